Context: an optimization exercise on an open-source flow, tuned for small area, a short achievable clock period and few clock cycles. The choices shown serve that exercise and are no tape-out recipe.
Only simulation tests tie the RTL to the original design; equivalence was not proved.
The runs stand in the order in which they began. Some may have run side by side, so a run need not build on the results above it, and the first need not be the original design.
Not every run is shown, and edits may drop behaviour that the tests do not exercise.

File: flow/design.v
`default_nettype none
package mold_pkg;
	typedef struct packed {
		logic                    valid;
		logic                    last;
		logic [8-1:0] keep;
		logic [64-1:0] data;
	} axis_beat_t;
	typedef struct packed {
		logic [80-1:0] sid;
		logic [64-1:0] seq;
		logic [16-1:0]  msg_cnt;
	} mold_header_t;
	typedef struct packed {
		logic [4-1:0]  cnt;
		logic [64-1:0] data;
	} byte_push_t;
	typedef struct packed {
		logic                    valid;
		logic                    start;
		logic                    last;
		logic [8-1:0] mask;
		logic [64-1:0] data;
	} mold_word_t;
	typedef struct packed {
		logic [80-1:0] sid;
		logic [64-1:0] seq;
	} mold_id_t;
endpackage
`default_nettype wire
`timescale 1ns/1ps
`default_nettype none
module mold_header_parse
(
	input  wire          clk,
	input  wire          nreset,
	input  mold_pkg::axis_beat_t   beat_i,
	input  wire          room_i,
	input  wire          hdr_take_i,
	output logic         tready_o,
	output mold_pkg::byte_push_t   push_o,
	output mold_pkg::mold_header_t hdr_o,
	output logic         hdr_valid_o
);
localparam int HDR_LANES = 20 - 2 * 8;
logic [1:0]              beat_cnt_q;
logic                    accept;
logic [64-1:0] swapped;
logic                    hdr_valid_q;
mold_pkg::mold_header_t            hdr_q;
function automatic logic [4-1:0] kept_count(input logic [8-1:0] keep);
	logic [4-1:0] n;
	n = '0;
	for (int i = 0; i < 8; i++) begin
		n = n + {{(4-1){1'b0}}, keep[i]};
	end
	kept_count = n;
endfunction
assign tready_o = room_i & ~((beat_cnt_q == 2'd0) & hdr_valid_q);
assign accept   = beat_i.valid & tready_o;
always_comb begin
	for (int i = 0; i < 8; i++) begin
		swapped[8*(8-1-i) +: 8] = beat_i.data[8*i +: 8];
	end
end
always_comb begin
	push_o.cnt  = '0;
	push_o.data = beat_i.data;
	if (accept) begin
		if (beat_cnt_q == 2'd2) begin
			push_o.cnt  = kept_count(beat_i.keep >> HDR_LANES);
			push_o.data = beat_i.data >> (8 * HDR_LANES);
		end else if (beat_cnt_q == 2'd3) begin
			push_o.cnt = kept_count(beat_i.keep);
		end
	end
end
always_ff @(posedge clk) begin
	if (!nreset) begin
		beat_cnt_q  <= 2'd0;
		hdr_valid_q <= 1'b0;
	end else begin
		if (accept) begin
			if (beat_i.last)
				beat_cnt_q <= 2'd0;
			else if (beat_cnt_q != 2'd3)
				beat_cnt_q <= beat_cnt_q + 2'd1;
		end
		if (accept && beat_cnt_q == 2'd2)
			hdr_valid_q <= 1'b1;
		else if (hdr_take_i)
			hdr_valid_q <= 1'b0;
	end
end
always_ff @(posedge clk) begin
	if (accept) begin
		case (beat_cnt_q)
			2'd0: hdr_q.sid[79:16] <= swapped;
			2'd1: begin
				hdr_q.sid[15:0]  <= swapped[63:48];
				hdr_q.seq[63:16] <= swapped[47:0];
			end
			2'd2: begin
				hdr_q.seq[15:0] <= swapped[63:48];
				hdr_q.msg_cnt   <= swapped[47:32];
			end
			default: ;
		endcase
	end
end
assign hdr_o       = hdr_q;
assign hdr_valid_o = hdr_valid_q;
endmodule
`default_nettype wire
`timescale 1ns/1ps
`default_nettype none
module mold_byte_buffer
(
	input  wire                     clk,
	input  wire                     nreset,
	input  mold_pkg::byte_push_t              push_i,
	input  wire [4-1:0]   pop_cnt_i,
	output logic [64-1:0] head_o,
	output logic [5-1:0] fill_o,
	output logic                    room_o
);
localparam int STORE_W = 8 * 24;
localparam int ROOM_MAX = 24 - 8;
logic [STORE_W-1:0]      store_q;
logic [STORE_W-1:0]      store_next;
logic [STORE_W-1:0]      shifted;
logic [STORE_W-1:0]      keep_mask;
logic [STORE_W-1:0]      placed;
logic [5-1:0] fill_q;
logic [5-1:0] rem;
assign rem = fill_q - {{(5-4){1'b0}}, pop_cnt_i};
always_comb begin
	shifted   = store_q >> {pop_cnt_i, 3'b000};
	keep_mask = ~({STORE_W{1'b1}} << {rem, 3'b000});
	placed    = {{(STORE_W-64){1'b0}}, push_i.data} << {rem, 3'b000};
	store_next = (shifted & keep_mask) | placed;
end
always_ff @(posedge clk) begin
	if (!nreset) begin
		fill_q <= '0;
	end else begin
		fill_q <= rem + {{(5-4){1'b0}}, push_i.cnt};
	end
end
always_ff @(posedge clk) begin
	store_q <= store_next;
end
assign head_o = store_q[64-1:0];
assign fill_o = fill_q;
assign room_o = (fill_q <= ROOM_MAX[5-1:0]);
endmodule
`default_nettype wire
`timescale 1ns/1ps
`default_nettype none
module mold_msg_framer
(
	input  wire                     clk,
	input  wire                     nreset,
	input  mold_pkg::mold_header_t            hdr_i,
	input  wire                     hdr_valid_i,
	input  wire [64-1:0]  head_i,
	input  wire [5-1:0]  fill_i,
	output logic                    hdr_take_o,
	output logic [4-1:0]  pop_cnt_o,
	output mold_pkg::mold_word_t              msg_o,
	output mold_pkg::mold_id_t                id_o
);
typedef enum logic [1:0] {ST_IDLE, ST_LEN, ST_BODY} state_t;
state_t                  state_q, state_next;
logic [16-1:0]   cnt_q, cnt_next;
logic [16-1:0]   len_q, len_next;
logic                    first_q, first_next;
logic [16-1:0]   field_len;
logic [4-1:0]  take;
logic                    last_word;
logic                    load_hdr;
logic                    step_msg;
logic                    word_v;
logic [8-1:0] word_mask;
logic [64-1:0] word_data;
logic [80-1:0]  sid_q;
logic [64-1:0]  seq_q;
mold_pkg::mold_word_t              msg_q;
mold_pkg::mold_id_t                id_q;
assign field_len = {head_i[7:0], head_i[15:8]};
assign last_word = (len_q <= 8);
assign take      = last_word ? len_q[4-1:0] : 8;
always_comb begin
	for (int i = 0; i < 8; i++) begin
		word_mask[i]          = (i < take);
		word_data[8*i +: 8]   = word_mask[i] ? head_i[8*i +: 8] : 8'h00;
	end
end
always_comb begin
	state_next = state_q;
	cnt_next   = cnt_q;
	len_next   = len_q;
	first_next = first_q;
	hdr_take_o = 1'b0;
	pop_cnt_o  = '0;
	load_hdr   = 1'b0;
	step_msg   = 1'b0;
	word_v     = 1'b0;
	case (state_q)
		ST_IDLE: if (hdr_valid_i) begin
			hdr_take_o = 1'b1;
			load_hdr   = 1'b1;
			cnt_next   = hdr_i.msg_cnt;
			if (hdr_i.msg_cnt != '0 && hdr_i.msg_cnt != '1)
				state_next = ST_LEN;
		end
		ST_LEN: if (fill_i >= 2) begin
			pop_cnt_o = 2;
			if (field_len == '0) begin
				step_msg = 1'b1;
			end else begin
				len_next   = field_len;
				first_next = 1'b1;
				state_next = ST_BODY;
			end
		end
		default: if ({1'b0, take} <= fill_i) begin
			pop_cnt_o  = take;
			word_v     = 1'b1;
			len_next   = len_q - {{(16-4){1'b0}}, take};
			first_next = 1'b0;
			step_msg   = last_word;
		end
	endcase
	if (step_msg) begin
		cnt_next   = cnt_q - 1'b1;
		state_next = (cnt_q == 1) ? ST_IDLE : ST_LEN;
	end
end
always_ff @(posedge clk) begin
	if (!nreset) begin
		state_q <= ST_IDLE;
		cnt_q   <= '0;
		len_q   <= '0;
		first_q <= 1'b0;
	end else begin
		state_q <= state_next;
		cnt_q   <= cnt_next;
		len_q   <= len_next;
		first_q <= first_next;
	end
end
always_ff @(posedge clk) begin
	if (load_hdr) begin
		sid_q <= hdr_i.sid;
		seq_q <= hdr_i.seq;
	end else if (step_msg) begin
		seq_q <= seq_q + 1'b1;
	end
end
always_ff @(posedge clk) begin
	if (!nreset)
		msg_q.valid <= 1'b0;
	else
		msg_q.valid <= word_v;
	if (word_v) begin
		msg_q.start <= first_q;
		msg_q.last  <= last_word;
		msg_q.mask  <= word_mask;
		msg_q.data  <= word_data;
		id_q.sid    <= sid_q;
		id_q.seq    <= seq_q;
	end
end
assign msg_o = msg_q;
assign id_o  = id_q;
endmodule
`default_nettype wire
`timescale 1ns/1ps
`default_nettype none
module moldudp64_rx
(
	input  wire        clk,
	input  wire        nreset,
	input  mold_pkg::axis_beat_t udp_axis_i,
	output logic       udp_axis_tready_o,
	output mold_pkg::mold_word_t mold_msg_o,
	output mold_pkg::mold_id_t   mold_id_o
);
mold_pkg::byte_push_t              push;
mold_pkg::mold_header_t            hdr;
logic                    hdr_valid;
logic                    hdr_take;
logic                    room;
logic [64-1:0] head;
logic [5-1:0] fill;
logic [4-1:0]  pop_cnt;
mold_header_parse u_header_parse (
	.clk        (clk),
	.nreset     (nreset),
	.beat_i     (udp_axis_i),
	.room_i     (room),
	.hdr_take_i (hdr_take),
	.tready_o   (udp_axis_tready_o),
	.push_o     (push),
	.hdr_o      (hdr),
	.hdr_valid_o(hdr_valid)
);
mold_byte_buffer u_byte_buffer (
	.clk      (clk),
	.nreset   (nreset),
	.push_i   (push),
	.pop_cnt_i(pop_cnt),
	.head_o   (head),
	.fill_o   (fill),
	.room_o   (room)
);
mold_msg_framer u_msg_framer (
	.clk        (clk),
	.nreset     (nreset),
	.hdr_i      (hdr),
	.hdr_valid_i(hdr_valid),
	.head_i     (head),
	.fill_i     (fill),
	.hdr_take_o (hdr_take),
	.pop_cnt_o  (pop_cnt),
	.msg_o      (mold_msg_o),
	.id_o       (mold_id_o)
);
endmodule
`default_nettype wire
`timescale 1ns/1ps
`default_nettype none
module moldudp64_rx_top
(
	input  wire        clk,
	input  wire        nreset,
	input  wire        s_tvalid,
	input  wire        s_tlast,
	input  wire [7:0]  s_tkeep,
	input  wire [63:0] s_tdata,
	output logic       s_tready,
	output logic       msg_valid,
	output logic       msg_start,
	output logic       msg_last,
	output logic [7:0] msg_mask,
	output logic [63:0] msg_data,
	output logic [79:0] msg_sid,
	output logic [63:0] msg_seq
);
mold_pkg::axis_beat_t beat;
mold_pkg::mold_word_t word;
mold_pkg::mold_id_t   id;
assign beat.valid = s_tvalid;
assign beat.last  = s_tlast;
assign beat.keep  = s_tkeep;
assign beat.data  = s_tdata;
moldudp64_rx u_rx (
	.clk              (clk),
	.nreset           (nreset),
	.udp_axis_i       (beat),
	.udp_axis_tready_o(s_tready),
	.mold_msg_o       (word),
	.mold_id_o        (id)
);
assign msg_valid = word.valid;
assign msg_start = word.start;
assign msg_last  = word.last;
assign msg_mask  = word.mask;
assign msg_data  = word.data;
assign msg_sid   = id.sid;
assign msg_seq   = id.seq;
endmodule
`default_nettype wire
File: flow/run.sh
#!/bin/bash
# synth_recipe.tcl (not shown) runs the flow's synth.tcl, then flattens the netlist and writes it again
# the make line also repeats each setting of config.mk as NAME=value (left out here)
make -C /OpenROAD-flow-scripts/flow DESIGN_CONFIG=/design/flow/config.mk WORK_HOME=/design/flow/orfs CLKGATE_MAP_FILE= SYNTH_SCRIPT=/design/flow/synth_recipe.tcl finish
File: flow/config.mk
export PLATFORM = sky130hd
export DESIGN_NAME = moldudp64_rx_top
export DESIGN_NICKNAME = moldudp64_rx_top
export VERILOG_FILES = /design/flow/design.v
export SDC_FILE = /design/flow/constraint.sdc
export NUM_CORES = 4
export LEC_CHECK = 0
export CAP_MARGIN = 20
export CORE_MARGIN = 2
export CORE_UTILIZATION = 40
export SLEW_MARGIN = 20
File: flow/constraint.sdc
create_clock -name core_clock -period 6.5 [get_ports {clk}]
set_input_delay 1.3000 -clock core_clock [delete_from_list [all_inputs] [get_ports {clk}]]
set_output_delay 1.3000 -clock core_clock [all_outputs]
set_load 0.01 [all_outputs]
==> impl_metrics.py, run 1 <==
metrics = {
    "global_routing": {
        "antenna_found_initial": 7,
        "grt_start_max_net_pins": 149,
        "grtUsageTotal": 0.3187,
        "grt_pass1_wl_um": 220500,
        "grt_overflow": 0,
        "grt_pass1_vias": 30580,
    },
    "die": {
        "io-pin-count": 296,
        "die_w_um": 309.7,
        "start_util": 0.4024,
        "core_area_mm2": 0.09291,
        "die-area_mm2": 0.09592,
        "dieHeight_um": 309.7,
        "rows": 112,
    },
    "timing": {
        "max_freq_ghz": 0.1597,
        "clock_skew_ps": 44.21,
        "finalHoldViolCount": 0,
        "finalSetupViolations": 0,
        "grt_setup_unrepaired": "no",
        "setup_ws_ps": 238.6,
        "slew_viol_final": 0,
        "period_share": 0.9633,
        "worst_pin_slew_ps": 1150,
        "tns_ps": 0,
        "relSlewSlack": 0.2113,
        "period_needed_ps": 6261,
    },
    "clock_network": {
        "clk_path_buf_depth": 3,
        "cts_resized": 0,
        "clock-sinks": 758,
        "cts_max_level": 3,
        "cts_tree": "built",
        "cts_setup_buffers": 0,
        "cts_root_buf": "clkbuf_16",
        "holdBufCountCts": 0,
        "path_clk_slew_ps": 60,
        "numCtsBuffers": 84,
        "clk_latency_ps": 680,
    },
    "run": {
        "max_cap_viol_count": 0,
    },
    "placement": {
        "port_buffers": 295,
        "gp_congestion": 1.009,
        "place_ws_ps": 448.6,
        "place_inst": 4989,
        "dp_hpwl_um": 114100,
    },
    "routing": {
        "drt-initial-drc-count": 4139,
        "drt-wirelength-per-cell_um": 30.33,
        "drc": 0,
        "num_vias": 32490,
        "drtPass1Iterations": 6,
        "wl_um": 156100,
        "ant_nets": 0,
        "viasPerCell": 6.311,
    },
    "synthesis": {
        "ys_seq_area_frac": 0.5457,
        "synth-simple-area-share": 0.1413,
        "ys_top_cells_by_area": "edfxtp_1 (42%), dfxtp_1 (13%), mux2i_1 (5.9%), nand2_1 (4.7%), nor2_1 (2.6%)",
        "yosysWarnings": 3,
        "yosysTopAreaCell": "edfxtp_1",
        "synth_flop_cell": "edfxtp_1",
        "synth_nets": 3646,
        "yosysTopAreaCellShare": 0.4193,
        "synth_cells": 3537,
        "synthXorXnorAreaFrac": 0.01684,
        "syn_area_per_cell_um2": 10.57,
        "netlist_area_mm2": 0.03738,
        "ys_ff_latch": 758,
        "synth_compound_area_frac": 0.1862,
        "synthArstFlopShare": 0,
        "synth.area.mux_share": 0.06527,
        "synth_edf_count": 522,
        "synth_adder_area_share": 0.01245,
        "synth_comb_area_leader": "compound AO/OA/AOI/OAI gates",
        "synth.distinct_cells": 85,
    },
    "setup_path": {
        "crit_fanout": 16,
        "startpoint_type": "flip-flop",
        "crit_type": "flip-flop to flip-flop",
        "crit_required_ps": 7080,
        "endpoint_kind": "flip-flop",
        "worstPathArrival_ps": 6840,
    },
    "worst_hold_path": {
        "hold_path.class": "flip-flop to flip-flop",
    },
    "cells_and_area": {
        "syn_to_final_growth_pct": 20.08,
        "final_cells": 5149,
        "drive_gt1_frac": 0.08091,
        "final_common_cell": "edfxtp_1",
        "final_cell_mix": "edfxtp_1 (522), nand2_1 (468), clkdlybuf4s50_1 (295), nor2_1 (254), dfxtp_1 (236)",
        "nNetsFinal": 3930,
    },
    "status": {
        "status": "finished clean",
    },
}
-- per-layer routing --
metal | wire length (µm) | GRT usage | part of all wire | vias to the layer above
li1 | - | - | - | 14120
met1 | 62270 | 0.4215 | 0.40 | 16060
met2 | 70600 | 0.4971 | 0.45 | 1898
met3 | 13640 | 0.05185 | 0.087 | 414
met4 | 9624 | 0.1807 | 0.062 | 2
met5 | 12 | 0 | 0.000077 | -
-- final timing paths --
kind,startpoint,endpoint,slack (ps),cells after the start
hold reg to reg,u_rx.u_header_parse.hdr_q[131]$_DFFE_PP_,u_rx.u_msg_framer.sid_q[51]$_DFFE_PP_,390,0
setup / recovery,u_rx.u_msg_framer.len_q[6]$_SDFFE_PN0P_,u_rx.u_byte_buffer.store_q[70]$_DFF_P_,240,19
hold / removal,u_rx.u_header_parse.hdr_q[131]$_DFFE_PP_,u_rx.u_msg_framer.sid_q[51]$_DFFE_PP_,390,0
setup reg to reg,u_rx.u_msg_framer.len_q[6]$_SDFFE_PN0P_,u_rx.u_byte_buffer.store_q[70]$_DFF_P_,240,19
-- worst max-delay path: stages, from the launching register on --
cell,delay [ps]
dfxtp_1,370
nor4_4,420
and4_1,290
inv_2,190
nor2_1,200
inv_1,130
ha_1,300
a41o_1,170
and2_1,250
o211ai_1,250
inv_4,150
ha_4,130
inv_1,40
fa_4,780
clkinv_1,520
nand2_1,590
nor2_1,110
a221oi_1,890
a21oi_1,260
nand3_1,140
-- synthesized netlist by cell type (all sizes together), types with 20 or more instances --
master  instances
edfxtp        522
a22o           30
a222oi         20
a21oi         190
and3           61
a31oi          62
nand2         471
mux2i         222
nand3         106
o211ai         46
a22oi          67
nor4           33
inv            64
o221ai         46
clkbuf        129
buf            87
a221oi         57
nor3           57
a21boi         23
a21o           20
nor2          259
o21ai         153
and2           66
ha             26
a32oi          20
o22ai          82
xnor2          38
nand4          30
dfxtp         236
nor2b          32
xor2           33
a211oi         73
-- sequential cells by signal (all words and copies together) (netlist names) --
signal                           cells
u_rx.u_msg_framer.sid_q             80
u_rx.u_msg_framer.state_q            2
u_rx.u_byte_buffer.store_q         192
u_rx.u_msg_framer.cnt_q             16
u_rx.u_msg_framer.seq_q             64
u_rx.u_msg_framer.id_q             144
u_rx.u_msg_framer.len_q             16
u_rx.u_header_parse.hdr_valid_q      1
u_rx.u_msg_framer.first_q            1
u_rx.u_byte_buffer.fill_q            5
u_rx.u_msg_framer.msg_q             75
u_rx.u_header_parse.beat_cnt_q       2
u_rx.u_header_parse.hdr_q          160
-- cell type report --
class	count	area, µm²
repair buffers	414	3971
multi-input cells	2498	15860
diodes	2	5.005
fillers	8533	48020
clock buffers	119	2313
clock inverters	39	505.5
inverters	65	265.3
well taps	1254	1569
flip-flops and latches	758	20400
-- metrics by stage --
stage          cell area (µm²)  hold WS [ps]  utilization
2_1_floorplan            37380         400.3            -
3_3_place_gp             42060         400.7       0.4527
3_5_place_dp             42060         404.5       0.4527
4_1_cts                  44880         387.1       0.4830
5_1_grt                  44880         389.5       0.4831
6_report                 44890         393.7       0.4832
-- cell families (layout without fill, tap and decap cells) --
kind of cell               Yosys count  after routing
DFF                                758            758
muxes                              241            241
and+or+nand+nor                   1149           1149
xor gates and xnor gates            71             71
buffers and inverters              281            637
other                                1              3
AOI/OAI and AO/OA                 1003           1003
adders and majority gates           33             33
Testbench counts, summed over its fixed seeds: cycles 18,741.
Power of run 1 is not shown: the default activity estimate is doubtful for this run.
==> run 2: changes to the inputs <==
==> flow/design.v (replaced) <==
`default_nettype none
package mold_pkg;
	typedef struct packed {
		logic                    valid;
		logic                    last;
		logic [8-1:0] keep;
		logic [64-1:0] data;
	} axis_beat_t;
	typedef struct packed {
		logic [80-1:0] sid;
		logic [64-1:0] seq;
		logic [16-1:0]  msg_cnt;
	} mold_header_t;
	typedef struct packed {
		logic [4-1:0]  cnt;
		logic [64-1:0] data;
	} byte_push_t;
	typedef struct packed {
		logic                    valid;
		logic                    start;
		logic                    last;
		logic [8-1:0] mask;
		logic [64-1:0] data;
	} mold_word_t;
	typedef struct packed {
		logic [80-1:0] sid;
		logic [64-1:0] seq;
	} mold_id_t;
endpackage
`default_nettype wire
`timescale 1ns/1ps
`default_nettype none
module moldudp64_rx_top
(
	input  wire        clk,
	input  wire        nreset,
	input  wire        s_tvalid,
	input  wire        s_tlast,
	input  wire [7:0]  s_tkeep,
	input  wire [63:0] s_tdata,
	output logic       s_tready,
	output logic       msg_valid,
	output logic       msg_start,
	output logic       msg_last,
	output logic [7:0] msg_mask,
	output logic [63:0] msg_data,
	output logic [79:0] msg_sid,
	output logic [63:0] msg_seq
);
localparam logic [2:0] M_H0 = 3'd0;    
localparam logic [2:0] M_H1 = 3'd1;    
localparam logic [2:0] M_H2 = 3'd2;    
localparam logic [2:0] M_LEN = 3'd3;   
localparam logic [2:0] M_BODY = 3'd4;  
logic [2:0]  mode_q;
logic [63:0] w0_q;
logic [3:0]  c_q;       
logic [15:0] rem_q;     
logic [3:0]  lw_q;      
logic [3:0]  np_q;      
logic        npok_q;    
logic [3:0]  lsel_q;    
logic        lastw_q;   
logic        zl_q;      
logic        first_q;   
logic [15:0] cnt_q;     
logic        lastmsg_q;
logic        fresh_q;   
logic        want_q;    
logic        need_q;    
logic        hold_q;    
logic [79:0] sid_q;
logic [63:0] seq_q;
logic        ov_q, os_q, ol_q;
logic [7:0]  om_q;
logic [63:0] od_q;
logic [7:0]  win [0:15];
logic [15:0] win_z;     
logic [15:0] win_le8;   
always_comb begin
	for (int i = 0; i < 8; i++) begin
		win[i]   = w0_q[8*i +: 8];
		win[i+8] = s_tdata[8*i +: 8];
	end
	for (int i = 0; i < 16; i++) begin
		win_z[i]   = (win[i] == 8'd0);
		win_le8[i] = (win[i] <= 8'd8);
	end
end
logic [127:0] win_flat;
logic [63:0]  word;
assign win_flat = {s_tdata, w0_q};
assign word = win_flat[{c_q[2:0], 3'b000} +: 64];
logic [3:0]  lsel1;
logic [15:0] lfield;
logic        lf_zero;
logic        lf_le8;
assign lsel1   = lsel_q + 4'd1;
assign lfield  = {win[lsel_q], win[lsel1]};
assign lf_zero = win_z[lsel_q] & win_z[lsel1];
assign lf_le8  = win_z[lsel_q] & win_le8[lsel1];
logic [15:0] hcnt;
logic        nomsg;
assign hcnt = {s_tdata[23:16], s_tdata[31:24]};
assign nomsg = s_tlast && !s_tkeep[4];
logic       emit;
logic       seq_evt;
logic       load_len;
logic       msg_end;
logic [2:0] mode_n;
logic [4:0] cn;        
always_comb begin
	emit     = 1'b0;
	seq_evt  = 1'b0;
	load_len = 1'b0;
	msg_end  = 1'b0;
	mode_n   = mode_q;
	cn       = {1'b0, c_q};
	case (mode_q)
		M_H0: mode_n = M_H1;
		M_H1: mode_n = M_H2;
		M_H2: begin
			if (nomsg) begin
				mode_n = M_H0;
			end else begin
				load_len = 1'b1;
				mode_n   = M_BODY;
				cn       = 5'd14;
			end
		end
		M_LEN: begin
			if (!c_q[3]) begin
				load_len = 1'b1;
				mode_n   = M_BODY;
				cn       = {1'b0, c_q} + 5'd2;
			end
		end
		default: begin
			if (c_q[3]) begin
			end else if (zl_q) begin
				seq_evt = 1'b1;
				msg_end = 1'b1;
				if (lastmsg_q) begin
					if (c_q == 4'd0) begin
						mode_n = M_H1;
					end else begin
						mode_n = M_H0;
						cn     = 5'd8;
					end
				end else begin
					mode_n = M_LEN;
				end
			end else if (!lastw_q) begin
				emit    = 1'b1;
				seq_evt = first_q;
				cn      = {1'b0, c_q} + 5'd8;
			end else begin
				emit    = 1'b1;
				seq_evt = first_q;
				msg_end = 1'b1;
				if (lastmsg_q) begin
					mode_n = M_H0;
					cn     = (np_q > 4'd8) ? 5'd16 : 5'd8;
				end else if (np_q >= 4'd14) begin
					mode_n = M_LEN;
					cn     = {1'b0, np_q};
				end else begin
					load_len = 1'b1;
					cn       = {1'b0, np_q} + 5'd2;
				end
			end
		end
	endcase
end
logic act;
logic accept;
assign act      = !hold_q && (!need_q || s_tvalid);
assign accept   = want_q && s_tvalid;
assign s_tready = want_q;
logic [2:0] mode_adv;
always_comb begin
	mode_adv = mode_n;
	if (mode_n == M_H0 && accept && mode_q == M_BODY && cn == 5'd8)
		mode_adv = M_H1;
end
logic [4:0] c_adv;
assign c_adv = accept ? cn - 5'd8 : cn;
logic [2:0] mode_d;
logic [3:0] c_d;
logic       lastw_d;
logic       zl_d;
logic       lastmsg_d;
logic       npok_d;
logic [3:0] np_src;
always_comb begin
	mode_d    = mode_q;
	c_d       = c_q;
	lastw_d   = lastw_q;
	zl_d      = zl_q;
	lastmsg_d = lastmsg_q;
	if (act) begin
		mode_d = mode_adv;
		c_d    = c_adv[3:0];
		if (emit && !lastw_q)
			lastw_d = (rem_q <= 16'd16);
		if (load_len) begin
			lastw_d = lf_le8;
			zl_d    = lf_zero;
		end
		if (msg_end)
			lastmsg_d = (cnt_q == 16'd2);
		if (mode_q == M_H2)
			lastmsg_d = (hcnt == 16'd1);
	end
	npok_d = !(act && load_len);
	np_src = c_q[3] ? lw_q : c_q + lw_q;
end
logic want_d, need_d, hold_d;
always_comb begin
	want_d = 1'b1;
	need_d = 1'b1;
	hold_d = 1'b0;
	if (mode_d == M_H0 || mode_d == M_H1 || mode_d == M_H2 || c_d[3]) begin
		want_d = 1'b1;
		need_d = 1'b1;
	end else if (mode_d == M_LEN) begin
		want_d = (c_d >= 4'd6);
		need_d = (c_d == 4'd7);
	end else if (!npok_d) begin
		want_d = !lastw_d;
		need_d = !lastw_d && (c_d != 4'd0);
		hold_d = lastw_d;
	end else if (zl_d) begin
		want_d = lastmsg_d && (c_d != 4'd0);
		need_d = 1'b0;
	end else if (!lastw_d) begin
		want_d = 1'b1;
		need_d = (c_d != 4'd0);
	end else if (lastmsg_d) begin
		want_d = 1'b1;
		need_d = (np_src > 4'd8);
	end else begin
		want_d = (np_src >= 4'd6);
		need_d = (np_src >= 4'd7);
	end
end
logic [3:0] lsel_d;
always_comb begin
	if (mode_d == M_H2)
		lsel_d = 4'd12;
	else if (mode_d == M_LEN)
		lsel_d = c_d;
	else
		lsel_d = np_src;
end
always_ff @(posedge clk) begin
	if (!nreset) begin
		mode_q <= M_H0;
		ov_q   <= 1'b0;
		want_q <= 1'b1;
		need_q <= 1'b1;
		hold_q <= 1'b0;
	end else begin
		mode_q <= mode_d;
		ov_q   <= act && emit;
		want_q <= want_d;
		need_q <= need_d;
		hold_q <= hold_d;
	end
end
always_ff @(posedge clk) begin
	if (accept)
		w0_q <= s_tdata;
	c_q       <= c_d;
	lastw_q   <= lastw_d;
	zl_q      <= zl_d;
	lastmsg_q <= lastmsg_d;
	npok_q    <= npok_d;
	np_q      <= np_src;
	lsel_q    <= lsel_d;
	if (act) begin
		if (emit) begin
			first_q <= 1'b0;
			if (!lastw_q)
				rem_q <= rem_q - 16'd8;
		end
		if (load_len) begin
			rem_q   <= lfield;
			lw_q    <= (lfield[2:0] == 3'd0) ? 4'd8 : {1'b0, lfield[2:0]};
			first_q <= 1'b1;
		end
		if (msg_end)
			cnt_q <= cnt_q - 16'd1;
		if (mode_q == M_H2)
			cnt_q <= hcnt;
	end
end
always_ff @(posedge clk) begin
	if (act) begin
		if (mode_q == M_H1) begin
			sid_q        <= {w0_q[7:0], w0_q[15:8], w0_q[23:16], w0_q[31:24],
			                 w0_q[39:32], w0_q[47:40], w0_q[55:48], w0_q[63:56],
			                 s_tdata[7:0], s_tdata[15:8]};
			seq_q[63:16] <= {s_tdata[23:16], s_tdata[31:24], s_tdata[39:32],
			                 s_tdata[47:40], s_tdata[55:48], s_tdata[63:56]};
		end else if (mode_q == M_H2) begin
			seq_q[15:0] <= {s_tdata[7:0], s_tdata[15:8]};
			fresh_q     <= 1'b1;
		end else if (seq_evt) begin
			if (!fresh_q)
				seq_q <= seq_q + 64'd1;
			fresh_q <= 1'b0;
		end
	end
end
always_ff @(posedge clk) begin
	os_q <= first_q;
	ol_q <= lastw_q;
	od_q <= word;
	for (int i = 0; i < 8; i++)
		om_q[i] <= !lastw_q || (i < lw_q);
end
assign msg_valid = ov_q;
assign msg_start = os_q;
assign msg_last  = ol_q;
assign msg_mask  = om_q;
assign msg_data  = od_q;
assign msg_sid   = sid_q;
assign msg_seq   = seq_q;
endmodule
`default_nettype wire
==> run 2 against run 1 <==
  * Area after synthesis down 50%
  * First-iteration DRC count shrank 54%
  * Die area down 49%
  * Maximum frequency up 56%
  * Worst hold slack improved by 61 ps
  * Clock-buffer cell count is 66 lower
  * Synthesized cell count down 46%
  * Flip-flop and latch count shrank 416
  * Via count shrank 47%
  * Critical path type unchanged
  * Critical endpoint is now lw_q[3]$_DFFE_PP_
  * Highest routed layer is now met4
==> impl_metrics.py, run 2 <==
metrics = {
    "cells_and_area": {
        "nNetsFinal": 2243,
        "final_util": 0.5078,
        "largest_register_ffs": 80,
        "syn_to_final_growth_pct": 25.54,
        "drive_gt1_frac": 0.08716,
        "finish.instance_area_mm2": 0.02364,
        "final_cells": 2789,
        "final_common_cell": "nand2_1",
        "final_cell_mix": "nand2_1 (329), clkdlybuf4s50_1 (288), edfxtp_1 (246), o21ai_0 (175), nor2_1 (101)",
        "regMostFlops": "sid_q",
    },
    "clock_network": {
        "numCtsBuffers": 38,
        "path_clk_slew_ps": 60,
        "clk_path_buf_depth": 3,
        "holdBufCountCts": 0,
        "cts_tree": "built",
        "cts_root_buf": "clkbuf_16",
        "cts_resized": 0,
        "cts_setup_buffers": 0,
        "clock-sinks": 342,
        "clk_latency_ps": 570,
        "cts_max_level": 2,
    },
    "setup_path": {
        "crit_required_ps": 6760,
        "regToRegStartpoint": "lsel_q[0]$_SDFF_PP0_",
        "worstPathArrival_ps": 4270,
        "path_buf_inv": 3,
        "path_delay_family": "compound AO/OA/AOI/OAI gates",
        "crit_path_max_incr_delay_ps": 800,
        "startpoint_type": "flip-flop",
        "crit_type": "flip-flop to flip-flop",
        "r2r_slack_ps": 2490,
        "worst_path_most_repeated_cell": "buf_4",
        "endpoint_kind": "flip-flop",
        "worst_path_max_delay_cell": "a31oi_1",
        "r2r_cells": 9,
        "crit_fanout": 36,
        "path_cells": "buf_4, ha_1, buf_4, xnor2_2, buf_4, nand2_1, a2111o_1, a31oi_1, nor3_1",
        "worstReg2RegEnd": "lw_q[3]$_DFFE_PP_",
    },
    "die": {
        "dieHeight_um": 221.0,
        "io-pin-count": 296,
        "core_area_mm2": 0.04656,
        "rows": 79,
        "die_w_um": 221.0,
        "start_util": 0.4044,
        "die-area_mm2": 0.04883,
    },
    "worst_hold_path": {
        "whs_path_depth": 0,
        "hold_path.class": "flip-flop to flip-flop",
        "min_to": "os_q$_DFF_P_",
        "min_from": "first_q$_SDFFCE_PN1P_",
    },
    "global_routing": {
        "grt_pass1_wl_um": 107600,
        "grtUsageTotal": 0.2902,
        "grt_start_max_net_pins": 111,
        "grt_pass1_vias": 15990,
        "antenna_found_initial": 4,
        "grt_overflow": 0,
    },
    "synthesis": {
        "ys_top_cells_by_area": "edfxtp_1 (39%), dfxtp_1 (10%), nand2_1 (6.6%), o21ai_0 (4.7%), mux2i_1 (4.3%)",
        "syn_area_per_cell_um2": 9.848,
        "netlist_area_mm2": 0.01883,
        "synth_edf_count": 246,
        "yosysTopAreaCellShare": 0.3923,
        "synth_nets": 2005,
        "synth_flop_cell": "edfxtp_1",
        "ys_top_cells_by_count": "nand2_1 (329), edfxtp_1 (246), o21ai_0 (175)",
        "synth_cells": 1912,
        "yosysWarnings": 2,
        "synth.distinct_cells": 80,
        "ys_ff_latch": 342,
        "ys_seq_area_frac": 0.4944,
        "yosysTopAreaCell": "edfxtp_1",
        "synthArstFlopShare": 0,
        "synth.most_common_cell": "nand2_1",
    },
    "timing": {
        "slew_viol_final": 0,
        "clock_skew_ps": 22.15,
        "finalHoldViolCount": 0,
        "period_share": 0.6163,
        "max_freq_ghz": 0.2496,
        "relSlewSlack": 0.2804,
        "tns_ps": 0,
        "period_needed_ps": 4006,
        "worst_pin_slew_ps": 1070,
        "grt_setup_unrepaired": "no",
        "finalSetupViolations": 0,
    },
    "routing": {
        "num_vias": 17120,
        "viasPerCell": 6.139,
        "wl_um": 73070,
        "ant_nets": 0,
        "drt-initial-drc-count": 1911,
        "drc": 0,
        "drt-wirelength-per-cell_um": 26.20,
        "drtPass1Iterations": 7,
    },
    "status": {
        "status": "finished clean",
    },
    "placement": {
        "port_buffers": 288,
        "gp_congestion": 0.9877,
        "dp_hpwl_um": 51450,
        "place_inst": 2717,
        "placed_cell_area_mm2": 0.02233,
    },
    "run": {
        "max_cap_viol_count": 0,
    },
}
[run 2: changes by cell type after synthesis, sizes merged, moves of 58 or more]
cell | before | now
nand2 | 471 | 329
dfxtp | 236 | 96
edfxtp | 522 | 246
mux2i | 222 | 81
o22ai | 82 | 3
a21oi | 190 | 97
a211oi | 73 | 15
nor2 | 259 | 103
[run 2: cell type report]
| type | instances | area, µm² |
|---|---|---|
| Sequential cell | 342 | 9321 |
| Antenna cell | 2 | 5.005 |
| Inverter | 28 | 105.1 |
| Timing Repair Buffer | 329 | 3191 |
| Clock buffer | 53 | 1104 |
| Clock inverter | 17 | 187.7 |
| Multi-Input combinational cell | 1411 | 8966 |
| Fill cell | 4276 | 22920 |
| Tap cell | 607 | 759.5 |
[run 2: worst max path at each step]
stage	startpoint	end	slack, ps	cells after the start
global route	s_tdata[22]	need_q$_SDFF_PP1_	2300	9
global placement	s_tdata[22]	need_q$_SDFF_PP1_	1950	9
detailed placement	s_tdata[23]	need_q$_SDFF_PP1_	1980	9
finish	lsel_q[0]$_SDFF_PP0_	lw_q[3]$_DFFE_PP_	2490	9
CTS	s_tdata[23]	need_q$_SDFF_PP1_	2560	9
floorplan	s_tvalid	seq_q[16]$_DFFE_PP_	710	5
[run 2: routing by layer]
metal | wire length (µm) | global-route usage | up-vias
met5 | 0 | 0 | -
met4 | 3488 | 0.1340 | 0
met3 | 7437 | 0.06905 | 191
met2 | 30840 | 0.4138 | 1045
met1 | 31310 | 0.4152 | 8258
li1 | - | - | 7627
[run 2: cell families after synthesis]
| kind of cell | Yosys count | synth area share |
|---|---|---|
| simple gates | 689 | 0.1682 |
| compound gates | 480 | 0.1627 |
| flops | 342 | 0.4944 |
| buf+inv | 159 | 0.03303 |
| mux | 135 | 0.08811 |
| xor+xnor | 90 | 0.04186 |
| fa+ha+maj | 17 | 0.01170 |
[run 2: through the flow]
stage	hold WS [ps]	setup WS, ps
after CTS	450.6	2558
after floorplan	342.7	705.4
after global placement	433.4	1949
final	454.3	2494
after global routing	451.7	2298
after detailed placement	434.2	1983
[run 2: worst register-to-register path: stages, from the launching register on]
cell and delay (ps):
dfxtp_1 310, buf_4 320, ha_1 450, buf_4 400, xnor2_2 150, buf_4 400
nand2_1 170, a2111o_1 600, a31oi_1 800, nor3_1 110
Testbench counts for the RTL of run 2, summed over its fixed seeds: cycles 15,554.
Power of run 2 is not shown: the default activity estimate is doubtful for this run.
==> run 3: changes to the inputs <==
--- a/flow/config.mk
+++ b/flow/config.mk
@@ -10,2 +10,3 @@
 export CORE_UTILIZATION = 40
+export SETUP_SLACK_MARGIN = 3.5
 export SLEW_MARGIN = 20
==> run 3 against run 2 <==
  * Still clean on timing, DRC and antenna
  * Clock-buffer cell count unchanged
  * Flip-flop and latch count unchanged
  * Worst hold slack worse by 19 ps
  * Critical path depth unchanged
  * Sequential share of layout area down 1.5 points
  * Non-clock buffer count up 40
  * Core utilization up 2.1 points
  * Critical path type is now input pin to flip-flop
==> impl_metrics.py, run 3 <==
metrics = {
    "synthesis": {
        "synth.distinct_cells": 80,
        "yosysTopAreaCellShare": 0.3923,
        "netlist_area_mm2": 0.01883,
        "synth_cells": 1912,
        "ys_seq_area_frac": 0.4944,
        "synth_flop_cell": "edfxtp_1",
        "ys_ff_latch": 342,
        "ys_top_cells_by_area": "edfxtp_1 (39%), dfxtp_1 (10%), nand2_1 (6.6%), o21ai_0 (4.7%), mux2i_1 (4.3%)",
        "yosysWarnings": 2,
        "synthArstFlopShare": 0,
        "synth_nets": 2005,
        "syn_area_per_cell_um2": 9.848,
        "ys_top_cells_by_count": "nand2_1 (329), edfxtp_1 (246), o21ai_0 (175)",
        "yosysTopAreaCell": "edfxtp_1",
        "synth.most_common_cell": "nand2_1",
        "synth_edf_count": 246,
    },
    "setup_path": {
        "worstPathArrival_ps": 3490,
        "crit_fanout": 8,
        "crit_required_ps": 6930,
        "endpoint_kind": "flip-flop",
        "path_cells": "clkdlybuf4s15_2, or3_4, nor3_4, or3_4, o311ai_4, o32ai_4, nand3_2, a311oi_2, o21ai_1",
        "worst_path_max_delay_cell": "or3_4",
        "crit_path_max_incr_delay_ps": 480,
        "worstReg2RegEnd": "need_q$_SDFF_PP1_",
        "worst_path_most_repeated_cell": "or3_4",
        "r2r_slack_ps": 3460,
        "crit_type": "input pin to flip-flop",
        "r2r_cells": 8,
        "regToRegStartpoint": "w0_q[36]$_DFFE_PP_",
        "startpoint_type": "input pin",
    },
    "timing": {
        "slew_viol_final": 0,
        "finalSetupViolations": 0,
        "period_share": 0.4705,
        "max_freq_ghz": 0.3270,
        "worst_pin_slew_ps": 1131,
        "tns_ps": 0,
        "finalHoldViolCount": 0,
        "clock_skew_ps": 23.78,
        "period_needed_ps": 3058,
        "relSlewSlack": 0.2390,
        "grt_setup_unrepaired": "yes",
    },
    "cells_and_area": {
        "fillerInstances": 4211,
        "syn_to_final_growth_pct": 30.83,
        "final_cell_mix": "nand2_1 (328), edfxtp_1 (246), clkdlybuf4s50_1 (227), o21ai_0 (174), nor2_1 (98)",
        "final_common_cell": "nand2_1",
        "largest_register_ffs": 80,
        "drive_gt1_frac": 0.1506,
        "nNetsFinal": 2287,
        "regMostFlops": "sid_q",
    },
    "die": {
        "dieHeight_um": 221.0,
        "die_w_um": 221.0,
        "die-area_mm2": 0.04883,
        "core_area_mm2": 0.04656,
        "io-pin-count": 296,
        "rows": 79,
        "start_util": 0.4044,
    },
    "worst_hold_path": {
        "whs_path_depth": 0,
        "min_from": "first_q$_SDFFCE_PN1P_",
        "hold_path.class": "flip-flop to flip-flop",
        "min_to": "os_q$_DFF_P_",
    },
    "status": {
        "status": "finished clean",
    },
    "global_routing": {
        "grt_pass1_vias": 16200,
        "grt_pass1_wl_um": 111500,
        "antenna_found_initial": 1,
        "grt_start_max_net_pins": 111,
        "grt_overflow": 0,
        "grtUsageTotal": 0.3044,
    },
    "routing": {
        "num_vias": 17380,
        "wl_um": 77370,
        "drt-initial-drc-count": 2043,
        "drtPass1Iterations": 8,
        "drc": 0,
        "drt-wirelength-per-cell_um": 27.31,
        "ant_nets": 0,
        "viasPerCell": 6.134,
    },
    "clock_network": {
        "cts_max_level": 2,
        "holdBufCountCts": 0,
        "clk_latency_ps": 580,
        "numCtsBuffers": 39,
        "cts_tree": "built",
        "path_clk_slew_ps": 60,
        "clock-sinks": 342,
        "cts_root_buf": "clkbuf_16",
        "clk_path_buf_depth": 3,
    },
    "placement": {
        "dp_hpwl_um": 51930,
        "gp_congestion": 0.9816,
        "port_buffers": 288,
    },
    "run": {
        "max_cap_viol_count": 0,
    },
}
## run 3: cell types whose count changed in the layout (fill, tap and decap cells not counted), moves of 8 or more
| cell | previous run | this run |
|---|---|---|
| clkbuf_16 | 41 | 49 |
| dlygate4sd2_1 | 0 | 22 |
| buf_4 | 41 | 60 |
| buf_6 | 0 | 18 |
| clkdlybuf4s50_1 | 288 | 227 |
| buf_2 | 0 | 11 |
## run 3: through the flow
step           hold WS [ps]  instances  area, µm²  worst slack, ps    util
6_report              434.9       2833      24630             3442  0.5291
5_1_grt               455.6       2832      24630             3413  0.5291
4_1_cts               444.6       2818      24260             3407  0.5211
3_5_place_dp          432.2       2713      22370             2023  0.4806
3_3_place_gp          425.7       2713      22360             2072  0.4803
2_1_floorplan         342.7       1912      18940             3094       -
## run 3: repair_timing
item                       CTS  global route
pin swaps                   20            21
setup endpoints to repair  204            54
resized for setup          203            88
setup buffers               30            11
cloned                       3             3
## run 3: metal layers
layer | track usage | routed length (µm) | vias up
li1 | - | - | 7707
met1 | 0.4208 | 31680 | 8386
met2 | 0.4480 | 33410 | 1081
met3 | 0.07834 | 8495 | 205
met4 | 0.1381 | 3789 | 0
met5 | 0 | 0 | -
## run 3: final cells by class
class | instances | area, µm² | share of cell area
Multi-Input combinational cell | 1414 | 9440 | 0.3832
Sequential cell | 342 | 9338 | 0.3791
Timing Repair Buffer | 369 | 3556 | 0.1444
Clock buffer | 53 | 1212 | 0.04922
Tap cell | 607 | 759.5 | 0.03083
Clock inverter | 19 | 207.7 | 0.008432
Inverter | 28 | 117.6 | 0.004774
Antenna cell | 1 | 2.502 | 0.0001016
## run 3: worst max-delay path by stage
| stage | to | cells past startpoint | start |
|---|---|---|---|
| 6_report | need_q$_SDFF_PP1_ | 9 | s_tdata[2] |
| 3_5_place_dp | need_q$_SDFF_PP1_ | 9 | s_tdata[6] |
| 3_3_place_gp | need_q$_SDFF_PP1_ | 9 | s_tdata[6] |
| 4_1_cts | need_q$_SDFF_PP1_ | 8 | s_tvalid |
| 2_1_floorplan | seq_q[16]$_DFFE_PP_ | 5 | s_tvalid |
| 5_1_grt | need_q$_SDFF_PP1_ | 10 | s_tdata[5] |
## run 3: critical path, delay by kind of cell
family | cells | cell delay, ps
and+or+nand+nor | 4 | 980
AOI/OAI and AO/OA | 4 | 870
buffers and inverters | 1 | 340
## run 3: logic make-up (layout without fill, tap and decap cells)
group / after synthesis / in the layout / share of synthesized area
mux: 135 / 135 / 0.08811
xor+xnor: 90 / 90 / 0.04186
simple gates: 689 / 692 / 0.1682
other cells: 0 / 1 / 0
compound gates: 480 / 480 / 0.1627
flops: 342 / 342 / 0.4944
fa+ha+maj: 17 / 17 / 0.01170
buf+inv: 159 / 469 / 0.03303
Power of run 3 is not shown: the default activity estimate is doubtful for this run.
==> run 4: changes to the inputs <==
--- a/flow/design.v
+++ b/flow/design.v
@@ -73,2 +73,5 @@
 logic [63:0] seq_q;
+logic        iv_q;
+logic        inomsg_q;
+logic [63:0] in_q;
 logic        ov_q, os_q, ol_q;
@@ -82,3 +85,3 @@
 		win[i]   = w0_q[8*i +: 8];
-		win[i+8] = s_tdata[8*i +: 8];
+		win[i+8] = in_q[8*i +: 8];
 	end
@@ -91,5 +94,14 @@
 logic [63:0]  word;
-assign win_flat = {s_tdata, w0_q};
+assign win_flat = {in_q, w0_q};
 assign word = win_flat[{c_q[2:0], 3'b000} +: 64];
-logic [3:0]  lsel1;
+logic [7:0]  winn [0:15];
+logic [15:0] winn_le8;
+always_comb begin
+	for (int i = 0; i < 15; i++) begin
+		winn[i]     = win[i+1];
+		winn_le8[i] = win_le8[i+1];
+	end
+	winn[15]     = 8'd0;
+	winn_le8[15] = 1'b0;
+end
 logic [15:0] lfield;
@@ -97,10 +109,9 @@
 logic        lf_le8;
-assign lsel1   = lsel_q + 4'd1;
-assign lfield  = {win[lsel_q], win[lsel1]};
-assign lf_zero = win_z[lsel_q] & win_z[lsel1];
-assign lf_le8  = win_z[lsel_q] & win_le8[lsel1];
+assign lfield  = {win[lsel_q], winn[lsel_q]};
+assign lf_zero = (lfield == 16'd0);
+assign lf_le8  = win_z[lsel_q] & winn_le8[lsel_q];
 logic [15:0] hcnt;
 logic        nomsg;
-assign hcnt = {s_tdata[23:16], s_tdata[31:24]};
-assign nomsg = s_tlast && !s_tkeep[4];
+assign hcnt  = {in_q[23:16], in_q[31:24]};
+assign nomsg = inomsg_q;
 logic       emit;
@@ -176,5 +187,17 @@
 logic accept;
-assign act      = !hold_q && (!need_q || s_tvalid);
-assign accept   = want_q && s_tvalid;
-assign s_tready = want_q;
+assign act      = !hold_q && (!need_q || iv_q);
+assign accept   = want_q && iv_q;
+assign s_tready = !iv_q || want_q;
+always_ff @(posedge clk) begin
+	if (!nreset)
+		iv_q <= 1'b0;
+	else if (s_tready)
+		iv_q <= s_tvalid;
+end
+always_ff @(posedge clk) begin
+	if (s_tready && s_tvalid) begin
+		in_q <= s_tdata;
+		inomsg_q <= s_tlast && !s_tkeep[4];
+	end
+end
 logic [2:0] mode_adv;
@@ -272,3 +295,3 @@
 	if (accept)
-		w0_q <= s_tdata;
+		w0_q <= in_q;
 	c_q       <= c_d;
@@ -302,7 +325,7 @@
 			                 w0_q[39:32], w0_q[47:40], w0_q[55:48], w0_q[63:56],
-			                 s_tdata[7:0], s_tdata[15:8]};
-			seq_q[63:16] <= {s_tdata[23:16], s_tdata[31:24], s_tdata[39:32],
-			                 s_tdata[47:40], s_tdata[55:48], s_tdata[63:56]};
+			                 in_q[7:0], in_q[15:8]};
+			seq_q[63:16] <= {in_q[23:16], in_q[31:24], in_q[39:32],
+			                 in_q[47:40], in_q[55:48], in_q[63:56]};
 		end else if (mode_q == M_H2) begin
-			seq_q[15:0] <= {s_tdata[7:0], s_tdata[15:8]};
+			seq_q[15:0] <= {in_q[7:0], in_q[15:8]};
 			fresh_q     <= 1'b1;
==> flow/flow/run.sh (new file) <==
#!/bin/bash
# Layout: the standard flow (standard.sh, all steps to finish), with
# sky130_fd_sc_hd__buf_1 as the cell that buffers each input and output port.
# The full output of the run goes to standard.log in this folder; ORFS keeps
# each step's own log under orfs/logs.
set -uo pipefail
export BUFFER_PORTS_ARGS="-buffer_cell sky130_fd_sc_hd__buf_1"
bash standard.sh > standard.log 2>&1
status=$?
tail -n 20 standard.log
exit $status
==> flow/standard.sh (new file) <==
#!/bin/bash
# synth_recipe.tcl (not shown) runs the flow's synth.tcl, then flattens the netlist and writes it again
# the make line also repeats each setting of config.mk as NAME=value (left out here)
make -C /OpenROAD-flow-scripts/flow DESIGN_CONFIG=/design/flow/config.mk WORK_HOME=/design/flow/orfs CLKGATE_MAP_FILE= SYNTH_SCRIPT=/design/flow/synth_recipe.tcl "${@:-finish}"
removed: flow/run.sh
==> run 4 against run 3 <==
  * Worst setup slack worse by 48 ps
  * Clock-buffer cell count grew 3
  * Still clean
  * Register-to-register slack got worse by 70 ps
  * Routed wire length up 4.7%
  * Critical endpoint is now zl_q$_DFF_P_
==> impl_metrics.py, run 4 <==
metrics = {
    "setup_path": {
        "worst_path_max_delay_cell": "dfxtp_4",
        "path_buf_inv": 1,
        "path_cells": "buf_6, and4b_2, a22oi_1, nand4_1, o32ai_4, or4b_1, o31ai_1",
        "crit_start": "lsel_q[0]$_SDFF_PP0_",
        "crit_cells": 7,
        "startpoint_type": "flip-flop",
        "r2r_cells": 7,
        "crit_required_ps": 6990,
        "worstReg2RegEnd": "zl_q$_DFF_P_",
        "crit_fanout": 31,
        "r2r_slack_ps": 3390,
        "worstSetupEndpoint": "zl_q$_DFF_P_",
        "crit_path_max_incr_delay_ps": 580,
        "crit_type": "flip-flop to flip-flop",
        "endpoint_kind": "flip-flop",
        "path_delay_family": "simple AND/OR/NAND/NOR gates",
        "regToRegStartpoint": "lsel_q[0]$_SDFF_PP0_",
        "worstPathArrival_ps": 3600,
    },
    "routing": {
        "num_vias": 17880,
        "viasPerCell": 6.125,
        "ant_nets": 0,
        "drc": 0,
        "drt-initial-drc-count": 2253,
        "drtPass1Iterations": 6,
        "drt-wirelength-per-cell_um": 27.75,
        "wl_um": 81010,
    },
    "timing": {
        "clock_skew_ps": 24.30,
        "grt_setup_unrepaired": "yes",
        "finalHoldViolCount": 0,
        "tns_ps": 0,
        "worst_pin_slew_ps": 1062,
        "max_freq_ghz": 0.3219,
        "relSlewSlack": 0.2910,
        "finalSetupViolations": 0,
        "period_needed_ps": 3107,
        "slew_viol_final": 0,
        "hold_slack_ps": 505.1,
        "period_share": 0.4780,
    },
    "cells_and_area": {
        "final_common_cell": "edfxtp_1",
        "fillerInstances": 4862,
        "multi_input_area_mm2": 0.008991,
        "nNetsFinal": 2290,
        "finish.instance_area_mm2": 0.02434,
        "regArea_mm2": 0.01130,
        "syn_to_final_growth_pct": 17.32,
        "final_cell_mix": "edfxtp_1 (311), buf_1 (288), nand2_1 (254), o21ai_0 (154), nor2_1 (120)",
        "largest_register_ffs": 80,
        "regMostFlops": "sid_q",
        "final_cells": 2919,
        "drive_gt1_frac": 0.1014,
    },
    "synthesis": {
        "yosysTopAreaCell": "edfxtp_1",
        "synth_edf_count": 311,
        "synth_cells": 1949,
        "ys_top_cells_by_area": "edfxtp_1 (45%), dfxtp_1 (9.4%), nand2_1 (4.6%), mux2i_1 (4.1%), o21ai_0 (3.7%)",
        "synth_nets": 2035,
        "synth_comb_area_leader": "simple AND/OR/NAND/NOR gates",
        "netlist_area_mm2": 0.02075,
        "synth.most_common_cell": "edfxtp_1",
        "yosysWarnings": 3,
        "synth-simple-area-share": 0.1707,
        "ys_top_cells_by_count": "edfxtp_1 (311), nand2_1 (255), o21ai_0 (154)",
        "synthArstFlopShare": 0,
        "syn_area_per_cell_um2": 10.65,
        "synth_compound_area_frac": 0.1422,
        "synth.distinct_cells": 91,
        "synth.area.mux_share": 0.06760,
        "synth_adder_area_share": 0.006392,
        "ys_ff_latch": 408,
        "synth_flop_cell": "edfxtp_1",
        "yosysTopAreaCellShare": 0.4501,
        "synthXorXnorAreaFrac": 0.03630,
        "ys_seq_area_frac": 0.5437,
    },
    "clock_network": {
        "numCtsBuffers": 45,
        "clk_latency_ps": 610,
        "cts_tree": "built",
        "path_clk_slew_ps": 60,
        "cts_root_buf": "clkbuf_16",
        "clk_path_buf_depth": 3,
        "clock-sinks": 408,
        "cts_max_level": 2,
    },
    "placement": {
        "port_buffers": 288,
        "place_inst": 2824,
        "placed_cell_area_mm2": 0.02252,
        "dp_hpwl_um": 55620,
        "gp_congestion": 0.9869,
    },
    "status": {
        "status": "finished clean",
    },
    "die": {
        "core_area_mm2": 0.05130,
        "io-pin-count": 296,
        "start_util": 0.4044,
        "die-area_mm2": 0.05371,
        "rows": 83,
        "dieHeight_um": 231.8,
        "die_w_um": 231.8,
    },
    "global_routing": {
        "grt_start_max_net_pins": 93,
        "gr-usage-met1": 0.4185,
        "grtUsageMet3": 0.06790,
        "antenna_found_initial": 2,
        "grt_util_met2": 0.4343,
        "busiest_layer": "met2",
        "grt_pass1_wl_um": 115200,
        "grt_overflow": 0,
        "grtUsageTotal": 0.2939,
        "grt_pass1_vias": 16540,
    },
    "run": {
        "max_cap_viol_count": 0,
    },
    "worst_hold_path": {
        "hold_path.class": "flip-flop to flip-flop",
    },
}
-- run 4: stage by stage --
stage,worst slack (ps),util
6_report,3393,0.4745
5_1_grt,3347,0.4744
4_1_cts,3218,0.4714
3_5_place_dp,2817,0.4390
3_3_place_gp,2833,0.4379
2_1_floorplan,3536,-
-- run 4: worst register-to-register path: stages, from the launching register on --
cell and delay [ps]:
dfxtp_4 580, buf_6 330, and4b_2 410, a22oi_1 250
nand4_1 210, o32ai_4 450, or4b_1 510, o31ai_1 280
-- run 4: worst min path at each step --
stage,start,endpoint,slack (ps),depth (start not counted)
6_report,first_q$_SDFFCE_PN1P_,os_q$_DFF_P_,510,0
5_1_grt,first_q$_SDFFCE_PN1P_,os_q$_DFF_P_,530,0
4_1_cts,first_q$_SDFFCE_PN1P_,os_q$_DFF_P_,510,0
3_5_place_dp,first_q$_SDFFCE_PN1P_,os_q$_DFF_P_,480,0
3_3_place_gp,first_q$_SDFFCE_PN1P_,os_q$_DFF_P_,490,0
2_1_floorplan,lastw_q$_DFF_P_,ol_q$_DFF_P_,330,0
-- run 4: cell type report --
class                   instances  share of cell area
flip-flops and latches        408              0.4644
multi-input cells            1381              0.3694
repair buffers                335             0.06117
clock buffers                  56             0.05012
well taps                     680             0.03495
clock inverters                25             0.01465
inverters                      33            0.005294
diodes                          1           0.0001028
-- run 4: repair_timing --
action                     CTS  global route
setup endpoints to repair   35            56
hold buffers                 0             0
setup buffers                4             9
pin swaps                    2             2
gates resized for setup     12            19
-- run 4: kinds of logic after synthesis --
logic type,Yosys count
buffers and inverters,160
XOR/XNOR,86
multiplexers,124
AND/OR/NAND/NOR,694
flip-flops,408
AO/OA/AOI/OAI,467
adder cells (fa/ha/maj),10
-- run 4: layer usage --
metal / wire (µm) / vias up / part of all wire
li1: - / 7836 / -
met1: 33990 / 8738 / 0.42
met2: 34850 / 1114 / 0.43
met3: 8786 / 192 / 0.11
met4: 3381 / 0 / 0.042
met5: 0 / - / 0
Testbench counts for the RTL of run 4, summed over its fixed seeds: cycles 15,562.
Power of run 4 is not shown: the default activity estimate is doubtful for this run.
==> run 5: changes to the inputs <==
==> flow/run.sh (new file) <==
#!/bin/bash
# synth_recipe.tcl (not shown) runs the flow's synth.tcl, then flattens the netlist and writes it again
# the make line also repeats each setting of config.mk as NAME=value (left out here)
make -C /OpenROAD-flow-scripts/flow DESIGN_CONFIG=/design/flow/config.mk WORK_HOME=/design/flow/orfs CLKGATE_MAP_FILE= SYNTH_SCRIPT=/design/flow/synth_recipe.tcl finish
--- a/flow/config.mk
+++ b/flow/config.mk
@@ -10,3 +10,3 @@
 export CORE_UTILIZATION = 40
-export SETUP_SLACK_MARGIN = 3.5
+export SETUP_SLACK_MARGIN = 4.0
 export SLEW_MARGIN = 20
removed: flow/flow/run.sh
removed: flow/standard.sh
==> run 5 against run 4 <==
  * First-iteration DRC count down 6.1%
  * Clock-buffer cell count increased by 8
  * Cell count rose by 4.3%
  * Non-clock buffer count is 121 higher
  * Largest cell class unchanged
==> impl_metrics.py, run 5 <==
metrics = {
    "synthesis": {
        "ys_top_cells_by_count": "edfxtp_1 (311), nand2_1 (255), o21ai_0 (154)",
        "ys_ff_latch": 408,
        "netlist_area_mm2": 0.02075,
        "ys_seq_area_frac": 0.5437,
        "synth_flop_cell": "edfxtp_1",
        "synth.area.mux_share": 0.06760,
        "synth_cells": 1949,
        "synth_comb_area_leader": "simple AND/OR/NAND/NOR gates",
        "synth.distinct_cells": 91,
        "ys_top_cells_by_area": "edfxtp_1 (45%), dfxtp_1 (9.4%), nand2_1 (4.6%), mux2i_1 (4.1%), o21ai_0 (3.7%)",
        "synth.most_common_cell": "edfxtp_1",
        "yosysTopAreaCellShare": 0.4501,
        "synth_edf_count": 311,
        "synthArstFlopShare": 0,
        "synth-simple-area-share": 0.1707,
        "synth_adder_area_share": 0.006392,
        "yosysWarnings": 3,
        "synth_nets": 2035,
        "synth_compound_area_frac": 0.1422,
        "synthXorXnorAreaFrac": 0.03630,
        "syn_area_per_cell_um2": 10.65,
        "yosysTopAreaCell": "edfxtp_1",
    },
    "routing": {
        "wl_um": 84000,
        "drt-initial-drc-count": 2116,
        "ant_nets": 0,
        "viasPerCell": 6.127,
        "drt-wirelength-per-cell_um": 27.60,
        "num_vias": 18650,
        "drc": 0,
        "drtPass1Iterations": 6,
    },
    "cells_and_area": {
        "nNetsFinal": 2411,
        "drive_gt1_frac": 0.2325,
        "regMostFlops": "sid_q",
        "syn_to_final_growth_pct": 28.51,
        "largest_register_ffs": 80,
        "final_cell_mix": "edfxtp_1 (311), nand2_1 (253), o21ai_0 (154), buf_4 (148), buf_2 (122)",
        "final_common_cell": "edfxtp_1",
    },
    "timing": {
        "grt_setup_unrepaired": "yes",
        "tns_ps": 0,
        "worst_pin_slew_ps": 868.5,
        "slew_viol_final": 0,
        "clock_skew_ps": 21.49,
        "period_share": 0.4297,
        "relSlewSlack": 0.4210,
        "max_freq_ghz": 0.3580,
        "finalHoldViolCount": 0,
        "finalSetupViolations": 0,
        "period_needed_ps": 2793,
    },
    "global_routing": {
        "grtUsageTotal": 0.3037,
        "grtUsageMet3": 0.06962,
        "grt_util_met2": 0.4659,
        "grt_overflow": 0,
        "antenna_found_initial": 5,
        "grt_start_max_net_pins": 93,
        "busiest_layer": "met2",
        "grt_pass1_vias": 17460,
        "grt_pass1_wl_um": 119500,
        "gr-usage-met1": 0.4114,
    },
    "status": {
        "status": "finished clean",
    },
    "setup_path": {
        "endpoint_kind": "flip-flop",
        "worstPathArrival_ps": 3230,
        "crit_type": "flip-flop to flip-flop",
        "startpoint_type": "flip-flop",
        "crit_fanout": 4,
        "crit_required_ps": 6930,
    },
    "placement": {
        "dp_hpwl_um": 55700,
        "port_buffers": 288,
        "gp_congestion": 0.9783,
    },
    "die": {
        "die-area_mm2": 0.05371,
        "io-pin-count": 296,
        "start_util": 0.4044,
        "rows": 83,
        "die_w_um": 231.8,
        "core_area_mm2": 0.05130,
        "dieHeight_um": 231.8,
    },
    "clock_network": {
        "numCtsBuffers": 44,
        "cts_root_buf": "clkbuf_16",
        "clock-sinks": 408,
        "path_clk_slew_ps": 60,
        "holdBufCountCts": 0,
        "cts_max_level": 2,
        "cts_tree": "built",
        "clk_path_buf_depth": 3,
        "clk_latency_ps": 590,
    },
    "worst_hold_path": {
        "hold_path.class": "flip-flop to flip-flop",
    },
    "run": {
        "max_cap_viol_count": 0,
    },
}
## run 5: cell counts after synthesis
No cell type changed its count.
## run 5: per-layer routing
metal	vias up	wire length [µm]
li1	8103	-
met1	9115	34160
met2	1213	37510
met3	219	8466
met4	0	3859
met5	-	0
## run 5: critical path: stages (launching register included)
cell and delay, ps:
edfxtp_1 460, or4_4 580, or4_4 510, a221oi_4 360, or4_4 210, o2111ai_4 150, a32oi_1 220, o221ai_1 150
## run 5: through the flow
stage	worst slack, ps	cells	area, µm²	hold WS [ps]	utilization
after CTS	3730	2992	26090	486.5	0.5086
after detailed placement	2898	2820	24280	466.1	0.4733
final	3707	3044	26660	491.2	0.5198
after floorplan	3898	1949	20800	329.0	-
after global placement	2933	2820	24280	479.9	0.4733
after global routing	3676	3041	26660	496.9	0.5196
## run 5: layout make-up
type	instances	area [µm²]
Antenna cell	3	7.507
Tap cell	680	850.8
Fill cell	4670	24640
Clock inverter	18	148.9
Sequential cell	408	11320
Multi-Input combinational cell	1382	9284
Timing Repair Buffer	456	3607
Clock buffer	64	1321
Inverter	33	128.9
## run 5: worst paths after layout
path	end	startpoint	cells after the start	slack, ps
max reg2reg	need_q$_SDFF_PP1_	w0_q[44]$_DFFE_PP_	7	3710
min	ol_q$_DFF_P_	lastw_q$_DFF_P_	0	490
max	need_q$_SDFF_PP1_	w0_q[44]$_DFFE_PP_	7	3710
min reg2reg	ol_q$_DFF_P_	lastw_q$_DFF_P_	0	490
## run 5: repair_timing
action	in CTS	in global routing
pin swaps	9	23
setup endpoints to repair	403	292
setup buffers	90	47
cloned	0	2
gates resized for setup	738	89
## run 5: kinds of logic after synthesis
family                     Yosys count
and+or+nand+nor                    694
AOI/OAI and AO/OA                  467
DFF                                408
buffers and inverters              160
muxes                              124
xor gates and xnor gates            86
adders and majority gates           10
Power of run 5 is not shown: the default activity estimate is doubtful for this run.
==> run 6: changes to the inputs <==
--- a/flow/design.v
+++ b/flow/design.v
@@ -98,2 +98,3 @@
 logic [15:0] winn_le8;
+logic [15:0] winn_z;
 always_comb begin
@@ -102,2 +103,3 @@
 		winn_le8[i] = win_le8[i+1];
+		winn_z[i]   = win_z[i+1];
 	end
@@ -105,2 +107,3 @@
 	winn_le8[15] = 1'b0;
+	winn_z[15]   = 1'b0;
 end
@@ -109,4 +112,13 @@
 logic        lf_le8;
-assign lfield  = {win[lsel_q], winn[lsel_q]};
-assign lf_zero = (lfield == 16'd0);
+logic [7:0]  lf_hi;
+always_comb begin
+	if (mode_q == M_LEN)
+		lf_hi = word[7:0];
+	else if (mode_q == M_H2)
+		lf_hi = in_q[39:32];
+	else
+		lf_hi = 8'h00;
+end
+assign lfield  = {lf_hi, winn[lsel_q]};
+assign lf_zero = win_z[lsel_q] & winn_z[lsel_q];
 assign lf_le8  = win_z[lsel_q] & winn_le8[lsel_q];
@@ -174,8 +186,10 @@
 					cn     = (np_q > 4'd8) ? 5'd16 : 5'd8;
-				end else if (np_q >= 4'd14) begin
-					mode_n = M_LEN;
-					cn     = {1'b0, np_q};
 				end else begin
 					load_len = 1'b1;
-					cn       = {1'b0, np_q} + 5'd2;
+					if (np_q >= 4'd14 || !win_z[lsel_q]) begin
+						mode_n = M_LEN;
+						cn     = {1'b0, np_q};
+					end else begin
+						cn     = {1'b0, np_q} + 5'd2;
+					end
 				end
@@ -241,2 +255,5 @@
 logic want_d, need_d, hold_d;
+logic hz_next;   
+assign hz_next = accept ? (np_src[0] ? win_z[15] : win_z[14])
+                        : (np_src[0] ? win_z[7]  : win_z[6]);
 always_comb begin
@@ -265,3 +282,3 @@
 	end else begin
-		want_d = (np_src >= 4'd6);
+		want_d = (np_src >= 4'd8) || ((np_src >= 4'd6) && hz_next);
 		need_d = (np_src >= 4'd7);
==> flow/flow/run.sh (new file) <==
#!/bin/bash
# Layout: the standard flow (standard.sh, all steps to finish), with
# sky130_fd_sc_hd__buf_1 as the cell that buffers each input and output port.
# The full output of the run goes to standard.log in this folder; ORFS keeps
# each step's own log under orfs/logs.
set -uo pipefail
export BUFFER_PORTS_ARGS="-buffer_cell sky130_fd_sc_hd__buf_1"
bash standard.sh > standard.log 2>&1
status=$?
tail -n 20 standard.log
exit $status
==> flow/standard.sh (new file) <==
#!/bin/bash
# synth_recipe.tcl (not shown) runs the flow's synth.tcl, then flattens the netlist and writes it again
# the make line also repeats each setting of config.mk as NAME=value (left out here)
make -C /OpenROAD-flow-scripts/flow DESIGN_CONFIG=/design/flow/config.mk WORK_HOME=/design/flow/orfs CLKGATE_MAP_FILE= SYNTH_SCRIPT=/design/flow/synth_recipe.tcl "${@:-finish}"
removed: flow/run.sh
==> run 6 against run 5 <==
  * Via count is 6.9% lower
  * Worst hold slack got worse by 47 ps
  * Clock-buffer cell count down 5
  * Cell count down 3.6%
  * Still clean on timing, DRC and antenna
  * Worst setup slack worse by 410 ps
  * Flip-flop and latch count stayed put
==> impl_metrics.py, run 6 <==
metrics = {
    "die": {
        "start_util": 0.4061,
        "core_area_mm2": 0.04915,
        "rows": 81,
        "dieHeight_um": 227.4,
        "die-area_mm2": 0.05171,
        "die_w_um": 227.4,
        "io-pin-count": 296,
    },
    "placement": {
        "dp_hpwl_um": 53670,
        "gp_congestion": 0.9901,
        "port_buffers": 288,
    },
    "timing": {
        "clock_skew_ps": 23.15,
        "finalHoldViolCount": 0,
        "period_needed_ps": 3199,
        "worst_pin_slew_ps": 969.4,
        "tns_ps": 0,
        "grt_setup_unrepaired": "yes",
        "period_share": 0.4922,
        "finalSetupViolations": 0,
        "max_freq_ghz": 0.3126,
        "slew_viol_final": 0,
        "relSlewSlack": 0.3538,
    },
    "synthesis": {
        "yosysWarnings": 3,
        "ys_ff_latch": 408,
        "synth_cells": 1806,
        "synth.distinct_cells": 81,
        "syn_area_per_cell_um2": 11.05,
        "ys_top_cells_by_count": "edfxtp_1 (311), nand2_1 (230), o21ai_0 (167)",
        "yosysTopAreaCellShare": 0.4678,
        "netlist_area_mm2": 0.01996,
        "yosysTopAreaCell": "edfxtp_1",
        "synth_edf_count": 311,
        "synthArstFlopShare": 0,
        "synth_nets": 1892,
        "synth.most_common_cell": "edfxtp_1",
        "synth_flop_cell": "edfxtp_1",
        "ys_seq_area_frac": 0.5651,
        "ys_top_cells_by_area": "edfxtp_1 (47%), dfxtp_1 (9.7%), mux2i_1 (5.1%), nand2_1 (4.3%), o21ai_0 (4.2%)",
    },
    "cells_and_area": {
        "syn_to_final_growth_pct": 26.17,
        "final_cell_mix": "edfxtp_1 (311), buf_1 (262), nand2_1 (226), buf_4 (164), o21ai_0 (159)",
        "fillerInstances": 4426,
        "regMostFlops": "sid_q",
        "nNetsFinal": 2319,
        "drive_gt1_frac": 0.1975,
        "largest_register_ffs": 80,
        "final_common_cell": "edfxtp_1",
    },
    "clock_network": {
        "cts_root_buf": "clkbuf_16",
        "clk_latency_ps": 590,
        "clk_path_buf_depth": 3,
        "cts_max_level": 2,
        "holdBufCountCts": 0,
        "path_clk_slew_ps": 60,
        "cts_tree": "built",
        "clock-sinks": 408,
        "numCtsBuffers": 45,
    },
    "routing": {
        "ant_nets": 0,
        "drt-initial-drc-count": 2298,
        "drtPass1Iterations": 6,
        "viasPerCell": 5.918,
        "wl_um": 80270,
        "num_vias": 17360,
        "drt-wirelength-per-cell_um": 27.37,
        "drc": 0,
    },
    "global_routing": {
        "grt_pass1_vias": 16150,
        "grt_pass1_wl_um": 111300,
        "antenna_found_initial": 3,
        "grt_overflow": 0,
        "grt_start_max_net_pins": 100,
        "grtUsageTotal": 0.2997,
    },
    "setup_path": {
        "worstPathArrival_ps": 3710,
        "crit_required_ps": 7010,
        "crit_fanout": 5,
        "path_cells": "or4_4, or4_4, o211ai_4, o311ai_4, o211ai_4, buf_12, mux2i_4, o22a_1, or3b_1, nand3_1",
        "crit_type": "flip-flop to flip-flop",
        "crit_path_max_incr_delay_ps": 570,
        "startpoint_type": "flip-flop",
        "endpoint_kind": "flip-flop",
        "worst_path_max_delay_cell": "or4_4",
        "path_buf_inv": 1,
        "path_delay_family": "simple AND/OR/NAND/NOR gates",
    },
    "run": {
        "max_cap_viol_count": 0,
    },
    "status": {
        "status": "finished clean",
    },
    "worst_hold_path": {
        "hold_path.class": "flip-flop to flip-flop",
    },
}
[run 6: cell count changes in the layout (fill, tap and decap cells not counted), sizes merged, moves of 9 or more]
| cell | previous run | this run |
|---|---|---|
| dlygate4sd2 | 42 | 0 |
| mux2i | 85 | 101 |
| inv | 35 | 26 |
| buf | 302 | 469 |
| clkdlybuf4s15 | 32 | 0 |
| nor3 | 37 | 28 |
| and3 | 30 | 17 |
| nand2 | 255 | 230 |
| xor2 | 30 | 51 |
| mux2 | 29 | 45 |
| clkdlybuf4s50 | 68 | 0 |
| xnor2 | 56 | 37 |
| a22oi | 58 | 10 |
[run 6: cell families after synthesis]
logic type	synth area share
multiplexers	0.09521
AND/OR/NAND/NOR	0.1406
XOR/XNOR	0.03861
AO/OA/AOI/OAI	0.1279
flip-flops	0.5651
adder cells (fa/ha/maj)	0.006644
buffers and inverters	0.02595
[run 6: worst paths after layout]
path / slack (ps) / cells past startpoint / endpoint / from
setup / recovery: 3300 / 10 / need_q$_SDFF_PP1_ / w0_q[46]$_DFFE_PP_
hold / removal: 440 / 0 / os_q$_DFF_P_ / first_q$_SDFFCE_PN1P_
setup reg to reg: 3300 / 10 / need_q$_SDFF_PP1_ / w0_q[46]$_DFFE_PP_
hold reg to reg: 440 / 0 / os_q$_DFF_P_ / first_q$_SDFFCE_PN1P_
[run 6: cell type report]
type | instances | area, µm² | area share
inverters | 28 | 122.6 | 0.004868
flip-flops and latches | 408 | 11310 | 0.4490
multi-input cells | 1267 | 8577 | 0.3405
clock inverters | 23 | 217.7 | 0.008644
repair buffers | 481 | 2878 | 0.1143
clock buffers | 59 | 1240 | 0.04923
well taps | 664 | 830.8 | 0.03299
repair inverters | 2 | 10.01 | 0.0003974
diodes | 1 | 2.502 | 0.00009935
[run 6: stage by stage]
stage	util	instances	cell area (µm²)	setup WS [ps]	hold WS, ps
after global placement	0.4445	2690	21850	2734	435.5
after detailed placement	0.4446	2691	21860	2651	427.7
final	0.5124	2933	25190	3301	444.2
after CTS	0.4967	2867	24410	3296	442.3
after global routing	0.5124	2932	25180	3264	458.2
after floorplan	-	1806	20080	3664	349.0
[run 6: layer usage]
layer / global-route usage / share of wire / vias to the layer above
li1: - / - / 7605
met1: 0.4073 / 0.41 / 8528
met2: 0.4521 / 0.44 / 1012
met3: 0.06711 / 0.10 / 212
met4: 0.1484 / 0.056 / 0
met5: 0 / 0 / -
[run 6: timing repair]
| item | CTS | global route |
|---|---|---|
| gates cloned | 3 | 3 |
| setup buffers | 91 | 62 |
| setup endpoints to repair | 280 | 193 |
| pin swaps | 18 | 26 |
| gates resized for setup | 96 | 72 |
Testbench counts for the RTL of run 6, summed over its fixed seeds: cycles 15,562.
Power of run 6 is not shown: the default activity estimate is doubtful for this run.
==> run 7: changes to the inputs <==
--- a/flow/design.v
+++ b/flow/design.v
@@ -80,2 +80,3 @@
 logic [7:0]  win [0:15];
+logic [7:0]  in_z_q, in_le8_q, w0_z_q, w0_le8_q;
 logic [15:0] win_z;     
@@ -87,6 +88,4 @@
 	end
-	for (int i = 0; i < 16; i++) begin
-		win_z[i]   = (win[i] == 8'd0);
-		win_le8[i] = (win[i] <= 8'd8);
-	end
+	win_z   = {in_z_q, w0_z_q};
+	win_le8 = {in_le8_q, w0_le8_q};
 end
@@ -214,2 +213,6 @@
 		inomsg_q <= s_tlast && !s_tkeep[4];
+		for (int i = 0; i < 8; i++) begin
+			in_z_q[i]   <= (s_tdata[8*i +: 8] == 8'd0);
+			in_le8_q[i] <= (s_tdata[8*i +: 8] <= 8'd8);
+		end
 	end
@@ -311,4 +314,7 @@
 always_ff @(posedge clk) begin
-	if (accept)
-		w0_q <= in_q;
+	if (accept) begin
+		w0_q     <= in_q;
+		w0_z_q   <= in_z_q;
+		w0_le8_q <= in_le8_q;
+	end
 	c_q       <= c_d;
==> run 7 against run 6 <==
  * Still clean on timing, DRC and antenna
  * Clock-buffer cell count rose by 2
  * Register-to-register slack gained 620 ps
  * Critical path depth is 9 lower
  * Core utilization shrank 0.80 points
==> impl_metrics.py, run 7 <==
metrics = {
    "placement": {
        "place_ws_ps": 2826,
        "placed_cell_area_mm2": 0.02250,
        "dp_hpwl_um": 50860,
        "port_buffers": 288,
        "gp_congestion": 0.9308,
        "place_inst": 2689,
    },
    "run": {
        "max_cap_viol_count": 0,
    },
    "setup_path": {
        "crit_path_max_incr_delay_ps": 510,
        "path_buf_inv": 1,
        "crit_required_ps": 5200,
        "worst_path_max_delay_cell": "edfxtp_1",
        "path_cells": "buf_1",
        "crit_fanout": 1,
        "worstPathArrival_ps": 1290,
        "path_delay_family": "flip-flops",
        "startpoint_type": "flip-flop",
        "crit_type": "flip-flop to output pin",
        "endpoint_kind": "output pin",
    },
    "cells_and_area": {
        "regArea_mm2": 0.01225,
        "nNetsFinal": 2277,
        "syn_to_final_growth_pct": 24.51,
        "largest_register_ffs": 80,
        "fillerInstances": 4656,
        "multi_input_area_mm2": 0.008386,
        "drive_gt1_frac": 0.1893,
        "finish.instance_area_mm2": 0.02588,
        "final_common_cell": "edfxtp_1",
        "final_cells": 2910,
        "final_cell_mix": "edfxtp_1 (342), buf_1 (254), nand2_1 (204), o21ai_0 (151), nor2_1 (131)",
        "regMostFlops": "sid_q",
    },
    "die": {
        "die_w_um": 231.9,
        "die-area_mm2": 0.05380,
        "dieHeight_um": 231.9,
        "rows": 83,
        "io-pin-count": 296,
        "start_util": 0.4051,
        "core_area_mm2": 0.05130,
    },
    "clock_network": {
        "cts_root_buf": "clkbuf_16",
        "clk_path_buf_depth": 3,
        "holdBufCountCts": 0,
        "cts_max_level": 2,
        "path_clk_slew_ps": 60,
        "numCtsBuffers": 48,
        "cts_tree": "built",
        "clock-sinks": 439,
        "clk_latency_ps": 600,
    },
    "global_routing": {
        "grt_pass1_wl_um": 110000,
        "grt_pass1_vias": 16150,
        "grt_overflow": 0,
        "grtUsageTotal": 0.2789,
        "antenna_found_initial": 9,
        "grt_start_max_net_pins": 77,
    },
    "routing": {
        "wl_met3_um": 8242,
        "viasPerCell": 5.896,
        "drt-initial-drc-count": 2045,
        "met1_length_um": 30450,
        "drt-wirelength-per-cell_um": 26.42,
        "num_vias": 17160,
        "wl_met2_um": 34750,
        "top_layer": "met5",
        "drc": 0,
        "wl_um": 76890,
        "ant_nets": 0,
        "drtPass1Iterations": 6,
    },
    "synthesis": {
        "synth_flop_cell": "edfxtp_1",
        "ys_seq_area_frac": 0.5876,
        "synthArstFlopShare": 0,
        "ys_top_cells_by_area": "edfxtp_1 (49%), dfxtp_1 (9.3%), mux2i_1 (4.6%), o21ai_0 (3.9%), nand2_1 (3.7%)",
        "synth_edf_count": 342,
        "netlist_area_mm2": 0.02078,
        "yosysTopAreaCellShare": 0.4941,
        "synth_cells": 1806,
        "syn_area_per_cell_um2": 11.51,
        "synth.most_common_cell": "edfxtp_1",
        "ys_top_cells_by_count": "edfxtp_1 (342), nand2_1 (206), o21ai_0 (161)",
        "yosysWarnings": 3,
        "synth_nets": 1892,
        "yosysTopAreaCell": "edfxtp_1",
        "ys_ff_latch": 439,
        "synth.distinct_cells": 79,
    },
    "timing": {
        "slew_viol_final": 0,
        "period_needed_ps": 2588,
        "grt_setup_unrepaired": "yes",
        "max_freq_ghz": 0.3864,
        "setup_ws_ps": 3912,
        "finalHoldViolCount": 0,
        "worst_pin_slew_ps": 1002,
        "finalSetupViolations": 0,
        "period_share": 0.3982,
        "tns_ps": 0,
        "relSlewSlack": 0.3323,
        "clock_skew_ps": 29.74,
    },
    "worst_hold_path": {
        "hold_path.class": "flip-flop to flip-flop",
    },
    "status": {
        "status": "finished clean",
    },
}
[run 7: cell types whose count changed after synthesis, sizes merged, moves of 9 or more]
cell / delta
mux4: +9
inv: +11
nor2: +22
xnor2: +10
xor2: -12
o31ai: -10
edfxtp: +31
nor4: -17
nand2: -24
[run 7: metal layers]
| layer | up-vias | global-route usage |
|---|---|---|
| li1 | 7516 | - |
| met1 | 8435 | 0.3704 |
| met2 | 994 | 0.4316 |
| met3 | 202 | 0.07146 |
| met4 | 10 | 0.1212 |
| met5 | - | 0 |
[run 7: cell type report]
class	instances	share of cell area
diodes	1	0.00009670
clock buffers	61	0.05207
clock inverters	27	0.009815
inverters	39	0.006092
multi-input cells	1226	0.3241
flip-flops and latches	439	0.4733
well taps	680	0.03288
repair buffers	437	0.1017
[run 7: path summary, 6_finish.rpt]
kind                    startpoint               endpoint  slack [ps]  cells past startpoint
min reg2reg  in_le8_q[2]$_DFFE_PP_  w0_le8_q[2]$_DFFE_PP_         450                      0
min          in_le8_q[2]$_DFFE_PP_  w0_le8_q[2]$_DFFE_PP_         450                      0
max reg2reg   lsel_q[0]$_SDFF_PP0_      want_q$_SDFF_PP1_        3920                     11
max            sid_q[19]$_DFFE_PP_            msg_sid[19]        3910                      1
[run 7: kinds of logic after synthesis]
| kind of cell | share of synthesized area |
|---|---|
| xor+xnor | 0.03624 |
| compound gates | 0.1184 |
| simple gates | 0.1279 |
| mux | 0.09560 |
| fa+ha+maj | 0.006381 |
| buf+inv | 0.02793 |
| flops | 0.5876 |
[run 7: what timing repair did]
action                                  in CTS  in global routing
pin swaps                                   22                 25
setup buffers                               84                 39
gates cloned                                 9                  0
endpoints found under the setup margin     352                155
gates resized for setup                    101                 66
[run 7: through the flow]
stage / utilization / hold slack [ps]
after detailed placement: 0.4386 / 437.5
after CTS: 0.4950 / 444.8
after global placement: 0.4386 / 433.1
final: 0.5044 / 452.0
after global routing: 0.5044 / 439.2
after floorplan: - / 329.0
Testbench counts for the RTL of run 7, summed over its fixed seeds: cycles 15,562.
Power of run 7 is not shown: the default activity estimate is doubtful for this run.
==> run 8: changes to the inputs <==
--- a/flow/config.mk
+++ b/flow/config.mk
@@ -9,3 +9,3 @@
 export CORE_MARGIN = 2
-export CORE_UTILIZATION = 40
+export CORE_UTILIZATION = 60
 export SETUP_SLACK_MARGIN = 4.0
==> run 8 against run 7 <==
  * Via count is 0.13% lower
  * Highest routed layer unchanged
  * Critical path depth grew 8
  * Cell count is 8.5% lower
  * Maximum frequency shrank 0.13%
  * Die area fell by 33%
  * Area after synthesis stayed put
==> impl_metrics.py, run 8 <==
metrics = {
    "status": {
        "status": "finished clean",
    },
    "cells_and_area": {
        "final_common_cell": "edfxtp_1",
        "fillerInstances": 2362,
        "drive_gt1_frac": 0.1740,
        "multi_input_area_mm2": 0.008448,
        "syn_to_final_growth_pct": 22.10,
        "regMostFlops": "sid_q",
        "regArea_mm2": 0.01225,
        "largest_register_ffs": 80,
        "final_cell_mix": "edfxtp_1 (342), buf_1 (282), nand2_1 (203), o21ai_0 (156), nor2_1 (131)",
        "n_antenna_cell": 0,
        "nNetsFinal": 2257,
    },
    "timing": {
        "finalHoldViolCount": 0,
        "tns_ps": 0,
        "grt_setup_unrepaired": "yes",
        "clock_skew_ps": 19.60,
        "period_share": 0.3987,
        "worst_pin_slew_ps": 1095,
        "slew_viol_final": 0,
        "finalSetupViolations": 0,
        "period_needed_ps": 2592,
        "relSlewSlack": 0.2699,
        "max_freq_ghz": 0.3859,
    },
    "clock_network": {
        "clk_latency_ps": 560,
        "numCtsBuffers": 44,
        "cts_max_level": 2,
        "cts_root_buf": "clkbuf_16",
        "holdBufCountCts": 0,
        "path_clk_slew_ps": 70,
        "cts_tree": "built",
        "clk_path_buf_depth": 3,
        "clock-sinks": 439,
    },
    "routing": {
        "top_layer": "met5",
        "wl_met2_um": 30140,
        "viasPerCell": 6.437,
        "wl_met3_um": 8709,
        "drtPass1Iterations": 5,
        "drt-wirelength-per-cell_um": 26.08,
        "ant_nets": 0,
        "drt-initial-drc-count": 2210,
        "wl_um": 69430,
        "drc": 0,
        "num_vias": 17130,
        "met1_length_um": 26660,
    },
    "placement": {
        "gp_congestion": 0.9532,
        "dp_hpwl_um": 45450,
        "port_buffers": 288,
    },
    "worst_hold_path": {
        "min_to": "w0_le8_q[5]$_DFFE_PP_",
        "hold_path.class": "flip-flop to flip-flop",
        "min_from": "in_le8_q[5]$_DFFE_PP_",
        "whs_path_depth": 0,
    },
    "die": {
        "die_w_um": 190.1,
        "core_area_mm2": 0.03429,
        "start_util": 0.6062,
        "die-area_mm2": 0.03614,
        "io-pin-count": 296,
        "rows": 68,
        "dieHeight_um": 190.1,
    },
    "setup_path": {
        "crit_fanout": 7,
        "r2r_cells": 9,
        "r2r_slack_ps": 3910,
        "endpoint_kind": "flip-flop",
        "worstPathArrival_ps": 3020,
        "regToRegStartpoint": "lsel_q[1]$_SDFF_PP0_",
        "worstReg2RegEnd": "need_q$_SDFF_PP1_",
        "startpoint_type": "flip-flop",
        "crit_type": "flip-flop to flip-flop",
        "crit_required_ps": 6920,
    },
    "global_routing": {
        "grt_pass1_wl_um": 98360,
        "grt_overflow": 0,
        "antenna_found_initial": 5,
        "grtUsageTotal": 0.3703,
        "grt_pass1_vias": 15410,
        "grt_start_max_net_pins": 89,
    },
    "synthesis": {
        "ys_ff_latch": 439,
        "syn_area_per_cell_um2": 11.51,
        "synth_cells": 1806,
        "ys_top_cells_by_count": "edfxtp_1 (342), nand2_1 (206), o21ai_0 (161)",
        "synth_flop_cell": "edfxtp_1",
        "synth.most_common_cell": "edfxtp_1",
        "synth_nets": 1892,
        "ys_top_cells_by_area": "edfxtp_1 (49%), dfxtp_1 (9.3%), mux2i_1 (4.6%), o21ai_0 (3.9%), nand2_1 (3.7%)",
        "synth.distinct_cells": 79,
        "synth_edf_count": 342,
        "yosysWarnings": 3,
        "netlist_area_mm2": 0.02078,
        "yosysTopAreaCellShare": 0.4941,
        "ys_seq_area_frac": 0.5876,
        "synthArstFlopShare": 0,
        "yosysTopAreaCell": "edfxtp_1",
    },
    "run": {
        "max_cap_viol_count": 0,
    },
}
## run 8: cell counts after synthesis
Identical to the previous run, type by type.
## run 8: worst max-delay path, stage by stage (launching register included)
cell	delay [ps]
dfxtp_4	360
buf_12	130
mux2i_2	160
a221o_1	420
o22a_4	290
o211a_4	280
or4_4	430
nand3_4	120
nand4bb_1	160
o311ai_2	100
## run 8: cell type report
class	count	share of cell area
multi-input cells	1225	0.3329
repair buffers	422	0.09595
inverters	39	0.006212
clock buffers	57	0.05024
well taps	455	0.02243
flip-flops and latches	439	0.4827
clock inverters	25	0.009516
## run 8: logic make-up (layout without fill, tap and decap cells)
family                   Yosys count  in the layout  share of synthesized area
AND/OR/NAND/NOR                  564            567                     0.1279
XOR/XNOR                          86             86                    0.03624
AO/OA/AOI/OAI                    401            401                     0.1184
multiplexers                     161            161                    0.09560
buffers and inverters            145            543                    0.02793
adder cells (fa/ha/maj)           10             10                   0.006381
flip-flops                       439            439                     0.5876
## run 8: worst max-delay path by stage
stage / startpoint / end / slack, ps / cells past startpoint
3_3_place_gp: mode_q[0]$_SDFF_PN0_ / want_q$_SDFF_PP1_ / 2690 / 10
3_5_place_dp: mode_q[0]$_SDFF_PN0_ / want_q$_SDFF_PP1_ / 2630 / 10
4_1_cts: mode_q[2]$_SDFF_PN0_ / want_q$_SDFF_PP1_ / 3850 / 9
5_1_grt: c_q[3]$_DFF_P_ / want_q$_SDFF_PP1_ / 3850 / 11
2_1_floorplan: mode_q[2]$_SDFF_PN0_ / seq_q[16]$_DFFE_PP_ / 3720 / 8
6_report: lsel_q[1]$_SDFF_PP0_ / need_q$_SDFF_PP1_ / 3910 / 9
## run 8: repair_timing
action | 4_1_cts | 5_1_grt
gates cloned | 7 | 4
endpoints found under the hold margin | 0 | 0
setup buffers | 46 | 63
pin swaps | 20 | 28
gates resized for setup | 77 | 66
setup endpoints to repair | 316 | 98
## run 8: per-stage QoR
stage / utilization / cell area (µm²) / setup slack, ps / hold WS (ps) / cells
2_1_floorplan: - / 20900 / 3724 / 329.0 / 1806
3_3_place_gp: 0.6468 / 22180 / 2689 / 430.2 / 2459
3_5_place_dp: 0.6473 / 22190 / 2627 / 438.0 / 2460
4_1_cts: 0.7158 / 24540 / 3849 / 450.6 / 2595
5_1_grt: 0.7401 / 25380 / 3848 / 462.3 / 2662
6_report: 0.7401 / 25380 / 3908 / 447.7 / 2662
## run 8: metal layers
layer,global-route usage,vias up
li1,-,7473
met1,0.5215,8175
met2,0.5462,1270
met3,0.08744,212
met4,0.1750,4
met5,0,-
Power of run 8 is not shown: the default activity estimate is doubtful for this run.
==> run 9: changes to the inputs <==
--- a/flow/design.v
+++ b/flow/design.v
@@ -80,3 +80,5 @@
 logic [7:0]  win [0:15];
-logic [7:0]  in_z_q, in_le8_q, w0_z_q, w0_le8_q;
+logic [7:0]  in_hn_q, w0_hn_q;
+logic [15:0] win_hn;
+assign win_hn = {in_hn_q, w0_hn_q};
 logic [15:0] win_z;     
@@ -88,9 +90,15 @@
 	end
-	win_z   = {in_z_q, w0_z_q};
-	win_le8 = {in_le8_q, w0_le8_q};
+	for (int i = 0; i < 16; i++) begin
+		win_z[i]   = win_hn[i] && (win[i][3:0] == 4'd0);
+		win_le8[i] = win_hn[i] && (!win[i][3] || win[i][2:0] == 3'd0);
+	end
 end
-logic [127:0] win_flat;
+logic [135:0] win_flat;
 logic [63:0]  word;
-assign win_flat = {in_q, w0_q};
-assign word = win_flat[{c_q[2:0], 3'b000} +: 64];
+assign win_flat = {8'h00, in_q, w0_q};
+logic [103:0] word_s4;
+logic [79:0]  word_s2;
+assign word_s4 = c_q[2] ? win_flat[135:32] : win_flat[103:0];
+assign word_s2 = c_q[1] ? word_s4[95:16] : word_s4[79:0];
+assign word    = c_q[0] ? word_s2[71:8] : word_s2[63:0];
 logic [7:0]  winn [0:15];
@@ -213,6 +221,4 @@
 		inomsg_q <= s_tlast && !s_tkeep[4];
-		for (int i = 0; i < 8; i++) begin
-			in_z_q[i]   <= (s_tdata[8*i +: 8] == 8'd0);
-			in_le8_q[i] <= (s_tdata[8*i +: 8] <= 8'd8);
-		end
+		for (int i = 0; i < 8; i++)
+			in_hn_q[i] <= (s_tdata[8*i+4 +: 4] == 4'd0);
 	end
@@ -316,4 +322,3 @@
 		w0_q     <= in_q;
-		w0_z_q   <= in_z_q;
-		w0_le8_q <= in_le8_q;
+		w0_hn_q  <= in_hn_q;
 	end
--- a/flow/config.mk
+++ b/flow/config.mk
@@ -9,3 +9,3 @@
 export CORE_MARGIN = 2
-export CORE_UTILIZATION = 60
+export CORE_UTILIZATION = 40
 export SETUP_SLACK_MARGIN = 4.0
==> run 9 against run 8 <==
  * Area after synthesis down 2.9%
  * Core utilization fell by 22 points
  * Routed wire length up 9.1%
  * Worst hold slack better by 3.4 ps
  * Synthesized cell count down 3.0%
==> impl_metrics.py, run 9 <==
metrics = {
    "synthesis": {
        "synthArstFlopShare": 0,
        "synth_nets": 1838,
        "netlist_area_mm2": 0.02017,
        "yosysTopAreaCellShare": 0.4867,
        "yosysWarnings": 3,
        "ys_top_cells_by_count": "edfxtp_1 (327), nand2_1 (205), o21ai_0 (137)",
        "synth.distinct_cells": 87,
        "synth_edf_count": 327,
        "yosysTopAreaCell": "edfxtp_1",
        "ys_seq_area_frac": 0.5830,
        "ys_ff_latch": 424,
        "syn_area_per_cell_um2": 11.52,
        "synth_flop_cell": "edfxtp_1",
        "synth_cells": 1752,
        "ys_top_cells_by_area": "edfxtp_1 (49%), dfxtp_1 (9.6%), mux2i_1 (5.8%), nand2_1 (3.8%), o21ai_0 (3.4%)",
        "synth.most_common_cell": "edfxtp_1",
    },
    "timing": {
        "tns_ps": 0,
        "worst_pin_slew_ps": 1079,
        "clock_skew_ps": 25.09,
        "setup_ws_ps": 3735,
        "grt_setup_unrepaired": "yes",
        "slew_viol_final": 0,
        "period_share": 0.4253,
        "max_freq_ghz": 0.3617,
        "finalHoldViolCount": 0,
        "relSlewSlack": 0.2806,
        "period_needed_ps": 2765,
        "finalSetupViolations": 0,
    },
    "setup_path": {
        "crit_start": "w0_q[0]$_DFFE_PP_",
        "worstPathArrival_ps": 3220,
        "crit_path_max_incr_delay_ps": 470,
        "r2r_cells": 10,
        "regToRegStartpoint": "w0_q[0]$_DFFE_PP_",
        "worstReg2RegEnd": "need_q$_SDFF_PP1_",
        "worst_path_max_delay_cell": "edfxtp_1",
        "endpoint_kind": "flip-flop",
        "crit_cells": 10,
        "path_cells": "nor4_4, nand3_2, a2111oi_4, buf_4, nor3_4, nand2_2, mux2i_2, o21ai_4, nor4_2, o221ai_1",
        "startpoint_type": "flip-flop",
        "path_delay_family": "simple AND/OR/NAND/NOR gates",
        "crit_required_ps": 6950,
        "crit_fanout": 5,
        "r2r_slack_ps": 3740,
        "path_buf_inv": 1,
        "worstSetupEndpoint": "need_q$_SDFF_PP1_",
        "crit_type": "flip-flop to flip-flop",
    },
    "global_routing": {
        "grt_overflow": 0,
        "antenna_found_initial": 1,
        "grtUsageTotal": 0.2806,
        "grt_pass1_vias": 15930,
        "grt_start_max_net_pins": 97,
        "grt_pass1_wl_um": 108200,
    },
    "clock_network": {
        "holdBufCountCts": 0,
        "clock-sinks": 424,
        "numCtsBuffers": 47,
        "cts_max_level": 2,
        "cts_root_buf": "clkbuf_16",
        "clk_latency_ps": 600,
        "path_clk_slew_ps": 60,
        "clk_path_buf_depth": 3,
        "cts_tree": "built",
    },
    "routing": {
        "drtPass1Iterations": 6,
        "drc": 0,
        "num_vias": 16740,
        "ant_nets": 0,
        "drt-initial-drc-count": 1924,
        "viasPerCell": 5.759,
        "wl_um": 75790,
        "drt-wirelength-per-cell_um": 26.07,
    },
    "cells_and_area": {
        "largest_register_ffs": 80,
        "final_util": 0.5160,
        "regMostFlops": "sid_q",
        "final_cells": 2907,
        "final_cell_mix": "edfxtp_1 (327), buf_1 (255), nand2_1 (199), buf_4 (173), o21ai_0 (127)",
        "syn_to_final_growth_pct": 27.78,
        "final_common_cell": "edfxtp_1",
        "nNetsFinal": 2283,
        "drive_gt1_frac": 0.2247,
    },
    "die": {
        "rows": 82,
        "die-area_mm2": 0.05225,
        "core_area_mm2": 0.04997,
        "dieHeight_um": 228.6,
        "die_w_um": 228.6,
        "io-pin-count": 296,
        "start_util": 0.4038,
    },
    "status": {
        "status": "finished clean",
    },
    "placement": {
        "dp_hpwl_um": 51130,
        "place_ws_ps": 2624,
        "place_inst": 2647,
        "gp_congestion": 0.9393,
        "port_buffers": 288,
    },
    "run": {
        "max_cap_viol_count": 0,
    },
    "worst_hold_path": {
        "whs_path_depth": 0,
        "hold_path.class": "flip-flop to flip-flop",
    },
}
## run 9: changes by cell type after synthesis, moves of 22 or more
cell,previous run,this run
a21oi_1,95,57
nand3_1,42,67
nor2_1,142,77
o21ai_0,161,137
mux2i_1,95,117
mux4_2,26,2
## run 9: metrics by stage
stage	instance area, µm²	hold WS [ps]
after floorplan	20320	342.7
final	25780	451.1
after global placement	22040	430.6
after CTS	25100	454.0
after detailed placement	22040	441.5
after global routing	25780	477.3
## run 9: final cells by class
cell class / count / area, µm²
Clock buffer: 59 / 1328
Sequential cell: 424 / 11790
Inverter: 30 / 128.9
Multi-Input combinational cell: 1204 / 8521
Clock inverter: 27 / 300.3
Fill cell: 4464 / 24190
Antenna cell: 1 / 2.502
Timing Repair Buffer: 490 / 2869
Tap cell: 672 / 840.8
## run 9: timing repair
action | 4_1_cts | 5_1_grt
resized for setup | 123 | 92
pin swaps | 27 | 34
setup buffers | 123 | 49
setup endpoints to repair | 226 | 135
gates cloned | 1 | 0
## run 9: logic make-up (layout without fill, tap and decap cells)
family	Yosys count	after routing	share of synthesized area
AOI/OAI and AO/OA	382	382	0.1217
adders and majority gates	10	10	0.006574
muxes	172	172	0.08987
buffers and inverters	124	606	0.02450
other	0	1	0
DFF	424	424	0.5830
and+or+nand+nor	554	554	0.1371
xor gates and xnor gates	86	86	0.03734
## run 9: metal layers
layer,global-route usage,part of all wire,vias to the layer above,routed length (µm)
li1,-,-,7477,-
met1,0.3834,0.41,8239,30990
met2,0.4420,0.46,877,34810
met3,0.05377,0.090,149,6792
met4,0.1083,0.042,0,3192
met5,0,0,-,0
## run 9: worst min path at each step
stage | slack (ps) | end | from
after CTS | 450 | sid_q[55]$_DFFE_PP_ | w0_q[31]$_DFFE_PP_
after global routing | 480 | sid_q[55]$_DFFE_PP_ | w0_q[31]$_DFFE_PP_
after global placement | 430 | sid_q[79]$_DFFE_PP_ | w0_q[7]$_DFFE_PP_
final | 450 | sid_q[55]$_DFFE_PP_ | w0_q[31]$_DFFE_PP_
after detailed placement | 440 | sid_q[55]$_DFFE_PP_ | w0_q[31]$_DFFE_PP_
after floorplan | 340 | os_q$_DFF_P_ | first_q$_SDFFCE_PN1P_
## run 9: worst reg2reg max path, cell delays in order (launching register included)
cell       delay, ps
edfxtp_1         470
nor4_4           400
nand3_2          140
a2111oi_4        440
buf_4            190
nor3_4            50
nand2_2          110
mux2i_2          270
o21ai_4          120
nor4_2           280
o221ai_1         160
Testbench counts for the RTL of run 9, summed over its fixed seeds: cycles 15,562.
Power of run 9 is not shown: the default activity estimate is doubtful for this run.
==> run 10: changes to the inputs <==
--- a/flow/design.v
+++ b/flow/design.v
@@ -80,5 +80,3 @@
 logic [7:0]  win [0:15];
-logic [7:0]  in_hn_q, w0_hn_q;
-logic [15:0] win_hn;
-assign win_hn = {in_hn_q, w0_hn_q};
+logic [7:0]  in_z_q, in_le8_q, w0_z_q, w0_le8_q;
 logic [15:0] win_z;     
@@ -90,6 +88,4 @@
 	end
-	for (int i = 0; i < 16; i++) begin
-		win_z[i]   = win_hn[i] && (win[i][3:0] == 4'd0);
-		win_le8[i] = win_hn[i] && (!win[i][3] || win[i][2:0] == 3'd0);
-	end
+	win_z   = {in_z_q, w0_z_q};
+	win_le8 = {in_le8_q, w0_le8_q};
 end
@@ -221,4 +217,6 @@
 		inomsg_q <= s_tlast && !s_tkeep[4];
-		for (int i = 0; i < 8; i++)
-			in_hn_q[i] <= (s_tdata[8*i+4 +: 4] == 4'd0);
+		for (int i = 0; i < 8; i++) begin
+			in_z_q[i]   <= (s_tdata[8*i +: 8] == 8'd0);
+			in_le8_q[i] <= (s_tdata[8*i +: 8] <= 8'd8);
+		end
 	end
@@ -322,3 +320,4 @@
 		w0_q     <= in_q;
-		w0_hn_q  <= in_hn_q;
+		w0_z_q   <= in_z_q;
+		w0_le8_q <= in_le8_q;
 	end
--- a/flow/config.mk
+++ b/flow/config.mk
@@ -9,3 +9,3 @@
 export CORE_MARGIN = 2
-export CORE_UTILIZATION = 40
+export CORE_UTILIZATION = 60
 export SETUP_SLACK_MARGIN = 4.0
==> run 10 against run 9 <==
  * Largest cell class unchanged
  * Via count down 2.4%
  * Clock-buffer cell count down 3
  * Critical path depth unchanged
  * First-iteration DRC count up 16%
  * Flip-flop and latch count up 15
  * Cell count down 12%
  * Maximum frequency up 1.1%
  * Routed wire length down 11%
  * Area after synthesis up 0.34%
  * Sequential share of layout area up 4.2 points
  * Register-to-register slack better by 30 ps
  * Critical endpoint unchanged
==> impl_metrics.py, run 10 <==
metrics = {
    "synthesis": {
        "ys_top_cells_by_count": "edfxtp_1 (342), nand2_1 (171), o21ai_0 (131)",
        "synth.most_common_cell": "edfxtp_1",
        "syn_area_per_cell_um2": 11.85,
        "yosysTopAreaCell": "edfxtp_1",
        "synth_flop_cell": "edfxtp_1",
        "yosysWarnings": 3,
        "synthArstFlopShare": 0,
        "ys_top_cells_by_area": "edfxtp_1 (51%), dfxtp_1 (9.6%), mux2i_1 (6.0%), mux2_2 (3.4%), o21ai_0 (3.2%)",
        "synth_cells": 1709,
        "ys_seq_area_frac": 0.6033,
        "netlist_area_mm2": 0.02024,
        "synth_nets": 1795,
        "yosysTopAreaCellShare": 0.5073,
        "synth.distinct_cells": 79,
        "ys_ff_latch": 439,
        "synth_edf_count": 342,
    },
    "timing": {
        "tns_ps": 0,
        "relSlewSlack": 0.3034,
        "setup_ws_ps": 3765,
        "finalHoldViolCount": 0,
        "grt_setup_unrepaired": "yes",
        "finalSetupViolations": 0,
        "max_freq_ghz": 0.3657,
        "period_share": 0.4207,
        "slew_viol_final": 0,
        "clock_skew_ps": 12.85,
        "period_needed_ps": 2735,
        "hold_slack_ps": 450.8,
        "worst_pin_slew_ps": 1045,
    },
    "placement": {
        "gp_congestion": 0.9384,
        "placed_cell_area_mm2": 0.02172,
        "place_ws_ps": 2958,
        "dp_hpwl_um": 45410,
        "port_buffers": 288,
    },
    "setup_path": {
        "worstPathArrival_ps": 3230,
        "crit_fanout": 10,
        "crit_type": "flip-flop to flip-flop",
        "crit_path_max_incr_delay_ps": 480,
        "crit_required_ps": 7000,
        "path_cells": "buf_12, mux2i_1, a22oi_2, nand3b_1, buf_4, a31oi_1, a211oi_2, o211ai_2, or3b_1, o221ai_1",
        "r2r_slack_ps": 3770,
        "startpoint_type": "flip-flop",
        "worst_path_max_delay_cell": "or3b_1",
        "endpoint_kind": "flip-flop",
    },
    "clock_network": {
        "numCtsBuffers": 45,
        "cts_root_buf": "clkbuf_16",
        "clk_path_buf_depth": 3,
        "cts_tree": "built",
        "clock-sinks": 439,
        "cts_max_level": 2,
        "path_clk_slew_ps": 70,
        "clk_latency_ps": 580,
    },
    "global_routing": {
        "grtUsageTotal": 0.3747,
        "antenna_found_initial": 1,
        "grt_start_max_net_pins": 98,
        "grt_pass1_wl_um": 96380,
        "grt_overflow": 0,
        "grt_pass1_vias": 14840,
    },
    "routing": {
        "drt-wirelength-per-cell_um": 26.49,
        "drt-initial-drc-count": 2236,
        "ant_nets": 0,
        "viasPerCell": 6.384,
        "drc": 0,
        "wl_um": 67780,
        "num_vias": 16340,
        "drtPass1Iterations": 7,
    },
    "cells_and_area": {
        "final_cell_mix": "edfxtp_1 (342), buf_1 (275), nand2_1 (167), o21ai_0 (129)",
        "nNetsFinal": 2161,
        "regMostFlops": "sid_q",
        "fillerInstances": 2376,
        "finish.instance_area_mm2": 0.02451,
        "n_antenna_cell": 0,
        "largest_register_ffs": 80,
        "syn_to_final_growth_pct": 21.09,
        "drive_gt1_frac": 0.1710,
        "final_common_cell": "edfxtp_1",
    },
    "status": {
        "status": "finished clean",
    },
    "die": {
        "rows": 67,
        "die_w_um": 187.7,
        "dieHeight_um": 187.7,
        "io-pin-count": 296,
        "start_util": 0.6067,
        "die-area_mm2": 0.03522,
        "core_area_mm2": 0.03336,
    },
    "run": {
        "max_cap_viol_count": 0,
    },
    "worst_hold_path": {
        "hold_path.class": "flip-flop to flip-flop",
    },
}
==> run 10: worst max-delay path: cells and delay by family (launching register included) <==
kind	cells	cell delay, ps
buf+inv	2	280
compound gates	5	990
flops	1	360
simple gates	2	650
mux	1	360
==> run 10: metrics by stage <==
| stage | util | cells |
|---|---|---|
| 3_3_place_gp | 0.6511 | 2377 |
| 2_1_floorplan | - | 1709 |
| 3_5_place_dp | 0.6511 | 2377 |
| 6_report | 0.7347 | 2559 |
| 4_1_cts | 0.7237 | 2528 |
| 5_1_grt | 0.7347 | 2559 |
==> run 10: cells by family after synthesis <==
logic type               after synthesis  share of synthesized area
buffers and inverters                121                    0.02491
flip-flops                           439                     0.6033
AND/OR/NAND/NOR                      511                     0.1210
adder cells (fa/ha/maj)               10                   0.006552
AO/OA/AOI/OAI                        350                     0.1033
multiplexers                         191                     0.1034
XOR/XNOR                              87                    0.03764
==> run 10: area by class of cell <==
type	count	area, µm²	share of cell area
multi-input combinational	1150	7835	0.3196
clock buffer	56	1240	0.05058
timing repair inverter	1	5.005	0.0002042
inverter	30	120.1	0.004900
tap	448	560.5	0.02287
clock inverter	27	249.0	0.01016
sequential	439	12250	0.4997
timing repair buffer	408	2255	0.09198
==> run 10: what timing repair did <==
action	4_1_cts	5_1_grt
cloned	5	2
pin swaps	16	5
gates resized for setup	75	42
endpoints found under the setup margin	277	119
setup buffers	63	29
hold buffers	0	0
==> run 10: metal layers <==
| layer | GRT usage | routed length [µm] |
|---|---|---|
| met5 | 0 | 0 |
| met4 | 0.1554 | 3347 |
| met3 | 0.1044 | 9082 |
| met2 | 0.5627 | 29660 |
| met1 | 0.5181 | 25690 |
==> run 10: final timing paths <==
| kind | startpoint | endpoint | depth (start not counted) |
|---|---|---|---|
| min reg2reg | w0_q[1]$_DFFE_PP_ | sid_q[73]$_DFFE_PP_ | 0 |
| max | lsel_q[1]$_SDFF_PP0_ | need_q$_SDFF_PP1_ | 10 |
| max reg2reg | lsel_q[1]$_SDFF_PP0_ | need_q$_SDFF_PP1_ | 10 |
| min | w0_q[1]$_DFFE_PP_ | sid_q[73]$_DFFE_PP_ | 0 |
Testbench counts for the RTL of run 10, summed over its fixed seeds: cycles 15,562.
Power of run 10 is not shown: the default activity estimate is doubtful for this run.
==> run 11: changes to the inputs <==
==> flow/flow/run.sh (replaced) <==
#!/bin/bash
# Layout: the standard flow (standard.sh, all steps to finish), with
# - sky130_fd_sc_hd__buf_1 as the cell that buffers each input and output port;
# - clock tree synthesis on larger sink clusters driven by clkbuf_16 cells,
#   without dummy loads (the other CTS options are the standard ones).
# The full output of the run goes to standard.log in this folder; ORFS keeps
# each step's own log under orfs/logs.
set -uo pipefail
export BUFFER_PORTS_ARGS="-buffer_cell sky130_fd_sc_hd__buf_1"
export CTS_ARGS="-sink_clustering_enable -repair_clock_nets -dont_use_dummy_load -sink_clustering_size 25 -sink_clustering_max_diameter 60 -buf_list {sky130_fd_sc_hd__clkbuf_16}"
bash standard.sh > standard.log 2>&1
status=$?
tail -n 20 standard.log
exit $status
==> run 11 against run 10 <==
  * Flip-flop and latch count did not move
  * Via count fell by 2.4%
  * Worst hold slack got worse by 11 ps
  * Critical path depth did not move
  * Clock skew rose by 42 ps
  * First-iteration DRC count fell by 10%
  * Clock-buffer cell count fell by 22
  * Non-clock buffer count fell by 16
  * Area after synthesis did not move
==> impl_metrics.py, run 11 <==
metrics = {
    "synthesis": {
        "synth.most_common_cell": "edfxtp_1",
        "synth_cells": 1709,
        "synth_nets": 1795,
        "synth_edf_count": 342,
        "netlist_area_mm2": 0.02024,
        "ys_top_cells_by_area": "edfxtp_1 (51%), dfxtp_1 (9.6%), mux2i_1 (6.0%), mux2_2 (3.4%), o21ai_0 (3.2%)",
        "ys_top_cells_by_count": "edfxtp_1 (342), nand2_1 (171), o21ai_0 (131)",
        "synth.distinct_cells": 79,
        "synth_flop_cell": "edfxtp_1",
        "syn_area_per_cell_um2": 11.85,
        "ys_ff_latch": 439,
        "yosysWarnings": 3,
        "yosysTopAreaCellShare": 0.5073,
        "synthArstFlopShare": 0,
        "ys_seq_area_frac": 0.6033,
        "yosysTopAreaCell": "edfxtp_1",
    },
    "timing": {
        "slew_viol_final": 0,
        "period_needed_ps": 2768,
        "tns_ps": 0,
        "hold_slack_ps": 439.6,
        "grt_setup_unrepaired": "yes",
        "max_freq_ghz": 0.3613,
        "period_share": 0.4258,
        "clock_skew_ps": 54.83,
        "relSlewSlack": 0.3031,
        "finalHoldViolCount": 0,
        "worst_pin_slew_ps": 1045,
        "finalSetupViolations": 0,
        "setup_ws_ps": 3732,
    },
    "global_routing": {
        "grtUsageTotal": 0.3673,
        "grt_overflow": 0,
        "busiest_layer": "met2",
        "grt_pass1_vias": 14510,
        "grt_pass1_wl_um": 95020,
        "antenna_found_initial": 0,
        "grt_start_max_net_pins": 98,
        "gr-usage-met1": 0.5147,
        "grt_util_met2": 0.5470,
        "grtUsageMet3": 0.09789,
    },
    "cells_and_area": {
        "nNetsFinal": 2132,
        "drive_gt1_frac": 0.1477,
        "regMostFlops": "sid_q",
        "largest_register_ffs": 80,
        "n_antenna_cell": 0,
        "final_cell_mix": "edfxtp_1 (342), buf_1 (281), nand2_1 (166), o21ai_0 (126), nor2_1 (117)",
        "finish.instance_area_mm2": 0.02384,
        "final_common_cell": "edfxtp_1",
        "syn_to_final_growth_pct": 17.75,
    },
    "placement": {
        "port_buffers": 288,
        "gp_congestion": 0.9384,
        "placed_cell_area_mm2": 0.02172,
        "place_ws_ps": 2958,
        "dp_hpwl_um": 45410,
    },
    "routing": {
        "drtPass1Iterations": 6,
        "drt-initial-drc-count": 2002,
        "wl_um": 66330,
        "num_vias": 15940,
        "drc": 0,
        "drt-wirelength-per-cell_um": 26.62,
        "ant_nets": 0,
        "viasPerCell": 6.397,
    },
    "die": {
        "die_w_um": 187.7,
        "rows": 67,
        "start_util": 0.6067,
        "io-pin-count": 296,
        "die-area_mm2": 0.03522,
        "core_area_mm2": 0.03336,
        "dieHeight_um": 187.7,
    },
    "setup_path": {
        "path_buf_inv": 1,
        "crit_fanout": 10,
        "startpoint_type": "flip-flop",
        "worstPathArrival_ps": 3150,
        "crit_type": "flip-flop to flip-flop",
        "path_cells": "buf_12, mux2i_4, a221oi_2, nand3b_1, nand2_2, mux2i_2, o21ai_2, or4_4, o2111ai_1, nand3_1",
        "crit_required_ps": 6880,
        "worst_path_max_delay_cell": "or4_4",
        "crit_path_max_incr_delay_ps": 590,
        "path_delay_family": "simple AND/OR/NAND/NOR gates",
        "r2r_slack_ps": 3730,
        "endpoint_kind": "flip-flop",
    },
    "status": {
        "status": "finished clean",
    },
    "clock_network": {
        "cts_max_level": 2,
        "path_clk_slew_ps": 70,
        "numCtsBuffers": 34,
        "cts_root_buf": "clkbuf_16",
        "holdBufCountCts": 0,
        "clk_latency_ps": 540,
        "clk_path_buf_depth": 3,
        "cts_tree": "built",
        "clock-sinks": 439,
    },
    "run": {
        "max_cap_viol_count": 0,
    },
    "worst_hold_path": {
        "hold_path.class": "flip-flop to flip-flop",
    },
}
## run 11: cell counts after synthesis
Identical to the previous run, type by type.
## run 11: cell families (layout without fill, tap and decap cells)
family,after synthesis,in the layout,share of synthesized area
buf+inv,121,456,0.02491
flops,439,439,0.6033
compound gates,350,350,0.1033
simple gates,511,511,0.1210
fa+ha+maj,10,10,0.006552
mux,191,191,0.1034
xor+xnor,87,87,0.03764
## run 11: repair_timing
| item | 4_1_cts | 5_1_grt |
|---|---|---|
| gates resized for setup | 78 | 49 |
| cloned | 6 | 1 |
| pin swaps | 18 | 18 |
| setup buffers | 35 | 39 |
| setup endpoints to repair | 240 | 109 |
## run 11: cell type report
cell class	instances	area [µm²]
multi-input cells	1149	7845
inverters	30	120.1
repair buffers	392	2215
well taps	448	560.5
clock buffers	34	850.8
flip-flops and latches	439	12240
fillers	2456	9529
## run 11: path summary, 6_finish.rpt
kind | from | end | depth (start not counted)
setup reg to reg | lsel_q[1]$_SDFF_PP0_ | want_q$_SDFF_PP1_ | 10
hold reg to reg | w0_q[4]$_DFFE_PP_ | sid_q[76]$_DFFE_PP_ | 0
hold / removal | w0_q[4]$_DFFE_PP_ | sid_q[76]$_DFFE_PP_ | 0
setup / recovery | lsel_q[1]$_SDFF_PP0_ | want_q$_SDFF_PP1_ | 10
## run 11: per-stage QoR
step                      utilization  std cells
after floorplan                     -       1709
final                          0.7144       2492
after detailed placement       0.6511       2377
after CTS                      0.6996       2452
after global routing           0.7144       2492
after global placement         0.6511       2377
## run 11: metal layers
| layer | vias up | part of all wire |
|---|---|---|
| met4 | 0 | 0.046 |
| met2 | 1109 | 0.44 |
| met5 | - | 0 |
| met1 | 7650 | 0.38 |
| li1 | 7017 | - |
| met3 | 166 | 0.14 |
Power of run 11 is not shown: the default activity estimate is doubtful for this run.
==> run 12: changes to the inputs <==
--- a/flow/design.v
+++ b/flow/design.v
@@ -91,10 +91,6 @@
 end
-logic [135:0] win_flat;
+logic [127:0] win_flat;
 logic [63:0]  word;
-assign win_flat = {8'h00, in_q, w0_q};
-logic [103:0] word_s4;
-logic [79:0]  word_s2;
-assign word_s4 = c_q[2] ? win_flat[135:32] : win_flat[103:0];
-assign word_s2 = c_q[1] ? word_s4[95:16] : word_s4[79:0];
-assign word    = c_q[0] ? word_s2[71:8] : word_s2[63:0];
+assign win_flat = {in_q, w0_q};
+assign word = win_flat[{c_q[2:0], 3'b000} +: 64];
 logic [7:0]  winn [0:15];
==> run 12 against run 11 <==
  * Flip-flop and latch count did not move
  * First-iteration DRC count is 2.5% lower
  * Clock-buffer cell count rose by 1
  * Cell count increased by 4.5%
  * Critical path depth up 3
  * Worst hold slack gained 17 ps
  * Die area is 2.6% higher
  * Critical endpoint unchanged
  * Via count up 6.0%
  * Synthesized cell count rose by 5.7%
==> impl_metrics.py, run 12 <==
metrics = {
    "setup_path": {
        "crit_type": "flip-flop to flip-flop",
        "crit_fanout": 6,
        "r2r_cells": 13,
        "worstPathArrival_ps": 3040,
        "worst_path_max_delay_cell": "dfxtp_4",
        "worst_path_most_repeated_cell": "buf_4",
        "crit_start": "lsel_q[1]$_SDFF_PP0_",
        "endpoint_kind": "flip-flop",
        "startpoint_type": "flip-flop",
        "crit_required_ps": 6920,
        "crit_path_max_incr_delay_ps": 350,
        "regToRegStartpoint": "lsel_q[1]$_SDFF_PP0_",
        "r2r_slack_ps": 3890,
        "worstSetupEndpoint": "want_q$_SDFF_PP1_",
        "path_cells": "buf_12, buf_4, mux2_2, o22ai_4, buf_4, o22ai_4, nand2_2, a221o_1, buf_4, buf_4, a31oi_1, nor2_2, o211ai_1",
        "worstReg2RegEnd": "want_q$_SDFF_PP1_",
    },
    "synthesis": {
        "yosysWarnings": 3,
        "synth_edf_count": 342,
        "synthArstFlopShare": 0,
        "yosysTopAreaCell": "edfxtp_1",
        "synth_adder_area_share": 0.006381,
        "synth.distinct_cells": 79,
        "ys_top_cells_by_area": "edfxtp_1 (49%), dfxtp_1 (9.3%), mux2i_1 (4.6%), o21ai_0 (3.9%), nand2_1 (3.7%)",
        "synth_flop_cell": "edfxtp_1",
        "synth_nets": 1892,
        "netlist_area_mm2": 0.02078,
        "ys_ff_latch": 439,
        "synth.most_common_cell": "edfxtp_1",
        "syn_area_per_cell_um2": 11.51,
        "synth-simple-area-share": 0.1279,
        "synth_cells": 1806,
        "synth.area.mux_share": 0.09560,
        "yosysTopAreaCellShare": 0.4941,
        "synthXorXnorAreaFrac": 0.03624,
        "ys_top_cells_by_count": "edfxtp_1 (342), nand2_1 (206), o21ai_0 (161)",
        "synth_compound_area_frac": 0.1184,
        "synth_comb_area_leader": "simple AND/OR/NAND/NOR gates",
        "ys_seq_area_frac": 0.5876,
    },
    "status": {
        "status": "finished clean",
    },
    "cells_and_area": {
        "regMostFlops": "sid_q",
        "drive_gt1_frac": 0.1513,
        "syn_to_final_growth_pct": 18.02,
        "fillerInstances": 2468,
        "largest_register_ffs": 80,
        "final_util": 0.7154,
        "regArea_mm2": 0.01225,
        "final_common_cell": "edfxtp_1",
        "nNetsFinal": 2236,
        "multi_input_area_mm2": 0.008422,
        "n_antenna_cell": 0,
        "final_cell_mix": "edfxtp_1 (342), buf_1 (287), nand2_1 (203), o21ai_0 (153), nor2_1 (129)",
    },
    "timing": {
        "grt_setup_unrepaired": "yes",
        "slew_viol_final": 0,
        "period_share": 0.4022,
        "finalSetupViolations": 0,
        "clock_skew_ps": 63.19,
        "relSlewSlack": 0.2685,
        "tns_ps": 0,
        "finalHoldViolCount": 0,
        "worst_pin_slew_ps": 1097,
        "max_freq_ghz": 0.3825,
        "period_needed_ps": 2614,
    },
    "run": {
        "max_cap_viol_count": 0,
    },
    "die": {
        "die-area_mm2": 0.03614,
        "dieHeight_um": 190.1,
        "die_w_um": 190.1,
        "io-pin-count": 296,
        "rows": 68,
        "start_util": 0.6062,
        "core_area_mm2": 0.03429,
    },
    "worst_hold_path": {
        "whs_path_depth": 0,
        "hold_path.class": "flip-flop to flip-flop",
    },
    "routing": {
        "drtPass1Iterations": 7,
        "wl_um": 68260,
        "num_vias": 16900,
        "drt-wirelength-per-cell_um": 26.23,
        "viasPerCell": 6.494,
        "drt-initial-drc-count": 1952,
        "ant_nets": 0,
        "drc": 0,
    },
    "global_routing": {
        "grt_start_max_net_pins": 89,
        "antenna_found_initial": 2,
        "grt_pass1_wl_um": 98050,
        "grt_pass1_vias": 15310,
        "grtUsageTotal": 0.3701,
        "grt_overflow": 0,
    },
    "clock_network": {
        "path_clk_slew_ps": 80,
        "holdBufCountCts": 0,
        "clock-sinks": 439,
        "cts_root_buf": "clkbuf_16",
        "clk_latency_ps": 540,
        "numCtsBuffers": 35,
        "cts_tree": "built",
        "cts_max_level": 2,
        "clk_path_buf_depth": 3,
    },
    "placement": {
        "dp_hpwl_um": 45450,
        "port_buffers": 288,
        "gp_congestion": 0.9532,
    },
}
[run 12: changes by cell type after synthesis, moves of 6 or more]
cell | previous run | this run
o211ai_1 | 4 | 13
nand2_1 | 171 | 206
and3_1 | 20 | 13
nand2b_1 | 6 | 12
inv_1 | 30 | 37
mux2i_1 | 121 | 95
mux4_2 | 7 | 26
a21oi_1 | 109 | 95
nor2_1 | 125 | 142
o21ai_0 | 131 | 161
mux2_2 | 62 | 40
clkbuf_1 | 56 | 78
[run 12: cell families (layout without fill, tap and decap cells)]
family	count (synthesis)	count (layout)
adder cells (fa/ha/maj)	10	10
AO/OA/AOI/OAI	401	401
AND/OR/NAND/NOR	564	568
buffers and inverters	145	483
XOR/XNOR	86	86
flip-flops	439	439
multiplexers	161	161
[run 12: timing repair]
| action | CTS | global route |
|---|---|---|
| gates cloned | 9 | 0 |
| resized for setup | 91 | 42 |
| setup buffers | 58 | 41 |
| pin swaps | 30 | 17 |
| setup endpoints to repair | 302 | 65 |
| hold endpoints to repair | 0 | 0 |
[run 12: metrics by stage]
| stage | hold WS [ps] | instance area (µm²) | instances | setup WS (ps) |
|---|---|---|---|---|
| floorplan | 329.0 | 20900 | 1806 | 3724 |
| global placement | 430.2 | 22180 | 2459 | 2689 |
| detailed placement | 438.0 | 22190 | 2460 | 2627 |
| CTS | 452.7 | 24070 | 2562 | 3874 |
| global route | 470.8 | 24530 | 2603 | 3818 |
| finish | 456.6 | 24530 | 2603 | 3886 |
[run 12: layer usage]
metal | part of all wire | GRT usage | vias up
li1 | - | - | 7397
met3 | 0.12 | 0.07102 | 224
met4 | 0.057 | 0.1667 | 0
met2 | 0.43 | 0.5547 | 1208
met5 | 0 | 0 | -
met1 | 0.39 | 0.5282 | 8075
[run 12: critical path: cells and delay by family, from the launching register on]
| family | cells | cell delay, ps |
|---|---|---|
| muxes | 1 | 260 |
| DFF | 1 | 350 |
| AOI/OAI and AO/OA | 5 | 1000 |
| and+or+nand+nor | 2 | 190 |
| buffers and inverters | 5 | 710 |
[run 12: how the worst min path moves through the flow]
stage	from	endpoint	slack [ps]
2_1_floorplan	lastw_q$_DFF_P_	ol_q$_DFF_P_	330
3_3_place_gp	w0_q[0]$_DFFE_PP_	sid_q[72]$_DFFE_PP_	430
3_5_place_dp	in_le8_q[7]$_DFFE_PP_	w0_le8_q[7]$_DFFE_PP_	440
4_1_cts	lastw_q$_DFF_P_	ol_q$_DFF_P_	450
5_1_grt	lastw_q$_DFF_P_	ol_q$_DFF_P_	470
6_report	w0_q[5]$_DFFE_PP_	sid_q[77]$_DFFE_PP_	460
[run 12: layout make-up]
class                           count  area share
Multi-Input combinational cell   1226      0.3433
Sequential cell                   439      0.4993
Inverter                           39    0.006580
Timing Repair Buffer              409     0.09192
Clock buffer                       35     0.03571
Tap cell                          455     0.02321
Testbench counts for the RTL of run 12, summed over its fixed seeds: cycles 15,562.
Power of run 12 is not shown: the default activity estimate is doubtful for this run.
==> run 13: changes to the inputs <==
--- a/flow/design.v
+++ b/flow/design.v
@@ -91,6 +91,10 @@
 end
-logic [127:0] win_flat;
+logic [135:0] win_flat;
 logic [63:0]  word;
-assign win_flat = {in_q, w0_q};
-assign word = win_flat[{c_q[2:0], 3'b000} +: 64];
+assign win_flat = {8'h00, in_q, w0_q};
+logic [103:0] word_s4;
+logic [79:0]  word_s2;
+assign word_s4 = c_q[2] ? win_flat[135:32] : win_flat[103:0];
+assign word_s2 = c_q[1] ? word_s4[95:16] : word_s4[79:0];
+assign word    = c_q[0] ? word_s2[71:8] : word_s2[63:0];
 logic [7:0]  winn [0:15];
@@ -133,2 +137,3 @@
 logic [4:0] cn;        
+logic       comb;      
 always_comb begin
@@ -138,2 +143,3 @@
 	msg_end  = 1'b0;
+	comb     = 1'b0;
 	mode_n   = mode_q;
@@ -187,8 +193,4 @@
 					load_len = 1'b1;
-					if (np_q >= 4'd14 || !win_z[lsel_q]) begin
-						mode_n = M_LEN;
-						cn     = {1'b0, np_q};
-					end else begin
-						cn     = {1'b0, np_q} + 5'd2;
-					end
+					comb     = 1'b1;
+					cn       = {1'b0, np_q} + 5'd2;
 				end
@@ -219,12 +221,21 @@
 end
-logic [2:0] mode_adv;
+logic [2:0] mode_nb;
 always_comb begin
-	mode_adv = mode_n;
+	mode_nb = mode_n;
 	if (mode_n == M_H0 && accept && mode_q == M_BODY && cn == 5'd8)
-		mode_adv = M_H1;
+		mode_nb = M_H1;
 end
+logic [4:0] c_nb;
+assign c_nb = accept ? cn - 5'd8 : cn;
+logic       fb;
+logic [4:0] c_fb;
+assign fb   = comb && (np_q >= 4'd14 || !win_z[lsel_q]);
+assign c_fb = accept ? {1'b0, np_q} - 5'd8 : {1'b0, np_q};
+logic [2:0] mode_adv;
 logic [4:0] c_adv;
-assign c_adv = accept ? cn - 5'd8 : cn;
+assign mode_adv = fb ? M_LEN : mode_nb;
+assign c_adv    = fb ? c_fb : c_nb;
 logic [2:0] mode_d;
 logic [3:0] c_d;
+logic       lastw_nl;   
 logic       lastw_d;
@@ -235,16 +246,9 @@
 always_comb begin
-	mode_d    = mode_q;
-	c_d       = c_q;
-	lastw_d   = lastw_q;
-	zl_d      = zl_q;
+	lastw_nl = (act && emit && !lastw_q) ? (rem_q <= 16'd16) : lastw_q;
+	mode_d    = act ? mode_adv : mode_q;
+	c_d       = act ? c_adv[3:0] : c_q;
+	lastw_d   = (act && load_len) ? lf_le8 : lastw_nl;
+	zl_d      = (act && load_len) ? lf_zero : zl_q;
 	lastmsg_d = lastmsg_q;
 	if (act) begin
-		mode_d = mode_adv;
-		c_d    = c_adv[3:0];
-		if (emit && !lastw_q)
-			lastw_d = (rem_q <= 16'd16);
-		if (load_len) begin
-			lastw_d = lf_le8;
-			zl_d    = lf_zero;
-		end
 		if (msg_end)
@@ -257,3 +261,2 @@
 end
-logic want_d, need_d, hold_d;
 logic hz_next;   
@@ -261,38 +264,68 @@
                         : (np_src[0] ? win_z[7]  : win_z[6]);
-always_comb begin
-	want_d = 1'b1;
-	need_d = 1'b1;
-	hold_d = 1'b0;
-	if (mode_d == M_H0 || mode_d == M_H1 || mode_d == M_H2 || c_d[3]) begin
-		want_d = 1'b1;
-		need_d = 1'b1;
-	end else if (mode_d == M_LEN) begin
-		want_d = (c_d >= 4'd6);
-		need_d = (c_d == 4'd7);
-	end else if (!npok_d) begin
-		want_d = !lastw_d;
-		need_d = !lastw_d && (c_d != 4'd0);
-		hold_d = lastw_d;
-	end else if (zl_d) begin
-		want_d = lastmsg_d && (c_d != 4'd0);
-		need_d = 1'b0;
-	end else if (!lastw_d) begin
-		want_d = 1'b1;
-		need_d = (c_d != 4'd0);
-	end else if (lastmsg_d) begin
-		want_d = 1'b1;
-		need_d = (np_src > 4'd8);
+function automatic logic [2:0] ctl(input logic [2:0] m, input logic [3:0] c,
+	input logic lastw, input logic zl, input logic lastmsg, input logic npok,
+	input logic [3:0] np, input logic hzn);
+	logic want, need, hold;
+	want = 1'b1;
+	need = 1'b1;
+	hold = 1'b0;
+	if (m == M_H0 || m == M_H1 || m == M_H2 || c[3]) begin
+		want = 1'b1;
+		need = 1'b1;
+	end else if (m == M_LEN) begin
+		want = (c >= 4'd6);
+		need = (c == 4'd7);
+	end else if (!npok) begin
+		want = !lastw;
+		need = !lastw && (c != 4'd0);
+		hold = lastw;
+	end else if (zl) begin
+		want = lastmsg && (c != 4'd0);
+		need = 1'b0;
+	end else if (!lastw) begin
+		want = 1'b1;
+		need = (c != 4'd0);
+	end else if (lastmsg) begin
+		want = 1'b1;
+		need = (np > 4'd8);
 	end else begin
-		want_d = (np_src >= 4'd8) || ((np_src >= 4'd6) && hz_next);
-		need_d = (np_src >= 4'd7);
+		want = (np >= 4'd8) || ((np >= 4'd6) && hzn);
+		need = (np >= 4'd7);
 	end
+	ctl = {want, need, hold};
+endfunction
+logic [2:0] ctl_idle, ctl_fb, ctl_nb0, ctl_nb1, ctl_d;
+always_comb begin
+	ctl_idle = ctl(mode_q, c_q, lastw_q, zl_q, lastmsg_q, 1'b1, np_src, hz_next);
+	ctl_fb   = ctl(M_LEN, c_fb[3:0], lastw_nl, zl_q, lastmsg_d, 1'b0, np_src, hz_next);
+	ctl_nb0  = ctl(mode_nb, c_nb[3:0], load_len ? 1'b0 : lastw_nl, zl_q, lastmsg_d,
+	               !load_len, np_src, hz_next);
+	ctl_nb1  = ctl(mode_nb, c_nb[3:0], load_len ? 1'b1 : lastw_nl, zl_q, lastmsg_d,
+	               !load_len, np_src, hz_next);
+	if (!act)
+		ctl_d = ctl_idle;
+	else if (fb)
+		ctl_d = ctl_fb;
+	else
+		ctl_d = lf_le8 ? ctl_nb1 : ctl_nb0;
 end
+logic want_d, need_d, hold_d;
+assign {want_d, need_d, hold_d} = ctl_d;
+function automatic logic [3:0] lpos(input logic [2:0] m, input logic [3:0] c,
+	input logic [3:0] np);
+	if (m == M_H2)
+		lpos = 4'd12;
+	else if (m == M_LEN)
+		lpos = c;
+	else
+		lpos = np;
+endfunction
 logic [3:0] lsel_d;
 always_comb begin
-	if (mode_d == M_H2)
-		lsel_d = 4'd12;
-	else if (mode_d == M_LEN)
-		lsel_d = c_d;
+	if (!act)
+		lsel_d = lpos(mode_q, c_q, np_src);
+	else if (fb)
+		lsel_d = c_fb[3:0];
 	else
-		lsel_d = np_src;
+		lsel_d = lpos(mode_nb, c_nb[3:0], np_src);
 end
==> run 13 against run 12 <==
  * Clock-buffer cell count stayed put
  * Die area shrank 1.1%
  * Flip-flop and latch count stayed put
  * Largest cell class unchanged
==> impl_metrics.py, run 13 <==
metrics = {
    "status": {
        "status": "finished clean",
    },
    "setup_path": {
        "crit_path_max_incr_delay_ps": 760,
        "endpoint_kind": "flip-flop",
        "crit_required_ps": 6930,
        "worst_path_max_delay_cell": "edfxtp_1",
        "crit_fanout": 7,
        "worst_path_most_repeated_cell": "nor4_1",
        "worstPathArrival_ps": 2980,
        "startpoint_type": "flip-flop",
        "crit_type": "flip-flop to flip-flop",
        "path_cells": "nor4_1, nand2_1, nor4_1, or3_1, a2111o_1, o2111ai_2, a41oi_2",
    },
    "routing": {
        "wl_um": 69650,
        "drtPass1Iterations": 6,
        "num_vias": 16610,
        "drt-initial-drc-count": 2454,
        "drc": 0,
        "drt-wirelength-per-cell_um": 27.67,
        "viasPerCell": 6.598,
        "ant_nets": 0,
    },
    "die": {
        "start_util": 0.6112,
        "die-area_mm2": 0.03574,
        "die_w_um": 189.1,
        "rows": 67,
        "dieHeight_um": 189.1,
        "io-pin-count": 296,
        "core_area_mm2": 0.03362,
    },
    "timing": {
        "relSlewSlack": 0.2933,
        "finalHoldViolCount": 0,
        "period_needed_ps": 2554,
        "clock_skew_ps": 53.10,
        "tns_ps": 0,
        "slew_viol_final": 0,
        "max_freq_ghz": 0.3915,
        "grt_setup_unrepaired": "yes",
        "worst_pin_slew_ps": 1060,
        "finalSetupViolations": 0,
        "hold_slack_ps": 444.9,
        "period_share": 0.3929,
    },
    "clock_network": {
        "path_clk_slew_ps": 80,
        "numCtsBuffers": 35,
        "clk_path_buf_depth": 3,
        "clock-sinks": 439,
        "cts_tree": "built",
        "clk_latency_ps": 540,
        "cts_max_level": 2,
        "cts_root_buf": "clkbuf_16",
    },
    "cells_and_area": {
        "syn_to_final_growth_pct": 17.91,
        "regMostFlops": "sid_q",
        "final_common_cell": "edfxtp_1",
        "final_cell_mix": "edfxtp_1 (347), buf_1 (285), nand2_1 (194), o21ai_0 (150), mux2i_1 (107)",
        "largest_register_ffs": 80,
        "finish.instance_area_mm2": 0.02423,
        "nNetsFinal": 2156,
        "final_cells": 2517,
        "fillerInstances": 2451,
        "drive_gt1_frac": 0.1505,
    },
    "placement": {
        "dp_hpwl_um": 45570,
        "placed_cell_area_mm2": 0.02200,
        "gp_congestion": 0.9691,
        "port_buffers": 288,
        "place_inst": 2389,
    },
    "synthesis": {
        "ys_top_cells_by_count": "edfxtp_1 (347), nand2_1 (196), o21ai_0 (156)",
        "synth_flop_cell": "edfxtp_1",
        "syn_area_per_cell_um2": 11.88,
        "netlist_area_mm2": 0.02055,
        "yosysTopAreaCell": "edfxtp_1",
        "yosysWarnings": 3,
        "synth_nets": 1816,
        "synth.most_common_cell": "edfxtp_1",
        "ys_top_cells_by_area": "edfxtp_1 (51%), dfxtp_1 (9.0%), mux2i_1 (5.4%), o21ai_0 (3.8%), nand2_1 (3.6%)",
        "ys_ff_latch": 439,
        "ys_seq_area_frac": 0.5968,
        "yosysTopAreaCellShare": 0.5071,
        "synth_cells": 1729,
        "synth_edf_count": 347,
        "synth.distinct_cells": 82,
        "synthArstFlopShare": 0,
    },
    "global_routing": {
        "antenna_found_initial": 2,
        "grt_pass1_wl_um": 98520,
        "grt_pass1_vias": 15120,
        "grt_start_max_net_pins": 101,
        "grtUsageTotal": 0.3764,
        "grt_overflow": 0,
    },
    "worst_hold_path": {
        "hold_path.class": "flip-flop to flip-flop",
    },
    "run": {
        "max_cap_viol_count": 0,
    },
}
-- run 13: cell types whose count changed after synthesis, moves of 11 or more --
cell | previous run | this run
mux4_2 | 26 | 15
nor2_1 | 142 | 92
clkbuf_1 | 78 | 63
mux2i_1 | 95 | 110
a21oi_1 | 95 | 71
nand3_1 | 42 | 31
-- run 13: layout make-up --
cell class / count / area [µm²] / share of cell area
sequential: 439 / 12280 / 0.5067
multi-input combinational: 1158 / 8190 / 0.3381
timing repair buffer: 398 / 2175 / 0.08975
clock buffer: 35 / 875.8 / 0.03615
tap: 448 / 560.5 / 0.02314
inverter: 36 / 140.1 / 0.005784
timing repair inverter: 1 / 5.005 / 0.0002066
antenna: 2 / 5.005 / 0.0002066
-- run 13: kinds of logic after synthesis --
family / synth area share
multiplexers: 0.09889
buffers and inverters: 0.02625
XOR/XNOR: 0.03836
flip-flops: 0.5968
AND/OR/NAND/NOR: 0.1234
AO/OA/AOI/OAI: 0.1092
adder cells (fa/ha/maj): 0.007064
-- run 13: metal layers --
layer,GRT usage,share of wire
met5,0,0.00020
met4,0.2154,0.066
met3,0.08582,0.14
met2,0.5354,0.42
met1,0.5344,0.38
-- run 13: worst paths after layout --
path / end / slack (ps) / startpoint / cells after the start
setup reg to reg: want_q$_SDFF_PN1_ / 3950 / in_q[16]$_DFFE_PP_ / 7
hold reg to reg: sid_q[72]$_DFFE_PP_ / 440 / w0_q[0]$_DFFE_PP_ / 0
hold / removal: sid_q[72]$_DFFE_PP_ / 440 / w0_q[0]$_DFFE_PP_ / 0
setup / recovery: want_q$_SDFF_PN1_ / 3950 / in_q[16]$_DFFE_PP_ / 7
-- run 13: what timing repair did --
item / CTS / global route
hold buffers: 0 / 0
gates resized for setup: 72 / 44
pin swaps: 25 / 16
cloned: 8 / 2
endpoints found under the setup margin: 258 / 203
setup buffers: 50 / 31
-- run 13: worst max-delay path, delay by kind of cell (launching register included) --
| kind | cells | cell delay (ps) |
|---|---|---|
| AND/OR/NAND/NOR | 4 | 1210 |
| AO/OA/AOI/OAI | 3 | 490 |
| flip-flops | 1 | 760 |
-- run 13: stage by stage --
step           setup slack [ps]  utilization
4_1_cts                    3965       0.7076
5_1_grt                    3881       0.7206
3_5_place_dp               2927       0.6544
6_report                   3946       0.7207
3_3_place_gp               2970       0.6544
2_1_floorplan              3728            -
Testbench counts for the RTL of run 13, summed over its fixed seeds: cycles 15,562.
Power of run 13 is not shown: the default activity estimate is doubtful for this run.
==> run 14: changes to the inputs <==
--- a/flow/design.v
+++ b/flow/design.v
@@ -73,2 +73,3 @@
 logic [63:0] seq_q;
+logic        c16_q;     
 logic        iv_q;
@@ -386,6 +387,10 @@
 			seq_q[15:0] <= {in_q[7:0], in_q[15:8]};
+			c16_q       <= (in_q[15:0] == 16'hffff);
 			fresh_q     <= 1'b1;
 		end else if (seq_evt) begin
-			if (!fresh_q)
-				seq_q <= seq_q + 64'd1;
+			if (!fresh_q) begin
+				seq_q[15:0]  <= seq_q[15:0] + 16'd1;
+				seq_q[63:16] <= seq_q[63:16] + {47'd0, c16_q};
+				c16_q        <= (seq_q[15:0] == 16'hfffe);
+			end
 			fresh_q <= 1'b0;
==> run 14 against run 13 <==
  * Register-to-register slack got worse by 160 ps
  * Clock skew fell by 8.6 ps
  * Worst hold slack got worse by 9.3 ps
  * Maximum frequency fell by 6.0%
  * Routed wire length barely moved
  * Cell count rose by 1.1%
  * Critical path depth rose by 2
  * First-iteration DRC count rose by 5.8%
  * Critical endpoint unchanged
  * Highest routed layer unchanged
==> impl_metrics.py, run 14 <==
metrics = {
    "setup_path": {
        "endpoint_kind": "flip-flop",
        "crit_required_ps": 6890,
        "crit_type": "flip-flop to flip-flop",
        "crit_start": "c_q[0]$_DFFE_PP_",
        "crit_fanout": 2,
        "startpoint_type": "flip-flop",
        "regToRegStartpoint": "c_q[0]$_DFFE_PP_",
        "worstPathArrival_ps": 3110,
    },
    "placement": {
        "dp_hpwl_um": 46410,
        "port_buffers": 288,
        "gp_congestion": 0.9913,
    },
    "synthesis": {
        "syn_area_per_cell_um2": 11.62,
        "synthArstFlopShare": 0,
        "yosysWarnings": 3,
        "synth_cells": 1780,
        "ys_top_cells_by_area": "edfxtp_1 (51%), dfxtp_1 (8.9%), mux2i_1 (4.6%), o21ai_0 (4.1%), nand2_1 (4.0%)",
        "synth.distinct_cells": 83,
        "yosysTopAreaCellShare": 0.5052,
        "synth_edf_count": 348,
        "synth_flop_cell": "edfxtp_1",
        "yosysTopAreaCell": "edfxtp_1",
        "ys_top_cells_by_count": "edfxtp_1 (348), nand2_1 (220), o21ai_0 (169)",
        "synth.most_common_cell": "edfxtp_1",
        "ys_seq_area_frac": 0.5942,
        "netlist_area_mm2": 0.02068,
        "ys_ff_latch": 440,
        "synth_nets": 1870,
    },
    "timing": {
        "period_needed_ps": 2717,
        "period_share": 0.4179,
        "finalHoldViolCount": 0,
        "worst_pin_slew_ps": 1033,
        "grt_setup_unrepaired": "yes",
        "relSlewSlack": 0.3044,
        "tns_ps": 0,
        "finalSetupViolations": 0,
        "max_freq_ghz": 0.3681,
        "clock_skew_ps": 44.51,
        "slew_viol_final": 0,
    },
    "run": {
        "max_cap_viol_count": 0,
    },
    "cells_and_area": {
        "largest_register_ffs": 80,
        "final_cell_mix": "edfxtp_1 (348), buf_1 (281), nand2_1 (218), o21ai_0 (166), mux2i_1 (96)",
        "syn_to_final_growth_pct": 17.05,
        "drive_gt1_frac": 0.1392,
        "fillerInstances": 2478,
        "final_common_cell": "edfxtp_1",
        "nNetsFinal": 2189,
        "regMostFlops": "sid_q",
        "n_antenna_cell": 0,
    },
    "routing": {
        "wl_um": 69660,
        "drt-initial-drc-count": 2596,
        "drtPass1Iterations": 9,
        "num_vias": 16890,
        "drt-wirelength-per-cell_um": 27.37,
        "drc": 0,
        "ant_nets": 0,
        "viasPerCell": 6.637,
    },
    "worst_hold_path": {
        "hold_path.class": "flip-flop to flip-flop",
        "min_from": "first_q$_SDFFCE_PN1P_",
    },
    "die": {
        "io-pin-count": 296,
        "dieHeight_um": 189.7,
        "die_w_um": 189.7,
        "die-area_mm2": 0.03598,
        "core_area_mm2": 0.03370,
        "start_util": 0.6138,
        "rows": 67,
    },
    "global_routing": {
        "grt_pass1_wl_um": 99260,
        "grt_pass1_vias": 15250,
        "grt_start_max_net_pins": 94,
        "grt_overflow": 0,
        "antenna_found_initial": 4,
        "grtUsageTotal": 0.3790,
    },
    "clock_network": {
        "cts_tree": "built",
        "clock-sinks": 440,
        "numCtsBuffers": 35,
        "cts_root_buf": "clkbuf_16",
        "path_clk_slew_ps": 70,
        "cts_max_level": 2,
        "clk_path_buf_depth": 3,
        "clk_latency_ps": 540,
    },
    "status": {
        "status": "finished clean",
    },
}
[run 14: final cells by class]
class / instances / area (µm²) / share of cell area
repair inverters: 2 / 10.01 / 0.0004134
clock buffers: 35 / 875.8 / 0.03618
inverters: 41 / 170.2 / 0.007028
repair buffers: 381 / 2131 / 0.08801
flip-flops and latches: 440 / 12310 / 0.5084
multi-input cells: 1198 / 8155 / 0.3368
well taps: 448 / 560.5 / 0.02315
[run 14: kinds of logic after synthesis]
group,synth area share
flops,0.5942
simple gates,0.1268
buf+inv,0.02813
xor+xnor,0.03684
compound gates,0.1161
fa+ha+maj,0.008832
mux,0.08910
[run 14: per-layer routing]
layer,up-vias,global-route usage,share of wire,routed length (µm)
li1,7235,-,-,-
met1,8080,0.5290,0.37,26050
met2,1336,0.5571,0.43,30070
met3,238,0.09629,0.13,9314
met4,2,0.1860,0.061,4215
met5,-,0,0.00020,14
[run 14: worst max-delay path: stages, from the launching register on]
cell      delay [ps]
edfxtp_1         440
buf_12           160
ha_4             200
mux2_4           310
mux4_2           560
a211oi_4         310
o21a_1           170
nand3_2          120
a22oi_2          240
o22ai_2           80
[run 14: final timing paths]
kind	to	slack, ps	cells past startpoint
setup reg to reg	want_q$_SDFF_PN1_	3780	9
hold / removal	os_q$_DFF_P_	440	0
hold reg to reg	os_q$_DFF_P_	440	0
setup / recovery	want_q$_SDFF_PN1_	3780	9
[run 14: metrics by stage]
stage	utilization	cell area, µm²	std cells	setup slack [ps]	hold WS [ps]
2_1_floorplan	-	20720	1780	3954	325.8
3_3_place_gp	0.6578	22170	2442	3141	416.1
3_5_place_dp	0.6578	22170	2442	3063	418.8
4_1_cts	0.7088	23890	2527	3846	435.2
5_1_grt	0.7184	24210	2545	3763	461.7
6_report	0.7184	24210	2545	3783	435.6
[run 14: what timing repair did]
item                                    CTS  global route
hold buffers                              0             0
endpoints found under the setup margin  209           132
gates resized for setup                  67            43
setup buffers                            40            16
pin swaps                                23             8
cloned                                   10             1
Testbench counts for the RTL of run 14, summed over its fixed seeds: cycles 15,562.
Power of run 14 is not shown: the default activity estimate is doubtful for this run.
==> run 15: changes to the inputs <==
--- a/flow/config.mk
+++ b/flow/config.mk
@@ -12 +12,2 @@
 export SLEW_MARGIN = 20
+export TNS_END_PERCENT = 30
==> run 15 against run 14 <==
  * Design area is 1.3% lower
  * Critical path depth is 1 lower
  * Die area stayed put
  * Via count fell by 1.4%
  * Synthesized cell count unchanged
  * Non-clock buffer count decreased by 16
  * Flip-flop and latch count unchanged
  * Critical endpoint unchanged
==> impl_metrics.py, run 15 <==
metrics = {
    "synthesis": {
        "synth.most_common_cell": "edfxtp_1",
        "syn_area_per_cell_um2": 11.62,
        "ys_seq_area_frac": 0.5942,
        "yosysTopAreaCellShare": 0.5052,
        "ys_top_cells_by_area": "edfxtp_1 (51%), dfxtp_1 (8.9%), mux2i_1 (4.6%), o21ai_0 (4.1%), nand2_1 (4.0%)",
        "synthArstFlopShare": 0,
        "synth_edf_count": 348,
        "ys_ff_latch": 440,
        "ys_top_cells_by_count": "edfxtp_1 (348), nand2_1 (220), o21ai_0 (169)",
        "synth_nets": 1870,
        "synth.distinct_cells": 83,
        "synth_cells": 1780,
        "netlist_area_mm2": 0.02068,
        "yosysTopAreaCell": "edfxtp_1",
        "synth_flop_cell": "edfxtp_1",
        "yosysWarnings": 3,
    },
    "global_routing": {
        "grt_pass1_vias": 15200,
        "grt_pass1_wl_um": 99590,
        "grtUsageTotal": 0.3800,
        "grt_overflow": 0,
        "grt_start_max_net_pins": 79,
        "antenna_found_initial": 5,
    },
    "setup_path": {
        "crit_path_max_incr_delay_ps": 560,
        "worstPathArrival_ps": 3070,
        "path_cells": "ha_2, mux2_4, mux4_2, a2111oi_4, o221ai_2, o41a_1, o221ai_2, o22ai_2",
        "worst_path_most_repeated_cell": "o221ai_2",
        "crit_required_ps": 6970,
        "path_delay_family": "multiplexers",
        "r2r_slack_ps": 3900,
        "worst_path_max_delay_cell": "mux4_2",
        "worstReg2RegEnd": "want_q$_SDFF_PN1_",
        "endpoint_kind": "flip-flop",
        "path_buf_inv": 0,
        "regToRegStartpoint": "c_q[0]$_DFFE_PP_",
        "startpoint_type": "flip-flop",
        "crit_start": "c_q[0]$_DFFE_PP_",
        "crit_type": "flip-flop to flip-flop",
        "crit_fanout": 5,
        "r2r_cells": 8,
    },
    "cells_and_area": {
        "regMostFlops": "sid_q",
        "drive_gt1_frac": 0.1243,
        "largest_register_ffs": 80,
        "final_cell_mix": "edfxtp_1 (348), buf_1 (288), nand2_1 (220), o21ai_0 (166), mux2i_1 (96)",
        "final_cells": 2524,
        "final_common_cell": "edfxtp_1",
        "nNetsFinal": 2167,
        "finish.instance_area_mm2": 0.02390,
        "syn_to_final_growth_pct": 15.55,
    },
    "timing": {
        "max_freq_ghz": 0.3843,
        "period_share": 0.4004,
        "clock_skew_ps": 60.98,
        "period_needed_ps": 2602,
        "tns_ps": 0,
        "relSlewSlack": 0.3346,
        "slew_viol_final": 0,
        "worst_pin_slew_ps": 998.1,
        "grt_setup_unrepaired": "yes",
        "hold_slack_ps": 441.8,
        "finalHoldViolCount": 0,
        "finalSetupViolations": 0,
    },
    "die": {
        "io-pin-count": 296,
        "core_area_mm2": 0.03370,
        "die-area_mm2": 0.03598,
        "die_w_um": 189.7,
        "start_util": 0.6138,
        "rows": 67,
        "dieHeight_um": 189.7,
    },
    "clock_network": {
        "clk_latency_ps": 600,
        "clock-sinks": 440,
        "path_clk_slew_ps": 100,
        "numCtsBuffers": 29,
        "cts_tree": "built",
        "clk_path_buf_depth": 3,
        "cts_root_buf": "clkbuf_16",
        "cts_max_level": 1,
    },
    "placement": {
        "gp_congestion": 0.9733,
        "place_inst": 2442,
        "placed_cell_area_mm2": 0.02215,
        "port_buffers": 288,
        "dp_hpwl_um": 47210,
    },
    "routing": {
        "drt-wirelength-per-cell_um": 27.70,
        "ant_nets": 0,
        "drt-initial-drc-count": 2544,
        "wl_um": 69920,
        "num_vias": 16650,
        "drtPass1Iterations": 6,
        "drc": 0,
        "viasPerCell": 6.595,
    },
    "status": {
        "status": "finished clean",
    },
    "run": {
        "max_cap_viol_count": 0,
    },
    "worst_hold_path": {
        "whs_path_depth": 0,
        "min_to": "w0_le8_q[3]$_DFFE_PP_",
        "hold_path.class": "flip-flop to flip-flop",
        "min_from": "in_le8_q[3]$_DFFE_PP_",
    },
}
-- run 15: cell count changes in the layout (fill, tap and decap cells not counted), moves of 3 or more --
cell and change:
o21ai_2 +3, buf_4 -10, buf_1 +7, clkbuf_2 -6, nor4_2 -3, clkbuf_16 -7, o21ai_1 -3
-- run 15: area by class of cell --
cell class	instances	area [µm²]
Multi-Input combinational cell	1198	8173
Inverter	41	172.7
Sequential cell	440	12300
Timing Repair Buffer	365	1954
Fill cell	2523	9798
Antenna cell	1	2.502
Tap cell	448	560.5
Clock buffer	29	725.7
Timing Repair inverter	2	10.01
-- run 15: repair_timing --
action	in CTS	in global routing
hold buffers	0	0
endpoints found under the setup margin	276	132
gates resized for setup	59	33
pin swaps	13	10
setup buffers	32	9
gates cloned	10	1
-- run 15: how the worst max path moves through the flow --
| stage | to | slack, ps | cells after the start |
|---|---|---|---|
| 2_1_floorplan | need_q$_SDFF_PN1_ | 3680 | 6 |
| 3_3_place_gp | rem_q[4]$_DFFE_PP_ | 2840 | 6 |
| 3_5_place_dp | rem_q[3]$_DFFE_PP_ | 2730 | 7 |
| 4_1_cts | want_q$_SDFF_PN1_ | 3780 | 8 |
| 5_1_grt | lsel_q[0]$_DFF_P_ | 3840 | 8 |
| 6_report | want_q$_SDFF_PN1_ | 3900 | 8 |
-- run 15: cells by family (layout without fill, tap and decap cells) --
logic type | count (synthesis) | in the layout | synth area share
compound gates | 390 | 390 | 0.1161
xor+xnor | 87 | 87 | 0.03684
fa+ha+maj | 14 | 14 | 0.008832
buf+inv | 143 | 437 | 0.02813
flops | 440 | 440 | 0.5942
mux | 161 | 161 | 0.08910
other cells | 0 | 1 | 0
simple gates | 545 | 546 | 0.1268
-- run 15: stage by stage --
step,util,worst slack (ps)
3_3_place_gp,0.6572,2836
4_1_cts,0.7013,3779
6_report,0.7093,3898
3_5_place_dp,0.6572,2735
5_1_grt,0.7092,3839
2_1_floorplan,-,3684
-- run 15: metal layers --
metal  vias up  wire, µm  global-route usage  part of all wire
met5         -        17                   0           0.00024
met4         2      4336              0.1863             0.062
met3       233      9390             0.08393              0.13
met2      1286     29970              0.5583              0.43
met1      7936     26200              0.5390              0.37
li1       7190         -                   -                 -
Power of run 15 is not shown: the default activity estimate is doubtful for this run.
==> run 16: changes to the inputs <==
--- a/flow/design.v
+++ b/flow/design.v
@@ -263,7 +263,22 @@
 logic hz_next;   
-assign hz_next = accept ? (np_src[0] ? win_z[15] : win_z[14])
-                        : (np_src[0] ? win_z[7]  : win_z[6]);
+logic np_odd;
+assign np_odd  = c_q[3] ? lw_q[0] : (c_q[0] ^ lw_q[0]);
+assign hz_next = accept ? (np_odd ? win_z[15] : win_z[14])
+                        : (np_odd ? win_z[7]  : win_z[6]);
+function automatic logic np_ge(input logic [3:0] c, input logic [3:0] lw, input int k);
+	np_ge = 1'b0;
+	if (c[3]) begin
+		np_ge = ({28'd0, lw} >= k);
+	end else begin
+		for (int i = 0; i < 8; i++)
+			if (c[2:0] == 3'(i) && {28'd0, lw} >= k - i)
+				np_ge = 1'b1;
+	end
+endfunction
+logic [3:0] np_cmp;   
+assign np_cmp = {np_ge(c_q, lw_q, 9), np_ge(c_q, lw_q, 8),
+                 np_ge(c_q, lw_q, 7), np_ge(c_q, lw_q, 6)};
 function automatic logic [2:0] ctl(input logic [2:0] m, input logic [3:0] c,
 	input logic lastw, input logic zl, input logic lastmsg, input logic npok,
-	input logic [3:0] np, input logic hzn);
+	input logic [3:0] npc, input logic hzn);
 	logic want, need, hold;
@@ -290,6 +305,6 @@
 		want = 1'b1;
-		need = (np > 4'd8);
+		need = npc[3];
 	end else begin
-		want = (np >= 4'd8) || ((np >= 4'd6) && hzn);
-		need = (np >= 4'd7);
+		want = npc[2] || (npc[0] && hzn);
+		need = npc[1];
 	end
@@ -299,8 +314,8 @@
 always_comb begin
-	ctl_idle = ctl(mode_q, c_q, lastw_q, zl_q, lastmsg_q, 1'b1, np_src, hz_next);
-	ctl_fb   = ctl(M_LEN, c_fb[3:0], lastw_nl, zl_q, lastmsg_d, 1'b0, np_src, hz_next);
+	ctl_idle = ctl(mode_q, c_q, lastw_q, zl_q, lastmsg_q, 1'b1, np_cmp, hz_next);
+	ctl_fb   = ctl(M_LEN, c_fb[3:0], lastw_nl, zl_q, lastmsg_d, 1'b0, np_cmp, hz_next);
 	ctl_nb0  = ctl(mode_nb, c_nb[3:0], load_len ? 1'b0 : lastw_nl, zl_q, lastmsg_d,
-	               !load_len, np_src, hz_next);
+	               !load_len, np_cmp, hz_next);
 	ctl_nb1  = ctl(mode_nb, c_nb[3:0], load_len ? 1'b1 : lastw_nl, zl_q, lastmsg_d,
-	               !load_len, np_src, hz_next);
+	               !load_len, np_cmp, hz_next);
 	if (!act)
--- a/flow/config.mk
+++ b/flow/config.mk
@@ -12,2 +12 @@
 export SLEW_MARGIN = 20
-export TNS_END_PERCENT = 30
==> run 16 against run 15 <==
  * Clock-buffer cell count grew 6
  * Worst hold slack lost 20 ps
  * Register-to-register slack better by 90 ps
  * Synthesized cell count rose by 0.34%
  * Area after synthesis rose by 0.26%
  * Die area rose by 0.25%
  * Critical endpoint unchanged
  * Largest cell class unchanged
==> impl_metrics.py, run 16 <==
metrics = {
    "status": {
        "status": "finished clean",
    },
    "clock_network": {
        "holdBufCountCts": 0,
        "path_clk_slew_ps": 90,
        "cts_max_level": 2,
        "cts_root_buf": "clkbuf_16",
        "clock-sinks": 440,
        "numCtsBuffers": 35,
        "clk_latency_ps": 560,
        "cts_tree": "built",
        "clk_path_buf_depth": 3,
    },
    "timing": {
        "relSlewSlack": 0.2996,
        "worst_pin_slew_ps": 1051,
        "tns_ps": 0,
        "grt_setup_unrepaired": "yes",
        "finalHoldViolCount": 0,
        "max_freq_ghz": 0.3984,
        "slew_viol_final": 0,
        "clock_skew_ps": 62.84,
        "period_needed_ps": 2510,
        "period_share": 0.3862,
        "finalSetupViolations": 0,
    },
    "die": {
        "core_area_mm2": 0.03429,
        "rows": 68,
        "die-area_mm2": 0.03607,
        "dieHeight_um": 189.9,
        "io-pin-count": 296,
        "start_util": 0.6048,
        "die_w_um": 189.9,
    },
    "run": {
        "max_cap_viol_count": 0,
    },
    "global_routing": {
        "grt_pass1_vias": 14770,
        "antenna_found_initial": 1,
        "grt_overflow": 0,
        "grt_start_max_net_pins": 96,
        "grtUsageTotal": 0.3503,
        "grt_pass1_wl_um": 93230,
    },
    "synthesis": {
        "netlist_area_mm2": 0.02074,
        "ys_ff_latch": 440,
        "yosysWarnings": 3,
        "synthArstFlopShare": 0,
        "synth_nets": 1876,
        "yosysTopAreaCellShare": 0.5039,
        "yosysTopAreaCell": "edfxtp_1",
        "ys_top_cells_by_count": "edfxtp_1 (348), nand2_1 (210), o21ai_0 (162)",
        "ys_top_cells_by_area": "edfxtp_1 (50%), dfxtp_1 (8.9%), mux2i_1 (5.5%), o21ai_0 (3.9%), nand2_1 (3.8%)",
        "synth.most_common_cell": "edfxtp_1",
        "syn_area_per_cell_um2": 11.61,
        "synth.distinct_cells": 77,
        "ys_seq_area_frac": 0.5927,
        "synth_cells": 1786,
        "synth_flop_cell": "edfxtp_1",
        "synth_edf_count": 348,
    },
    "setup_path": {
        "r2r_slack_ps": 3990,
        "endpoint_kind": "flip-flop",
        "crit_fanout": 4,
        "startpoint_type": "flip-flop",
        "worstPathArrival_ps": 2890,
        "crit_type": "flip-flop to flip-flop",
        "crit_required_ps": 6880,
    },
    "routing": {
        "num_vias": 16580,
        "drtPass1Iterations": 9,
        "viasPerCell": 6.442,
        "drt-initial-drc-count": 2181,
        "ant_nets": 0,
        "wl_um": 65460,
        "drc": 0,
        "drt-wirelength-per-cell_um": 25.44,
    },
    "cells_and_area": {
        "nNetsFinal": 2209,
        "regMostFlops": "sid_q",
        "syn_to_final_growth_pct": 17.04,
        "final_cell_mix": "edfxtp_1 (348), buf_1 (283), nand2_1 (207), o21ai_0 (158), mux2i_1 (113)",
        "largest_register_ffs": 80,
        "final_common_cell": "edfxtp_1",
        "drive_gt1_frac": 0.1379,
    },
    "placement": {
        "port_buffers": 288,
        "gp_congestion": 0.9397,
        "dp_hpwl_um": 44440,
    },
    "worst_hold_path": {
        "hold_path.class": "flip-flop to flip-flop",
    },
}
==> run 16: cell count changes after synthesis, moves of 7 or more <==
cell | before | now
xnor2_1 | 44 | 34
nor2b_1 | 32 | 24
mux4_2 | 13 | 6
a221oi_1 | 1 | 8
mux2i_1 | 96 | 114
a211oi_1 | 23 | 14
o21ai_0 | 169 | 162
nand2b_1 | 14 | 7
nand2_1 | 220 | 210
nor2_1 | 94 | 112
clkbuf_1 | 51 | 61
xor2_1 | 43 | 51
mux2_2 | 51 | 60
==> run 16: worst max-delay path, stage by stage (launching register included) <==
cell	delay, ps
edfxtp_1	460
buf_12	170
ha_4	230
mux2i_4	250
mux4_2	440
a211oi_4	290
nand3_1	130
a41oi_2	240
o211ai_1	130
==> run 16: path summary, 6_finish.rpt <==
check                                           start           endpoint  cells after the start
worst max-delay path                 c_q[0]$_DFFE_PP_  want_q$_SDFF_PN1_                      8
worst max register to register       c_q[0]$_DFFE_PP_  want_q$_SDFF_PN1_                      8
worst min-delay path            first_q$_SDFFCE_PN1P_       os_q$_DFF_P_                      0
worst min register to register  first_q$_SDFFCE_PN1P_       os_q$_DFF_P_                      0
==> run 16: cell families (layout without fill, tap and decap cells) <==
group | after synthesis | in the layout | share of synthesized area
AO/OA/AOI/OAI | 398 | 398 | 0.1178
AND/OR/NAND/NOR | 524 | 524 | 0.1171
other | 0 | 1 | 0
flip-flops | 440 | 440 | 0.5927
buffers and inverters | 141 | 472 | 0.02848
adder cells (fa/ha/maj) | 14 | 14 | 0.008809
XOR/XNOR | 85 | 85 | 0.03590
multiplexers | 184 | 184 | 0.09919
==> run 16: layout make-up <==
class	count	area (µm²)
Timing Repair Buffer	402	2227
Multi-Input combinational cell	1205	8127
Antenna cell	1	2.502
Fill cell	2552	10010
Timing Repair inverter	1	5.005
Tap cell	455	569.3
Sequential cell	440	12310
Clock buffer	35	875.8
Inverter	34	157.7
==> run 16: per-stage QoR <==
stage	instances	worst slack (ps)	util	area, µm²	hold slack, ps
floorplan	1786	3364	-	20840	342.7
global placement	2444	2615	0.6457	22140	434.7
detailed placement	2444	2507	0.6457	22140	435.2
CTS	2527	3961	0.6927	23750	413.5
global route	2572	3878	0.7079	24270	412.7
finish	2573	3990	0.7079	24270	422.2
==> run 16: timing repair <==
item	in CTS	in global routing
resized for setup	67	37
gates cloned	5	3
setup endpoints to repair	162	123
pin swaps	9	11
setup buffers	43	41
==> run 16: metal layers <==
metal / global-route usage / wire length, µm / vias up
li1: - / - / 7297
met1: 0.5135 / 26150 / 7929
met2: 0.5133 / 28350 / 1182
met3: 0.09186 / 8550 / 168
met4: 0.1103 / 2409 / 0
met5: 0 / 0 / -
Testbench counts for the RTL of run 16, summed over its fixed seeds: cycles 15,562.
Power of run 16 is not shown: the default activity estimate is doubtful for this run.
==> run 17: changes to the inputs <==
--- a/flow/config.mk
+++ b/flow/config.mk
@@ -12 +12,2 @@
 export SLEW_MARGIN = 20
+export TNS_END_PERCENT = 30
==> run 17 against run 16 <==
  * Still clean
  * Clock-buffer cell count stayed put
  * Worst hold slack better by 15 ps
  * Sequential share of layout area is 0.32 points higher
  * Synthesized cell count unchanged
  * Clock skew grew 3.4 ps
  * First-iteration DRC count down 1.2%
  * Highest routed layer unchanged
==> impl_metrics.py, run 17 <==
metrics = {
    "status": {
        "status": "finished clean",
    },
    "synthesis": {
        "synth.most_common_cell": "edfxtp_1",
        "synth_flop_cell": "edfxtp_1",
        "synth_nets": 1876,
        "netlist_area_mm2": 0.02074,
        "synthArstFlopShare": 0,
        "ys_seq_area_frac": 0.5927,
        "ys_top_cells_by_area": "edfxtp_1 (50%), dfxtp_1 (8.9%), mux2i_1 (5.5%), o21ai_0 (3.9%), nand2_1 (3.8%)",
        "synth_edf_count": 348,
        "ys_ff_latch": 440,
        "synth_cells": 1786,
        "ys_top_cells_by_count": "edfxtp_1 (348), nand2_1 (210), o21ai_0 (162)",
        "yosysWarnings": 3,
        "yosysTopAreaCellShare": 0.5039,
        "yosysTopAreaCell": "edfxtp_1",
        "syn_area_per_cell_um2": 11.61,
        "synth.distinct_cells": 77,
    },
    "setup_path": {
        "crit_path_max_incr_delay_ps": 400,
        "regToRegStartpoint": "lsel_q[0]$_DFF_P_",
        "crit_type": "flip-flop to output pin",
        "path_buf_inv": 2,
        "r2r_cells": 8,
        "endpoint_kind": "output pin",
        "worstPathArrival_ps": 1240,
        "crit_required_ps": 5200,
        "startpoint_type": "flip-flop",
        "path_delay_family": "flip-flops",
        "worst_path_max_delay_cell": "edfxtp_1",
        "r2r_slack_ps": 3970,
        "worstReg2RegEnd": "lw_q[3]$_DFFE_PP_",
        "path_cells": "buf_4, buf_1",
        "crit_fanout": 4,
    },
    "die": {
        "dieHeight_um": 189.9,
        "io-pin-count": 296,
        "die-area_mm2": 0.03607,
        "core_area_mm2": 0.03429,
        "die_w_um": 189.9,
        "start_util": 0.6048,
        "rows": 68,
    },
    "routing": {
        "viasPerCell": 6.434,
        "drt-wirelength-per-cell_um": 25.88,
        "wl_um": 65940,
        "num_vias": 16390,
        "ant_nets": 0,
        "drt-initial-drc-count": 2155,
        "drc": 0,
        "drtPass1Iterations": 8,
    },
    "timing": {
        "hold_slack_ps": 437.6,
        "grt_setup_unrepaired": "yes",
        "relSlewSlack": 0.2518,
        "period_share": 0.3914,
        "clock_skew_ps": 66.21,
        "finalHoldViolCount": 0,
        "slew_viol_final": 0,
        "finalSetupViolations": 0,
        "tns_ps": 0,
        "max_freq_ghz": 0.3931,
        "period_needed_ps": 2544,
        "worst_pin_slew_ps": 1122,
    },
    "cells_and_area": {
        "regMostFlops": "sid_q",
        "largest_register_ffs": 80,
        "final_common_cell": "edfxtp_1",
        "finish.instance_area_mm2": 0.02412,
        "n_antenna_cell": 0,
        "drive_gt1_frac": 0.1280,
        "final_cells": 2548,
        "final_cell_mix": "edfxtp_1 (348), buf_1 (288), nand2_1 (208), o21ai_0 (158), mux2i_1 (113)",
        "syn_to_final_growth_pct": 16.30,
        "nNetsFinal": 2185,
    },
    "worst_hold_path": {
        "min_to": "os_q$_DFF_P_",
        "min_from": "first_q$_SDFFCE_PN1P_",
        "hold_path.class": "flip-flop to flip-flop",
        "whs_path_depth": 0,
    },
    "global_routing": {
        "grt_pass1_vias": 14880,
        "grt_pass1_wl_um": 94590,
        "antenna_found_initial": 0,
        "grtUsageTotal": 0.3558,
        "grt_overflow": 0,
        "grt_start_max_net_pins": 96,
    },
    "clock_network": {
        "clk_latency_ps": 560,
        "holdBufCountCts": 0,
        "path_clk_slew_ps": 80,
        "cts_root_buf": "clkbuf_16",
        "cts_tree": "built",
        "cts_max_level": 2,
        "clock-sinks": 440,
        "clk_path_buf_depth": 3,
        "numCtsBuffers": 35,
    },
    "placement": {
        "gp_congestion": 0.9553,
        "port_buffers": 288,
        "place_inst": 2451,
        "placed_cell_area_mm2": 0.02219,
        "dp_hpwl_um": 44880,
    },
    "run": {
        "max_cap_viol_count": 0,
    },
}
==> run 17: cell counts after synthesis <==
Identical to the previous run, type by type.
==> run 17: routing by layer <==
metal  up-vias  share of wire  wire (µm)  global-route usage
li1       7251              -          -                   -
met1      7823           0.40      26330              0.5317
met2      1175           0.43      28590              0.5152
met3       144           0.13       8763             0.08467
met4         0          0.034       2260              0.1148
met5         -              0          0                   0
==> run 17: logic make-up after synthesis <==
kind of cell	after synthesis	share of synthesized area
XOR/XNOR	85	0.03590
adder cells (fa/ha/maj)	14	0.008809
AND/OR/NAND/NOR	524	0.1171
buffers and inverters	141	0.02848
multiplexers	184	0.09919
flip-flops	440	0.5927
AO/OA/AOI/OAI	398	0.1178
==> run 17: worst max-delay path by stage <==
stage	slack [ps]	to	depth (start not counted)	start
final	3960	msg_seq[28]	2	seq_q[28]$_DFFE_PP_
after global routing	3930	seq_q[46]$_DFFE_PP_	9	c16_q$_DFFE_PP_
after CTS	3950	seq_q[46]$_DFFE_PP_	9	c16_q$_DFFE_PP_
after detailed placement	2670	rem_q[8]$_DFFE_PP_	6	mode_q[1]$_SDFFE_PN0P_
after global placement	2730	rem_q[8]$_DFFE_PP_	6	mode_q[1]$_SDFFE_PN0P_
after floorplan	3360	sid_q[0]$_DFFE_PP_	5	iv_q$_SDFFE_PN0N_
==> run 17: cell type report <==
type                    instances  area (µm²)
clock buffers                  35       875.8
well taps                     455       569.3
fillers                      2552       10170
inverters                      34       148.9
flip-flops and latches        440       12310
multi-input cells            1205        8154
repair buffers                378        2057
repair inverters                1       5.005
==> run 17: per-stage QoR <==
stage | utilization | worst slack, ps
2_1_floorplan | - | 3364
3_3_place_gp | 0.6472 | 2728
3_5_place_dp | 0.6472 | 2667
4_1_cts | 0.6923 | 3950
5_1_grt | 0.7034 | 3934
6_report | 0.7034 | 3956
==> run 17: timing repair <==
item / 4_1_cts / 5_1_grt
gates cloned: 5 / 3
setup buffers: 37 / 17
gates resized for setup: 61 / 50
pin swaps: 9 / 13
setup endpoints to repair: 223 / 130
Power of run 17 is not shown: the default activity estimate is doubtful for this run.
==> run 18: changes to the inputs <==
--- a/flow/config.mk
+++ b/flow/config.mk
@@ -10,3 +10,3 @@
 export CORE_UTILIZATION = 60
-export SETUP_SLACK_MARGIN = 4.0
+export SETUP_SLACK_MARGIN = 4.3
 export SLEW_MARGIN = 20
==> run 18 against run 17 <==
  * Core utilization rose by 6.9 points
  * Maximum frequency rose by 0.92%
  * Clock-buffer cell count did not move
  * Global-route usage grew 2.3 points
  * Die area unchanged
  * Sequential share of layout area decreased by 4.5 points
  * Worst setup slack better by 23 ps
  * Critical path type unchanged
==> impl_metrics.py, run 18 <==
metrics = {
    "global_routing": {
        "grt_pass1_vias": 15580,
        "grtUsageTotal": 0.3785,
        "grt_pass1_wl_um": 100200,
        "grt_overflow": 0,
        "antenna_found_initial": 1,
        "grt_start_max_net_pins": 82,
    },
    "synthesis": {
        "ys_top_cells_by_count": "edfxtp_1 (348), nand2_1 (210), o21ai_0 (162)",
        "syn_area_per_cell_um2": 11.61,
        "yosysWarnings": 3,
        "ys_ff_latch": 440,
        "synth_compound_area_frac": 0.1178,
        "synth_nets": 1876,
        "synthXorXnorAreaFrac": 0.03590,
        "synthArstFlopShare": 0,
        "synth_cells": 1786,
        "ys_seq_area_frac": 0.5927,
        "synth_adder_area_share": 0.008808,
        "yosysTopAreaCell": "edfxtp_1",
        "synth.area.mux_share": 0.09919,
        "netlist_area_mm2": 0.02074,
        "synth_comb_area_leader": "compound AO/OA/AOI/OAI gates",
        "synth-simple-area-share": 0.1171,
        "synth.distinct_cells": 77,
        "synth_flop_cell": "edfxtp_1",
        "synth_edf_count": 348,
        "synth.most_common_cell": "edfxtp_1",
        "ys_top_cells_by_area": "edfxtp_1 (50%), dfxtp_1 (8.9%), mux2i_1 (5.5%), o21ai_0 (3.9%), nand2_1 (3.8%)",
        "yosysTopAreaCellShare": 0.5039,
    },
    "placement": {
        "place_ws_ps": 2667,
        "dp_hpwl_um": 44880,
        "port_buffers": 288,
        "gp_congestion": 0.9553,
        "placed_cell_area_mm2": 0.02219,
    },
    "setup_path": {
        "path_buf_inv": 1,
        "crit_cells": 1,
        "crit_fanout": 4,
        "regToRegStartpoint": "lsel_q[1]$_DFF_P_",
        "path_cells": "clkbuf_2",
        "crit_required_ps": 5200,
        "endpoint_kind": "output pin",
        "worstReg2RegEnd": "need_q$_SDFF_PN1_",
        "r2r_cells": 9,
        "crit_path_max_incr_delay_ps": 480,
        "r2r_slack_ps": 4020,
        "path_delay_family": "flip-flops",
        "worstPathArrival_ps": 1220,
        "crit_start": "seq_q[5]$_DFFE_PP_",
        "worstSetupEndpoint": "msg_seq[5]",
        "worst_path_max_delay_cell": "edfxtp_1",
        "crit_type": "flip-flop to output pin",
        "startpoint_type": "flip-flop",
    },
    "timing": {
        "clock_skew_ps": 61.22,
        "finalSetupViolations": 0,
        "period_share": 0.3878,
        "setup_ws_ps": 3979,
        "slew_viol_final": 0,
        "relSlewSlack": 0.2564,
        "tns_ps": 0,
        "max_freq_ghz": 0.3967,
        "worst_pin_slew_ps": 1115,
        "period_needed_ps": 2521,
        "finalHoldViolCount": 0,
        "grt_setup_unrepaired": "yes",
    },
    "die": {
        "die-area_mm2": 0.03607,
        "start_util": 0.6048,
        "core_area_mm2": 0.03429,
        "die_w_um": 189.9,
        "rows": 68,
        "dieHeight_um": 189.9,
        "io-pin-count": 296,
    },
    "cells_and_area": {
        "drive_gt1_frac": 0.2567,
        "finish.instance_area_mm2": 0.02649,
        "final_common_cell": "edfxtp_1",
        "largest_register_ffs": 80,
        "fillerInstances": 2188,
        "final_cell_mix": "edfxtp_1 (348), buf_1 (235), buf_4 (216), nand2_1 (196), o21ai_0 (128)",
        "n_antenna_cell": 0,
        "syn_to_final_growth_pct": 27.72,
        "regMostFlops": "sid_q",
        "final_util": 0.7725,
        "nNetsFinal": 2371,
    },
    "routing": {
        "top_layer": "met5",
        "drt-initial-drc-count": 2618,
        "drt-wirelength-per-cell_um": 26.54,
        "wl_um": 72570,
        "drtPass1Iterations": 6,
        "wl_met3_um": 10310,
        "met1_length_um": 27450,
        "num_vias": 17870,
        "viasPerCell": 6.536,
        "wl_met2_um": 31200,
        "ant_nets": 0,
        "drc": 0,
    },
    "clock_network": {
        "cts_tree": "built",
        "cts_root_buf": "clkbuf_16",
        "clock-sinks": 440,
        "clk_path_buf_depth": 3,
        "path_clk_slew_ps": 90,
        "numCtsBuffers": 35,
        "clk_latency_ps": 560,
        "cts_max_level": 2,
    },
    "status": {
        "status": "finished clean",
    },
    "run": {
        "max_cap_viol_count": 0,
    },
    "worst_hold_path": {
        "hold_path.class": "flip-flop to flip-flop",
    },
}
run 18: worst min path at each step:
stage,from,end,slack [ps],depth (start not counted)
CTS,first_q$_SDFFCE_PN1P_,os_q$_DFF_P_,430,0
global route,first_q$_SDFFCE_PN1P_,os_q$_DFF_P_,430,0
detailed placement,in_le8_q[4]$_DFFE_PP_,w0_le8_q[4]$_DFFE_PP_,430,0
floorplan,first_q$_SDFFCE_PN1P_,os_q$_DFF_P_,340,0
global placement,first_q$_SDFFCE_PN1P_,os_q$_DFF_P_,430,0
finish,w0_q[7]$_DFFE_PP_,sid_q[79]$_DFFE_PP_,440,0
run 18: layer usage:
metal,GRT usage,up-vias
li1,-,7639
met1,0.5482,8515
met2,0.5547,1462
met3,0.09740,251
met4,0.1371,2
met5,0,-
run 18: area by class of cell:
type | count | area, µm² | share of cell area
clock buffers | 35 | 875.8 | 0.03307
inverters | 34 | 152.6 | 0.005763
multi-input cells | 1206 | 8616 | 0.3253
flip-flops and latches | 440 | 12320 | 0.4651
well taps | 455 | 569.3 | 0.02149
repair buffers | 563 | 3950 | 0.1491
repair inverters | 1 | 5.005 | 0.0001889
run 18: logic make-up (layout without fill, tap and decap cells):
group                      after synthesis  after routing
AOI/OAI and AO/OA                      398            398
and+or+nand+nor                        524            525
xor gates and xnor gates                85             85
adders and majority gates               14             14
buffers and inverters                  141            633
DFF                                    440            440
muxes                                  184            184
run 18: per-stage QoR:
stage / cells / hold WS, ps
floorplan: 1786 / 342.7
global placement: 2451 / 429.7
global route: 2734 / 432.6
detailed placement: 2451 / 429.4
CTS: 2584 / 426.0
finish: 2734 / 444.6
run 18: repair_timing:
action | CTS | global route
resized for setup | 186 | 154
setup buffers | 82 | 145
endpoints found under the setup margin | 509 | 433
hold buffers | 0 | 0
pin swaps | 42 | 56
cloned | 16 | 5
hold endpoints to repair | 0 | 0
Power of run 18 is not shown: the default activity estimate is doubtful for this run.
==> run 19: changes to the inputs <==
--- a/flow/config.mk
+++ b/flow/config.mk
@@ -9,4 +9,4 @@
 export CORE_MARGIN = 2
-export CORE_UTILIZATION = 60
-export SETUP_SLACK_MARGIN = 4.3
+export CORE_UTILIZATION = 70
+export SETUP_SLACK_MARGIN = 4.0
 export SLEW_MARGIN = 20
==> run 19 against run 18 <==
  * Flip-flop and latch count did not move
  * Routed wire length fell by 5.2%
  * First-iteration DRC count rose by 13%
  * Global-route usage rose by 3.7 points
  * Non-clock buffer count fell by 170
  * Worst setup slack got worse by 37 ps
  * Die area fell by 14%
  * Register-to-register slack got worse by 70 ps
  * Largest cell class unchanged
  * Highest routed layer is now met4
==> impl_metrics.py, run 19 <==
metrics = {
    "timing": {
        "tns_ps": 0,
        "period_share": 0.3936,
        "clock_skew_ps": 50.36,
        "worst_pin_slew_ps": 1068,
        "relSlewSlack": 0.2881,
        "finalHoldViolCount": 0,
        "finalSetupViolations": 0,
        "period_needed_ps": 2558,
        "max_freq_ghz": 0.3909,
        "grt_setup_unrepaired": "yes",
        "slew_viol_final": 0,
    },
    "setup_path": {
        "startpoint_type": "flip-flop",
        "crit_type": "flip-flop to output pin",
        "worstPathArrival_ps": 1260,
        "crit_fanout": 5,
        "path_buf_inv": 1,
        "worst_path_max_delay_cell": "edfxtp_1",
        "path_delay_family": "flip-flops",
        "crit_required_ps": 5200,
        "path_cells": "buf_1",
        "crit_path_max_incr_delay_ps": 540,
        "endpoint_kind": "output pin",
    },
    "clock_network": {
        "clock-sinks": 440,
        "clk_latency_ps": 530,
        "cts_tree": "built",
        "holdBufCountCts": 0,
        "cts_root_buf": "clkbuf_16",
        "cts_max_level": 2,
        "clk_path_buf_depth": 3,
        "numCtsBuffers": 34,
        "path_clk_slew_ps": 70,
    },
    "synthesis": {
        "ys_seq_area_frac": 0.5927,
        "synthArstFlopShare": 0,
        "synth_flop_cell": "edfxtp_1",
        "yosysTopAreaCellShare": 0.5039,
        "synth.most_common_cell": "edfxtp_1",
        "synth.area.mux_share": 0.09919,
        "synth_comb_area_leader": "compound AO/OA/AOI/OAI gates",
        "ys_top_cells_by_area": "edfxtp_1 (50%), dfxtp_1 (8.9%), mux2i_1 (5.5%), o21ai_0 (3.9%), nand2_1 (3.8%)",
        "synth-simple-area-share": 0.1171,
        "netlist_area_mm2": 0.02074,
        "synth_nets": 1876,
        "yosysTopAreaCell": "edfxtp_1",
        "ys_top_cells_by_count": "edfxtp_1 (348), nand2_1 (210), o21ai_0 (162)",
        "synth_cells": 1786,
        "yosysWarnings": 3,
        "syn_area_per_cell_um2": 11.61,
        "synthXorXnorAreaFrac": 0.03590,
        "ys_ff_latch": 440,
        "synth_edf_count": 348,
        "synth.distinct_cells": 77,
        "synth_compound_area_frac": 0.1178,
        "synth_adder_area_share": 0.008808,
    },
    "routing": {
        "drt-initial-drc-count": 2953,
        "wl_um": 68800,
        "drtPass1Iterations": 7,
        "num_vias": 17470,
        "drt-wirelength-per-cell_um": 27.53,
        "ant_nets": 0,
        "drc": 0,
        "viasPerCell": 6.989,
    },
    "global_routing": {
        "grt_start_max_net_pins": 96,
        "grtUsageTotal": 0.4159,
        "grt_util_met2": 0.6206,
        "grt_overflow": 0,
        "grtUsageMet3": 0.1139,
        "grt_pass1_vias": 15450,
        "gr-usage-met1": 0.5921,
        "busiest_layer": "met2",
        "antenna_found_initial": 1,
        "grt_pass1_wl_um": 95720,
    },
    "cells_and_area": {
        "final_common_cell": "edfxtp_1",
        "syn_to_final_growth_pct": 16.94,
        "nNetsFinal": 2199,
        "final_cell_mix": "edfxtp_1 (348), buf_1 (288), nand2_1 (208), o21ai_0 (158), mux2i_1 (113)",
        "largest_register_ffs": 80,
        "fillerInstances": 1639,
        "finish.instance_area_mm2": 0.02425,
        "regMostFlops": "sid_q",
        "drive_gt1_frac": 0.1353,
    },
    "status": {
        "status": "finished clean",
    },
    "placement": {
        "gp_congestion": 0.9542,
        "dp_hpwl_um": 44000,
        "placed_cell_area_mm2": 0.02205,
        "port_buffers": 288,
    },
    "die": {
        "start_util": 0.7053,
        "core_area_mm2": 0.02940,
        "dieHeight_um": 176.1,
        "io-pin-count": 296,
        "die_w_um": 176.1,
        "rows": 63,
        "die-area_mm2": 0.03102,
    },
    "worst_hold_path": {
        "hold_path.class": "flip-flop to flip-flop",
    },
    "run": {
        "max_cap_viol_count": 0,
    },
}
==> run 19: changes by cell type in the layout (fill, tap and decap cells not counted), sizes merged <==
cell      before  now
buf          500  379
bufbuf        10    5
clkbuf        88   43
clkinvlp       7    5
diode          0    2
inv           28   30
nand2        212  211
==> run 19: final timing paths <==
check / slack (ps) / cells past startpoint / to / from
worst max-delay path: 3940 / 1 / msg_seq[38] / seq_q[38]$_DFFE_PP_
worst min-delay path: 440 / 0 / os_q$_DFF_P_ / first_q$_SDFFCE_PN1P_
worst max register to register: 3950 / 10 / need_q$_SDFF_PN1_ / c_q[1]$_DFFE_PP_
worst min register to register: 440 / 0 / os_q$_DFF_P_ / first_q$_SDFFCE_PN1P_
==> run 19: cell type report <==
cell class	instances	area [µm²]	share of cell area
antenna	2	5.005	0.0002064
clock buffer	34	850.8	0.03508
inverter	34	147.6	0.006088
multi-input combinational	1205	8184	0.3375
sequential	440	12310	0.5076
tap	390	488.0	0.02012
timing repair buffer	393	2262	0.09328
timing repair inverter	1	5.005	0.0002064
==> run 19: timing repair <==
item	in CTS	in global routing
setup buffers	36	35
endpoints found under the hold margin	0	0
endpoints found under the setup margin	213	115
pin swaps	9	19
cloned	6	8
resized for setup	60	53
==> run 19: metal layers <==
metal,wire [µm],share of wire
met2,30020,0.44
met5,0,0
met3,11450,0.17
met1,23840,0.35
met4,3498,0.051
==> run 19: stage by stage <==
| step | utilization | cells | setup WS, ps | hold WS [ps] |
|---|---|---|---|---|
| finish | 0.8248 | 2499 | 3942 | 442.2 |
| global route | 0.8247 | 2497 | 3885 | 437.1 |
| CTS | 0.8025 | 2454 | 3920 | 416.9 |
| detailed placement | 0.7499 | 2378 | 2700 | 408.0 |
| global placement | 0.7499 | 2378 | 2710 | 422.8 |
| floorplan | - | 1786 | 3364 | 342.7 |
==> run 19: cell families (layout without fill, tap and decap cells) <==
kind of cell | count (synthesis) | count (layout)
xor gates and xnor gates | 85 | 85
buffers and inverters | 141 | 462
adders and majority gates | 14 | 14
and+or+nand+nor | 524 | 524
DFF | 440 | 440
muxes | 184 | 184
other | 0 | 2
AOI/OAI and AO/OA | 398 | 398
Power of run 19 is not shown: the default activity estimate is doubtful for this run.

==> re-timing with driven ports <==
How much do the figures lean on ideal ports? The routed layouts below were timed once more, with nothing changed but the port constraints.
Step 1 assumes that a clkbuf_16 drives the clock port and a buf_2 every other input.
Step 2 adds t to the input delays and takes it off the output delays; t is the mean of the earliest and latest rising clock arrival at the registers after step 1. Input paths then give back, and output paths get back, about the clock's delay inside the block.
Slacks: ideal ports / drivers / drivers and shift; pairs: ideal ports / drivers.
run | t, ns | setup WS [ns] | latest minus earliest clock arrival (ns)
run 1 | 0.725 | 0.239 / 0.239 / 0.239 | 0.045 / 0.046
run 2 | 0.617 | 2.494 / 2.494 / 1.929 | 0.023 / 0.023
run 3 | 0.627 | 3.442 / 3.457 / 2.849 | 0.025 / 0.025
run 4 | 0.649 | 3.393 / 3.393 / 3.393 | 0.027 / 0.027
run 5 | 0.645 | 3.707 / 3.707 / 3.620 | 0.025 / 0.025
run 6 | 0.638 | 3.301 / 3.301 / 3.301 | 0.024 / 0.024
run 7 | 0.644 | 3.912 / 3.851 / 3.625 | 0.031 / 0.032
run 8 | 0.609 | 3.908 / 3.908 / 3.823 | 0.020 / 0.020
run 9 | 0.643 | 3.735 / 3.735 / 3.586 | 0.027 / 0.026
run 10 | 0.631 | 3.765 / 3.765 / 3.765 | 0.013 / 0.013
run 11 | 0.570 | 3.732 / 3.732 / 3.732 | 0.055 / 0.056
run 12 | 0.562 | 3.886 / 3.886 / 3.819 | 0.063 / 0.063
run 13 | 0.570 | 3.946 / 3.946 / 3.784 | 0.053 / 0.053
run 14 | 0.576 | 3.783 / 3.783 / 3.783 | 0.053 / 0.053
run 15 | 0.627 | 3.898 / 3.873 / 3.709 | 0.061 / 0.061
run 16 | 0.578 | 3.990 / 3.963 / 3.683 | 0.077 / 0.078
run 17 | 0.585 | 3.956 / 3.901 / 3.703 | 0.068 / 0.068
run 18 | 0.588 | 3.979 / 3.922 / 3.700 | 0.062 / 0.062
run 19 | 0.565 | 3.942 / 3.887 / 3.736 | 0.052 / 0.052
After both steps setup and hold are still met in every run listed. For run 3, which loses most, drivers alone change the setup slack by +0.015 ns; drivers and shift together by -0.593 ns.
